What follows belongs to an exercise in optimizing a design on an open flow for small area and a short achievable clock period; a production flow would make more cautious choices.
The RTL was checked by simulation tests, not by an equivalence proof against the original design.
Order is by start time. A run may have started before the one above it ended, and the first run may already hold edits.
The series may have gaps, and a smaller design here may also do less where the tests do not look.

File: design/flow/config.mk
export PLATFORM = sky130hd
export DESIGN_NAME = reorder_buffer_mc
export DESIGN_NICKNAME = reorder_buffer_mc
export VERILOG_FILES = /design/flow/design.v
export SDC_FILE = /design/flow/constraint.sdc
export NUM_CORES = 4
export LEC_CHECK = 0
export CAP_MARGIN = 20
export CORE_MARGIN = 2
export CORE_UTILIZATION = 35
export PLACE_DENSITY = 0.5
export SLEW_MARGIN = 20
File: design/flow/constraint.sdc
create_clock -name core_clock -period 6.0 [get_ports {clk}]
set_input_delay 1.2000 -clock core_clock [delete_from_list [all_inputs] [get_ports {clk}]]
set_output_delay 1.2000 -clock core_clock [all_outputs]
set_load 0.01 [all_outputs]
File: design/flow/design.v
module reorder_buffer_mc #(
    parameter int unsigned DEPTH    = 16,
    parameter int unsigned IDX_W    = 4,
    parameter int unsigned DATA_W   = 32,
    parameter int unsigned COMMIT_W = 2,
    parameter int unsigned CDB_N    = 2
) (
    input  logic                         clk,
    input  logic                         rst,
    input  logic                         flush,
    input  logic                         alloc_valid,
    input  logic [4:0]                   alloc_rd,
    output logic                         alloc_ready,
    output logic [IDX_W-1:0]             alloc_tag,
    input  logic [CDB_N-1:0]             cdb_valid,
    input  logic [CDB_N*IDX_W-1:0]       cdb_tag,
    input  logic [CDB_N*DATA_W-1:0]      cdb_data,
    output logic [COMMIT_W-1:0]          commit_valid,
    output logic [COMMIT_W*5-1:0]        commit_rd,
    output logic [COMMIT_W*DATA_W-1:0]   commit_data,
    output logic [IDX_W-1:0]             rob_head,
    output logic [IDX_W:0]               count,
    output logic                         empty,
    output logic                         full
);
    localparam int unsigned CNT_W = IDX_W + 1;
    logic              busy_q [DEPTH];
    logic              done_q [DEPTH];
    logic [4:0]        rd_q   [DEPTH];
    logic [DATA_W-1:0] data_q [DEPTH];
    logic [IDX_W-1:0]  head_q, head_d;
    logic [IDX_W-1:0]  tail_q, tail_d;
    logic [CNT_W-1:0]  count_q, count_d;
    logic              flush_w;
    logic              alloc_fire;
    logic [CNT_W-1:0]  ncommit;
    logic              chain;
    logic [IDX_W-1:0]  cidx;
    assign flush_w = flush;
    assign alloc_ready = !flush_w && (count_q < CNT_W'(DEPTH));
    assign alloc_fire  = alloc_valid && alloc_ready;
    assign alloc_tag   = tail_q;
    assign rob_head    = head_q;
    assign count       = count_q;
    assign empty       = (count_q == '0);
    assign full        = (count_q == CNT_W'(DEPTH));
    always_comb begin
        commit_valid = '0;
        commit_rd    = '0;
        commit_data  = '0;
        ncommit      = '0;
        chain        = !flush_w;
        cidx         = '0;
        for (int unsigned k = 0; k < COMMIT_W; k++) begin
            cidx  = head_q + IDX_W'(k);
            chain = chain && busy_q[cidx] && done_q[cidx] && (CNT_W'(k) < count_q);
            commit_valid[k]                 = chain;
            commit_rd[k*5 +: 5]             = rd_q[cidx];
            commit_data[k*DATA_W +: DATA_W] = data_q[cidx];
            if (chain) begin
                ncommit = ncommit + CNT_W'(1);
            end
        end
    end
    always_comb begin
        head_d  = head_q + ncommit[IDX_W-1:0];
        tail_d  = tail_q + IDX_W'(alloc_fire);
        count_d = count_q + CNT_W'(alloc_fire) - ncommit;
    end
    always_ff @(posedge clk) begin
        if (rst || flush_w) begin
            head_q  <= '0;
            tail_q  <= '0;
            count_q <= '0;
            for (int unsigned i = 0; i < DEPTH; i++) begin
                busy_q[i] <= 1'b0;
                done_q[i] <= 1'b0;
            end
        end else begin
            head_q  <= head_d;
            tail_q  <= tail_d;
            count_q <= count_d;
            if (alloc_fire) begin
                busy_q[tail_q] <= 1'b1;
                done_q[tail_q] <= 1'b0;
                rd_q[tail_q]   <= alloc_rd;
                data_q[tail_q] <= '0;
            end
            for (int unsigned i = 0; i < CDB_N; i++) begin
                if (cdb_valid[i] && busy_q[cdb_tag[i*IDX_W +: IDX_W]]) begin
                    done_q[cdb_tag[i*IDX_W +: IDX_W]] <= 1'b1;
                    data_q[cdb_tag[i*IDX_W +: IDX_W]] <= cdb_data[i*DATA_W +: DATA_W];
                end
            end
            for (int unsigned k = 0; k < COMMIT_W; k++) begin
                if (commit_valid[k]) begin
                    busy_q[head_q + IDX_W'(k)] <= 1'b0;
                    done_q[head_q + IDX_W'(k)] <= 1'b0;
                end
            end
        end
    end
endmodule
File: design/flow/run.sh
#!/bin/bash
# synth_recipe.tcl (not shown) runs the flow's synth.tcl, then flattens the netlist and writes it again
# the make line also repeats each setting of config.mk as NAME=value (left out here)
make -C /OpenROAD-flow-scripts/flow DESIGN_CONFIG=/design/flow/config.mk WORK_HOME=/design/flow/orfs CLKGATE_MAP_FILE= SYNTH_SCRIPT=/design/flow/synth_recipe.tcl finish
==> results of run 1 <==
==> layout make-up <==
class | instances | area share (%)
Sequential cell | 637 | 43.57
Timing Repair Buffer | 257 | 5.892
Inverter | 28 | 0.2509
Clock buffer | 108 | 5.046
Clock inverter | 33 | 0.7030
Antenna cell | 4 | 0.02334
Multi-Input combinational cell | 1834 | 40.46
Tap cell | 1391 | 4.057
==> flip-flops by register name (all words and copies together) (netlist names) <==
| register | flops |
|---|---|
| busy_q | 16 |
| count_q | 5 |
| data_q | 512 |
| done_q | 16 |
| head_q | 4 |
| rd_q | 80 |
| tail_q | 4 |
==> worst min-delay path by stage <==
| stage | end | slack [ns] | cells after the start |
|---|---|---|---|
| final | done_q[3]$_SDFF_PP0_ | 0.52 | 2 |
| after global routing | done_q[3]$_SDFF_PP0_ | 0.52 | 2 |
| after CTS | done_q[3]$_SDFF_PP0_ | 0.51 | 2 |
| after detailed placement | done_q[3]$_SDFF_PP0_ | 0.50 | 2 |
| after global placement | done_q[3]$_SDFF_PP0_ | 0.49 | 2 |
| after floorplan | done_q[3]$_SDFF_PP0_ | 0.45 | 2 |
==> cell usage in the layout, fill, tap and decap left out, drive strengths merged, types with 4 or more instances in the layout <==
master,count
bufinv,5
clkdlybuf4s50,174
and2,8
diode,4
dfxtp,45
nand2,624
nand2b,8
a22o,65
nor2,58
a221oi,7
nor4,5
a211oi,7
a21oi,26
and4,4
inv,32
and3,4
or3,16
nor4b,4
and3b,4
mux2i,8
clkinv,24
clkbuf,108
nor3,28
nand3,16
a311oi,11
or2,5
xnor2,8
ha,19
nor2b,8
o21ai,4
mux4,385
o31ai,454
edfxtp,592
buf,83
==> per-layer routing <==
| layer | share of wire [%] | up-vias | GRT usage, % |
|---|---|---|---|
| li1 | - | 11410 | - |
| met1 | 38 | 14330 | 33.05 |
| met2 | 48 | 1782 | 42.25 |
| met3 | 10 | 337 | 5.516 |
| met4 | 4.0 | 10 | 9.650 |
| met5 | 0.049 | - | 0 |
==> cells by family after synthesis <==
logic type / share of synthesized area, %
simple gates: 9.070
fa+ha+maj: 0.7439
buf+inv: 4.185
compound gates: 12.24
flops: 50.02
xor+xnor: 0.2346
mux: 23.51
==> per-stage QoR <==
step / hold slack [ns] / utilization (%) / setup slack, ns
floorplan: 0.4523 / - / 0.7910
global placement: 0.4868 / 38.29 / 0.9033
detailed placement: 0.4977 / 38.29 / 0.8960
CTS: 0.5104 / 40.62 / 0.2403
global route: 0.5184 / 40.63 / 0.07748
finish: 0.5150 / 40.63 / 0.3057
==> worst register-to-register path, cell delays in order, from the launching register on <==
cell and delay [ns]:
dfxtp_4 0.40, buf_12 0.64, buf_4 0.83, mux4_2 0.38, nand2_1 0.05, nand3_1 0.22, nand4_2 0.34, nor2_2 0.37
ha_1 0.31, ha_1 0.27, inv_1 0.06, ha_1 0.16, inv_1 0.06, fa_1 0.45, inv_1 0.08, a21oi_1 0.06
nor2_1 0.12, or3_1 0.12, a21oi_1 0.06
==> impl_summary.txt, run 1 <==
----------------------------------------------------
[Timing]
  Final setup violation count ... 0
  Worst-case clock skew ... 0.02555 ns
  Final critical-path required period ... 5.694 ns
  Setup TNS ... 0 ns
  Actual slew at the worst max-slew pin ... 1.167 ns
  Highest Clock Rate ... 175.6 MHz
  Setup repair after global routing missed its margin ... false
  Post-route fraction of the period consumed by the critical path ... 94.90%
  Endpoints failing hold ... 0
  Max-slew headroom ... 22.19%
  Final Max Slew Viols ... 0

[CTS]
  Latest clock arrival within the worst-skew pair ... 0.65 ns
  Number of post-CTS setup repair buffers ... 0
  H-tree levels ... 3
  Quantity of gates resized following cts ... 0
  Total clock buffers created by CTS ... 78
  Clock Path Buffers ... 3
  Master cell of the clock root buffer ... clkbuf_16
  Clock Sinks ... 637
  Hold-fix buffers at CTS ... 0
  CTS tree ... built
  Clock Pin Slew Worst Setup and Hold Paths ... 0.06 ns

[Cells and area]
  Sequential standard cell area ... 18690 um2
  Cell Count, Final, Fillers Out ... 4292
  Share of layout cells above drive strength 1 ... 22.02%
  Number of nets in the layout ... 2940
  Area growth from synthesis to layout ... 14.87%
  Area of all placed cells without fillers ... 42890 um2
  Multi-input gate area ... 17350 um2
  Filler Cells Inserted ... 9620

[Die]
  Total I/O pin count ... 175
  Number of cell rows ... 119
  Initial Util ... 35.37%
  Die Y ... 330.6 um
  Die area ... 109300 um2
  Horizontal die dimension ... 330.6 um
  Placeable core region ... 105600 um2

[Critical path]
  Crit path arrival time ... 4.49 ns
  Crit path depth ... 8
  Worst setup path startpoint ... head_q[1]$_SDFF_PP0_
  Reg2reg setup slack ... 0.92 ns
  Max incr delay on CP ... 0.72 ns
  R2r startpoint ... head_q[1]$_SDFF_PP0_
  Critical setup path kind ... flip-flop to primary output
  Critical path destination ... commit_valid[1]
  CP startpoint kind ... flip-flop
  Required @ worst endpoint ... 4.80 ns
  Critical Path Fanout Max ... 123
  Crit-path cells ... buf_12 > buf_4 > mux4_2 > nand2_1 > nand3_1 > nand4_2 > nor2_2 > clkdlybuf4s50_1
  Endpoint class of the critical path ... primary output
  Destination of the worst register-to-register timing path ... count_q[4]$_SDFF_PP0_
  Top cell family by delay on the critical path ... buffers and inverters
  Total buffers and inverters traversed by the critical path ... 3
  Cell at the slowest stage of the critical path ... buf_4
  Worst-case reg-to-reg path depth ... 18

[Synth]
  Number of standard cells after synthesis ... 2847
  Most used flip-flop cell after synthesis ... edfxtp_1
  Post-synthesis sequential area ratio ... 50.02%
  Count leader, synth ... nand2_1
  Top post-synthesis cells by count ... 624 x nand2_1, 592 x edfxtp_1, 454 x o31ai_1
  Post-synth EDFFs ... 592
  Flops & latches, synth ... 637
  Proportion of synthesized flip-flops having asynchronous set or reset ... 0%
  Synth Cell Area ... 37340 um2
  Fraction of post-synthesis cell area in the top cell type by area ... 47.61%
  Yosys synthesis warning count ... 1
  Cell variety after synth ... 76
  Synthesized area per cell ... 13.12 um2
  Number of nets in the synthesized netlist ... 2951
  Post-synth top area cell ... edfxtp_1
  Ranking of synthesized cells by area ... edfxtp_1 48%, mux4_2 23%, o31ai_1 9.1%

[GRT]
  Total grt overflow ... 0
  Pin count of the biggest net entering global routing ... 129
  Antenna violations before repair ... 11
  Via count of the first global-routing pass ... 27650
  Gr usage total ... 25.59%
  First-pass GRT wire length ... 200900 um

[Job]
  Max-cap viol count ... 0

[Placement]
  Routability Congestion ... 0.8862
  DPL Wire Length ... 79140 um
  Port Buffer Count ... 174
  Cells after DPL ... 4147
  Instance area after placement ... 40420 um2

[Drt]
  Via density per instance ... 6.494
  Number of nets still failing antenna checks after routing ... 0
  First-pass DRT Iterations ... 9
  Final routed DRC violation total ... 0
  Starting DRC count in detailed routing ... 3625
  Final Routed Wirelength ... 140600 um
  Total via count in the routed design ... 27870
  Detail-routed net length per standard cell ... 32.77 um

[Worst hold path]
  Hold Path Origin ... done_q[3]$_SDFF_PP0_
  Worst Hold Class ... flip-flop to flip-flop

[Run status]
  Status ... finished clean

----------------------------------------------------
Power of run 1 is not shown: the default activity estimate is doubtful for this run.
==> inputs of run 2 (changes only) <==
==> design/flow/design.v (replaced) <==
module reorder_buffer_mc #(
    parameter int unsigned DEPTH    = 16,
    parameter int unsigned IDX_W    = 4,
    parameter int unsigned DATA_W   = 32,
    parameter int unsigned COMMIT_W = 2,
    parameter int unsigned CDB_N    = 2
) (
    input  logic                         clk,
    input  logic                         rst,
    input  logic                         flush,
    input  logic                         alloc_valid,
    input  logic [4:0]                   alloc_rd,
    output logic                         alloc_ready,
    output logic [IDX_W-1:0]             alloc_tag,
    input  logic [CDB_N-1:0]             cdb_valid,
    input  logic [CDB_N*IDX_W-1:0]       cdb_tag,
    input  logic [CDB_N*DATA_W-1:0]      cdb_data,
    output logic [COMMIT_W-1:0]          commit_valid,
    output logic [COMMIT_W*5-1:0]        commit_rd,
    output logic [COMMIT_W*DATA_W-1:0]   commit_data,
    output logic [IDX_W-1:0]             rob_head,
    output logic [IDX_W:0]               count,
    output logic                         empty,
    output logic                         full
);
    localparam int unsigned HALF = DEPTH / 2;
    localparam int unsigned EW   = DATA_W + 6;    
    logic              busy_q [DEPTH];
    logic              done_q [DEPTH];
    logic [4:0]        rd_q   [DEPTH];
    logic [DATA_W-1:0] data_q [DEPTH];
    logic [IDX_W-1:0]  head_q, tail_q;
    logic [IDX_W:0]    count_q;
    logic              alloc_fire;
    logic [1:0]        ncommit;
    assign alloc_ready = !flush && !count_q[IDX_W];
    assign alloc_fire  = alloc_valid && alloc_ready;
    assign alloc_tag   = tail_q;
    assign rob_head    = head_q;
    assign count       = count_q;
    assign empty       = (count_q == '0);
    assign full        = count_q[IDX_W];
    logic [IDX_W-2:0] oidx, eidx;
    logic [EW-1:0]    ord, erd;
    logic [EW-1:0]    p0, p1;
    assign oidx = head_q[IDX_W-1:1];
    assign eidx = head_q[IDX_W-1:1] + (IDX_W-1)'(head_q[0]);
    logic [HALF-1:0] osel, esel;
    always_comb begin
        for (int unsigned j = 0; j < HALF; j++) begin
            osel[j] = (oidx == (IDX_W-1)'(j));
            esel[j] = (eidx == (IDX_W-1)'(j));
        end
    end
    for (genvar b = 0; b < EW; b++) begin : g_rd
        logic [HALF-1:0] ob, eb;
        for (genvar j = 0; j < HALF; j++) begin : g_col
            assign ob[j] = (b == EW-1) ? done_q[2*j+1] : (b >= DATA_W) ? rd_q[2*j+1][b-DATA_W] : data_q[2*j+1][b];
            assign eb[j] = (b == EW-1) ? done_q[2*j]   : (b >= DATA_W) ? rd_q[2*j][b-DATA_W]   : data_q[2*j][b];
        end
        rob_rdbit u_rd (.osel(osel), .esel(esel), .ob(ob), .eb(eb), .swap(head_q[0]), .p0(p0[b]), .p1(p1[b]));
    end
    assign commit_valid[0]   = !flush && p0[EW-1];
    assign commit_valid[1]   = !flush && p0[EW-1] && p1[EW-1];
    assign commit_rd         = {p1[DATA_W +: 5], p0[DATA_W +: 5]};
    assign commit_data       = {p1[DATA_W-1:0], p0[DATA_W-1:0]};
    assign ncommit           = {commit_valid[1], commit_valid[0] && !commit_valid[1]};
    always_ff @(posedge clk) begin
        if (rst || flush) begin
            head_q  <= '0;
            tail_q  <= '0;
            count_q <= '0;
        end else begin
            head_q  <= head_q + IDX_W'(ncommit);
            tail_q  <= tail_q + IDX_W'(alloc_fire);
            count_q <= count_q + (IDX_W+1)'(alloc_fire) - (IDX_W+1)'(ncommit);
        end
    end
    for (genvar e = 0; e < DEPTH; e++) begin : g_ent
        logic hit0, hit1, w0, wr, at_tail, retire;
        assign hit0    = cdb_valid[0] && (cdb_tag[0 +: IDX_W] == IDX_W'(e));
        assign hit1    = cdb_valid[1] && (cdb_tag[IDX_W +: IDX_W] == IDX_W'(e));
        assign w0      = hit0 && !hit1;    
        assign wr      = hit0 || hit1;
        assign at_tail = alloc_fire && (tail_q == IDX_W'(e));
        assign retire  = (commit_valid[0] && head_q == IDX_W'(e)) ||
                         (commit_valid[1] && head_q == IDX_W'(e - 1));
        always_ff @(posedge clk) begin
            if (rst || flush) begin
                busy_q[e] <= 1'b0;
                done_q[e] <= 1'b0;
            end else begin
                if (retire) begin
                    busy_q[e] <= 1'b0;
                    done_q[e] <= 1'b0;
                end else if (at_tail) begin
                    busy_q[e] <= 1'b1;
                    done_q[e] <= 1'b0;
                end else if (wr && busy_q[e]) begin
                    done_q[e] <= 1'b1;
                end
            end
        end
        logic hold;
        assign hold = !wr;
        always_ff @(posedge clk) begin
            if (at_tail) rd_q[e] <= alloc_rd;
        end
        for (genvar b = 0; b < DATA_W; b++) begin : g_bit
            logic nxt;
            rob_wrbit u_wr (.w0(w0), .d0(cdb_data[b]), .w1(hit1), .d1(cdb_data[DATA_W+b]),
                            .hold(hold), .q(data_q[e][b]), .d(nxt));
            always_ff @(posedge clk) data_q[e][b] <= nxt;
        end
    end
endmodule
module rob_wrbit (
    input  logic w0, d0, w1, d1, hold, q,
    output logic d
);
    assign d = (w0 & d0) | (w1 & d1) | (hold & q);
endmodule
module rob_rdbit (
    input  logic [7:0] osel, esel, ob, eb,
    input  logic       swap,
    output logic       p0, p1
);
    logic o, e;
    assign o  = |(osel & ob);
    assign e  = |(esel & eb);
    assign p0 = swap ? o : e;
    assign p1 = swap ? e : o;
endmodule
--- a/design/flow/config.mk
+++ b/design/flow/config.mk
@@ -10,3 +10,4 @@
 export CORE_UTILIZATION = 35
 export PLACE_DENSITY = 0.5
 export SLEW_MARGIN = 20
+export SYNTH_HIERARCHICAL = 1
==> run 2 against run 1 <==
Effect of this change: register-to-register slack improved by 0.31 ns; first-iteration DRC count increased by 55%; wire length decreased by 22%; sequential share of layout area decreased by 1.5 points; fmax decreased by 0.83%.
==> impl_summary.txt, run 2 <==
----------------------------------------------------
[Synth]
  Top post-synthesis cells by count ... 557 x dfxtp_1, 541 x inv_1, 512 x a222oi_1 (was 624 x nand2_1, 592 x edfxtp_1, 454 x o31ai_1)
  Post-synthesis sequential area ratio ... 50.95% (was 50.02%)
  Post-synth EDFFs ... 80 (was 592)
  Fraction of post-synthesis cell area in the top cell type by area ... 41.92% (was 47.61%)
  Ranking of synthesized cells by area ... dfxtp_1 42%, a222oi_1 19%, edfxtp_1 9.0% (was edfxtp_1 48%, mux4_2 23%, o31ai_1 9.1%)
  Flops & latches, synth ... 637 (unchanged)
  Most used flip-flop cell after synthesis ... dfxtp_1 (was edfxtp_1)
  Synthesized area per cell ... 10.73 um2 (was 13.12 um2)
  Number of standard cells after synthesis ... 2479 (was 2847)
  Count leader, synth ... dfxtp_1 (was nand2_1)
  Proportion of synthesized flip-flops having asynchronous set or reset ... 0% (unchanged)
  Yosys synthesis warning count ... 15 (was 1)
  Post-synth top area cell ... dfxtp_1 (was edfxtp_1)
  Number of nets in the synthesized netlist ... 2580 (was 2951)
  Synth Cell Area ... 26600 um2 (was 37340 um2)
  Cell variety after synth ... 46 (was 76)

[CTS]
  Quantity of gates resized following cts ... 0 (unchanged)
  Clock Sinks ... 637 (unchanged)
  Clock Path Buffers ... 3 (unchanged)
  CTS tree ... built (unchanged)
  H-tree levels ... 3 (unchanged)
  Latest clock arrival within the worst-skew pair ... 0.62 ns (was 0.65 ns)
  Clock Pin Slew Worst Setup and Hold Paths ... 0.06 ns (about the same)
  Master cell of the clock root buffer ... clkbuf_16 (unchanged)
  Total clock buffers created by CTS ... 73 (was 78)

[Cells and area]
  Max reg flops ... 512 (unchanged)
  Multi-input gate area ... 10710 um2 (was 17350 um2)
  Filler Cells Inserted ... 7112 (was 9620)
  Sequential standard cell area ... 13560 um2 (was 18690 um2)
  Number of nets in the layout ... 2821 (was 2940)
  Commonest cells after routing, fill and taps aside ... 556 x dfxtp_1, 541 x inv_1, 512 x a222oi_1, 304 x a22oi_1, 174 x clkdlybuf4s50_1 (was 618 x nand2_1, 592 x edfxtp_1, 454 x o31ai_1, 384 x mux4_2, 174 x clkdlybuf4s50_1)
  # diodes ... 0 (was 4)
  Area growth from synthesis to layout ... 21.08% (was 14.87%)
  Register with the most flip-flops ... data_q (unchanged)
  Registers with the most flip-flops ... data_q x512, rd_q x80 (unchanged)
  Share of layout cells above drive strength 1 ... 9.206% (was 22.02%)
  Most common cell after layout, fill and taps aside ... dfxtp_1 (was nand2_1)

[Die]
  Total I/O pin count ... 175 (unchanged)
  Initial Util ... 35.20% (was 35.37%)
  Number of cell rows ... 101 (was 119)
  Horizontal die dimension ... 279.7 um (was 330.6 um)
  Die area ... 78220 um2 (was 109300 um2)
  Placeable core region ... 75570 um2 (was 105600 um2)
  Die Y ... 279.7 um (was 330.6 um)

[Critical path]
  Critical Path Fanout Max ... 16 (was 123)
  CP startpoint kind ... flip-flop (unchanged)
  Most used cell along the critical path ... inv_1
  Endpoint class of the critical path ... primary output (unchanged)
  Cell at the slowest stage of the critical path ... dfxtp_1 (was buf_4)
  Crit-path cells ... inv_1 > ha_1 > nand2_1 > nor2_4 > a22oi_1 > and4_1 > mux2i_1 > nand3b_1 > inv_1 > clkdlybuf4s50_1 (was buf_12 > buf_4 > mux4_2 > nand2_1 > nand3_1 > nand4_2 > nor2_2 > clkdlybuf4s50_1)
  Required @ worst endpoint ... 4.80 ns (about the same)
  Max incr delay on CP ... 0.61 ns (was 0.72 ns)
  Crit path arrival time ... 4.54 ns (was 4.49 ns)
  Critical setup path kind ... flip-flop to primary output (unchanged)
  Reg2reg setup slack ... 1.23 ns (was 0.92 ns)

[GRT]
  Pin count of the biggest net entering global routing ... 42 (was 129)
  First-pass GRT wire length ... 159100 um (was 200900 um)
  Total grt overflow ... 0 (unchanged)
  Gr usage total ... 27.09% (was 25.59%)
  Via count of the first global-routing pass ... 24070 (was 27650)
  Antenna violations before repair ... 5 (was 11)

[Job]
  Max-cap viol count ... 0 (unchanged)

[Timing]
  Setup repair after global routing missed its margin ... false (unchanged)
  Max-slew headroom ... 37.41% (was 22.19%)
  Actual slew at the worst max-slew pin ... 0.9354 ns (was 1.167 ns)
  Final setup violation count ... 0 (unchanged)
  Final Max Slew Viols ... 0 (unchanged)
  Highest Clock Rate ... 174.2 MHz (was 175.6 MHz)
  Final critical-path required period ... 5.742 ns (was 5.694 ns)
  Post-route fraction of the period consumed by the critical path ... 95.70% (was 94.90%)
  Endpoints failing hold ... 0 (unchanged)
  Worst-case clock skew ... 0.02023 ns (was 0.02555 ns)
  Setup TNS ... 0 ns (unchanged)

[Placement]
  Port Buffer Count ... 174 (unchanged)
  Routability Congestion ... 0.8275 (was 0.8862)
  DPL Wire Length ... 63400 um (was 79140 um)

[Drt]
  Number of nets still failing antenna checks after routing ... 0 (unchanged)
  Via density per instance ... 6.582 (was 6.494)
  Starting DRC count in detailed routing ... 5610 (was 3625)
  Detail-routed net length per standard cell ... 29.25 um (was 32.77 um)
  Final Routed Wirelength ... 109600 um (was 140600 um)
  Final routed DRC violation total ... 0 (unchanged)
  First-pass DRT Iterations ... 11 (was 9)
  Total via count in the routed design ... 24670 (was 27870)

[Worst hold path]
  Worst Hold Class ... flip-flop to flip-flop (unchanged)

[Run status]
  Status ... finished clean (unchanged)

----------------------------------------------------
==> run 2: cell count changes after synthesis, moves of 69 or more <==
cell,delta
buf_4,+70
and4_1,+73
nand2_1,-617
buf_2,-85
a22oi_1,+301
dfxtp_1,+512
o31ai_1,-453
edfxtp_1,-512
a222oi_1,+511
mux4_2,-384
clkbuf_1,-185
inv_1,+515
mux2i_1,+69
==> run 2: kinds of logic (layout without fill, tap and decap cells) <==
family	after synthesis	in the layout	share of synthesized area (%)
AO/OA/AOI/OAI	890	890	29.63
flip-flops	637	637	50.95
buffers and inverters	632	923	9.977
AND/OR/NAND/NOR	218	218	5.410
multiplexers	76	76	2.860
adder cells (fa/ha/maj)	18	18	0.9032
XOR/XNOR	8	8	0.2634
==> run 2: stage by stage <==
step	hold WS, ns	std cells	instance area [um2]	utilization (%)	worst slack [ns]
after floorplan	0.4410	2479	26610	-	0.4490
after global placement	0.4471	3621	29850	39.50	1.062
after detailed placement	0.4588	3621	29860	39.51	0.9167
after CTS	0.4722	3746	32180	42.59	0.2513
after global routing	0.4848	3748	32210	42.62	0.01460
final	0.4672	3748	32210	42.62	0.2581
==> run 2: worst paths after layout <==
| kind | start | endpoint | cells after the start |
|---|---|---|---|
| setup / recovery | head_q[1]$_SDFF_PP0_ | commit_valid[1] | 10 |
| hold / removal | busy_q[0]$_SDFFE_PP0P_ | busy_q[0]$_SDFFE_PP0P_ | 1 |
| setup reg to reg | head_q[1]$_SDFF_PP0_ | count_q[4]$_SDFF_PP0_ | 18 |
| hold reg to reg | busy_q[0]$_SDFFE_PP0P_ | busy_q[0]$_SDFFE_PP0P_ | 1 |
==> run 2: timing repair <==
action,in CTS,in global routing
setup endpoints to repair,0,1
hold buffers,0,0
setup buffers,0,2
==> run 2: area by class of cell <==
type	instances	share of cell area (%)
Multi-Input combinational cell	1210	33.25
Clock buffer	107	6.671
Clock inverter	18	0.5478
Sequential cell	637	42.09
Timing Repair Buffer	256	7.319
Inverter	542	6.317
Tap cell	978	3.800
==> run 2: per-module statistics from Yosys, one instance, submodules excluded <==
module	flops+latches	times used	area, um2	cells inside
reorder_buffer_mc	637	1	15840	999
rob_rdbit	0	38	97.59	12
rob_wrbit	0	512	13.76	2
==> run 2: layer usage <==
| layer | part of all wire (%) | track usage [%] | vias to the layer above |
|---|---|---|---|
| met2 | 44 | 42.18 | 1601 |
| met5 | 0.041 | 0 | - |
| met4 | 4.0 | 11.67 | 6 |
| met1 | 41 | 36.56 | 12240 |
| li1 | - | - | 10560 |
| met3 | 11 | 5.313 | 262 |
==> run 2: worst max-delay path, delay by kind of cell (launching register included) <==
family / cells / cell delay [ns]
flip-flops: 1 / 0.61
AO/OA/AOI/OAI: 1 / 0.17
buffers and inverters: 3 / 1.05
multiplexers: 1 / 0.40
adder cells (fa/ha/maj): 1 / 0.50
AND/OR/NAND/NOR: 4 / 1.19
Power of run 2 is not shown: the default activity estimate is doubtful for this run.
==> inputs of run 3 (changes only) <==
--- a/design/flow/design.v
+++ b/design/flow/design.v
@@ -25,7 +25,6 @@
 );
     localparam int unsigned HALF = DEPTH / 2;
     localparam int unsigned EW   = DATA_W + 6;    
-    logic              busy_q [DEPTH];
     logic              done_q [DEPTH];
     logic [4:0]        rd_q   [DEPTH];
     logic [DATA_W-1:0] data_q [DEPTH];
@@ -40,16 +39,20 @@
     assign count       = count_q;
     assign empty       = (count_q == '0);
     assign full        = count_q[IDX_W];
-    logic [IDX_W-2:0] oidx, eidx;
-    logic [EW-1:0]    ord, erd;
+    logic [HALF-1:0]  osel_q [2], esel_q [2];
     logic [EW-1:0]    p0, p1;
-    assign oidx = head_q[IDX_W-1:1];
-    assign eidx = head_q[IDX_W-1:1] + (IDX_W-1)'(head_q[0]);
-    logic [HALF-1:0] osel, esel;
-    always_comb begin
-        for (int unsigned j = 0; j < HALF; j++) begin
-            osel[j] = (oidx == (IDX_W-1)'(j));
-            esel[j] = (eidx == (IDX_W-1)'(j));
+    logic             rot_o, rot_e;
+    assign rot_o = ncommit[1] || (ncommit[0] && head_q[0]);
+    assign rot_e = ncommit[1] || (ncommit[0] && !head_q[0]);
+    for (genvar c = 0; c < 2; c++) begin : g_sel
+        always_ff @(posedge clk) begin
+            if (rst || flush) begin
+                osel_q[c] <= HALF'(1);
+                esel_q[c] <= HALF'(1);
+            end else begin
+                if (rot_o) osel_q[c] <= {osel_q[c][HALF-2:0], osel_q[c][HALF-1]};
+                if (rot_e) esel_q[c] <= {esel_q[c][HALF-2:0], esel_q[c][HALF-1]};
+            end
         end
     end
     for (genvar b = 0; b < EW; b++) begin : g_rd
@@ -58,10 +61,10 @@
             assign ob[j] = (b == EW-1) ? done_q[2*j+1] : (b >= DATA_W) ? rd_q[2*j+1][b-DATA_W] : data_q[2*j+1][b];
             assign eb[j] = (b == EW-1) ? done_q[2*j]   : (b >= DATA_W) ? rd_q[2*j][b-DATA_W]   : data_q[2*j][b];
         end
-        rob_rdbit u_rd (.osel(osel), .esel(esel), .ob(ob), .eb(eb), .swap(head_q[0]), .p0(p0[b]), .p1(p1[b]));
+        rob_rdbit u_rd (.osel(osel_q[b / (EW / 2 + 1)]), .esel(esel_q[b / (EW / 2 + 1)]), .ob(ob), .eb(eb), .swap(head_q[0]), .p0(p0[b]), .p1(p1[b]));
     end
-    assign commit_valid[0]   = !flush && p0[EW-1];
-    assign commit_valid[1]   = !flush && p0[EW-1] && p1[EW-1];
+    assign commit_valid[0]   = !flush && p0[EW-1] && !empty;
+    assign commit_valid[1]   = !flush && p0[EW-1] && p1[EW-1] && (count_q[IDX_W:1] != '0);
     assign commit_rd         = {p1[DATA_W +: 5], p0[DATA_W +: 5]};
     assign commit_data       = {p1[DATA_W-1:0], p0[DATA_W-1:0]};
     assign ncommit           = {commit_valid[1], commit_valid[0] && !commit_valid[1]};
@@ -83,20 +86,18 @@
         assign w0      = hit0 && !hit1;    
         assign wr      = hit0 || hit1;
         assign at_tail = alloc_fire && (tail_q == IDX_W'(e));
-        assign retire  = (commit_valid[0] && head_q == IDX_W'(e)) ||
-                         (commit_valid[1] && head_q == IDX_W'(e - 1));
+        if (e % 2 == 0) begin : g_even
+            assign retire = esel_q[1][e/2] && (head_q[0] ? commit_valid[1] : commit_valid[0]);
+        end else begin : g_odd
+            assign retire = osel_q[1][e/2] && (head_q[0] ? commit_valid[0] : commit_valid[1]);
+        end
         always_ff @(posedge clk) begin
             if (rst || flush) begin
-                busy_q[e] <= 1'b0;
                 done_q[e] <= 1'b0;
             end else begin
-                if (retire) begin
-                    busy_q[e] <= 1'b0;
+                if (retire || at_tail) begin
                     done_q[e] <= 1'b0;
-                end else if (at_tail) begin
-                    busy_q[e] <= 1'b1;
-                    done_q[e] <= 1'b0;
-                end else if (wr && busy_q[e]) begin
+                end else if (wr) begin
                     done_q[e] <= 1'b1;
                 end
             end
@@ -126,8 +127,24 @@
     output logic       p0, p1
 );
     logic o, e;
-    assign o  = |(osel & ob);
-    assign e  = |(esel & eb);
+    rob_or8 u_o (.sel(osel), .x(ob), .y(o));
+    rob_or8 u_e (.sel(esel), .x(eb), .y(e));
     assign p0 = swap ? o : e;
     assign p1 = swap ? e : o;
 endmodule
+module rob_or8 (
+    input  logic [7:0] sel, x,
+    output logic       y
+);
+    logic n0, n1, n2;
+    rob_aoi222 u_0 (.a(sel[2:0]), .b(x[2:0]), .y(n0));
+    rob_aoi222 u_1 (.a(sel[5:3]), .b(x[5:3]), .y(n1));
+    assign n2 = !((sel[6] & x[6]) | (sel[7] & x[7]));
+    assign y  = !(n0 & n1 & n2);
+endmodule
+module rob_aoi222 (
+    input  logic [2:0] a, b,
+    output logic       y
+);
+    assign y = !((a[0] & b[0]) | (a[1] & b[1]) | (a[2] & b[2]));
+endmodule
--- a/design/flow/config.mk
+++ b/design/flow/config.mk
@@ -7,7 +7,10 @@
 export LEC_CHECK = 0
 export CAP_MARGIN = 20
 export CORE_MARGIN = 2
-export CORE_UTILIZATION = 35
-export PLACE_DENSITY = 0.5
+export CORE_UTILIZATION = 50
+export CTS_CLUSTER_DIAMETER = 80
+export CTS_CLUSTER_SIZE = 24
+export PLACE_DENSITY = 0.65
+export SETUP_SLACK_MARGIN = 3.0
 export SLEW_MARGIN = 20
 export SYNTH_HIERARCHICAL = 1
==> run 3 against run 2 <==
Effect of this change: fmax is 52% higher; non-clock buffer count is 161 higher; first-iteration DRC count is 39% higher; final cell count is 6.8% lower; flip-flop and latch count is 16 higher; highest routed layer unchanged.
==> impl_summary.txt, run 3 <==
----------------------------------------------------
[GRT]
  Total grt overflow ... 0 (unchanged)
  First-pass GRT wire length ... 164900 um (was 159100 um)
  Pin count of the biggest net entering global routing ... 37 (was 42)
  Antenna violations before repair ... 3 (was 5)
  Via count of the first global-routing pass ... 25320 (was 24070)
  Gr usage total ... 39.35% (was 27.09%)

[Timing]
  Final Max Slew Viols ... 0 (unchanged)
  Endpoints failing hold ... 0 (unchanged)
  Worst-case clock skew ... 0.02131 ns (was 0.02023 ns)
  Post-route fraction of the period consumed by the critical path ... 62.88% (was 95.70%)
  Setup repair after global routing missed its margin ... true (was false)
  Final setup violation count ... 0 (unchanged)
  Final critical-path required period ... 3.773 ns (was 5.742 ns)
  Actual slew at the worst max-slew pin ... 1.190 ns (was 0.9354 ns)
  Setup TNS ... 0 ns (unchanged)
  Highest Clock Rate ... 265.1 MHz (was 174.2 MHz)
  Max-slew headroom ... 20.04% (was 37.41%)

[Drt]
  Starting DRC count in detailed routing ... 7806 (was 5610)
  Number of nets still failing antenna checks after routing ... 0 (unchanged)
  Detail-routed net length per standard cell ... 32.73 um (was 29.25 um)
  Via density per instance ... 7.579 (was 6.582)
  Final routed DRC violation total ... 0 (unchanged)
  Total via count in the routed design ... 26480 (was 24670)
  Final Routed Wirelength ... 114400 um (was 109600 um)
  First-pass DRT Iterations ... 19 (was 11)

[CTS]
  Clock Path Buffers ... 3 (unchanged)
  Hold-fix buffers at CTS ... 0 (unchanged)
  Total clock buffers created by CTS ... 35 (was 73)
  Latest clock arrival within the worst-skew pair ... 0.61 ns (was 0.62 ns)
  CTS tree ... built (unchanged)
  Master cell of the clock root buffer ... clkbuf_16 (unchanged)
  Clock Sinks ... 653 (was 637)
  Clock Pin Slew Worst Setup and Hold Paths ... 0.10 ns (was 0.06 ns)
  H-tree levels ... 2 (was 3)

[Synth]
  Synthesized area per cell ... 11.08 um2 (was 10.73 um2)
  Yosys synthesis warning count ... 17 (was 15)
  Most used flip-flop cell after synthesis ... dfxtp_1 (unchanged)
  Proportion of synthesized flip-flops having asynchronous set or reset ... 0% (unchanged)
  Ranking of synthesized cells by area ... dfxtp_1 43%, a222oi_1 25%, edfxtp_1 9.0% (was dfxtp_1 42%, a222oi_1 19%, edfxtp_1 9.0%)
  Synth Cell Area ... 26730 um2 (was 26600 um2)
  Number of nets in the synthesized netlist ... 2510 (was 2580)
  Count leader, synth ... a222oi_1 (was dfxtp_1)
  Fraction of post-synthesis cell area in the top cell type by area ... 42.91% (was 41.92%)
  Flops & latches, synth ... 653 (was 637)
  Post-synth top area cell ... dfxtp_1 (unchanged)
  Post-synth EDFFs ... 80 (unchanged)
  Number of standard cells after synthesis ... 2412 (was 2479)
  Top post-synthesis cells by count ... 664 x a222oi_1, 573 x dfxtp_1, 524 x inv_1 (was 557 x dfxtp_1, 541 x inv_1, 512 x a222oi_1)
  Post-synthesis sequential area ratio ... 51.89% (was 50.95%)
  Cell variety after synth ... 40 (was 46)

[Worst hold path]
  Cell depth of the worst min-delay path ... 2 (was 1)
  Hold Path Origin ... data_q[2][20]$_DFF_P_ (was busy_q[0]$_SDFFE_PP0P_)
  Endpoint of the worst hold path ... data_q[2][20]$_DFF_P_ (was busy_q[0]$_SDFFE_PP0P_)
  Worst Hold Class ... flip-flop to flip-flop (unchanged)

[Placement]
  Routability Congestion ... 0.8621 (was 0.8275)
  Port Buffer Count ... 174 (unchanged)
  Instance area after placement ... 29680 um2 (was 29860 um2)
  DPL Wire Length ... 59610 um (was 63400 um)

[Critical path]
  Total buffers and inverters traversed by the critical path ... 4 (was 3)
  Reg2reg setup slack ... 2.49 ns (was 1.23 ns)
  Required @ worst endpoint ... 4.80 ns (about the same)
  Cell at the slowest stage of the critical path ... a222oi_1 (was dfxtp_1)
  Crit path arrival time ... 2.57 ns (was 4.54 ns)
  CP startpoint kind ... flip-flop (unchanged)
  Max incr delay on CP ... 0.40 ns (was 0.61 ns)
  Critical setup path kind ... flip-flop to primary output (unchanged)
  Crit-path cells ... buf_12 > buf_16 > a222oi_1 > nand3_1 > buf_4 > mux2_4 > buf_6 (was inv_1 > ha_1 > nand2_1 > nor2_4 > a22oi_1 > and4_1 > mux2i_1 > nand3b_1 > inv_1 > clkdlybuf4s50_1)
  Worst-case reg-to-reg path depth ... 18 (unchanged)
  Destination of the worst register-to-register timing path ... count_q[4]$_SDFF_PP0_ (unchanged)
  R2r startpoint ... osel_q[1][3]$_SDFFE_PP0P_ (was head_q[1]$_SDFF_PP0_)
  Top cell family by delay on the critical path ... buffers and inverters (was simple AND/OR/NAND/NOR gates)
  Critical Path Fanout Max ... 6 (was 16)
  Endpoint class of the critical path ... primary output (unchanged)

[Die]
  Die area ... 55340 um2 (was 78220 um2)
  Number of cell rows ... 84 (was 101)
  Total I/O pin count ... 175 (unchanged)
  Die Y ... 235.2 um (was 279.7 um)
  Initial Util ... 50.67% (was 35.20%)
  Placeable core region ... 52760 um2 (was 75570 um2)
  Horizontal die dimension ... 235.2 um (was 279.7 um)

[Cells and area]
  Number of nets in the layout ... 2886 (was 2821)
  Max reg flops ... 512 (unchanged)
  Area of all placed cells without fillers ... 33980 um2 (was 32210 um2)
  Filler Cells Inserted ... 4067 (was 7112)
  Registers with the most flip-flops ... data_q x512, rd_q x80 (unchanged)
  Commonest cells after routing, fill and taps aside ... 664 x a222oi_1, 546 x dfxtp_1, 519 x inv_1, 123 x buf_4, 107 x buf_6 (was 556 x dfxtp_1, 541 x inv_1, 512 x a222oi_1, 304 x a22oi_1, 174 x clkdlybuf4s50_1)
  Share of layout cells above drive strength 1 ... 21.18% (was 9.206%)
  Most common cell after layout, fill and taps aside ... a222oi_1 (was dfxtp_1)
  Register with the most flip-flops ... data_q (unchanged)
  Area growth from synthesis to layout ... 27.11% (was 21.08%)

[Run status]
  Status ... finished clean (unchanged)

[Job]
  Max-cap viol count ... 0 (unchanged)

----------------------------------------------------
run 3: changes by cell type in the layout (fill, tap and decap cells not counted), sizes merged, moves of 42 or more:
cell | before | now
a222oi | 512 | 664
a22oi | 304 | 76
and4 | 76 | 0
buf | 82 | 310
clkbuf | 107 | 50
clkdlybuf4s50 | 174 | 87
mux2 | 0 | 76
mux2i | 76 | 34
nand3 | 6 | 81
nor2 | 47 | 99
run 3: worst max path at each step:
stage	cells past startpoint	end	from
global route	8	commit_valid[0]	osel_q[1][3]$_SDFFE_PP0P_
detailed placement	8	data_q[13][0]$_DFF_P_	cdb_tag[4]
finish	7	commit_data[28]	osel_q[1][0]$_SDFFE_PP1P_
global placement	8	data_q[13][22]$_DFF_P_	cdb_tag[4]
CTS	8	commit_valid[1]	osel_q[1][3]$_SDFFE_PP0P_
floorplan	5	data_q[0][0]$_DFF_P_	cdb_tag[7]
run 3: layout make-up:
cell class                 count  area (um2)  area share (%)
antenna                        2       5.005         0.01473
clock buffer                  45       975.9           2.872
clock inverter                 8       126.4          0.3719
inverter                     524        1972           5.803
multi-input combinational   1157       11260           33.12
sequential                   653       13950           41.07
tap                          688       860.8           2.533
timing repair buffer         417        4831           14.22
run 3: cells by family after synthesis:
group                    count (synthesis)  share of synthesized area, %
adder cells (fa/ha/maj)                 15                        0.7582
flip-flops                             653                         51.89
XOR/XNOR                                 7                        0.2293
AO/OA/AOI/OAI                          763                         28.17
AND/OR/NAND/NOR                        252                         4.605
buffers and inverters                  612                         9.772
multiplexers                           110                         4.568
run 3: per-stage QoR:
stage | cells | hold slack [ns] | setup slack [ns] | util, %
2_1_floorplan | 2412 | 0.4464 | 2.742 | -
3_3_place_gp | 3244 | 0.4565 | 1.715 | 56.03
3_5_place_dp | 3248 | 0.4631 | 1.571 | 56.25
4_1_cts | 3451 | 0.4839 | 2.285 | 63.12
5_1_grt | 3492 | 0.5045 | 2.185 | 64.40
6_report | 3494 | 0.4832 | 2.227 | 64.41
run 3: per-layer routing:
layer  wire length, um  GRT usage [%]
met1             39580          50.40
met2             48500          59.15
met3             18020          10.53
met4              8245          24.67
met5                27              0
run 3: Yosys stat by module (local to each module, per instance):
| module | copies in the design | cells |
|---|---|---|
| rob_rdbit | 38 | 2 |
| reorder_buffer_mc | 1 | 1008 |
| rob_or8 | 76 | 2 |
| rob_wrbit | 512 | 2 |
| rob_aoi222 | 152 | 1 |
run 3: worst reg2reg max path: stages (launching register included):
cell,delay [ns]
dfxtp_4,0.37
buf_12,0.13
a222oi_1,0.38
nand3_1,0.23
mux2_4,0.33
and3b_2,0.25
nand2_4,0.09
inv_4,0.04
buf_4,0.12
buf_6,0.11
nor2_4,0.17
ha_4,0.16
inv_4,0.03
ha_4,0.15
fa_2,0.38
a21oi_2,0.14
o21bai_1,0.08
xor2_1,0.16
nor2_1,0.06
run 3: what timing repair did:
item | in CTS | in global routing
endpoints found under the setup margin | 637 | 443
resized for setup | 575 | 103
pin swaps | 133 | 88
gates cloned | 20 | 2
setup buffers | 130 | 39
Power of run 3 is not shown: the default activity estimate is doubtful for this run.
==> inputs of run 4 (changes only) <==
==> design/flow/flow/run.sh (new file) <==
#!/bin/bash
# Standard layout, with the port buffers made from plain buffers instead of the default
# delay-cell buffers; every port still gets its own buffer.
set -euo pipefail
export BUFFER_PORTS_ARGS="-buffer_cell sky130_fd_sc_hd__buf_2"
bash standard.sh > standard.log 2>&1
==> design/flow/standard.sh (new file) <==
#!/bin/bash
# synth_recipe.tcl (not shown) runs the flow's synth.tcl, then flattens the netlist and writes it again
# the make line also repeats each setting of config.mk as NAME=value (left out here)
make -C /OpenROAD-flow-scripts/flow DESIGN_CONFIG=/design/flow/config.mk WORK_HOME=/design/flow/orfs CLKGATE_MAP_FILE= SYNTH_SCRIPT=/design/flow/synth_recipe.tcl "${@:-finish}"
removed: design/flow/run.sh
==> run 4 against run 3 <==
Effect of this change: flip-flop and latch count did not move; count of clock-buffer cells in the layout did not move; non-clock buffer count fell by 86; cell area fell by 5.7%; final cell count fell by 2.5%; sequential share of layout area rose by 2.4 points; core utilization fell by 3.7 points; first-iteration DRC count fell by 5.1%; hold slack improved by 0.0041 ns; critical path type unchanged.
==> impl_summary.txt, run 4 <==
----------------------------------------------------
[Run status]
  Status ... finished clean (unchanged)

[Timing]
  Setup repair after global routing missed its margin ... true (unchanged)
  Endpoints failing hold ... 0 (unchanged)
  Max-slew headroom ... 20.92% (was 20.04%)
  Worst-case clock skew ... 0.02159 ns (was 0.02131 ns)
  Final Max Slew Viols ... 0 (unchanged)
  Final setup violation count ... 0 (unchanged)
  Final critical-path required period ... 3.718 ns (was 3.773 ns)
  Post-route fraction of the period consumed by the critical path ... 61.97% (was 62.88%)
  Setup TNS ... 0 ns (unchanged)
  Crit path setup slack, layout ... 2.282 ns (was 2.227 ns)
  Highest Clock Rate ... 268.9 MHz (was 265.1 MHz)
  Actual slew at the worst max-slew pin ... 1.177 ns (was 1.190 ns)

[CTS]
  Clock Pin Slew Worst Setup and Hold Paths ... 0.09 ns (was 0.10 ns)
  Clock Sinks ... 653 (unchanged)
  Master cell of the clock root buffer ... clkbuf_16 (unchanged)
  Total clock buffers created by CTS ... 35 (unchanged)
  CTS tree ... built (unchanged)
  H-tree levels ... 2 (unchanged)
  Latest clock arrival within the worst-skew pair ... 0.60 ns (was 0.61 ns)
  Clock Path Buffers ... 3 (unchanged)

[Critical path]
  Worst-case reg-to-reg path depth ... 17 (was 18)
  Critical Path Fanout Max ... 6 (unchanged)
  CP startpoint kind ... flip-flop (unchanged)
  Endpoint class of the critical path ... primary output (unchanged)
  Critical setup path kind ... flip-flop to primary output (unchanged)
  Crit path arrival time ... 2.52 ns (was 2.57 ns)
  Required @ worst endpoint ... 4.80 ns (about the same)
  Destination of the worst register-to-register timing path ... count_q[4]$_SDFF_PP0_ (unchanged)
  R2r startpoint ... osel_q[1][5]$_SDFFE_PP0P_ (was osel_q[1][3]$_SDFFE_PP0P_)
  Reg2reg setup slack ... 2.79 ns (was 2.49 ns)

[Synth]
  Flops & latches, synth ... 653 (unchanged)
  Count leader, synth ... a222oi_1 (unchanged)
  Synth Cell Area ... 26730 um2 (unchanged)
  Proportion of synthesized flip-flops having asynchronous set or reset ... 0% (unchanged)
  Post-synthesis sequential area ratio ... 51.89% (unchanged)
  Ranking of synthesized cells by area ... dfxtp_1 43%, a222oi_1 25%, edfxtp_1 9.0% (unchanged)
  Number of nets in the synthesized netlist ... 2510 (unchanged)
  Synthesized area per cell ... 11.08 um2 (unchanged)
  Post-synth EDFFs ... 80 (unchanged)
  Most used flip-flop cell after synthesis ... dfxtp_1 (unchanged)
  Yosys synthesis warning count ... 17 (unchanged)
  Fraction of post-synthesis cell area in the top cell type by area ... 42.91% (unchanged)
  Number of standard cells after synthesis ... 2412 (unchanged)
  Post-synth top area cell ... dfxtp_1 (unchanged)
  Top post-synthesis cells by count ... 664 x a222oi_1, 573 x dfxtp_1, 524 x inv_1 (unchanged)
  Cell variety after synth ... 40 (unchanged)

[Worst hold path]
  Worst Hold Class ... flip-flop to flip-flop (unchanged)
  Endpoint of the worst hold path ... data_q[12][8]$_DFF_P_ (was data_q[2][20]$_DFF_P_)
  Cell depth of the worst min-delay path ... 2 (unchanged)
  Hold Path Origin ... data_q[12][8]$_DFF_P_ (was data_q[2][20]$_DFF_P_)

[Drt]
  Final Routed Wirelength ... 110200 um (was 114400 um)
  First-pass DRT Iterations ... 17 (was 19)
  Via density per instance ... 7.563 (was 7.579)
  Total via count in the routed design ... 25760 (was 26480)
  Starting DRC count in detailed routing ... 7405 (was 7806)
  Number of nets still failing antenna checks after routing ... 0 (unchanged)
  Detail-routed net length per standard cell ... 32.35 um (was 32.73 um)
  Final routed DRC violation total ... 0 (unchanged)

[Cells and area]
  Area growth from synthesis to layout ... 19.88% (was 27.11%)
  Sequential standard cell area ... 13940 um2 (was 13950 um2)
  Max reg flops ... 512 (unchanged)
  Filler Cells Inserted ... 4299 (was 4067)
  Multi-input gate area ... 11140 um2 (was 11260 um2)
  Share of layout cells above drive strength 1 ... 21.39% (was 21.18%)
  Most common cell after layout, fill and taps aside ... a222oi_1 (unchanged)
  Registers with the most flip-flops ... data_q x512, rd_q x80 (unchanged)
  Final core utilization ... 60.74% (was 64.41%)
  Commonest cells after routing, fill and taps aside ... 664 x a222oi_1, 555 x dfxtp_1, 520 x inv_1, 115 x buf_2, 89 x buf_4 (was 664 x a222oi_1, 546 x dfxtp_1, 519 x inv_1, 123 x buf_4, 107 x buf_6)
  Number of nets in the layout ... 2799 (was 2886)
  Register with the most flip-flops ... data_q (unchanged)
  Area of all placed cells without fillers ... 32050 um2 (was 33980 um2)

[Placement]
  Port Buffer Count ... 174 (unchanged)
  Pre-CTS setup slack ... 2.043 ns (was 1.571 ns)
  Instance area after placement ... 28780 um2 (was 29680 um2)
  Routability Congestion ... 0.8564 (was 0.8621)
  DPL Wire Length ... 58160 um (was 59610 um)

[GRT]
  Antenna violations before repair ... 4 (was 3)
  Via count of the first global-routing pass ... 24410 (was 25320)
  First-pass GRT wire length ... 158400 um (was 164900 um)
  Pin count of the biggest net entering global routing ... 43 (was 37)
  Gr usage total ... 37.52% (was 39.35%)
  Total grt overflow ... 0 (unchanged)

[Die]
  Horizontal die dimension ... 235.2 um (unchanged)
  Die area ... 55340 um2 (unchanged)
  Die Y ... 235.2 um (unchanged)
  Initial Util ... 50.67% (unchanged)
  Total I/O pin count ... 175 (unchanged)
  Number of cell rows ... 84 (unchanged)
  Placeable core region ... 52760 um2 (unchanged)

[Job]
  Max-cap viol count ... 0 (unchanged)

----------------------------------------------------
-- run 4: cell counts after synthesis --
Identical to the previous run, type by type.
-- run 4: worst max-delay path, cell delays in order (launching register included) --
cell	delay, ns
dfxtp_4	0.37
buf_12	0.15
a222oi_1	0.61
nand3_1	0.32
mux2_4	0.35
buf_6	0.12
-- run 4: timing repair --
action                     4_1_cts  5_1_grt
setup endpoints to repair      330      413
gates resized for setup        153       94
hold buffers                     0        0
pin swaps                      116       51
cloned                          12        5
hold endpoints to repair         0        0
setup buffers                   53       30
-- run 4: layout make-up --
cell class,instances,share of cell area [%]
flip-flops and latches,653,43.48
clock buffers,45,3.045
well taps,688,2.686
repair buffers,331,9.608
multi-input cells,1156,34.77
clock inverters,7,0.2460
inverters,524,6.145
diodes,2,0.01562
-- run 4: metrics by stage --
stage,cells,hold slack (ns)
detailed placement,3250,0.4632
CTS,3367,0.4865
floorplan,2412,0.4464
global placement,3247,0.4554
finish,3406,0.4873
global route,3404,0.4972
-- run 4: worst max path at each step --
stage                                  endpoint  slack (ns)  cells past startpoint                 startpoint
after global routing            commit_data[32]        2.33                      5  osel_q[0][0]$_SDFFE_PP1P_
after floorplan            data_q[0][0]$_DFF_P_        2.74                      5                 cdb_tag[7]
after detailed placement  data_q[10][1]$_DFF_P_        2.04                      8                 cdb_tag[6]
after CTS                       commit_valid[1]        2.38                      8  osel_q[1][5]$_SDFFE_PP0P_
final                           commit_data[29]        2.28                      5  esel_q[1][0]$_SDFFE_PP1P_
after global placement    data_q[10][3]$_DFF_P_        2.20                      8                 cdb_tag[6]
-- run 4: cell families after synthesis --
group / Yosys count / synth area share [%]
fa+ha+maj: 15 / 0.7582
simple gates: 252 / 4.605
xor+xnor: 7 / 0.2293
flops: 653 / 51.89
mux: 110 / 4.568
compound gates: 763 / 28.17
buf+inv: 612 / 9.772
-- run 4: routing by layer --
layer,up-vias,global-route usage [%],wire length (um)
met1,12430,46.68,38200
met4,6,24.05,7377
met3,444,10.79,16460
met5,-,0,86
met2,2375,57.25,48060
li1,10510,-,-
-- run 4: modules after synthesis (local to each module, per instance) --
module	copies in the design	area (um2)	flops+latches
reorder_buffer_mc	1	16360	653
rob_rdbit	38	22.52	0
rob_wrbit	512	13.76	0
rob_or8	76	12.51	0
rob_aoi222	152	10.01	0
Power of run 4 is not shown: the default activity estimate is doubtful for this run.
==> inputs of run 5 (changes only) <==
--- a/design/flow/design.v
+++ b/design/flow/design.v
@@ -39,20 +39,18 @@
     assign count       = count_q;
     assign empty       = (count_q == '0);
     assign full        = count_q[IDX_W];
-    logic [HALF-1:0]  osel_q [2], esel_q [2];
+    logic [HALF-1:0]  osel_q, esel_q;
     logic [EW-1:0]    p0, p1;
     logic             rot_o, rot_e;
     assign rot_o = ncommit[1] || (ncommit[0] && head_q[0]);
     assign rot_e = ncommit[1] || (ncommit[0] && !head_q[0]);
-    for (genvar c = 0; c < 2; c++) begin : g_sel
-        always_ff @(posedge clk) begin
-            if (rst || flush) begin
-                osel_q[c] <= HALF'(1);
-                esel_q[c] <= HALF'(1);
-            end else begin
-                if (rot_o) osel_q[c] <= {osel_q[c][HALF-2:0], osel_q[c][HALF-1]};
-                if (rot_e) esel_q[c] <= {esel_q[c][HALF-2:0], esel_q[c][HALF-1]};
-            end
+    always_ff @(posedge clk) begin
+        if (rst || flush) begin
+            osel_q <= HALF'(1);
+            esel_q <= HALF'(1);
+        end else begin
+            if (rot_o) osel_q <= {osel_q[HALF-2:0], osel_q[HALF-1]};
+            if (rot_e) esel_q <= {esel_q[HALF-2:0], esel_q[HALF-1]};
         end
     end
     for (genvar b = 0; b < EW; b++) begin : g_rd
@@ -61,7 +59,7 @@
             assign ob[j] = (b == EW-1) ? done_q[2*j+1] : (b >= DATA_W) ? rd_q[2*j+1][b-DATA_W] : data_q[2*j+1][b];
             assign eb[j] = (b == EW-1) ? done_q[2*j]   : (b >= DATA_W) ? rd_q[2*j][b-DATA_W]   : data_q[2*j][b];
         end
-        rob_rdbit u_rd (.osel(osel_q[b / (EW / 2 + 1)]), .esel(esel_q[b / (EW / 2 + 1)]), .ob(ob), .eb(eb), .swap(head_q[0]), .p0(p0[b]), .p1(p1[b]));
+        rob_rdbit u_rd (.osel(osel_q), .esel(esel_q), .ob(ob), .eb(eb), .swap(head_q[0]), .p0(p0[b]), .p1(p1[b]));
     end
     assign commit_valid[0]   = !flush && p0[EW-1] && !empty;
     assign commit_valid[1]   = !flush && p0[EW-1] && p1[EW-1] && (count_q[IDX_W:1] != '0);
@@ -87,9 +85,9 @@
         assign wr      = hit0 || hit1;
         assign at_tail = alloc_fire && (tail_q == IDX_W'(e));
         if (e % 2 == 0) begin : g_even
-            assign retire = esel_q[1][e/2] && (head_q[0] ? commit_valid[1] : commit_valid[0]);
+            assign retire = esel_q[e/2] && (head_q[0] ? commit_valid[1] : commit_valid[0]);
         end else begin : g_odd
-            assign retire = osel_q[1][e/2] && (head_q[0] ? commit_valid[0] : commit_valid[1]);
+            assign retire = osel_q[e/2] && (head_q[0] ? commit_valid[0] : commit_valid[1]);
         end
         always_ff @(posedge clk) begin
             if (rst || flush) begin
@@ -127,24 +125,8 @@
     output logic       p0, p1
 );
     logic o, e;
-    rob_or8 u_o (.sel(osel), .x(ob), .y(o));
-    rob_or8 u_e (.sel(esel), .x(eb), .y(e));
+    assign o  = |(osel & ob);
+    assign e  = |(esel & eb);
     assign p0 = swap ? o : e;
     assign p1 = swap ? e : o;
 endmodule
-module rob_or8 (
-    input  logic [7:0] sel, x,
-    output logic       y
-);
-    logic n0, n1, n2;
-    rob_aoi222 u_0 (.a(sel[2:0]), .b(x[2:0]), .y(n0));
-    rob_aoi222 u_1 (.a(sel[5:3]), .b(x[5:3]), .y(n1));
-    assign n2 = !((sel[6] & x[6]) | (sel[7] & x[7]));
-    assign y  = !(n0 & n1 & n2);
-endmodule
-module rob_aoi222 (
-    input  logic [2:0] a, b,
-    output logic       y
-);
-    assign y = !((a[0] & b[0]) | (a[1] & b[1]) | (a[2] & b[2]));
-endmodule
--- a/design/flow/config.mk
+++ b/design/flow/config.mk
@@ -6,6 +6,8 @@
 export NUM_CORES = 4
 export LEC_CHECK = 0
 export CAP_MARGIN = 20
+export CELL_PAD_IN_SITES_DETAIL_PLACEMENT = 1
+export CELL_PAD_IN_SITES_GLOBAL_PLACEMENT = 1
 export CORE_MARGIN = 2
 export CORE_UTILIZATION = 50
 export CTS_CLUSTER_DIAMETER = 80
==> run 5 against run 4 <==
Effect of this change: still clean on timing, DRC and antenna; critical path depth is 2 higher; fmax is 9.1% higher; flip-flop and latch count is 16 lower; synthesized cell count is 1.0% higher; core utilization is 2.8 points higher; critical path type unchanged; critical endpoint is now commit_valid[0].
==> impl_summary.txt, run 5 <==
----------------------------------------------------
[Cells and area]
  Area growth from synthesis to layout ... 25.70% (was 19.88%)
  Max reg flops ... 512 (unchanged)
  Registers with the most flip-flops ... data_q x512, rd_q x80, done_q x16 (was data_q x512, rd_q x80)
  Most common cell after layout, fill and taps aside ... dfxtp_1 (was a222oi_1)
  Final core utilization ... 63.55% (was 60.74%)
  Register with the most flip-flops ... data_q (unchanged)
  Filler Cells Inserted ... 5301 (was 4299)
  Number of nets in the layout ... 2850 (was 2799)
  Commonest cells after routing, fill and taps aside ... 540 x dfxtp_1, 519 x inv_1, 512 x a222oi_1, 171 x buf_2, 165 x a22oi_1 (was 664 x a222oi_1, 555 x dfxtp_1, 520 x inv_1, 115 x buf_2, 89 x buf_4)
  Share of layout cells above drive strength 1 ... 26.03% (was 21.39%)

[CTS]
  Latest clock arrival within the worst-skew pair ... 0.63 ns (was 0.60 ns)
  Clock Pin Slew Worst Setup and Hold Paths ... 0.10 ns (was 0.09 ns)
  CTS tree ... built (unchanged)
  Total clock buffers created by CTS ... 38 (was 35)
  Master cell of the clock root buffer ... clkbuf_16 (unchanged)
  Clock Sinks ... 637 (was 653)
  Hold-fix buffers at CTS ... 0 (unchanged)
  Clock Path Buffers ... 3 (unchanged)
  H-tree levels ... 2 (unchanged)

[Synth]
  Number of nets in the synthesized netlist ... 2534 (was 2510)
  Count leader, synth ... dfxtp_1 (was a222oi_1)
  Synth Cell Area ... 26570 um2 (was 26730 um2)
  Number of standard cells after synthesis ... 2436 (was 2412)
  Most used flip-flop cell after synthesis ... dfxtp_1 (unchanged)
  Cell variety after synth ... 44 (was 40)
  Post-synthesis sequential area ratio ... 51.01% (was 51.89%)
  Top post-synthesis cells by count ... 557 x dfxtp_1, 523 x inv_1, 512 x a222oi_1 (was 664 x a222oi_1, 573 x dfxtp_1, 524 x inv_1)
  Fraction of post-synthesis cell area in the top cell type by area ... 41.97% (was 42.91%)
  Synthesized area per cell ... 10.91 um2 (was 11.08 um2)
  Proportion of synthesized flip-flops having asynchronous set or reset ... 0% (unchanged)
  Ranking of synthesized cells by area ... dfxtp_1 42%, a222oi_1 19%, edfxtp_1 9.0% (was dfxtp_1 43%, a222oi_1 25%, edfxtp_1 9.0%)
  Post-synth top area cell ... dfxtp_1 (unchanged)
  Flops & latches, synth ... 637 (was 653)
  Post-synth EDFFs ... 80 (unchanged)
  Yosys synthesis warning count ... 13 (was 17)

[Critical path]
  Destination of the worst register-to-register timing path ... count_q[4]$_SDFF_PP0_ (unchanged)
  Endpoint class of the critical path ... primary output (unchanged)
  Worst-case reg-to-reg path depth ... 16 (was 17)
  Required @ worst endpoint ... 4.80 ns (about the same)
  Crit path arrival time ... 2.21 ns (was 2.52 ns)
  R2r startpoint ... osel_q[3]$_SDFFE_PP0P_ (was osel_q[1][5]$_SDFFE_PP0P_)
  Critical setup path kind ... flip-flop to primary output (unchanged)
  CP startpoint kind ... flip-flop (unchanged)
  Reg2reg setup slack ... 2.82 ns (was 2.79 ns)
  Critical Path Fanout Max ... 4 (was 6)

[Drt]
  Detail-routed net length per standard cell ... 39.36 um (was 32.35 um)
  Total via count in the routed design ... 27380 (was 25760)
  Final Routed Wirelength ... 136600 um (was 110200 um)
  Via density per instance ... 7.890 (was 7.563)
  Number of nets still failing antenna checks after routing ... 0 (unchanged)
  First-pass DRT Iterations ... 17 (unchanged)
  Starting DRC count in detailed routing ... 6494 (was 7405)
  Final routed DRC violation total ... 0 (unchanged)

[Timing]
  Post-route fraction of the period consumed by the critical path ... 56.80% (was 61.97%)
  Setup repair after global routing missed its margin ... true (unchanged)
  Crit path setup slack, layout ... 2.592 ns (was 2.282 ns)
  Worst-case clock skew ... 0.02876 ns (was 0.02159 ns)
  Highest Clock Rate ... 293.4 MHz (was 268.9 MHz)
  Endpoints failing hold ... 0 (unchanged)
  Final critical-path required period ... 3.408 ns (was 3.718 ns)
  Final setup violation count ... 0 (unchanged)
  Final Max Slew Viols ... 0 (unchanged)
  Setup TNS ... 0 ns (unchanged)
  Actual slew at the worst max-slew pin ... 1.136 ns (was 1.177 ns)
  Max-slew headroom ... 24.24% (was 20.92%)

[Die]
  Die area ... 55000 um2 (was 55340 um2)
  Horizontal die dimension ... 234.5 um (was 235.2 um)
  Initial Util ... 50.56% (was 50.67%)
  Placeable core region ... 52550 um2 (was 52760 um2)
  Total I/O pin count ... 175 (unchanged)
  Die Y ... 234.5 um (was 235.2 um)
  Number of cell rows ... 84 (unchanged)

[Placement]
  Port Buffer Count ... 174 (unchanged)
  DPL Wire Length ... 63220 um (was 58160 um)
  Pre-CTS setup slack ... 1.939 ns (was 2.043 ns)
  Routability Congestion ... 0.8410 (was 0.8564)

[GRT]
  Pin count of the biggest net entering global routing ... 40 (was 43)
  Total grt overflow ... 0 (unchanged)
  Antenna violations before repair ... 7 (was 4)
  First-pass GRT wire length ... 189300 um (was 158400 um)
  Via count of the first global-routing pass ... 26870 (was 24410)
  Gr usage total ... 48.00% (was 37.52%)

[Job]
  Max-cap viol count ... 0 (unchanged)

[Worst hold path]
  Endpoint of the worst hold path ... data_q[12][7]$_DFF_P_ (was data_q[12][8]$_DFF_P_)
  Cell depth of the worst min-delay path ... 2 (unchanged)
  Worst Hold Class ... flip-flop to flip-flop (unchanged)
  Hold Path Origin ... data_q[12][7]$_DFF_P_ (was data_q[12][8]$_DFF_P_)

[Run status]
  Status ... finished clean (unchanged)

----------------------------------------------------
-- run 5: how the worst max path moves through the flow --
stage / startpoint / endpoint / slack, ns / depth (start not counted)
2_1_floorplan: cdb_tag[7] / data_q[0][0]$_DFF_P_ / 2.74 / 5
3_3_place_gp: cdb_tag[7] / data_q[4][15]$_DFF_P_ / 2.06 / 7
3_5_place_dp: cdb_tag[7] / data_q[4][8]$_DFF_P_ / 1.94 / 7
4_1_cts: osel_q[3]$_SDFFE_PP0P_ / commit_valid[1] / 2.64 / 8
5_1_grt: osel_q[3]$_SDFFE_PP0P_ / commit_valid[0] / 2.54 / 7
6_report: osel_q[3]$_SDFFE_PP0P_ / commit_valid[0] / 2.59 / 7
-- run 5: through the flow --
stage / hold slack, ns / cell area, um2 / cells
after floorplan: 0.4480 / 26920 / 2436
after detailed placement: 0.4662 / 28750 / 3281
after global routing: 0.5053 / 33400 / 3469
final: 0.4888 / 33400 / 3470
after global placement: 0.4574 / 28620 / 3276
after CTS: 0.4870 / 32790 / 3446
-- run 5: kinds of logic (layout without fill, tap and decap cells) --
| family | Yosys count | count (layout) | share of synthesized area, % |
|---|---|---|---|
| AO/OA/AOI/OAI | 839 | 839 | 29.07 |
| flip-flops | 637 | 637 | 51.01 |
| buffers and inverters | 608 | 951 | 9.682 |
| AND/OR/NAND/NOR | 236 | 238 | 5.613 |
| multiplexers | 94 | 94 | 3.635 |
| adder cells (fa/ha/maj) | 15 | 15 | 0.7629 |
| XOR/XNOR | 7 | 7 | 0.2308 |
| other | 0 | 1 | 0 |
-- run 5: per-module statistics from Yosys (local to each module, per instance) --
module	cells inside	flops+latches
reorder_buffer_mc	956	637
rob_rdbit	12	0
rob_wrbit	2	0
-- run 5: metal layers --
| metal | vias to the layer above | wire [um] | global-route usage (%) |
|---|---|---|---|
| met5 | - | 78 | 0 |
| met4 | 12 | 10950 | 32.65 |
| met3 | 696 | 21870 | 19.72 |
| met2 | 2517 | 56870 | 68.58 |
| met1 | 13600 | 46810 | 58.94 |
| li1 | 10550 | - | - |
-- run 5: final cells by class --
| type | count | area [um2] | area share [%] |
|---|---|---|---|
| Sequential cell | 637 | 13620 | 40.77 |
| Multi-Input combinational cell | 1193 | 11810 | 35.36 |
| Timing Repair Buffer | 358 | 3795 | 11.36 |
| Inverter | 524 | 1969 | 5.897 |
| Clock buffer | 49 | 1076 | 3.222 |
| Tap cell | 688 | 860.8 | 2.577 |
| Clock inverter | 20 | 269.0 | 0.8055 |
| Antenna cell | 1 | 2.502 | 0.007493 |
-- run 5: timing repair --
action	4_1_cts	5_1_grt
endpoints found under the setup margin	232	220
setup buffers	55	21
pin swaps	101	70
gates resized for setup	297	75
gates cloned	41	1
endpoints found under the hold margin	0	0
-- run 5: worst max-delay path: stages (launching register included) --
cell and delay (ns):
dfxtp_4 0.39, buf_12 0.12, a22oi_2 0.08, and4_4 0.22
mux2i_2 0.18, or3b_4 0.42, inv_2 0.07, buf_6 0.10
Power of run 5 is not shown: the default activity estimate is doubtful for this run.
==> inputs of run 6 (changes only) <==
--- a/design/flow/design.v
+++ b/design/flow/design.v
@@ -30,6 +30,7 @@
     logic [DATA_W-1:0] data_q [DEPTH];
     logic [IDX_W-1:0]  head_q, tail_q;
     logic [IDX_W:0]    count_q;
+    logic              ne_q, ge2_q;
     logic              alloc_fire;
     logic [1:0]        ncommit;
     assign alloc_ready = !flush && !count_q[IDX_W];
@@ -37,7 +38,7 @@
     assign alloc_tag   = tail_q;
     assign rob_head    = head_q;
     assign count       = count_q;
-    assign empty       = (count_q == '0);
+    assign empty       = !ne_q;
     assign full        = count_q[IDX_W];
     logic [HALF-1:0]  osel_q, esel_q;
     logic [EW-1:0]    p0, p1;
@@ -61,20 +62,44 @@
         end
         rob_rdbit u_rd (.osel(osel_q), .esel(esel_q), .ob(ob), .eb(eb), .swap(head_q[0]), .p0(p0[b]), .p1(p1[b]));
     end
-    assign commit_valid[0]   = !flush && p0[EW-1] && !empty;
-    assign commit_valid[1]   = !flush && p0[EW-1] && p1[EW-1] && (count_q[IDX_W:1] != '0);
+    assign commit_valid[0]   = !flush && p0[EW-1] && ne_q;
+    assign commit_valid[1]   = !flush && p0[EW-1] && p1[EW-1] && ge2_q;
     assign commit_rd         = {p1[DATA_W +: 5], p0[DATA_W +: 5]};
     assign commit_data       = {p1[DATA_W-1:0], p0[DATA_W-1:0]};
     assign ncommit           = {commit_valid[1], commit_valid[0] && !commit_valid[1]};
+    logic [IDX_W-1:0] head_nx [3];
+    logic [IDX_W:0]   cnt_a [3], cnt_n [3];
+    always_comb begin
+        for (int unsigned n = 0; n < 3; n++) begin
+            head_nx[n] = head_q + IDX_W'(n);
+            cnt_a[n]   = count_q + (IDX_W+1)'(1) - (IDX_W+1)'(n);
+            cnt_n[n]   = count_q - (IDX_W+1)'(n);
+        end
+    end
+    logic [4:0] ge;
+    assign ge[0] = 1'b1;
+    assign ge[1] = ne_q;
+    assign ge[2] = ge2_q;
+    assign ge[3] = (count_q >= (IDX_W+1)'(3));
+    assign ge[4] = (count_q >= (IDX_W+1)'(4));
+    always_ff @(posedge clk) begin
+        if (rst || flush) begin
+            ne_q  <= 1'b0;
+            ge2_q <= 1'b0;
+        end else begin
+            ne_q  <= alloc_fire ? ge[ncommit]     : ge[ncommit + 2'd1];
+            ge2_q <= alloc_fire ? ge[ncommit + 1] : ge[ncommit + 2];
+        end
+    end
     always_ff @(posedge clk) begin
         if (rst || flush) begin
             head_q  <= '0;
             tail_q  <= '0;
             count_q <= '0;
         end else begin
-            head_q  <= head_q + IDX_W'(ncommit);
-            tail_q  <= tail_q + IDX_W'(alloc_fire);
-            count_q <= count_q + (IDX_W+1)'(alloc_fire) - (IDX_W+1)'(ncommit);
+            head_q  <= head_nx[ncommit];
+            if (alloc_fire) tail_q <= tail_q + IDX_W'(1);
+            count_q <= alloc_fire ? cnt_a[ncommit] : cnt_n[ncommit];
         end
     end
     for (genvar e = 0; e < DEPTH; e++) begin : g_ent
==> run 6 against run 5 <==
Effect of this change: clock skew grew 0.0047 ns; non-clock buffer count grew 32; flip-flop and latch count grew 2; highest routed layer unchanged.
==> impl_summary.txt, run 6 <==
----------------------------------------------------
[Timing]
  Post-route fraction of the period consumed by the critical path ... 56.91% (was 56.80%)
  Final setup violation count ... 0 (unchanged)
  Final Max Slew Viols ... 0 (unchanged)
  Worst-case clock skew ... 0.03346 ns (was 0.02876 ns)
  Final hold slack ... 0.4921 ns (was 0.4888 ns)
  Highest Clock Rate ... 292.9 MHz (was 293.4 MHz)
  Actual slew at the worst max-slew pin ... 1.250 ns (was 1.136 ns)
  Setup TNS ... 0 ns (unchanged)
  Endpoints failing hold ... 0 (unchanged)
  Crit path setup slack, layout ... 2.585 ns (was 2.592 ns)
  Setup repair after global routing missed its margin ... true (unchanged)
  Final critical-path required period ... 3.415 ns (was 3.408 ns)
  Max-slew headroom ... 16.59% (was 24.24%)

[Placement]
  Port Buffer Count ... 174 (unchanged)
  Cells after DPL ... 3353 (was 3281)
  Routability Congestion ... 0.8233 (was 0.8410)
  Pre-CTS setup slack ... 1.983 ns (was 1.939 ns)
  DPL Wire Length ... 64820 um (was 63220 um)

[Cells and area]
  Area growth from synthesis to layout ... 29.01% (was 25.70%)
  Cell Count, Final, Fillers Out ... 3586 (was 3470)
  Register with the most flip-flops ... data_q (unchanged)
  Most common cell after layout, fill and taps aside ... dfxtp_1 (unchanged)
  Filler Cells Inserted ... 5407 (was 5301)
  Registers with the most flip-flops ... data_q x512, rd_q x80, done_q x16 (unchanged)
  Commonest cells after routing, fill and taps aside ... 542 x dfxtp_1, 522 x inv_1, 512 x a222oi_1, 191 x a22oi_2, 171 x buf_2 (was 540 x dfxtp_1, 519 x inv_1, 512 x a222oi_1, 171 x buf_2, 165 x a22oi_1)
  Share of layout cells above drive strength 1 ... 27.97% (was 26.03%)
  Max reg flops ... 512 (unchanged)
  Number of nets in the layout ... 2959 (was 2850)

[CTS]
  Clock Sinks ... 639 (was 637)
  H-tree levels ... 2 (unchanged)
  Master cell of the clock root buffer ... clkbuf_16 (unchanged)
  Latest clock arrival within the worst-skew pair ... 0.62 ns (was 0.63 ns)
  CTS tree ... built (unchanged)
  Clock Pin Slew Worst Setup and Hold Paths ... 0.09 ns (was 0.10 ns)
  Clock Path Buffers ... 3 (unchanged)
  Total clock buffers created by CTS ... 36 (was 38)
  Hold-fix buffers at CTS ... 0 (unchanged)

[Synth]
  Synth Cell Area ... 27010 um2 (was 26570 um2)
  Ranking of synthesized cells by area ... dfxtp_1 41%, a222oi_1 19%, edfxtp_1 8.9% (was dfxtp_1 42%, a222oi_1 19%, edfxtp_1 9.0%)
  Fraction of post-synthesis cell area in the top cell type by area ... 41.44% (was 41.97%)
  Flops & latches, synth ... 639 (was 637)
  Most used flip-flop cell after synthesis ... dfxtp_1 (unchanged)
  Post-synth top area cell ... dfxtp_1 (unchanged)
  Post-synth EDFFs ... 80 (unchanged)
  Synthesized area per cell ... 10.72 um2 (was 10.91 um2)
  Proportion of synthesized flip-flops having asynchronous set or reset ... 0% (unchanged)
  Post-synthesis sequential area ratio ... 50.33% (was 51.01%)
  Number of nets in the synthesized netlist ... 2618 (was 2534)
  Number of standard cells after synthesis ... 2519 (was 2436)
  Cell variety after synth ... 53 (was 44)
  Count leader, synth ... dfxtp_1 (unchanged)
  Yosys synthesis warning count ... 19 (was 13)
  Top post-synthesis cells by count ... 559 x dfxtp_1, 522 x inv_1, 512 x a222oi_1 (was 557 x dfxtp_1, 523 x inv_1, 512 x a222oi_1)

[Die]
  Number of cell rows ... 85 (was 84)
  Total I/O pin count ... 175 (unchanged)
  Initial Util ... 50.38% (was 50.56%)
  Horizontal die dimension ... 236.4 um (was 234.5 um)
  Die Y ... 236.4 um (was 234.5 um)
  Die area ... 55890 um2 (was 55000 um2)
  Placeable core region ... 53600 um2 (was 52550 um2)

[Critical path]
  Crit-path cells ... buf_6 > clkbuf_16 > a22oi_1 > and4_1 > mux2i_1 > buf_2 (was buf_12 > a22oi_2 > and4_4 > mux2i_2 > or3b_4 > inv_2 > buf_6)
  Critical setup path kind ... flip-flop to primary output (unchanged)
  Destination of the worst register-to-register timing path ... count_q[2]$_SDFFE_PP0P_ (was count_q[4]$_SDFF_PP0_)
  Cell at the slowest stage of the critical path ... dfxtp_4 (was or3b_4)
  CP startpoint kind ... flip-flop (unchanged)
  Worst-case reg-to-reg path depth ... 8 (was 16)
  Critical Path Fanout Max ... 7 (was 4)
  Reg2reg setup slack ... 3.33 ns (was 2.82 ns)
  Max incr delay on CP ... 0.57 ns (was 0.42 ns)
  Endpoint class of the critical path ... primary output (unchanged)
  R2r startpoint ... esel_q[2]$_SDFFE_PP0P_ (was osel_q[3]$_SDFFE_PP0P_)
  Required @ worst endpoint ... 4.80 ns (about the same)
  Crit path arrival time ... 2.21 ns (about the same)

[GRT]
  Most utilized layer in the global route result ... met2 (unchanged)
  Via count of the first global-routing pass ... 28590 (was 26870)
  First-pass GRT wire length ... 207400 um (was 189300 um)
  Pin count of the biggest net entering global routing ... 45 (was 40)
  Total grt overflow ... 0 (unchanged)
  Gr usage total ... 51.51% (was 48.00%)
  Antenna violations before repair ... 9 (was 7)
  Met3 Usage GRT ... 25.32% (was 19.72%)
  GR Util met1 ... 60.39% (was 58.94%)
  Met2 layer usage reported by global route ... 70.94% (was 68.58%)

[Drt]
  Total via count in the routed design ... 29430 (was 27380)
  Starting DRC count in detailed routing ... 7497 (was 6494)
  Detail-routed net length per standard cell ... 43.91 um (was 39.36 um)
  Via density per instance ... 8.208 (was 7.890)
  First-pass DRT Iterations ... 17 (unchanged)
  Number of nets still failing antenna checks after routing ... 0 (unchanged)
  Final routed DRC violation total ... 0 (unchanged)
  Final Routed Wirelength ... 157500 um (was 136600 um)

[Worst hold path]
  Worst Hold Class ... flip-flop to flip-flop (unchanged)
  Endpoint of the worst hold path ... data_q[11][20]$_DFF_P_ (was data_q[12][7]$_DFF_P_)
  Hold Path Origin ... data_q[11][20]$_DFF_P_ (was data_q[12][7]$_DFF_P_)
  Cell depth of the worst min-delay path ... 2 (unchanged)

[Job]
  Max-cap viol count ... 0 (unchanged)

[Run status]
  Status ... finished clean (unchanged)

----------------------------------------------------
run 6: per-layer routing:
layer  wire (um)  part of all wire, %
met1       49910                   32
met2       62090                   39
met3       28920                   18
met4       16220                   10
met5         327                 0.21
run 6: Yosys stat by module, one instance, submodules excluded:
| module | area [um2] | cells |
|---|---|---|
| reorder_buffer_mc | 16250 | 1039 |
| rob_rdbit | 97.59 | 12 |
| rob_wrbit | 13.76 | 2 |
run 6: what timing repair did:
| action | in CTS | in global routing |
|---|---|---|
| pin swaps | 150 | 93 |
| setup endpoints to repair | 468 | 378 |
| cloned | 66 | 9 |
| setup buffers | 53 | 35 |
| gates resized for setup | 359 | 89 |
run 6: through the flow:
stage | utilization (%) | cell area (um2)
CTS | 63.11 | 33830
global placement | 53.81 | 28840
detailed placement | 54.55 | 29240
floorplan | - | 27290
finish | 65.00 | 34840
global route | 64.96 | 34820
run 6: worst max-delay path: cells and delay by family (launching register included):
| family | cells | cell delay (ns) |
|---|---|---|
| flip-flops | 1 | 0.57 |
| multiplexers | 1 | 0.16 |
| AND/OR/NAND/NOR | 1 | 0.23 |
| AO/OA/AOI/OAI | 1 | 0.10 |
| buffers and inverters | 3 | 0.55 |
run 6: cell type report:
class | count | area [um2] | area share [%]
Timing Repair Buffer | 390 | 4688 | 13.46
Sequential cell | 639 | 13650 | 39.18
Antenna cell | 8 | 20.02 | 0.05746
Clock inverter | 17 | 206.4 | 0.5926
Inverter | 522 | 1959 | 5.624
Clock buffer | 43 | 958.4 | 2.751
Multi-Input combinational cell | 1271 | 12480 | 35.83
Tap cell | 696 | 870.8 | 2.500
run 6: how the worst max path moves through the flow:
stage / startpoint / end / slack [ns]
2_1_floorplan: cdb_tag[7] / done_q[4]$_SDFFE_PP0N_ / 2.74
4_1_cts: osel_q[2]$_SDFFE_PP0P_ / commit_valid[0] / 2.67
3_5_place_dp: cdb_tag[6] / data_q[11][18]$_DFF_P_ / 1.98
5_1_grt: esel_q[2]$_SDFFE_PP0P_ / commit_data[35] / 2.59
6_report: esel_q[2]$_SDFFE_PP0P_ / commit_data[3] / 2.59
3_3_place_gp: cdb_tag[7] / done_q[5]$_SDFFE_PP0N_ / 1.88
run 6: kinds of logic (layout without fill, tap and decap cells):
| group | Yosys count | in the layout | share of synthesized area [%] |
|---|---|---|---|
| AOI/OAI and AO/OA | 886 | 886 | 29.59 |
| xor gates and xnor gates | 12 | 12 | 0.3892 |
| adders and majority gates | 16 | 16 | 0.7413 |
| buffers and inverters | 620 | 972 | 9.692 |
| DFF | 639 | 639 | 50.33 |
| muxes | 94 | 94 | 3.484 |
| other | 0 | 8 | 0 |
| and+or+nand+nor | 252 | 263 | 5.773 |
Power of run 6 is not shown: the default activity estimate is doubtful for this run.
==> inputs of run 7 (changes only) <==
--- a/design/flow/config.mk
+++ b/design/flow/config.mk
@@ -10,8 +10,9 @@
 export CELL_PAD_IN_SITES_GLOBAL_PLACEMENT = 1
 export CORE_MARGIN = 2
 export CORE_UTILIZATION = 50
-export CTS_CLUSTER_DIAMETER = 80
-export CTS_CLUSTER_SIZE = 24
+export CTS_BUF_LIST = sky130_fd_sc_hd__clkbuf_8
+export CTS_CLUSTER_DIAMETER = 60
+export CTS_CLUSTER_SIZE = 16
 export PLACE_DENSITY = 0.65
 export SETUP_SLACK_MARGIN = 3.0
 export SLEW_MARGIN = 20
==> run 7 against run 6 <==
Effect of this change: via count fell by 3.8%; fmax shrank 2.5%; synthesized cell count unchanged; first-iteration DRC count fell by 2.5%; largest cell class unchanged.
==> impl_summary.txt, run 7 <==
----------------------------------------------------
[Run status]
  Status ... finished clean (unchanged)

[Die]
  Total I/O pin count ... 175 (unchanged)
  Initial Util ... 50.38% (unchanged)
  Die area ... 55890 um2 (unchanged)
  Number of cell rows ... 85 (unchanged)
  Placeable core region ... 53600 um2 (unchanged)
  Die Y ... 236.4 um (unchanged)
  Horizontal die dimension ... 236.4 um (unchanged)

[Timing]
  Post-route fraction of the period consumed by the critical path ... 58.36% (was 56.91%)
  Final setup violation count ... 0 (unchanged)
  Actual slew at the worst max-slew pin ... 1.189 ns (was 1.250 ns)
  Endpoints failing hold ... 0 (unchanged)
  Worst-case clock skew ... 0.02492 ns (was 0.03346 ns)
  Setup TNS ... 0 ns (unchanged)
  Max-slew headroom ... 20.65% (was 16.59%)
  Final critical-path required period ... 3.501 ns (was 3.415 ns)
  Final hold slack ... 0.4914 ns (was 0.4921 ns)
  Highest Clock Rate ... 285.6 MHz (was 292.9 MHz)
  Setup repair after global routing missed its margin ... true (unchanged)
  Final Max Slew Viols ... 0 (unchanged)

[GRT]
  Met2 layer usage reported by global route ... 63.43% (was 70.94%)
  Gr usage total ... 41.58% (was 51.51%)
  Antenna violations before repair ... 14 (was 9)
  Most utilized layer in the global route result ... met2 (unchanged)
  Via count of the first global-routing pass ... 26380 (was 28590)
  First-pass GRT wire length ... 174500 um (was 207400 um)
  Met3 Usage GRT ... 11.88% (was 25.32%)
  GR Util met1 ... 54.02% (was 60.39%)
  Pin count of the biggest net entering global routing ... 45 (unchanged)
  Total grt overflow ... 0 (unchanged)

[CTS]
  CTS tree ... built (unchanged)
  H-tree levels ... 2 (unchanged)
  Hold-fix buffers at CTS ... 0 (unchanged)
  Clock Pin Slew Worst Setup and Hold Paths ... 0.11 ns (was 0.09 ns)
  Total clock buffers created by CTS ... 51 (was 36)
  Master cell of the clock root buffer ... clkbuf_8 (was clkbuf_16)
  Clock Sinks ... 639 (unchanged)
  Clock Path Buffers ... 3 (unchanged)
  Latest clock arrival within the worst-skew pair ... 0.76 ns (was 0.62 ns)

[Synth]
  Post-synthesis sequential area ratio ... 50.33% (unchanged)
  Count leader, synth ... dfxtp_1 (unchanged)
  Cell variety after synth ... 53 (unchanged)
  Post-synth top area cell ... dfxtp_1 (unchanged)
  Number of standard cells after synthesis ... 2519 (unchanged)
  Top post-synthesis cells by count ... 559 x dfxtp_1, 522 x inv_1, 512 x a222oi_1 (unchanged)
  Post-synth EDFFs ... 80 (unchanged)
  Number of nets in the synthesized netlist ... 2618 (unchanged)
  Fraction of post-synthesis cell area in the top cell type by area ... 41.44% (unchanged)
  Ranking of synthesized cells by area ... dfxtp_1 41%, a222oi_1 19%, edfxtp_1 8.9% (unchanged)
  Synth Cell Area ... 27010 um2 (unchanged)
  Yosys synthesis warning count ... 19 (unchanged)
  Synthesized area per cell ... 10.72 um2 (unchanged)
  Flops & latches, synth ... 639 (unchanged)
  Most used flip-flop cell after synthesis ... dfxtp_1 (unchanged)
  Proportion of synthesized flip-flops having asynchronous set or reset ... 0% (unchanged)

[Drt]
  Final Routed Wirelength ... 144400 um (was 157500 um)
  Via density per instance ... 7.973 (was 8.208)
  Total via count in the routed design ... 28330 (was 29430)
  Final routed DRC violation total ... 0 (unchanged)
  Number of nets still failing antenna checks after routing ... 0 (unchanged)
  Starting DRC count in detailed routing ... 7309 (was 7497)
  Detail-routed net length per standard cell ... 40.63 um (was 43.91 um)
  First-pass DRT Iterations ... 17 (unchanged)

[Worst hold path]
  Hold Path Origin ... data_q[13][4]$_DFF_P_ (was data_q[11][20]$_DFF_P_)
  Endpoint of the worst hold path ... data_q[13][4]$_DFF_P_ (was data_q[11][20]$_DFF_P_)
  Worst Hold Class ... flip-flop to flip-flop (unchanged)
  Cell depth of the worst min-delay path ... 2 (unchanged)

[Critical path]
  Destination of the worst register-to-register timing path ... done_q[4]$_SDFFE_PP0N_ (was count_q[2]$_SDFFE_PP0P_)
  CP startpoint kind ... flip-flop (unchanged)
  R2r startpoint ... osel_q[3]$_SDFFE_PP0P_ (was esel_q[2]$_SDFFE_PP0P_)
  Crit path arrival time ... 2.30 ns (was 2.21 ns)
  Critical setup path kind ... flip-flop to primary output (unchanged)
  Critical Path Fanout Max ... 5 (was 7)
  Worst-case reg-to-reg path depth ... 8 (unchanged)
  Reg2reg setup slack ... 3.30 ns (was 3.33 ns)
  Endpoint class of the critical path ... primary output (unchanged)
  Required @ worst endpoint ... 4.80 ns (about the same)

[Placement]
  Port Buffer Count ... 174 (unchanged)
  DPL Wire Length ... 64820 um (unchanged)
  Routability Congestion ... 0.8233 (unchanged)

[Cells and area]
  Commonest cells after routing, fill and taps aside ... 542 x dfxtp_1, 528 x inv_1, 512 x a222oi_1, 213 x a22oi_1, 172 x buf_2 (was 542 x dfxtp_1, 522 x inv_1, 512 x a222oi_1, 191 x a22oi_2, 171 x buf_2)
  Most common cell after layout, fill and taps aside ... dfxtp_1 (unchanged)
  Registers with the most flip-flops ... data_q x512, rd_q x80, done_q x16 (unchanged)
  Filler Cells Inserted ... 5545 (was 5407)
  Area growth from synthesis to layout ... 22.77% (was 29.01%)
  Register with the most flip-flops ... data_q (unchanged)
  Max reg flops ... 512 (unchanged)
  Share of layout cells above drive strength 1 ... 23.42% (was 27.97%)
  Number of nets in the layout ... 2917 (was 2959)

[Job]
  Max-cap viol count ... 0 (unchanged)

----------------------------------------------------
[run 7: cell counts after synthesis]
No cell type changed its count.
[run 7: Yosys stat by module (local to each module, per instance)]
module / flops+latches / area [um2] / times used / cells
reorder_buffer_mc: 639 / 16250 / 1 / 1039
rob_rdbit: 0 / 97.59 / 38 / 12
rob_wrbit: 0 / 13.76 / 512 / 2
[run 7: routing by layer]
metal	wire length [um]	vias to the layer above
li1	-	10840
met3	25020	777
met5	356	-
met1	48340	13910
met2	57630	2784
met4	13020	12
[run 7: cell families after synthesis]
| family | share of synthesized area, % |
|---|---|
| buf+inv | 9.692 |
| flops | 50.33 |
| fa+ha+maj | 0.7413 |
| compound gates | 29.59 |
| mux | 3.484 |
| simple gates | 5.773 |
| xor+xnor | 0.3892 |
[run 7: final cells by class]
cell class	count	area (um2)	share of cell area [%]
flip-flops and latches	639	13650	41.18
multi-input cells	1271	11950	36.05
repair buffers	333	3630	10.95
inverters	522	1959	5.910
well taps	696	870.8	2.627
clock buffers	59	812.0	2.449
clock inverters	24	252.7	0.7623
diodes	9	22.52	0.06793
[run 7: critical path, cell delays in order, from the launching register on]
cell and delay [ns]:
dfxtp_4 0.55, a22oi_1 0.17, and4_4 0.23, mux2i_4 0.17, buf_6 0.13, nand2b_4 0.06
nor2_4 0.10, buf_6 0.11
[run 7: what timing repair did]
item / in CTS / in global routing
setup buffers: 19 / 22
gates resized for setup: 158 / 118
endpoints found under the setup margin: 415 / 263
gates cloned: 21 / 43
pin swaps: 39 / 53
[run 7: worst max-delay path by stage]
stage | startpoint | end | slack [ns] | cells after the start
3_3_place_gp | cdb_tag[7] | done_q[5]$_SDFFE_PP0N_ | 1.88 | 6
2_1_floorplan | cdb_tag[7] | done_q[4]$_SDFFE_PP0N_ | 2.74 | 5
6_report | osel_q[3]$_SDFFE_PP0P_ | commit_valid[1] | 2.50 | 7
5_1_grt | osel_q[3]$_SDFFE_PP0P_ | commit_valid[1] | 2.46 | 7
4_1_cts | osel_q[0]$_SDFFE_PP1P_ | commit_valid[0] | 2.59 | 7
3_5_place_dp | cdb_tag[6] | data_q[11][18]$_DFF_P_ | 1.98 | 9
[run 7: through the flow]
stage | worst slack, ns | instances | cell area, um2 | util, %
6_report | 2.499 | 3553 | 33160 | 61.86
3_5_place_dp | 1.983 | 3353 | 29240 | 54.55
4_1_cts | 2.585 | 3476 | 31420 | 58.62
5_1_grt | 2.463 | 3548 | 33140 | 61.83
2_1_floorplan | 2.735 | 2519 | 27290 | -
3_3_place_gp | 1.882 | 3336 | 28840 | 53.81
Power of run 7 is not shown: the default activity estimate is doubtful for this run.
==> inputs of run 8 (changes only) <==
--- a/design/flow/design.v
+++ b/design/flow/design.v
@@ -40,18 +40,25 @@
     assign count       = count_q;
     assign empty       = !ne_q;
     assign full        = count_q[IDX_W];
-    logic [HALF-1:0]  osel_q, esel_q;
+    localparam int unsigned NCP = 2;
+    localparam int unsigned GRP = (EW + NCP - 1) / NCP;
+    logic [HALF-1:0]  osel_q [NCP], esel_q [NCP];
+    logic [NCP-1:0]   swap_q;
     logic [EW-1:0]    p0, p1;
     logic             rot_o, rot_e;
     assign rot_o = ncommit[1] || (ncommit[0] && head_q[0]);
     assign rot_e = ncommit[1] || (ncommit[0] && !head_q[0]);
-    always_ff @(posedge clk) begin
-        if (rst || flush) begin
-            osel_q <= HALF'(1);
-            esel_q <= HALF'(1);
-        end else begin
-            if (rot_o) osel_q <= {osel_q[HALF-2:0], osel_q[HALF-1]};
-            if (rot_e) esel_q <= {esel_q[HALF-2:0], esel_q[HALF-1]};
+    for (genvar c = 0; c < NCP; c++) begin : g_sel
+        always_ff @(posedge clk) begin
+            if (rst || flush) begin
+                osel_q[c] <= HALF'(1);
+                esel_q[c] <= HALF'(1);
+                swap_q[c] <= 1'b0;
+            end else begin
+                if (rot_o) osel_q[c] <= {osel_q[c][HALF-2:0], osel_q[c][HALF-1]};
+                if (rot_e) esel_q[c] <= {esel_q[c][HALF-2:0], esel_q[c][HALF-1]};
+                swap_q[c] <= swap_q[c] ^ ncommit[0];
+            end
         end
     end
     for (genvar b = 0; b < EW; b++) begin : g_rd
@@ -60,7 +67,7 @@
             assign ob[j] = (b == EW-1) ? done_q[2*j+1] : (b >= DATA_W) ? rd_q[2*j+1][b-DATA_W] : data_q[2*j+1][b];
             assign eb[j] = (b == EW-1) ? done_q[2*j]   : (b >= DATA_W) ? rd_q[2*j][b-DATA_W]   : data_q[2*j][b];
         end
-        rob_rdbit u_rd (.osel(osel_q), .esel(esel_q), .ob(ob), .eb(eb), .swap(head_q[0]), .p0(p0[b]), .p1(p1[b]));
+        rob_rdbit u_rd (.osel(osel_q[b / GRP]), .esel(esel_q[b / GRP]), .ob(ob), .eb(eb), .swap(swap_q[b / GRP]), .p0(p0[b]), .p1(p1[b]));
     end
     assign commit_valid[0]   = !flush && p0[EW-1] && ne_q;
     assign commit_valid[1]   = !flush && p0[EW-1] && p1[EW-1] && ge2_q;
@@ -110,9 +117,9 @@
         assign wr      = hit0 || hit1;
         assign at_tail = alloc_fire && (tail_q == IDX_W'(e));
         if (e % 2 == 0) begin : g_even
-            assign retire = esel_q[e/2] && (head_q[0] ? commit_valid[1] : commit_valid[0]);
+            assign retire = esel_q[NCP-1][e/2] && (head_q[0] ? commit_valid[1] : commit_valid[0]);
         end else begin : g_odd
-            assign retire = osel_q[e/2] && (head_q[0] ? commit_valid[0] : commit_valid[1]);
+            assign retire = osel_q[NCP-1][e/2] && (head_q[0] ? commit_valid[0] : commit_valid[1]);
         end
         always_ff @(posedge clk) begin
             if (rst || flush) begin
--- a/design/flow/config.mk
+++ b/design/flow/config.mk
@@ -10,9 +10,8 @@
 export CELL_PAD_IN_SITES_GLOBAL_PLACEMENT = 1
 export CORE_MARGIN = 2
 export CORE_UTILIZATION = 50
-export CTS_BUF_LIST = sky130_fd_sc_hd__clkbuf_8
-export CTS_CLUSTER_DIAMETER = 60
-export CTS_CLUSTER_SIZE = 16
+export CTS_CLUSTER_DIAMETER = 80
+export CTS_CLUSTER_SIZE = 24
 export PLACE_DENSITY = 0.65
 export SETUP_SLACK_MARGIN = 3.0
 export SLEW_MARGIN = 20
==> run 8 against run 7 <==
Effect of this change: count of clock-buffer cells in the layout shrank 13; cell area increased by 6.1%; synthesized area grew 2.9%; register-to-register slack worse by 0.23 ns; non-clock buffer count increased by 70; setup slack better by 0.26 ns; hold slack worse by 0.00055 ns; first-iteration DRC count shrank 22%; critical path type unchanged; critical path depth is 1 lower; synthesized cell count rose by 3.7%; critical endpoint is now commit_rd[1]; still clean on timing, DRC and antenna.
==> impl_summary.txt, run 8 <==
----------------------------------------------------
[Synth]
  Cell variety after synth ... 65 (was 53)
  Yosys synthesis warning count ... 23 (was 19)
  Post-synth EDFFs ... 80 (unchanged)
  Top post-synthesis cells by count ... 577 x dfxtp_1, 521 x inv_1, 512 x a222oi_1 (was 559 x dfxtp_1, 522 x inv_1, 512 x a222oi_1)
  Post-synthesis sequential area ratio ... 50.20% (was 50.33%)
  Flops & latches, synth ... 657 (was 639)
  Fraction of post-synthesis cell area in the top cell type by area ... 41.55% (was 41.44%)
  Ranking of synthesized cells by area ... dfxtp_1 42%, a222oi_1 18%, edfxtp_1 8.6% (was dfxtp_1 41%, a222oi_1 19%, edfxtp_1 8.9%)
  Most used flip-flop cell after synthesis ... dfxtp_1 (unchanged)
  Proportion of synthesized flip-flops having asynchronous set or reset ... 0% (unchanged)
  Synthesized area per cell ... 10.64 um2 (was 10.72 um2)
  Number of standard cells after synthesis ... 2612 (was 2519)
  Count leader, synth ... dfxtp_1 (unchanged)
  Synth Cell Area ... 27800 um2 (was 27010 um2)
  Number of nets in the synthesized netlist ... 2711 (was 2618)
  Post-synth top area cell ... dfxtp_1 (unchanged)

[Drt]
  First-pass DRT Iterations ... 14 (was 17)
  Final Routed Wirelength ... 134100 um (was 144400 um)
  Number of nets still failing antenna checks after routing ... 0 (unchanged)
  Total via count in the routed design ... 28150 (was 28330)
  Final routed DRC violation total ... 0 (unchanged)
  Via density per instance ... 7.556 (was 7.973)
  Detail-routed net length per standard cell ... 35.99 um (was 40.63 um)
  Starting DRC count in detailed routing ... 5672 (was 7309)

[Critical path]
  Worst setup path startpoint ... osel_q[1][2]$_SDFFE_PP0P_ (was osel_q[3]$_SDFFE_PP0P_)
  Max incr delay on CP ... 0.38 ns (was 0.55 ns)
  Crit path arrival time ... 2.05 ns (was 2.30 ns)
  Critical setup path kind ... flip-flop to primary output (unchanged)
  Worst-case reg-to-reg path depth ... 10 (was 8)
  Cell at the slowest stage of the critical path ... dfxtp_4 (unchanged)
  Total buffers and inverters traversed by the critical path ... 3 (was 2)
  Top cell family by delay on the critical path ... buffers and inverters (was flip-flops)
  Endpoint class of the critical path ... primary output (unchanged)
  Required @ worst endpoint ... 4.80 ns (about the same)
  Critical Path Fanout Max ... 7 (was 5)
  Crit path depth ... 6 (was 7)
  R2r startpoint ... esel_q[1][0]$_SDFFE_PP1P_ (was osel_q[3]$_SDFFE_PP0P_)
  Most used cell along the critical path ... buf_12 (was buf_6)
  CP startpoint kind ... flip-flop (unchanged)
  Reg2reg setup slack ... 3.07 ns (was 3.30 ns)
  Destination of the worst register-to-register timing path ... esel_q[1][5]$_SDFFE_PP0P_ (was done_q[4]$_SDFFE_PP0N_)
  Crit-path cells ... buf_12 > buf_12 > a22oi_2 > and4_4 > mux2i_1 > buf_2 (was a22oi_1 > and4_4 > mux2i_4 > buf_6 > nand2b_4 > nor2_4 > buf_6)

[Timing]
  Setup repair after global routing missed its margin ... true (unchanged)
  Worst-case clock skew ... 0.03328 ns (was 0.02492 ns)
  Setup TNS ... 0 ns (unchanged)
  Highest Clock Rate ... 308.0 MHz (was 285.6 MHz)
  Final setup violation count ... 0 (unchanged)
  Endpoints failing hold ... 0 (unchanged)
  Final critical-path required period ... 3.246 ns (was 3.501 ns)
  Final Max Slew Viols ... 0 (unchanged)
  Max-slew headroom ... 24.14% (was 20.65%)
  Actual slew at the worst max-slew pin ... 1.138 ns (was 1.189 ns)
  Post-route fraction of the period consumed by the critical path ... 54.11% (was 58.36%)

[Worst hold path]
  Cell depth of the worst min-delay path ... 2 (unchanged)
  Endpoint of the worst hold path ... data_q[12][12]$_DFF_P_ (was data_q[13][4]$_DFF_P_)
  Worst Hold Class ... flip-flop to flip-flop (unchanged)
  Hold Path Origin ... data_q[12][12]$_DFF_P_ (was data_q[13][4]$_DFF_P_)

[CTS]
  H-tree levels ... 2 (unchanged)
  Master cell of the clock root buffer ... clkbuf_16 (was clkbuf_8)
  Clock Sinks ... 657 (was 639)
  CTS tree ... built (unchanged)
  Hold-fix buffers at CTS ... 0 (unchanged)
  Total clock buffers created by CTS ... 37 (was 51)
  Clock Path Buffers ... 3 (unchanged)
  Latest clock arrival within the worst-skew pair ... 0.62 ns (was 0.76 ns)
  Clock Pin Slew Worst Setup and Hold Paths ... 0.10 ns (was 0.11 ns)

[Die]
  Die area ... 57500 um2 (was 55890 um2)
  Placeable core region ... 54990 um2 (was 53600 um2)
  Die Y ... 239.8 um (was 236.4 um)
  Number of cell rows ... 86 (was 85)
  Horizontal die dimension ... 239.8 um (was 236.4 um)
  Total I/O pin count ... 175 (unchanged)
  Initial Util ... 50.56% (was 50.38%)

[Placement]
  DPL Wire Length ... 67870 um (was 64820 um)
  Instance area after placement ... 29820 um2 (was 29240 um2)
  Routability Congestion ... 0.8340 (was 0.8233)
  Port Buffer Count ... 174 (unchanged)

[Run status]
  Status ... finished clean (unchanged)

[GRT]
  Total grt overflow ... 0 (unchanged)
  Via count of the first global-routing pass ... 27750 (was 26380)
  Gr usage total ... 42.97% (was 41.58%)
  Pin count of the biggest net entering global routing ... 40 (was 45)
  Antenna violations before repair ... 1 (was 14)
  First-pass GRT wire length ... 183300 um (was 174500 um)

[Cells and area]
  Max reg flops ... 512 (unchanged)
  Number of nets in the layout ... 3054 (was 2917)
  Commonest cells after routing, fill and taps aside ... 538 x dfxtp_1, 521 x inv_1, 512 x a222oi_1, 220 x a22oi_2, 172 x buf_2 (was 542 x dfxtp_1, 528 x inv_1, 512 x a222oi_1, 213 x a22oi_1, 172 x buf_2)
  Most common cell after layout, fill and taps aside ... dfxtp_1 (unchanged)
  Area growth from synthesis to layout ... 26.56% (was 22.77%)
  Area of all placed cells without fillers ... 35180 um2 (was 33160 um2)
  Registers with the most flip-flops ... data_q x512, rd_q x80 (was data_q x512, rd_q x80, done_q x16)
  Share of layout cells above drive strength 1 ... 29.07% (was 23.42%)
  Register with the most flip-flops ... data_q (unchanged)

[Job]
  Max-cap viol count ... 0 (unchanged)

----------------------------------------------------
-- run 8: cell type report --
cell class | instances | area (um2)
clock inverter | 14 | 192.7
fill | 5615 | 19800
tap | 748 | 935.9
sequential | 657 | 14080
multi-input combinational | 1333 | 12860
clock buffer | 46 | 999.7
antenna | 1 | 2.502
timing repair buffer | 403 | 4129
inverter | 523 | 1976
-- run 8: logic make-up after synthesis --
family,share of synthesized area [%]
AOI/OAI and AO/OA,29.37
xor gates and xnor gates,0.5356
adders and majority gates,0.7202
buffers and inverters,9.592
DFF,50.20
muxes,2.845
and+or+nand+nor,6.743
-- run 8: Yosys stat by module, one instance, submodules excluded --
module,times used,cells inside,cell area (um2),flops+latches
rob_rdbit,38,12,97.59,0
reorder_buffer_mc,1,1132,17040,657
rob_wrbit,512,2,13.76,0
-- run 8: tightest hold or removal path, delay by kind of cell, from the launching register on --
family / cells / cell delay (ns)
AO/OA/AOI/OAI: 1 / 0.08
flip-flops: 1 / 0.34
buffers and inverters: 1 / 0.05
-- run 8: layer usage --
metal	up-vias	GRT usage (%)	share of wire [%]
met5	-	0	0
met2	2294	69.03	45
met3	658	9.323	12
met1	14000	50.89	34
met4	0	31.06	8.6
li1	11190	-	-
-- run 8: worst max path at each step --
stage | to | slack, ns
2_1_floorplan | done_q[10]$_SDFFE_PP0N_ | 2.55
3_3_place_gp | data_q[5][18]$_DFF_P_ | 2.09
3_5_place_dp | data_q[9][25]$_DFF_P_ | 1.98
4_1_cts | commit_data[7] | 2.70
5_1_grt | commit_data[19] | 2.74
6_report | commit_rd[1] | 2.75
-- run 8: timing repair --
action | CTS | global route
pin swaps | 105 | 101
resized for setup | 310 | 179
setup endpoints to repair | 361 | 212
setup buffers | 92 | 64
cloned | 15 | 7
-- run 8: through the flow --
step / worst slack (ns) / util [%] / std cells / hold slack [ns]
after floorplan: 2.548 / - / 2612 / 0.4480
after global placement: 2.093 / 53.87 / 3476 / 0.4572
after detailed placement: 1.976 / 54.23 / 3484 / 0.4681
after CTS: 2.701 / 60.88 / 3651 / 0.4914
after global routing: 2.741 / 63.98 / 3724 / 0.5086
final: 2.754 / 63.98 / 3725 / 0.4909
Power of run 8 is not shown: the default activity estimate is doubtful for this run.
==> inputs of run 9 (changes only) <==
--- a/design/flow/config.mk
+++ b/design/flow/config.mk
@@ -13,6 +13,6 @@
 export CTS_CLUSTER_DIAMETER = 80
 export CTS_CLUSTER_SIZE = 24
 export PLACE_DENSITY = 0.65
-export SETUP_SLACK_MARGIN = 3.0
+export SETUP_SLACK_MARGIN = 2.8
 export SLEW_MARGIN = 20
 export SYNTH_HIERARCHICAL = 1
==> run 9 against run 8 <==
Effect of this change: critical path type unchanged; still clean on timing, DRC and antenna; synthesized area unchanged; clock skew down 0.016 ns; setup slack improved by 0.0098 ns; cell area down 9.3%.
==> impl_summary.txt, run 9 <==
----------------------------------------------------
[Run status]
  Status ... finished clean (unchanged)

[Die]
  Initial Util ... 50.56% (unchanged)
  Die Y ... 239.8 um (unchanged)
  Horizontal die dimension ... 239.8 um (unchanged)
  Number of cell rows ... 86 (unchanged)
  Placeable core region ... 54990 um2 (unchanged)
  Die area ... 57500 um2 (unchanged)
  Total I/O pin count ... 175 (unchanged)

[Timing]
  Actual slew at the worst max-slew pin ... 1.172 ns (was 1.138 ns)
  Endpoints failing hold ... 0 (unchanged)
  Final setup violation count ... 0 (unchanged)
  Final Max Slew Viols ... 0 (unchanged)
  Highest Clock Rate ... 309.0 MHz (was 308.0 MHz)
  Final hold slack ... 0.4898 ns (was 0.4909 ns)
  Final critical-path required period ... 3.237 ns (was 3.246 ns)
  Setup repair after global routing missed its margin ... true (unchanged)
  Max-slew headroom ... 21.70% (was 24.14%)
  Worst-case clock skew ... 0.01705 ns (was 0.03328 ns)
  Setup TNS ... 0 ns (unchanged)
  Post-route fraction of the period consumed by the critical path ... 53.94% (was 54.11%)

[Critical path]
  Required @ worst endpoint ... 4.80 ns (about the same)
  Critical setup path kind ... flip-flop to primary output (unchanged)
  CP startpoint kind ... flip-flop (unchanged)
  Crit path arrival time ... 2.04 ns (was 2.05 ns)
  Endpoint class of the critical path ... primary output (unchanged)
  Critical Path Fanout Max ... 5 (was 7)

[Placement]
  Port Buffer Count ... 174 (unchanged)
  Cells after DPL ... 3493 (was 3484)
  Routability Congestion ... 0.8516 (was 0.8340)
  Instance area after placement ... 29770 um2 (was 29820 um2)
  DPL Wire Length ... 66360 um (was 67870 um)

[Cells and area]
  Cell Count, Final, Fillers Out ... 3592 (was 3725)
  Max reg flops ... 512 (unchanged)
  Number of nets in the layout ... 2917 (was 3054)
  Area growth from synthesis to layout ... 14.82% (was 26.56%)
  Registers with the most flip-flops ... data_q x512, rd_q x80 (unchanged)
  Area of all placed cells without fillers ... 31920 um2 (was 35180 um2)
  Register with the most flip-flops ... data_q (unchanged)
  Commonest cells after routing, fill and taps aside ... 556 x dfxtp_1, 521 x inv_1, 512 x a222oi_1, 285 x a22oi_1, 173 x buf_2 (was 538 x dfxtp_1, 521 x inv_1, 512 x a222oi_1, 220 x a22oi_2, 172 x buf_2)
  Most common cell after layout, fill and taps aside ... dfxtp_1 (unchanged)
  Share of layout cells above drive strength 1 ... 17.07% (was 29.07%)

[GRT]
  First-pass GRT wire length ... 167700 um (was 183300 um)
  Most utilized layer in the global route result ... met2 (unchanged)
  Gr usage total ... 38.83% (was 42.97%)
  Via count of the first global-routing pass ... 26530 (was 27750)
  Met2 layer usage reported by global route ... 63.52% (was 69.03%)
  Antenna violations before repair ... 4 (was 1)
  Total grt overflow ... 0 (unchanged)
  GR Util met1 ... 47.66% (was 50.89%)
  Pin count of the biggest net entering global routing ... 61 (was 40)
  Met3 Usage GRT ... 7.318% (was 9.323%)

[Drt]
  Total via count in the routed design ... 26220 (was 28150)
  First-pass DRT Iterations ... 14 (unchanged)
  Final routed DRC violation total ... 0 (unchanged)
  Final Routed Wirelength ... 114300 um (was 134100 um)
  Starting DRC count in detailed routing ... 4756 (was 5672)
  Number of nets still failing antenna checks after routing ... 0 (unchanged)
  Detail-routed net length per standard cell ... 31.81 um (was 35.99 um)
  Via density per instance ... 7.298 (was 7.556)

[Synth]
  Synth Cell Area ... 27800 um2 (unchanged)
  Post-synth EDFFs ... 80 (unchanged)
  Count leader, synth ... dfxtp_1 (unchanged)
  Ranking of synthesized cells by area ... dfxtp_1 42%, a222oi_1 18%, edfxtp_1 8.6% (unchanged)
  Yosys synthesis warning count ... 23 (unchanged)
  Fraction of post-synthesis cell area in the top cell type by area ... 41.55% (unchanged)
  Post-synth top area cell ... dfxtp_1 (unchanged)
  Number of standard cells after synthesis ... 2612 (unchanged)
  Cell variety after synth ... 65 (unchanged)
  Flops & latches, synth ... 657 (unchanged)
  Synthesized area per cell ... 10.64 um2 (unchanged)
  Proportion of synthesized flip-flops having asynchronous set or reset ... 0% (unchanged)
  Number of nets in the synthesized netlist ... 2711 (unchanged)
  Top post-synthesis cells by count ... 577 x dfxtp_1, 521 x inv_1, 512 x a222oi_1 (unchanged)
  Post-synthesis sequential area ratio ... 50.20% (unchanged)
  Most used flip-flop cell after synthesis ... dfxtp_1 (unchanged)

[CTS]
  Master cell of the clock root buffer ... clkbuf_16 (unchanged)
  Clock Sinks ... 657 (unchanged)
  Hold-fix buffers at CTS ... 0 (unchanged)
  Clock Path Buffers ... 3 (unchanged)
  Total clock buffers created by CTS ... 37 (unchanged)
  H-tree levels ... 2 (unchanged)
  CTS tree ... built (unchanged)
  Clock Pin Slew Worst Setup and Hold Paths ... 0.09 ns (was 0.10 ns)
  Latest clock arrival within the worst-skew pair ... 0.59 ns (was 0.62 ns)

[Job]
  Max-cap viol count ... 0 (unchanged)

[Worst hold path]
  Worst Hold Class ... flip-flop to flip-flop (unchanged)

----------------------------------------------------
run 9: path summary, 6_finish.rpt:
path                                               end  cells after the start  slack (ns)                      start
worst max-delay path                   commit_valid[1]                      7        2.76  esel_q[1][0]$_SDFFE_PP1P_
worst max register to register  head_q[3]$_SDFFE_PP0P_                     11        3.30  esel_q[1][0]$_SDFFE_PP1P_
worst min register to register   data_q[5][20]$_DFF_P_                      2        0.49      data_q[5][20]$_DFF_P_
worst min-delay path             data_q[5][20]$_DFF_P_                      2        0.49      data_q[5][20]$_DFF_P_
run 9: layout make-up:
class	instances	area (um2)
fill	5866	23070
sequential	657	14020
multi-input combinational	1332	11770
inverter	523	1976
timing repair buffer	267	1963
clock buffer	44	992.2
tap	748	935.9
clock inverter	18	255.2
antenna	3	7.507
run 9: Yosys stat by module, one instance, submodules excluded:
| module | flops+latches | copies in the design |
|---|---|---|
| reorder_buffer_mc | 657 | 1 |
| rob_wrbit | 0 | 512 |
| rob_rdbit | 0 | 38 |
run 9: through the flow:
stage	utilization, %	setup WS (ns)
after global routing	58.03	2.712
after floorplan	-	2.501
after global placement	54.00	2.036
after CTS	57.46	2.646
after detailed placement	54.14	1.967
final	58.05	2.763
run 9: worst max-delay path: stages, from the launching register on:
cell and delay [ns]:
dfxtp_4 0.39, buf_12 0.13, a22oi_2 0.07, and4_4 0.18
mux2i_4 0.27, nand4b_4 0.19, inv_8 0.09, buf_2 0.12
run 9: kinds of logic (layout without fill, tap and decap cells):
group | after synthesis | count (layout) | synth area share [%]
flip-flops | 657 | 657 | 50.20
AO/OA/AOI/OAI | 911 | 911 | 29.37
buffers and inverters | 626 | 852 | 9.592
AND/OR/NAND/NOR | 306 | 309 | 6.743
adder cells (fa/ha/maj) | 16 | 16 | 0.7202
multiplexers | 79 | 79 | 2.845
XOR/XNOR | 17 | 17 | 0.5356
other | 0 | 3 | 0
run 9: per-layer routing:
layer | vias up | share of wire [%]
met4 | 4 | 5.9
met5 | - | 0.021
met1 | 13240 | 37
met3 | 401 | 11
met2 | 1664 | 47
li1 | 10910 | -
run 9: repair_timing:
item,in CTS,in global routing
setup buffers,15,11
pin swaps,15,16
gates cloned,5,0
setup endpoints to repair,302,66
gates resized for setup,124,34
Power of run 9 is not shown: the default activity estimate is doubtful for this run.
==> inputs of run 10 (changes only) <==
--- a/design/flow/design.v
+++ b/design/flow/design.v
@@ -30,7 +30,6 @@
     logic [DATA_W-1:0] data_q [DEPTH];
     logic [IDX_W-1:0]  head_q, tail_q;
     logic [IDX_W:0]    count_q;
-    logic              ne_q, ge2_q;
     logic              alloc_fire;
     logic [1:0]        ncommit;
     assign alloc_ready = !flush && !count_q[IDX_W];
@@ -38,27 +37,20 @@
     assign alloc_tag   = tail_q;
     assign rob_head    = head_q;
     assign count       = count_q;
-    assign empty       = !ne_q;
+    assign empty       = (count_q == '0);
     assign full        = count_q[IDX_W];
-    localparam int unsigned NCP = 2;
-    localparam int unsigned GRP = (EW + NCP - 1) / NCP;
-    logic [HALF-1:0]  osel_q [NCP], esel_q [NCP];
-    logic [NCP-1:0]   swap_q;
+    logic [HALF-1:0]  osel_q, esel_q;
     logic [EW-1:0]    p0, p1;
     logic             rot_o, rot_e;
     assign rot_o = ncommit[1] || (ncommit[0] && head_q[0]);
     assign rot_e = ncommit[1] || (ncommit[0] && !head_q[0]);
-    for (genvar c = 0; c < NCP; c++) begin : g_sel
-        always_ff @(posedge clk) begin
-            if (rst || flush) begin
-                osel_q[c] <= HALF'(1);
-                esel_q[c] <= HALF'(1);
-                swap_q[c] <= 1'b0;
-            end else begin
-                if (rot_o) osel_q[c] <= {osel_q[c][HALF-2:0], osel_q[c][HALF-1]};
-                if (rot_e) esel_q[c] <= {esel_q[c][HALF-2:0], esel_q[c][HALF-1]};
-                swap_q[c] <= swap_q[c] ^ ncommit[0];
-            end
+    always_ff @(posedge clk) begin
+        if (rst || flush) begin
+            osel_q <= HALF'(1);
+            esel_q <= HALF'(1);
+        end else begin
+            if (rot_o) osel_q <= {osel_q[HALF-2:0], osel_q[HALF-1]};
+            if (rot_e) esel_q <= {esel_q[HALF-2:0], esel_q[HALF-1]};
         end
     end
     for (genvar b = 0; b < EW; b++) begin : g_rd
@@ -67,10 +59,10 @@
             assign ob[j] = (b == EW-1) ? done_q[2*j+1] : (b >= DATA_W) ? rd_q[2*j+1][b-DATA_W] : data_q[2*j+1][b];
             assign eb[j] = (b == EW-1) ? done_q[2*j]   : (b >= DATA_W) ? rd_q[2*j][b-DATA_W]   : data_q[2*j][b];
         end
-        rob_rdbit u_rd (.osel(osel_q[b / GRP]), .esel(esel_q[b / GRP]), .ob(ob), .eb(eb), .swap(swap_q[b / GRP]), .p0(p0[b]), .p1(p1[b]));
+        rob_rdbit u_rd (.osel(osel_q), .esel(esel_q), .ob(ob), .eb(eb), .swap(head_q[0]), .p0(p0[b]), .p1(p1[b]));
     end
-    assign commit_valid[0]   = !flush && p0[EW-1] && ne_q;
-    assign commit_valid[1]   = !flush && p0[EW-1] && p1[EW-1] && ge2_q;
+    assign commit_valid[0]   = !flush && p0[EW-1] && !empty;
+    assign commit_valid[1]   = !flush && p0[EW-1] && p1[EW-1] && (count_q[IDX_W:1] != '0);
     assign commit_rd         = {p1[DATA_W +: 5], p0[DATA_W +: 5]};
     assign commit_data       = {p1[DATA_W-1:0], p0[DATA_W-1:0]};
     assign ncommit           = {commit_valid[1], commit_valid[0] && !commit_valid[1]};
@@ -81,21 +73,6 @@
             head_nx[n] = head_q + IDX_W'(n);
             cnt_a[n]   = count_q + (IDX_W+1)'(1) - (IDX_W+1)'(n);
             cnt_n[n]   = count_q - (IDX_W+1)'(n);
-        end
-    end
-    logic [4:0] ge;
-    assign ge[0] = 1'b1;
-    assign ge[1] = ne_q;
-    assign ge[2] = ge2_q;
-    assign ge[3] = (count_q >= (IDX_W+1)'(3));
-    assign ge[4] = (count_q >= (IDX_W+1)'(4));
-    always_ff @(posedge clk) begin
-        if (rst || flush) begin
-            ne_q  <= 1'b0;
-            ge2_q <= 1'b0;
-        end else begin
-            ne_q  <= alloc_fire ? ge[ncommit]     : ge[ncommit + 2'd1];
-            ge2_q <= alloc_fire ? ge[ncommit + 1] : ge[ncommit + 2];
         end
     end
     always_ff @(posedge clk) begin
@@ -117,9 +94,9 @@
         assign wr      = hit0 || hit1;
         assign at_tail = alloc_fire && (tail_q == IDX_W'(e));
         if (e % 2 == 0) begin : g_even
-            assign retire = esel_q[NCP-1][e/2] && (head_q[0] ? commit_valid[1] : commit_valid[0]);
+            assign retire = esel_q[e/2] && (head_q[0] ? commit_valid[1] : commit_valid[0]);
         end else begin : g_odd
-            assign retire = osel_q[NCP-1][e/2] && (head_q[0] ? commit_valid[0] : commit_valid[1]);
+            assign retire = osel_q[e/2] && (head_q[0] ? commit_valid[0] : commit_valid[1]);
         end
         always_ff @(posedge clk) begin
             if (rst || flush) begin
--- a/design/flow/config.mk
+++ b/design/flow/config.mk
@@ -13,6 +13,6 @@
 export CTS_CLUSTER_DIAMETER = 80
 export CTS_CLUSTER_SIZE = 24
 export PLACE_DENSITY = 0.65
-export SETUP_SLACK_MARGIN = 2.8
+export SETUP_SLACK_MARGIN = 2.65
 export SLEW_MARGIN = 20
 export SYNTH_HIERARCHICAL = 1
==> run 10 against run 9 <==
Effect of this change: still clean on timing, DRC and antenna; final cell count fell by 4.7%; hold slack worse by 0.0018 ns; synthesized cell count shrank 4.6%; register-to-register slack lost 0.07 ns; die area fell by 3.2%; flip-flop and latch count fell by 20; critical path depth is 1 lower; highest routed layer unchanged.
==> impl_summary.txt, run 10 <==
----------------------------------------------------
[Synth]
  Number of standard cells after synthesis ... 2493 (was 2612)
  Post-synthesis sequential area ratio ... 50.40% (was 50.20%)
  Flops & latches, synth ... 637 (was 657)
  Yosys synthesis warning count ... 19 (was 23)
  Post-synth EDFFs ... 80 (unchanged)
  Number of nets in the synthesized netlist ... 2590 (was 2711)
  Count leader, synth ... dfxtp_1 (unchanged)
  Ranking of synthesized cells by area ... dfxtp_1 41%, a222oi_1 19%, edfxtp_1 8.9% (was dfxtp_1 42%, a222oi_1 18%, edfxtp_1 8.6%)
  Post-synth top area cell ... dfxtp_1 (unchanged)
  Synthesized area per cell ... 10.79 um2 (was 10.64 um2)
  Most used flip-flop cell after synthesis ... dfxtp_1 (unchanged)
  Proportion of synthesized flip-flops having asynchronous set or reset ... 0% (unchanged)
  Fraction of post-synthesis cell area in the top cell type by area ... 41.47% (was 41.55%)
  Cell variety after synth ... 54 (was 65)
  Synth Cell Area ... 26890 um2 (was 27800 um2)
  Top post-synthesis cells by count ... 557 x dfxtp_1, 522 x inv_1, 512 x a222oi_1 (was 577 x dfxtp_1, 521 x inv_1, 512 x a222oi_1)

[GRT]
  First-pass GRT wire length ... 167000 um (was 167700 um)
  Total grt overflow ... 0 (unchanged)
  Via count of the first global-routing pass ... 26170 (was 26530)
  Pin count of the biggest net entering global routing ... 46 (was 61)
  Antenna violations before repair ... 6 (was 4)
  Gr usage total ... 39.21% (was 38.83%)

[Timing]
  Setup repair after global routing missed its margin ... true (unchanged)
  Final critical-path required period ... 3.359 ns (was 3.237 ns)
  Final Max Slew Viols ... 0 (unchanged)
  Final hold slack ... 0.4881 ns (was 0.4898 ns)
  Crit path setup slack, layout ... 2.641 ns (was 2.763 ns)
  Worst-case clock skew ... 0.03254 ns (was 0.01705 ns)
  Actual slew at the worst max-slew pin ... 1.176 ns (was 1.172 ns)
  Highest Clock Rate ... 297.7 MHz (was 309.0 MHz)
  Post-route fraction of the period consumed by the critical path ... 55.99% (was 53.94%)
  Final setup violation count ... 0 (unchanged)
  Max-slew headroom ... 21.41% (was 21.70%)
  Setup TNS ... 0 ns (unchanged)
  Endpoints failing hold ... 0 (unchanged)

[Placement]
  Routability Congestion ... 0.8618 (was 0.8516)
  DPL Wire Length ... 64830 um (was 66360 um)
  Port Buffer Count ... 174 (unchanged)
  Pre-CTS setup slack ... 2.020 ns (was 1.967 ns)

[CTS]
  H-tree levels ... 2 (unchanged)
  CTS tree ... built (unchanged)
  Latest clock arrival within the worst-skew pair ... 0.61 ns (was 0.59 ns)
  Clock Path Buffers ... 3 (unchanged)
  Master cell of the clock root buffer ... clkbuf_16 (unchanged)
  Clock Sinks ... 637 (was 657)
  Clock Pin Slew Worst Setup and Hold Paths ... 0.09 ns (about the same)
  Total clock buffers created by CTS ... 36 (was 37)

[Critical path]
  Critical path destination ... commit_data[59] (was commit_valid[1])
  Endpoint class of the critical path ... primary output (unchanged)
  Required @ worst endpoint ... 4.80 ns (about the same)
  Critical setup path kind ... flip-flop to primary output (unchanged)
  R2r startpoint ... count_q[0]$_SDFFE_PP0P_ (was esel_q[1][0]$_SDFFE_PP1P_)
  Crit path depth ... 6 (was 7)
  CP startpoint kind ... flip-flop (unchanged)
  Crit-path cells ... buf_12 > buf_4 > a22oi_1 > and4_1 > mux2i_1 > buf_2 (was buf_12 > a22oi_2 > and4_4 > mux2i_4 > nand4b_4 > inv_8 > buf_2)
  Max incr delay on CP ... 0.37 ns (was 0.39 ns)
  Top cell family by delay on the critical path ... buffers and inverters (was flip-flops)
  Worst setup path startpoint ... esel_q[0]$_SDFFE_PP1P_ (was esel_q[1][0]$_SDFFE_PP1P_)
  Reg2reg setup slack ... 3.23 ns (was 3.30 ns)
  Total buffers and inverters traversed by the critical path ... 3 (unchanged)
  Destination of the worst register-to-register timing path ... count_q[3]$_SDFFE_PP0P_ (was head_q[3]$_SDFFE_PP0P_)
  Worst-case reg-to-reg path depth ... 9 (was 11)
  Cell at the slowest stage of the critical path ... dfxtp_4 (unchanged)
  Critical Path Fanout Max ... 10 (was 5)
  Crit path arrival time ... 2.16 ns (was 2.04 ns)

[Drt]
  Starting DRC count in detailed routing ... 5268 (was 4756)
  Via density per instance ... 7.539 (was 7.298)
  First-pass DRT Iterations ... 10 (was 14)
  Detail-routed net length per standard cell ... 33.35 um (was 31.81 um)
  Total via count in the routed design ... 25800 (was 26220)
  Final routed DRC violation total ... 0 (unchanged)
  Final Routed Wirelength ... 114100 um (was 114300 um)
  Number of nets still failing antenna checks after routing ... 0 (unchanged)

[Cells and area]
  Registers with the most flip-flops ... data_q x512, rd_q x80, done_q x16 (was data_q x512, rd_q x80)
  Max reg flops ... 512 (unchanged)
  Most common cell after layout, fill and taps aside ... dfxtp_1 (unchanged)
  Number of nets in the layout ... 2808 (was 2917)
  Share of layout cells above drive strength 1 ... 17.39% (was 17.07%)
  Register with the most flip-flops ... data_q (unchanged)
  Commonest cells after routing, fill and taps aside ... 535 x dfxtp_1, 520 x inv_1, 512 x a222oi_1, 290 x a22oi_1, 172 x buf_2 (was 556 x dfxtp_1, 521 x inv_1, 512 x a222oi_1, 285 x a22oi_1, 173 x buf_2)
  Area growth from synthesis to layout ... 15.60% (was 14.82%)

[Die]
  Total I/O pin count ... 175 (unchanged)
  Die area ... 55650 um2 (was 57500 um2)
  Number of cell rows ... 84 (was 86)
  Initial Util ... 50.86% (was 50.56%)
  Placeable core region ... 52870 um2 (was 54990 um2)
  Horizontal die dimension ... 235.9 um (was 239.8 um)
  Die Y ... 235.9 um (was 239.8 um)

[Worst hold path]
  Worst Hold Class ... flip-flop to flip-flop (unchanged)

[Run status]
  Status ... finished clean (unchanged)

[Job]
  Max-cap viol count ... 0 (unchanged)

----------------------------------------------------
[run 10: changes by cell type after synthesis, moves of 10 or more]
cell / before / now
nand2_1: 98 / 31
mux2i_1: 79 / 93
nor2_2: 13 / 0
nand3_1: 13 / 3
buf_2: 13 / 3
dfxtp_1: 577 / 557
nor2_1: 39 / 66
a21oi_1: 44 / 14
[run 10: routing by layer]
layer	GRT usage, %	share of wire, %
met5	0	0.022
met4	17.68	4.3
met3	8.391	13
met2	64.41	47
met1	49.56	36
[run 10: per-module statistics from Yosys, one instance, submodules excluded]
module | cells | times used | flip-flops and latches | cell area [um2]
rob_rdbit | 12 | 38 | 0 | 97.59
reorder_buffer_mc | 1013 | 1 | 637 | 16130
rob_wrbit | 2 | 512 | 0 | 13.76
[run 10: tightest hold or removal path: cells and delay by family (launching register included)]
kind,cells,cell delay (ns)
DFF,1,0.33
AOI/OAI and AO/OA,1,0.08
buffers and inverters,1,0.05
[run 10: worst min-delay path by stage]
| stage | start | end | slack [ns] | cells past startpoint |
|---|---|---|---|---|
| 3_3_place_gp | data_q[7][13]$_DFF_P_ | data_q[7][13]$_DFF_P_ | 0.46 | 2 |
| 3_5_place_dp | data_q[13][31]$_DFF_P_ | data_q[13][31]$_DFF_P_ | 0.47 | 2 |
| 5_1_grt | data_q[9][30]$_DFF_P_ | data_q[9][30]$_DFF_P_ | 0.50 | 2 |
| 2_1_floorplan | data_q[0][0]$_DFF_P_ | data_q[0][0]$_DFF_P_ | 0.45 | 2 |
| 6_report | data_q[7][31]$_DFF_P_ | data_q[7][31]$_DFF_P_ | 0.49 | 2 |
| 4_1_cts | data_q[13][31]$_DFF_P_ | data_q[13][31]$_DFF_P_ | 0.49 | 2 |
[run 10: logic make-up after synthesis]
family          Yosys count  synth area share, %
buf+inv                 616                9.725
compound gates          878                29.71
xor+xnor                 15               0.5398
flops                   637                50.40
fa+ha+maj                14               0.6515
mux                      94                3.504
simple gates            239                5.468
[run 10: through the flow]
stage | util, % | std cells | area (um2)
2_1_floorplan | - | 2493 | 27110
3_3_place_gp | 54.71 | 3322 | 28920
3_5_place_dp | 54.97 | 3327 | 29060
4_1_cts | 58.26 | 3404 | 30800
5_1_grt | 58.80 | 3422 | 31080
6_report | 58.80 | 3422 | 31080
[run 10: final cells by class]
| cell class | instances | area (um2) |
|---|---|---|
| Inverter | 525 | 1987 |
| Tap cell | 688 | 860.8 |
| Timing Repair Buffer | 270 | 2085 |
| Fill cell | 5659 | 21780 |
| Sequential cell | 637 | 13590 |
| Antenna cell | 2 | 5.005 |
| Clock buffer | 46 | 991.0 |
| Clock inverter | 13 | 171.4 |
| Multi-Input combinational cell | 1241 | 11390 |
[run 10: timing repair]
action	CTS	global route
cloned	4	1
setup buffers	14	11
gates resized for setup	105	37
endpoints found under the setup margin	78	149
hold buffers	0	0
pin swaps	23	8
Power of run 10 is not shown: the default activity estimate is doubtful for this run.
==> inputs of run 11 (changes only) <==
==> design/flow/design.v: back to that of run 8 <==
--- a/design/flow/config.mk
+++ b/design/flow/config.mk
@@ -10,9 +10,10 @@
 export CELL_PAD_IN_SITES_GLOBAL_PLACEMENT = 1
 export CORE_MARGIN = 2
 export CORE_UTILIZATION = 50
-export CTS_CLUSTER_DIAMETER = 80
-export CTS_CLUSTER_SIZE = 24
+export CTS_BUF_LIST = sky130_fd_sc_hd__clkbuf_8
+export CTS_CLUSTER_DIAMETER = 60
+export CTS_CLUSTER_SIZE = 16
 export PLACE_DENSITY = 0.65
-export SETUP_SLACK_MARGIN = 2.65
+export SETUP_SLACK_MARGIN = 2.8
 export SLEW_MARGIN = 20
 export SYNTH_HIERARCHICAL = 1
==> run 11 against run 10 <==
Effect of this change: setup slack improved by 0.037 ns; wire length grew 5.5%; largest cell class unchanged; flip-flop and latch count grew 20; clock skew is essentially flat; hold slack gained 0.0028 ns; core utilization increased by 1.6 points; first-iteration DRC count is 0.40% lower; register-to-register slack better by 0.11 ns.
==> impl_summary.txt, run 11 <==
----------------------------------------------------
[Timing]
  Endpoints failing hold ... 0 (unchanged)
  Max-slew headroom ... 5.865% (was 21.41%)
  Post-route fraction of the period consumed by the critical path ... 55.37% (was 55.99%)
  Final Max Slew Viols ... 0 (unchanged)
  Setup TNS ... 0 ns (unchanged)
  Actual slew at the worst max-slew pin ... 1.411 ns (was 1.176 ns)
  Final setup violation count ... 0 (unchanged)
  Highest Clock Rate ... 301.0 MHz (was 297.7 MHz)
  Final critical-path required period ... 3.322 ns (was 3.359 ns)
  Setup repair after global routing missed its margin ... true (unchanged)
  Worst-case clock skew ... 0.03302 ns (was 0.03254 ns)

[Critical path]
  Crit path arrival time ... 2.12 ns (was 2.16 ns)
  Critical Path Fanout Max ... 4 (was 10)
  Cell at the slowest stage of the critical path ... dfxtp_4 (unchanged)
  Required @ worst endpoint ... 4.80 ns (about the same)
  Crit-path cells ... buf_12 > a22oi_2 > and4_4 > mux2i_4 > nand4b_4 > inv_8 > buf_6 (was buf_12 > buf_4 > a22oi_1 > and4_1 > mux2i_1 > buf_2)
  Critical setup path kind ... flip-flop to primary output (unchanged)
  Total buffers and inverters traversed by the critical path ... 3 (unchanged)
  Top cell family by delay on the critical path ... flip-flops (was buffers and inverters)
  CP startpoint kind ... flip-flop (unchanged)
  Max incr delay on CP ... 0.38 ns (was 0.37 ns)
  Endpoint class of the critical path ... primary output (unchanged)

[Job]
  Max-cap viol count ... 0 (unchanged)

[Placement]
  DPL Wire Length ... 66360 um (was 64830 um)
  Port Buffer Count ... 174 (unchanged)
  Routability Congestion ... 0.8516 (was 0.8618)

[Drt]
  Starting DRC count in detailed routing ... 5247 (was 5268)
  Via density per instance ... 7.334 (was 7.539)
  Detail-routed net length per standard cell ... 32.82 um (was 33.35 um)
  Final routed DRC violation total ... 0 (unchanged)
  First-pass DRT Iterations ... 12 (was 10)
  Total via count in the routed design ... 26900 (was 25800)
  Final Routed Wirelength ... 120400 um (was 114100 um)
  Number of nets still failing antenna checks after routing ... 0 (unchanged)

[Die]
  Number of cell rows ... 86 (was 84)
  Initial Util ... 50.56% (was 50.86%)
  Horizontal die dimension ... 239.8 um (was 235.9 um)
  Die area ... 57500 um2 (was 55650 um2)
  Placeable core region ... 54990 um2 (was 52870 um2)
  Die Y ... 239.8 um (was 235.9 um)
  Total I/O pin count ... 175 (unchanged)

[CTS]
  Clock Sinks ... 657 (was 637)
  Clock Path Buffers ... 3 (unchanged)
  Master cell of the clock root buffer ... clkbuf_8 (was clkbuf_16)
  Clock Pin Slew Worst Setup and Hold Paths ... 0.11 ns (was 0.09 ns)
  Latest clock arrival within the worst-skew pair ... 0.74 ns (was 0.61 ns)
  H-tree levels ... 2 (unchanged)
  CTS tree ... built (unchanged)
  Total clock buffers created by CTS ... 54 (was 36)
  Hold-fix buffers at CTS ... 0 (unchanged)

[Cells and area]
  Commonest cells after routing, fill and taps aside ... 551 x dfxtp_1, 530 x inv_1, 512 x a222oi_1, 178 x a22oi_1, 172 x buf_2 (was 535 x dfxtp_1, 520 x inv_1, 512 x a222oi_1, 290 x a22oi_1, 172 x buf_2)
  Filler Cells Inserted ... 5772 (was 5659)
  Max reg flops ... 512 (unchanged)
  Area growth from synthesis to layout ... 19.54% (was 15.60%)
  Multi-input gate area ... 12320 um2 (was 11390 um2)
  Register with the most flip-flops ... data_q (unchanged)
  Sequential standard cell area ... 14040 um2 (was 13590 um2)
  Most common cell after layout, fill and taps aside ... dfxtp_1 (unchanged)
  Number of nets in the layout ... 2980 (was 2808)
  Registers with the most flip-flops ... data_q x512, rd_q x80 (was data_q x512, rd_q x80, done_q x16)
  Share of layout cells above drive strength 1 ... 23.43% (was 17.39%)

[Synth]
  Fraction of post-synthesis cell area in the top cell type by area ... 41.55% (was 41.47%)
  Post-synth EDFFs ... 80 (unchanged)
  Post-synth top area cell ... dfxtp_1 (unchanged)
  Synth Cell Area ... 27800 um2 (was 26890 um2)
  Cell variety after synth ... 65 (was 54)
  Post-synthesis sequential area ratio ... 50.20% (was 50.40%)
  Proportion of synthesized flip-flops having asynchronous set or reset ... 0% (unchanged)
  Number of nets in the synthesized netlist ... 2711 (was 2590)
  Yosys synthesis warning count ... 23 (was 19)
  Count leader, synth ... dfxtp_1 (unchanged)
  Ranking of synthesized cells by area ... dfxtp_1 42%, a222oi_1 18%, edfxtp_1 8.6% (was dfxtp_1 41%, a222oi_1 19%, edfxtp_1 8.9%)
  Top post-synthesis cells by count ... 577 x dfxtp_1, 521 x inv_1, 512 x a222oi_1 (was 557 x dfxtp_1, 522 x inv_1, 512 x a222oi_1)
  Flops & latches, synth ... 657 (was 637)
  Number of standard cells after synthesis ... 2612 (was 2493)
  Synthesized area per cell ... 10.64 um2 (was 10.79 um2)
  Most used flip-flop cell after synthesis ... dfxtp_1 (unchanged)

[GRT]
  Via count of the first global-routing pass ... 26840 (was 26170)
  First-pass GRT wire length ... 169000 um (was 167000 um)
  Antenna violations before repair ... 7 (was 6)
  Total grt overflow ... 0 (unchanged)
  Pin count of the biggest net entering global routing ... 61 (was 46)
  Gr usage total ... 39.15% (was 39.21%)

[Run status]
  Status ... finished clean (unchanged)

[Worst hold path]
  Worst Hold Class ... flip-flop to flip-flop (unchanged)

----------------------------------------------------
-- run 11: modules after synthesis, one instance, submodules excluded --
module	flip-flops and latches	cells inside	cell area [um2]	times used
reorder_buffer_mc	657	1132	17040	1
rob_rdbit	0	12	97.59	38
rob_wrbit	0	2	13.76	512
-- run 11: layout make-up --
type	instances	share of cell area (%)
Timing Repair Buffer	315	8.607
Clock inverter	30	0.7982
Tap cell	748	2.816
Inverter	523	5.945
Multi-Input combinational cell	1330	37.07
Sequential cell	657	42.24
Clock buffer	60	2.485
Antenna cell	5	0.03765
-- run 11: routing by layer --
layer  global-route usage [%]  wire length [um]  vias to the layer above
met5                        0                38                        -
met2                    63.56             55810                     1944
li1                         -                 -                    11060
met3                    7.549             14050                      455
met1                    48.20             42560                    13430
met4                    23.71              7935                        6
-- run 11: path summary, 6_finish.rpt --
check / start / endpoint / slack [ns] / cells past startpoint
setup reg to reg: esel_q[1][0]$_SDFFE_PP1P_ / head_q[3]$_SDFFE_PP0P_ / 3.34 / 11
hold reg to reg: data_q[14][31]$_DFF_P_ / data_q[14][31]$_DFF_P_ / 0.49 / 2
hold / removal: data_q[14][31]$_DFF_P_ / data_q[14][31]$_DFF_P_ / 0.49 / 2
setup / recovery: esel_q[1][0]$_SDFFE_PP1P_ / commit_valid[1] / 2.68 / 7
-- run 11: kinds of logic (layout without fill, tap and decap cells) --
kind of cell	count (synthesis)	in the layout	share of synthesized area [%]
adders and majority gates	16	16	0.7202
buffers and inverters	626	928	9.592
DFF	657	657	50.20
muxes	79	79	2.845
xor gates and xnor gates	17	17	0.5356
other	0	5	0
AOI/OAI and AO/OA	911	911	29.37
and+or+nand+nor	306	307	6.743
-- run 11: worst reg2reg max path: stages, from the launching register on --
cell	delay (ns)
dfxtp_4	0.38
buf_12	0.11
a22oi_2	0.07
and4_4	0.18
mux2i_4	0.27
nand4b_4	0.19
inv_8	0.10
buf_4	0.20
a21o_1	0.64
nand2_1	0.17
xor2_1	0.17
nor2_1	0.05
-- run 11: what timing repair did --
action | 4_1_cts | 5_1_grt
pin swaps | 50 | 99
cloned | 3 | 6
gates resized for setup | 209 | 129
setup buffers | 40 | 26
endpoints found under the setup margin | 110 | 186
-- run 11: through the flow --
step	area, um2	hold slack [ns]	utilization [%]	std cells	setup slack (ns)
2_1_floorplan	27930	0.4480	-	2612	2.501
3_3_place_gp	29690	0.4576	54.00	3490	2.036
3_5_place_dp	29770	0.4665	54.14	3493	1.967
4_1_cts	32060	0.4901	58.31	3626	2.666
5_1_grt	33220	0.5056	60.42	3664	2.594
6_report	33230	0.4909	60.44	3668	2.678
Power of run 11 is not shown: the default activity estimate is doubtful for this run.
==> inputs of run 12 (changes only) <==
--- a/design/flow/config.mk
+++ b/design/flow/config.mk
@@ -10,10 +10,9 @@
 export CELL_PAD_IN_SITES_GLOBAL_PLACEMENT = 1
 export CORE_MARGIN = 2
 export CORE_UTILIZATION = 50
-export CTS_BUF_LIST = sky130_fd_sc_hd__clkbuf_8
-export CTS_CLUSTER_DIAMETER = 60
-export CTS_CLUSTER_SIZE = 16
+export CTS_CLUSTER_DIAMETER = 80
+export CTS_CLUSTER_SIZE = 24
 export PLACE_DENSITY = 0.65
-export SETUP_SLACK_MARGIN = 2.8
+export SETUP_SLACK_MARGIN = 2.7
 export SLEW_MARGIN = 20
 export SYNTH_HIERARCHICAL = 1
==> run 12 against run 11 <==
Effect of this change: critical path depth did not move; core utilization shrank 2.7 points; final cell count fell by 1.8%; setup slack lost 0.022 ns; die area unchanged; cell area shrank 4.4%; via count increased by 0.20%; count of clock-buffer cells in the layout down 13; sequential share of layout area increased by 1.9 points; hold slack got worse by 0.00097 ns; critical endpoint is now data_q[13][27]$_DFF_P_.
==> impl_summary.txt, run 12 <==
----------------------------------------------------
[Die]
  Total I/O pin count ... 175 (unchanged)
  Number of cell rows ... 86 (unchanged)
  Placeable core region ... 54990 um2 (unchanged)
  Initial Util ... 50.56% (unchanged)
  Horizontal die dimension ... 239.8 um (unchanged)
  Die area ... 57500 um2 (unchanged)
  Die Y ... 239.8 um (unchanged)

[Critical path]
  Total buffers and inverters traversed by the critical path ... 3 (unchanged)
  Critical setup path kind ... input pin to flip-flop (was flip-flop to primary output)
  Endpoint class of the critical path ... flip-flop (was primary output)
  Max incr delay on CP ... 0.84 ns (was 0.38 ns)
  Worst-case reg-to-reg path depth ... 11 (unchanged)
  Crit path depth ... 7 (unchanged)
  Required @ worst endpoint ... 6.55 ns (was 4.80 ns)
  Cell at the slowest stage of the critical path ... nor2_4 (was dfxtp_4)
  Crit path arrival time ... 3.89 ns (was 2.12 ns)
  Crit-path cells ... buf_2 > and3b_1 > nand3_1 > nor2_4 > buf_4 > a222oi_1 > inv_1 (was buf_12 > a22oi_2 > and4_4 > mux2i_4 > nand4b_4 > inv_8 > buf_6)
  CP startpoint kind ... input pin (was flip-flop)
  Critical Path Fanout Max ... 19 (was 4)
  Reg2reg setup slack ... 3.30 ns (was 3.34 ns)
  Top cell family by delay on the critical path ... simple AND/OR/NAND/NOR gates (was flip-flops)

[Synth]
  Fraction of the mapped netlist area in compound gates ... 29.37% (unchanged)
  Multiplexer fraction of the synthesized cell area ... 2.845% (unchanged)
  Most used flip-flop cell after synthesis ... dfxtp_1 (unchanged)
  Parity-gate share of the synthesized area counting xor and xnor cells ... 0.5356% (unchanged)
  Post-synth top area cell ... dfxtp_1 (unchanged)
  Number of standard cells after synthesis ... 2612 (unchanged)
  Post-synthesis sequential area ratio ... 50.20% (unchanged)
  Synthesized area per cell ... 10.64 um2 (unchanged)
  Yosys synthesis warning count ... 23 (unchanged)
  Synth Cell Area ... 27800 um2 (unchanged)
  Simple-Gate Fraction of Synth Area ... 6.743% (unchanged)
  Proportion of synthesized flip-flops having asynchronous set or reset ... 0% (unchanged)
  Cell variety after synth ... 65 (unchanged)
  Top post-synthesis cells by count ... 577 x dfxtp_1, 521 x inv_1, 512 x a222oi_1 (unchanged)
  Number of nets in the synthesized netlist ... 2711 (unchanged)
  Main combinational cell family by area after synthesis ... compound AO/OA/AOI/OAI gates (unchanged)
  Count leader, synth ... dfxtp_1 (unchanged)
  Ranking of synthesized cells by area ... dfxtp_1 42%, a222oi_1 18%, edfxtp_1 8.6% (unchanged)
  Post-synthesis share of cell area spent on full adders, half adders and majority gates ... 0.7202% (unchanged)
  Post-synth EDFFs ... 80 (unchanged)
  Fraction of post-synthesis cell area in the top cell type by area ... 41.55% (unchanged)
  Flops & latches, synth ... 657 (unchanged)

[Placement]
  DPL Wire Length ... 70820 um (was 66360 um)
  Routability Congestion ... 0.8528 (was 0.8516)
  Port Buffer Count ... 174 (unchanged)
  Pre-CTS setup slack ... 1.989 ns (was 1.967 ns)

[Drt]
  First-pass DRT Iterations ... 13 (was 12)
  Detail-routed net length per standard cell ... 34.06 um (was 32.82 um)
  Met2 wire length ... 53970 um (was 55810 um)
  Final Routed Wirelength ... 122600 um (was 120400 um)
  Top routing layer in use ... met5 (unchanged)
  Final routed DRC violation total ... 0 (unchanged)
  Starting DRC count in detailed routing ... 5879 (was 5247)
  Number of nets still failing antenna checks after routing ... 0 (unchanged)
  Total via count in the routed design ... 26950 (was 26900)
  Via density per instance ... 7.485 (was 7.334)
  Met3 WL post-DR ... 16450 um (was 14050 um)
  Routed metal-1 wire length ... 45170 um (was 42560 um)

[Timing]
  Max-slew headroom ... 18.77% (was 5.865%)
  Highest Clock Rate ... 299.1 MHz (was 301.0 MHz)
  Endpoints failing hold ... 0 (unchanged)
  Worst-case clock skew ... 0.01725 ns (was 0.03302 ns)
  Post-route fraction of the period consumed by the critical path ... 55.73% (was 55.37%)
  Setup repair after global routing missed its margin ... true (unchanged)
  Final Max Slew Viols ... 0 (unchanged)
  Setup TNS ... 0 ns (unchanged)
  Crit path setup slack, layout ... 2.656 ns (was 2.678 ns)
  Final critical-path required period ... 3.344 ns (was 3.322 ns)
  Final hold slack ... 0.4899 ns (was 0.4909 ns)
  Final setup violation count ... 0 (unchanged)
  Actual slew at the worst max-slew pin ... 1.216 ns (was 1.411 ns)

[CTS]
  Master cell of the clock root buffer ... clkbuf_16 (was clkbuf_8)
  Clock Sinks ... 657 (unchanged)
  Clock Pin Slew Worst Setup and Hold Paths ... 0.09 ns (was 0.11 ns)
  CTS tree ... built (unchanged)
  Hold-fix buffers at CTS ... 0 (unchanged)
  Latest clock arrival within the worst-skew pair ... 0.61 ns (was 0.74 ns)
  Clock Path Buffers ... 3 (unchanged)
  H-tree levels ... 2 (unchanged)
  Total clock buffers created by CTS ... 38 (was 54)

[Cells and area]
  Max reg flops ... 512 (unchanged)
  Commonest cells after routing, fill and taps aside ... 560 x dfxtp_1, 521 x inv_1, 512 x a222oi_1, 305 x a22oi_1, 173 x buf_2 (was 551 x dfxtp_1, 530 x inv_1, 512 x a222oi_1, 178 x a22oi_1, 172 x buf_2)
  Final core utilization ... 57.77% (was 60.44%)
  Share of layout cells above drive strength 1 ... 15.75% (was 23.43%)
  Area growth from synthesis to layout ... 14.26% (was 19.54%)
  Number of nets in the layout ... 2922 (was 2980)
  Register with the most flip-flops ... data_q (unchanged)
  Registers with the most flip-flops ... data_q x512, rd_q x80 (unchanged)
  Most common cell after layout, fill and taps aside ... dfxtp_1 (unchanged)

[Worst hold path]
  Cell depth of the worst min-delay path ... 2 (unchanged)
  Worst Hold Class ... flip-flop to flip-flop (unchanged)

[GRT]
  Antenna violations before repair ... 7 (unchanged)
  Pin count of the biggest net entering global routing ... 51 (was 61)
  First-pass GRT wire length ... 176700 um (was 169000 um)
  Via count of the first global-routing pass ... 26640 (was 26840)
  Gr usage total ... 41.31% (was 39.15%)
  Total grt overflow ... 0 (unchanged)

[Run status]
  Status ... finished clean (unchanged)

[Job]
  Max-cap viol count ... 0 (unchanged)

----------------------------------------------------
run 12: path summary, 6_finish.rpt:
check | from | to
worst max-delay path | cdb_tag[1] | data_q[13][27]$_DFF_P_
worst min-delay path | data_q[8][0]$_DFF_P_ | data_q[8][0]$_DFF_P_
worst max register to register | esel_q[1][0]$_SDFFE_PP1P_ | head_q[3]$_SDFFE_PP0P_
worst min register to register | data_q[8][0]$_DFF_P_ | data_q[8][0]$_DFF_P_
run 12: Yosys stat by module (local to each module, per instance):
module             copies in the design  cells  cell area (um2)
rob_rdbit                            38     12            97.59
rob_wrbit                           512      2            13.76
reorder_buffer_mc                     1   1132            17040
run 12: layer usage:
layer  GRT usage [%]  up-vias
li1                -    10930
met1           53.86    13510
met2           63.62     2096
met3           9.323      408
met4           22.46       10
met5               0        -
run 12: final cells by class:
cell class | count | area [um2]
clock inverters | 20 | 222.7
multi-input cells | 1331 | 11610
clock buffers | 47 | 1049
flip-flops and latches | 657 | 14000
repair buffers | 272 | 1958
diodes | 3 | 7.507
fillers | 5924 | 23220
well taps | 748 | 935.9
inverters | 523 | 1976
run 12: worst register-to-register path, delay by kind of cell (launching register included):
family                 cells  cell delay, ns
AO/OA/AOI/OAI              2            0.72
XOR/XNOR                   1            0.17
buffers and inverters      3            0.40
flip-flops                 1            0.40
multiplexers               1            0.27
AND/OR/NAND/NOR            4            0.63
run 12: repair_timing:
action | CTS | global route
pin swaps | 2 | 2
cloned | 3 | 0
setup endpoints to repair | 173 | 32
setup buffers | 13 | 1
gates resized for setup | 65 | 34
run 12: kinds of logic after synthesis:
group	Yosys count
AO/OA/AOI/OAI	911
flip-flops	657
buffers and inverters	626
AND/OR/NAND/NOR	306
multiplexers	79
XOR/XNOR	17
adder cells (fa/ha/maj)	16
run 12: stage by stage:
step                std cells  instance area, um2
floorplan                2612               27880
global placement         3507               29820
detailed placement       3513               29950
CTS                      3596               31600
global route             3599               31760
finish                   3601               31760
Power of run 12 is not shown: the default activity estimate is doubtful for this run.
==> inputs of run 13 (changes only) <==
--- a/design/flow/config.mk
+++ b/design/flow/config.mk
@@ -9,10 +9,10 @@
 export CELL_PAD_IN_SITES_DETAIL_PLACEMENT = 1
 export CELL_PAD_IN_SITES_GLOBAL_PLACEMENT = 1
 export CORE_MARGIN = 2
-export CORE_UTILIZATION = 50
+export CORE_UTILIZATION = 60
 export CTS_CLUSTER_DIAMETER = 80
 export CTS_CLUSTER_SIZE = 24
-export PLACE_DENSITY = 0.65
-export SETUP_SLACK_MARGIN = 2.7
+export PLACE_DENSITY = 0.72
+export SETUP_SLACK_MARGIN = 2.8
 export SLEW_MARGIN = 20
 export SYNTH_HIERARCHICAL = 1
==> run 13 against run 12 <==
Effect of this change: the run now fails in global routing (5_1_grt); synthesized cell count is the same; synthesized area unchanged.
==> impl_summary.txt, run 13 <==
----------------------------------------------------
[GRT]
  Gr usage total ... 80.97%
  Pin count of the biggest net entering global routing ... 61
  Antenna violations before repair ... 24
  Total grt overflow ... 13

[Die]
  Total I/O pin count ... 175 (unchanged)
  Horizontal die dimension ... 219.2 um (was 239.8 um)
  Initial Util ... 60.99% (was 50.56%)
  Number of cell rows ... 78 (was 86)
  Die Y ... 219.2 um (was 239.8 um)

[Synth]
  Post-synth EDFFs ... 80 (unchanged)
  Number of nets in the synthesized netlist ... 2711 (unchanged)
  Count leader, synth ... dfxtp_1 (unchanged)
  Ranking of synthesized cells by area ... dfxtp_1 42%, a222oi_1 18%, edfxtp_1 8.6% (unchanged)
  Proportion of synthesized flip-flops having asynchronous set or reset ... 0% (unchanged)
  Post-synth top area cell ... dfxtp_1 (unchanged)
  Number of standard cells after synthesis ... 2612 (unchanged)
  Yosys synthesis warning count ... 23 (unchanged)
  Fraction of post-synthesis cell area in the top cell type by area ... 41.55% (unchanged)
  Cell variety after synth ... 65 (unchanged)
  Synthesized area per cell ... 10.64 um2 (unchanged)
  Post-synthesis sequential area ratio ... 50.20% (unchanged)
  Synth Cell Area ... 27800 um2 (unchanged)
  Most used flip-flop cell after synthesis ... dfxtp_1 (unchanged)
  Top post-synthesis cells by count ... 577 x dfxtp_1, 521 x inv_1, 512 x a222oi_1 (unchanged)
  Flops & latches, synth ... 657 (unchanged)

[CTS]
  H-tree levels ... 2 (unchanged)
  Clock Sinks ... 657 (unchanged)
  Master cell of the clock root buffer ... clkbuf_16 (unchanged)
  Total clock buffers created by CTS ... 36 (was 38)
  Hold-fix buffers at CTS ... 0 (unchanged)
  Clock Path Buffers ... 3 (unchanged)

[Placement]
  Port Buffer Count ... 174 (unchanged)
  DPL Wire Length ... 69370 um (was 70820 um)
  Routability Congestion ... 0.8945 (was 0.8528)

[Timing]
  Worst-path end type ... primary output
  Worst_ep grt ... commit_valid[1]

[Run status]
  Error msg ... [ERROR GRT-0232] Routing congestion too high. Check the congestion heatmap in the GUI.
  Stage reached ... global routing (5_1_grt)
  Status ... stopped before the end (was finished clean)

----------------------------------------------------
[run 13: cell counts after synthesis]
No cell type changed its count.
[run 13: cells by family after synthesis]
kind of cell	after synthesis	synth area share, %
compound gates	911	29.37
flops	657	50.20
buf+inv	626	9.592
simple gates	306	6.743
mux	79	2.845
xor+xnor	17	0.5356
fa+ha+maj	16	0.7202
[run 13: through the flow]
step	instances	util, %	setup WS, ns	hold slack, ns	instance area, um2
after CTS	3426	68.95	2.678	0.4935	31430
after detailed placement	3353	65.19	1.974	0.4697	29710
after floorplan	2612	-	2.501	0.4480	27930
after global placement	3347	64.82	2.096	0.4576	29540
[run 13: how the worst max path moves through the flow]
stage / start / endpoint / slack [ns] / cells after the start
2_1_floorplan: cdb_tag[7] / done_q[7]$_SDFFE_PP0N_ / 2.50 / 5
3_3_place_gp: osel_q[1][2]$_SDFFE_PP0P_ / commit_valid[1] / 2.10 / 6
3_5_place_dp: osel_q[1][2]$_SDFFE_PP0P_ / commit_valid[1] / 1.97 / 6
4_1_cts: osel_q[1][4]$_SDFFE_PP0P_ / commit_valid[1] / 2.68 / 7
[run 13: per-layer routing]
metal	track usage, %	overflow
met3	69.99	2
met2	94.00	7
met4	76.64	4
met1	81.86	0
met5	44.58	0
[run 13: timing repair]
action,in CTS
pin swaps,5
cloned,7
setup endpoints to repair,322
setup buffers,11
gates resized for setup,125
[run 13: modules after synthesis, one instance, submodules excluded]
module,cell area (um2),flip-flops and latches,copies in the design,cells inside
reorder_buffer_mc,17040,657,1,1132
rob_rdbit,97.59,0,38,12
rob_wrbit,13.76,0,512,2
==> inputs of run 14 (changes only) <==
--- a/design/flow/config.mk
+++ b/design/flow/config.mk
@@ -9,10 +9,10 @@
 export CELL_PAD_IN_SITES_DETAIL_PLACEMENT = 1
 export CELL_PAD_IN_SITES_GLOBAL_PLACEMENT = 1
 export CORE_MARGIN = 2
-export CORE_UTILIZATION = 60
+export CORE_UTILIZATION = 55
 export CTS_CLUSTER_DIAMETER = 80
 export CTS_CLUSTER_SIZE = 24
-export PLACE_DENSITY = 0.72
+export PLACE_DENSITY = 0.68
 export SETUP_SLACK_MARGIN = 2.8
 export SLEW_MARGIN = 20
 export SYNTH_HIERARCHICAL = 1
==> run 14 against run 13 <==
Effect of this change: the run now finishes clean; synthesized cell count unchanged; synthesized area unchanged.
==> impl_summary.txt, run 14 <==
----------------------------------------------------
[Drt]
  Starting DRC count in detailed routing ... 5766
  Detail-routed net length per standard cell ... 34.10 um
  Final Routed Wirelength ... 120400 um
  Via density per instance ... 7.719
  Total via count in the routed design ... 27260
  First-pass DRT Iterations ... 14
  Number of nets still failing antenna checks after routing ... 0
  Final routed DRC violation total ... 0

[Die]
  Total I/O pin count ... 175 (unchanged)
  Initial Util ... 55.52% (was 60.99%)
  Number of cell rows ... 82 (was 78)
  Placeable core region ... 50070 um2
  Die Y ... 228.8 um (was 219.2 um)
  Die area ... 52360 um2
  Horizontal die dimension ... 228.8 um (was 219.2 um)

[CTS]
  H-tree levels ... 2 (unchanged)
  Master cell of the clock root buffer ... clkbuf_16 (unchanged)
  Clock Pin Slew Worst Setup and Hold Paths ... 0.10 ns
  Clock Sinks ... 657 (unchanged)
  Latest clock arrival within the worst-skew pair ... 0.60 ns
  Total clock buffers created by CTS ... 35 (was 36)
  Clock Path Buffers ... 3 (unchanged)
  CTS tree ... built

[Synth]
  Number of standard cells after synthesis ... 2612 (unchanged)
  Flops & latches, synth ... 657 (unchanged)
  Proportion of synthesized flip-flops having asynchronous set or reset ... 0% (unchanged)
  Post-synthesis sequential area ratio ... 50.20% (unchanged)
  Synthesized area per cell ... 10.64 um2 (unchanged)
  Count leader, synth ... dfxtp_1 (unchanged)
  Yosys synthesis warning count ... 23 (unchanged)
  Cell variety after synth ... 65 (unchanged)
  Ranking of synthesized cells by area ... dfxtp_1 42%, a222oi_1 18%, edfxtp_1 8.6% (unchanged)
  Most used flip-flop cell after synthesis ... dfxtp_1 (unchanged)
  Top post-synthesis cells by count ... 577 x dfxtp_1, 521 x inv_1, 512 x a222oi_1 (unchanged)
  Fraction of post-synthesis cell area in the top cell type by area ... 41.55% (unchanged)
  Post-synth top area cell ... dfxtp_1 (unchanged)
  Synth Cell Area ... 27800 um2 (unchanged)
  Number of nets in the synthesized netlist ... 2711 (unchanged)
  Post-synth EDFFs ... 80 (unchanged)

[Timing]
  Post-route fraction of the period consumed by the critical path ... 55.00%
  Endpoints failing hold ... 0
  Highest Clock Rate ... 303.1 MHz
  Final Max Slew Viols ... 0
  Setup TNS ... 0 ns
  Worst-case clock skew ... 0.02136 ns
  Actual slew at the worst max-slew pin ... 1.118 ns
  Final setup violation count ... 0
  Setup repair after global routing missed its margin ... true
  Max-slew headroom ... 25.29%
  Final critical-path required period ... 3.300 ns

[Placement]
  Port Buffer Count ... 174 (unchanged)
  DPL Wire Length ... 66030 um (was 69370 um)
  Routability Congestion ... 0.8437 (was 0.8945)

[GRT]
  Antenna violations before repair ... 4
  First-pass GRT wire length ... 172000 um
  Via count of the first global-routing pass ... 27880
  Pin count of the biggest net entering global routing ... 40
  Gr usage total ... 42.81%
  Total grt overflow ... 0

[Cells and area]
  Most common cell after layout, fill and taps aside ... dfxtp_1
  Commonest cells after routing, fill and taps aside ... 548 x dfxtp_1, 521 x inv_1, 512 x a222oi_1, 288 x a22oi_1, 173 x buf_2
  Filler Cells Inserted ... 5346
  Area growth from synthesis to layout ... 15.54%
  Register with the most flip-flops ... data_q
  Number of nets in the layout ... 2933
  Registers with the most flip-flops ... data_q x512, rd_q x80
  Max reg flops ... 512
  Share of layout cells above drive strength 1 ... 17.65%

[Critical path]
  Critical setup path kind ... flip-flop to primary output
  R2r startpoint ... osel_q[1][2]$_SDFFE_PP0P_
  Worst setup path startpoint ... osel_q[1][2]$_SDFFE_PP0P_
  Reg2reg setup slack ... 3.14 ns
  Crit path arrival time ... 2.10 ns
  Destination of the worst register-to-register timing path ... esel_q[0][3]$_SDFFE_PP0P_
  Endpoint class of the critical path ... primary output
  Worst-case reg-to-reg path depth ... 8
  CP startpoint kind ... flip-flop
  Required @ worst endpoint ... 4.80 ns
  Critical Path Fanout Max ... 21

[Worst hold path]
  Worst Hold Class ... flip-flop to flip-flop
  Cell depth of the worst min-delay path ... 2
  Endpoint of the worst hold path ... data_q[8][19]$_DFF_P_
  Hold Path Origin ... data_q[8][19]$_DFF_P_

[Run status]
  Status ... finished clean (was stopped before the end)

[Job]
  Max-cap viol count ... 0

----------------------------------------------------
run 14: cell counts after synthesis:
Identical to the previous run, type by type.
run 14: worst max-delay path by stage:
| stage | endpoint | slack (ns) | cells past startpoint |
|---|---|---|---|
| final | commit_data[57] | 2.70 | 5 |
| after global routing | commit_valid[1] | 2.71 | 6 |
| after CTS | data_q[7][28]$_DFF_P_ | 2.75 | 6 |
| after detailed placement | commit_valid[1] | 1.91 | 5 |
| after global placement | commit_valid[1] | 2.04 | 5 |
| after floorplan | done_q[7]$_SDFFE_PP0N_ | 2.50 | 5 |
run 14: Yosys stat by module, one instance, submodules excluded:
module             cell area [um2]  times used  flip-flops and latches
reorder_buffer_mc            17040           1                     657
rob_rdbit                    97.59          38                       0
rob_wrbit                    13.76         512                       0
run 14: worst max-delay path, stage by stage (launching register included):
cell and delay (ns):
dfxtp_1 0.42, buf_8 0.26, a22oi_1 0.12, and4_1 0.22, mux2i_1 0.27, buf_2 0.19
run 14: timing repair:
action | in CTS | in global routing
cloned | 6 | 4
endpoints found under the setup margin | 292 | 210
setup buffers | 14 | 27
resized for setup | 107 | 60
hold buffers | 0 | 0
pin swaps | 8 | 18
run 14: cell families after synthesis:
| logic type | share of synthesized area, % |
|---|---|
| AOI/OAI and AO/OA | 29.37 |
| and+or+nand+nor | 6.743 |
| buffers and inverters | 9.592 |
| DFF | 50.20 |
| xor gates and xnor gates | 0.5356 |
| muxes | 2.845 |
| adders and majority gates | 0.7202 |
run 14: per-layer routing:
layer | up-vias | GRT usage [%] | routed length, um
li1 | 10950 | - | -
met1 | 13450 | 50.14 | 41360
met2 | 2241 | 70.72 | 54830
met3 | 615 | 9.082 | 14880
met4 | 4 | 28.96 | 9340
met5 | - | 0 | 24
run 14: layout make-up:
type	instances	area, um2	share of cell area, %
Sequential cell	657	14030	43.70
Multi-Input combinational cell	1333	11760	36.62
Timing Repair Buffer	284	2318	7.219
Inverter	523	1973	6.143
Clock buffer	47	1005	3.128
Tap cell	672	840.8	2.618
Clock inverter	12	173.9	0.5415
Antenna cell	4	10.01	0.03116
run 14: through the flow:
stage / util [%] / worst slack [ns] / cells / hold WS (ns) / instance area (um2)
2_1_floorplan: - / 2.501 / 2612 / 0.4480 / 27930
3_3_place_gp: 59.04 / 2.044 / 3409 / 0.4509 / 29560
3_5_place_dp: 59.29 / 1.913 / 3414 / 0.4686 / 29680
4_1_cts: 62.84 / 2.747 / 3493 / 0.4898 / 31460
5_1_grt: 64.13 / 2.707 / 3528 / 0.5053 / 32110
6_report: 64.15 / 2.700 / 3532 / 0.4898 / 32120
Power of run 14 is not shown: the default activity estimate is doubtful for this run.

-- static timing again, ports no longer ideal --
The results above use ideal ports. As a check the final layouts listed here were re-extracted and re-timed, cells and wires unchanged. Step 1 (the two cells are an assumption about what drives the block):
set clk [get_ports {clk}]
set_driving_cell -lib_cell sky130_fd_sc_hd__clkbuf_16 $clk
set_driving_cell -lib_cell sky130_fd_sc_hd__buf_2 [delete_from_list [all_inputs] $clk]
Step 2 moves the port delays by t, midway between the first and last clock arrival at a register: inputs arrive t later, outputs are due t later. That takes back most of the time a late clock gives input paths. Slacks: no drivers / after step 1 / after step 2; pairs: no drivers / after step 1.
run | t, ns | slack for setup (ns) | hold slack, ns | slew at the worst register clock pin (ns) | pins driven straight from the clock port
run 1 | 0.706 | 0.306 / 0.237 / 0.755 | 0.515 / 0.515 / 0.515 | 0.06 / 0.06 | 1
run 2 | 0.674 | 0.258 / 0.197 / 0.871 | 0.467 / 0.467 / 0.467 | 0.06 / 0.06 | 1
run 3 | 0.657 | 2.227 / 2.169 / 2.342 | 0.483 / 0.483 / 0.483 | 0.10 / 0.10 | 1
run 4 | 0.640 | 2.282 / 2.221 / 2.392 | 0.487 / 0.487 / 0.487 | 0.10 / 0.10 | 1
run 5 | 0.685 | 2.592 / 2.526 / 2.225 | 0.489 / 0.489 / 0.489 | 0.10 / 0.10 | 1
run 6 | 0.674 | 2.585 / 2.516 / 2.114 | 0.492 / 0.492 / 0.492 | 0.11 / 0.11 | 1
run 7 | 0.810 | 2.499 / 2.435 / 2.121 | 0.491 / 0.491 / 0.491 | 0.12 / 0.12 | 1
run 8 | 0.667 | 2.754 / 2.690 / 2.193 | 0.491 / 0.491 / 0.491 | 0.10 / 0.10 | 1
run 9 | 0.647 | 2.763 / 2.698 / 2.220 | 0.490 / 0.490 / 0.490 | 0.10 / 0.10 | 1
run 10 | 0.657 | 2.641 / 2.578 / 2.080 | 0.488 / 0.488 / 0.488 | 0.10 / 0.10 | 1
run 11 | 0.785 | 2.678 / 2.617 / 1.848 | 0.491 / 0.491 / 0.491 | 0.11 / 0.11 | 1
run 12 | 0.656 | 2.656 / 2.650 / 2.031 | 0.490 / 0.490 / 0.490 | 0.10 / 0.10 | 1
run 14 | 0.659 | 2.700 / 2.636 / 2.226 | 0.490 / 0.490 / 0.490 | 0.10 / 0.10 | 1
After both steps every run listed still meets setup and hold. For run 11, which loses most, drivers alone change the setup slack by -0.061 ns; drivers and shift together by -0.830 ns.
